Context: an optimization exercise on an open-source flow, tuned for small area, a short achievable clock period and few clock cycles per item. The choices shown serve that exercise and are no tape-out recipe. RTL that was checked went through simulation tests only; none was proved equivalent to the original. The runs stand in the order in which they began. Some may have run side by side, so a run need not build on the results above it, and the first need not be the original design. Not every run is shown, and edits may drop behaviour that the tests do not exercise. Only the layout flow was run in runs 5 to 9 and 18; the RTL was not checked for function there.

==> flow/design.v <==
module bpm_pos_calc #(
    parameter int DATA_W  = 32,
    parameter int DIA_W   = 16,
    parameter int SCALE   = 250,
    parameter int SCALE_W = 8
) (
    input  logic                    clk,
    input  logic                    rst,
    input  logic                    data_valid,
    input  logic [DATA_W-1:0]       A_IN,
    input  logic [DATA_W-1:0]       B_IN,
    input  logic [DATA_W-1:0]       C_IN,
    input  logic [DATA_W-1:0]       D_IN,
    input  logic [DIA_W-1:0]        Diameter,
    output logic [DIA_W+SCALE_W:0]  X,
    output logic [DIA_W+SCALE_W:0]  Y,
    output logic [DATA_W+1:0]       S,
    output logic [1:0]              err,
    output logic                    busy,
    output logic                    rdy
);
    localparam int N  = DATA_W + DIA_W + SCALE_W;
    localparam int P  = DIA_W + SCALE_W + 1;
    localparam int R  = DATA_W + 2;
    localparam int CW = $clog2(N + 1);
    localparam logic [N-1:0] SCALE_N = N'(SCALE);
    typedef enum logic [2:0] {
        IDLE, PREP_X, DIV_X, PREP_Y, DIV_Y, DONE
    } state_t;
    state_t state, state_nx;
    logic [DATA_W-1:0] a_r, b_r, c_r, d_r;
    logic [DIA_W-1:0]  dia_r;
    logic [CW-1:0]     cnt;
    logic [R-1:0]      rem;
    logic [N-1:0]      quo;
    logic [DATA_W:0]   den;
    logic              neg;
    logic              x_err, y_err;
    logic [P-1:0]      x_res, y_res;
    logic              sel_y;
    logic [DATA_W-1:0] op_p, op_n, diff;
    logic              op_neg;
    logic [DATA_W:0]   op_sum;
    logic [N-1:0]      num;
    logic [R:0]        rem_sh;
    logic [R-1:0]      rem_sub;
    logic              ge;
    logic [P-1:0]      mag, res;
    logic              last;
    logic [DATA_W+1:0] sum4;
    assign busy = (state != IDLE);
    always_comb begin
        sel_y   = (state == PREP_Y);
        op_p    = sel_y ? c_r : a_r;
        op_n    = sel_y ? d_r : b_r;
        op_neg  = (op_n > op_p);
        diff    = op_neg ? (op_n - op_p) : (op_p - op_n);
        op_sum  = {1'b0, op_p} + {1'b0, op_n};
        num     = N'(dia_r) * SCALE_N * N'(diff);
        rem_sh  = {rem, quo[N-1]};
        rem_sub = R'(rem_sh - (R+1)'(den));
        ge      = (rem_sh >= (R+1)'(den));
        mag     = quo[P-1:0];
        res     = (den == '0) ? '0 : (neg ? ('0 - mag) : mag);
        last    = (cnt == CW'(N - 1));
        sum4    = {2'b0, a_r} + {2'b0, b_r} + {2'b0, c_r} + {2'b0, d_r};
    end
    always_comb begin
        state_nx = state;
        unique case (state)
            IDLE:    if (data_valid) state_nx = PREP_X;
            PREP_X:  state_nx = DIV_X;
            DIV_X:   if (last) state_nx = PREP_Y;
            PREP_Y:  state_nx = DIV_Y;
            DIV_Y:   if (last) state_nx = DONE;
            DONE:    if (cnt == CW'(1)) state_nx = IDLE;
            default: state_nx = IDLE;
        endcase
    end
    always_ff @(posedge clk or posedge rst) begin
        if (rst) state <= IDLE;
        else     state <= state_nx;
    end
    always_ff @(posedge clk or posedge rst) begin
        if (rst) begin
            a_r   <= '0;
            b_r   <= '0;
            c_r   <= '0;
            d_r   <= '0;
            dia_r <= '0;
            cnt   <= '0;
            rem   <= '0;
            quo   <= '0;
            den   <= '0;
            neg   <= 1'b0;
            x_err <= 1'b0;
            y_err <= 1'b0;
            x_res <= '0;
            y_res <= '0;
            X     <= '0;
            Y     <= '0;
            S     <= '0;
            err   <= '0;
            rdy   <= 1'b0;
        end else begin
            rdy <= 1'b0;
            unique case (state)
                IDLE: begin
                    cnt <= '0;
                    if (data_valid) begin
                        a_r   <= A_IN;
                        b_r   <= B_IN;
                        c_r   <= C_IN;
                        d_r   <= D_IN;
                        dia_r <= Diameter;
                    end
                end
                PREP_X, PREP_Y: begin
                    cnt <= '0;
                    rem <= '0;
                    quo <= num;
                    den <= op_sum;
                    neg <= op_neg;
                    if (sel_y) begin
                        x_res <= res;
                        x_err <= (den == '0);
                    end
                end
                DIV_X, DIV_Y: begin
                    cnt <= last ? '0 : cnt + CW'(1);
                    rem <= ge ? rem_sub : rem_sh[R-1:0];
                    quo <= {quo[N-2:0], ge};
                end
                DONE: begin
                    cnt <= cnt + CW'(1);
                    if (cnt == '0) begin
                        y_res <= res;
                        y_err <= (den == '0);
                    end else begin
                        X   <= x_res;
                        Y   <= y_res;
                        S   <= sum4;
                        err <= {y_err, x_err};
                        rdy <= 1'b1;
                    end
                end
                default: cnt <= '0;
            endcase
        end
    end
endmodule
==> flow/run.sh <==
#!/bin/bash
# synth_recipe.tcl (not shown) runs the flow's synth.tcl, then flattens the netlist and writes it again
# the make line also repeats each setting of config.mk as NAME=value (left out here)
make -C /OpenROAD-flow-scripts/flow DESIGN_CONFIG=/design/flow/config.mk WORK_HOME=/design/flow/orfs CLKGATE_MAP_FILE= SYNTH_SCRIPT=/design/flow/synth_recipe.tcl finish
==> flow/config.mk <==
export PLATFORM = sky130hd
export DESIGN_NAME = bpm_pos_calc
export DESIGN_NICKNAME = bpm_pos_calc
export VERILOG_FILES = /design/flow/design.v
export SDC_FILE = /design/flow/constraint.sdc
export NUM_CORES = 4
export LEC_CHECK = 0
export CAP_MARGIN = 20
export CORE_MARGIN = 2
export CORE_UTILIZATION = 40
export SLEW_MARGIN = 20
==> flow/constraint.sdc <==
create_clock -name core_clock -period 13.0 [get_ports {clk}]
set_input_delay 2.6000 -clock core_clock [delete_from_list [all_inputs] [get_ports {clk}]]
set_output_delay 2.6000 -clock core_clock [all_outputs]
set_load 0.01 [all_outputs]
==> results of run 1 <==
[final timing paths]
check,end,from
max,quo[48],state[0]
min in group asynchronous,X[3],rst
max reg2reg,quo[48],state[0]
min reg2reg,X[15],x_res[15]
min,X[15],x_res[15]
max in group asynchronous,dia_r[7],rst
[layout make-up]
class,count,area (um2)
tap,1755,2200
timing repair buffer,330,3110
fill,12700,72100
clock buffer,69,1430
inverter,925,3480
clock inverter,23,357
antenna,1,2.50
sequential,416,10400
multi-input combinational,4189,38200
[flip-flops by register name, summed over array words and instances, names as in the netlist, 32 cells and up]
signal / cells
rem: 34
b_r: 32
quo: 56
den: 33
S: 34
c_r: 32
d_r: 32
a_r: 32
[layer usage]
| metal | wire length [um] | vias up | part of all wire |
|---|---|---|---|
| met5 | 0 | - | 0 |
| met4 | 3070 | 0 | 0.021 |
| met2 | 71800 | 1060 | 0.49 |
| met3 | 6950 | 176 | 0.047 |
| li1 | - | 18700 | - |
| met1 | 66200 | 20600 | 0.45 |
[Yosys cell counts (18+ instances only)]
cell type	count
or3_1	21
o21a_1	27
ha_1	398
nor2b_1	27
fa_1	749
inv_1	918
and2_1	153
xnor2_1	147
buf_2	68
a211oi_1	18
nand4_1	28
mux2_2	190
a22oi_1	50
a21o_1	81
a31oi_1	21
nor3_1	33
o31ai_1	27
a21oi_1	230
nor2_1	194
mux2i_1	35
clkbuf_1	191
nor4_1	20
o21ai_0	321
nand2b_1	77
xor2_1	57
nand2_1	955
dfrtp_1	416
nand3_1	78
and3_1	24
o21bai_1	37
[cell families after synthesis]
| group | share of synthesized area |
|---|---|
| adders and majority gates | 0.378 |
| muxes | 0.0474 |
| and+or+nand+nor | 0.140 |
| xor gates and xnor gates | 0.0366 |
| DFF | 0.197 |
| buffers and inverters | 0.0877 |
| AOI/OAI and AO/OA | 0.113 |
[worst min-delay path, delay by kind of cell (launching register included)]
kind / cells / cell delay (ns)
and+or+nand+nor: 2 / 0.10
DFF: 1 / 0.34
[per-stage QoR]
step	hold WS (ns)	instance area, um2
global placement	0.442	57400
floorplan	0.433	52800
CTS	0.469	59200
global route	0.482	59200
finish	0.464	59200
detailed placement	0.453	57400
==> impl_results.md, run 1 <==
* Outcome: no timing/DRC/antenna violations
* Ports at 235
* Non-filler instance count after layout at 7708
* Final worst slack at 0.648 ns
* Worst Hold Class: reg2reg
* Post-route minimum period at 12.35 ns
* Register-to-Register Path Depth at 40
* Rel. slew slack at 0.238
* RSZ-0062 raised after global routing: no
* Hold path cells at 2
* Met1 global-route usage at 0.311
* Layout area overhead at 12.0%
* Kind of end point of the critical path: register
* HPWL after DPL at 119000 um
* Vias in the first global route at 41700
* Share of cells above drive strength 1 at 0.0806
* Cell family with most CP delay: adder cells
* Mapped Cells at 5804
* Avg Synthesized Cell Area at 9.10 um2
* Cells taking the most area after synthesis: fa_1 28%, dfrtp_1 20%, ha_1 9.4%
* Worst-case clock skew at 0.0835 ns
* Drt via density at 5.27
* Most Crowded Layer GR: met2
* Post_cts resized at 0
* CTS Root Buffer Type: clkbuf_16
* Vias at 40600
* Met3 Resource Use GR at 0.0218
* Ys Warns at 1
* Number of unique standard cell types used by synthesis at 92
* R2r setup slk at 0.65 ns
* Crit. path cell count at 40
* Num rows at 133
* Clock latency (worst-skew pair) at 0.67 ns
* Post-synth EDFFs at 0
* WL final at 148000 um
* Max cap viols at 0
* Max H-tree Level at 2
* Fin Setup TNS at 0 ns
* CTS max path bufs at 3
* Post-Synthesis Cell Area at 52800 um2
* First-pass GRT wire length at 238000 um
* Critical path class: reg2reg
* CP required at 13.51 ns
* Predominant post-synthesis flop cell: dfrtp_1
* Port Buffer Count at 234
* CP max stage cell: xnor2_2
* Slew Limit Fails at 0
* Worst slew pin tran at 1.14 ns
* Most frequent cells in the layout: 952 x nand2_1, 917 x inv_1, 749 x fa_1
* Num Clock Sinks at 416
* Flops & latches, synth at 416
* CTS tree: built
* Share of the clock period used by the worst path at 0.950
* Nets at 7206
* Syn_nets at 7098
* CP most frequent cell: fa_1
* Cells after DPL at 7615
* Sequential fraction of the synthesis area at 0.197
* Num CTS Buffers at 50
* Tot GR Track Use at 0.221
* Initial antenna violation count at 2
* Drt wl/cell at 19.2 um
* Final core occ at 0.451
* Post-CTS Setup Inserts at 0
* Die H at 367 um
* Starting Density at 0.402
* Largest area contributor in the synthesized netlist: fa_1
* Worst path max stage delay at 0.66 ns
* CP Data Arrival Time at 12.86 ns
* Met2 Usage GRT at 0.369
* Largest net degree at the start of global routing at 162
* Drc violations at 0
* Synth top area share at 0.284
* Die X at 367 um
* Post-CTS Hold Fix Bufs at 0
* Initial drt markers at 2775
* Final Hold Fails at 0
* Setup WS pre-CTS at 0.853 ns
* Setup violations, final at 0
* Congestion Overflow GR at 0
* TritonRoute pass-1 iters at 7
* Post-route ant nets at 0
* Core Footprint at 131000 um2
* Die Area at 135000 um2
* CP bufs+invs at 8
* Clock-pin slew on the worst setup and hold paths at 0.06 ns
* Asr flop ratio synth at 1.00
* Critical Path Fanout Max at 37
* Commonest non-fill, non-tap cell in the layout: nand2_1
* Fmax at 81.0 MHz
* Placer congestion estimate at 0.919
* Worst setup SP type: register
Testbench counts, summed over its fixed seeds: cycles 112,320, items 960.
Power of run 1 is left out: the tool's default activity adds up to more than one toggle a clock period on the data nets, which glitch-free logic cannot reach.
==> run 2, diff against run 1 <==
==> flow/design.v (replaced) <==
module bpm_pos_calc (
    input  logic        clk,
    input  logic        rst,
    input  logic        data_valid,
    input  logic [31:0] A_IN,
    input  logic [31:0] B_IN,
    input  logic [31:0] C_IN,
    input  logic [31:0] D_IN,
    input  logic [15:0] Diameter,
    output logic [24:0] X,
    output logic [24:0] Y,
    output logic [33:0] S,
    output logic [1:0]  err,
    output logic        busy,
    output logic        rdy
);
    logic [31:0] a_r, c_r;
    logic [32:0] sab, scd;
    logic [24:0] kr;
    logic [32:0] rx, ry;
    logic [24:0] qx, qy;
    logic [4:0]  cnt;
    logic        fin;
    logic b24, b23;
    assign b24 = (Diameter >= 16'd33555);
    assign b23 = ((Diameter >= 16'd16778) && !b24) || (Diameter >= 16'd50332);
    logic [22:0] p125;
    logic [24:0] p500;
    assign p125 = {kr[15:0], 7'b0} - {7'b0, kr[15:0]} - {6'b0, kr[15:0], 1'b0};
    assign p500 = {p125, 2'b00};
    function automatic logic [34:0] step_r(input logic [32:0] r, input logic [31:0] a,
                                           input logic [32:0] s, input logic k);
        logic [34:0] r2, d1, d2;
        r2 = {1'b0, r, 1'b0} + {3'b0, a & {32{k}}};
        d1 = r2 - {2'b0, s};
        d2 = r2 - {1'b0, s, 1'b0};
        if (!d2[34])      step_r = {2'd2, d2[32:0]};
        else if (!d1[34]) step_r = {2'd1, d1[32:0]};
        else              step_r = {2'd0, r2[32:0]};
    endfunction
    function automatic logic [24:0] step_q(input logic [24:0] q, input logic [1:0] t);
        logic [24:0] qi;
        qi = q + 25'd1;
        step_q = t[1] ? {qi[23:0], 1'b0} : {q[23:0], t[0]};
    endfunction
    function automatic logic [24:0] fin_res(input logic [24:0] q, input logic [32:0] r,
                                            input logic [23:0] k, input logic z);
        logic [25:0] d;
        logic        up;
        d  = {1'b0, q} - {2'b0, k};
        up = d[25] && (r != 33'd0);
        fin_res = z ? 25'd0 : (d[24:0] + {24'd0, up});
    endfunction
    logic [1:0]  tx, ty;
    logic [32:0] nrx, nry;
    assign {tx, nrx} = step_r(rx, a_r, sab, kr[24]);
    assign {ty, nry} = step_r(ry, c_r, scd, kr[24]);
    always_ff @(posedge clk or posedge rst) begin
        if (rst) begin
            busy <= 1'b0;
            fin  <= 1'b0;
            rdy  <= 1'b0;
            X    <= '0;
            Y    <= '0;
            S    <= '0;
            err  <= '0;
        end else begin
            rdy <= 1'b0;
            if (!busy) begin
                busy <= data_valid;
            end else if (fin) begin
                busy <= 1'b0;
                fin  <= 1'b0;
                rdy  <= 1'b1;
                X    <= fin_res(qx, rx, kr[24:1], sab == 33'd0);
                Y    <= fin_res(qy, ry, kr[24:1], scd == 33'd0);
                S    <= {1'b0, sab} + {1'b0, scd};
                err  <= {scd == 33'd0, sab == 33'd0};
            end else if (cnt == 5'd23) begin
                fin  <= 1'b1;
            end
        end
    end
    always_ff @(posedge clk) begin
        if (!busy) begin
            a_r <= A_IN;
            c_r <= C_IN;
            sab <= {1'b0, A_IN} + {1'b0, B_IN};
            scd <= {1'b0, C_IN} + {1'b0, D_IN};
            rx  <= (b24 && B_IN != 32'd0) ? {1'b0, A_IN} : 33'd0;
            ry  <= (b24 && D_IN != 32'd0) ? {1'b0, C_IN} : 33'd0;
            qx  <= {24'd0, b24 && B_IN == 32'd0};
            qy  <= {24'd0, b24 && D_IN == 32'd0};
            kr  <= {b23, 8'd0, Diameter};
            cnt <= 5'd0;
        end else if (!fin) begin
            rx  <= nrx;
            ry  <= nry;
            qx  <= step_q(qx, tx);
            qy  <= step_q(qy, ty);
            cnt <= cnt + 5'd1;
            if (cnt == 5'd0) kr <= {p500[22:0], p500[24:23]};
            else             kr <= {kr[23:0], kr[24]};
        end
    end
endmodule
==> run 2 against run 1 <==
Effect of this change: critical path type unchanged; clock-buffer cell count fell by 4; core utilization is 1.4 points higher; still clean on timing, DRC and antenna; synthesized cell count decreased by 33%.
==> impl_results.md, run 2 <==
* Outcome: no timing/DRC/antenna violations
* Number of unique standard cell types used by synthesis at 93 (+1.1%)
* Post-Synthesis Cell Area at 33700 um2 (-36%)
* Num CTS Buffers at 46 (-8.0%)
* Share of cells above drive strength 1 at 0.0398 (-0.0408)
* Placer congestion estimate at 0.931 (+1.4%)
* Critical Path Fanout Max at 21 (-43%)
* RR Endpoint: rx[16]
* Share of the clock period used by the worst path at 0.643 (-0.308)
* Worst hold path startpoint: Y[2]
* Post-CTS Setup Inserts at 0 (unchanged)
* Critical path class: reg2reg
* Flops & latches, synth at 365 (-12%)
* Worst flop-to-flop path startpoint: kr[24]
* Met1 global-route usage at 0.329 (+0.0184)
* Cells taking the most area after synthesis: edfxtp_1 19%, ha_1 14%, dfrtp_1 6.6%
* CTS Root Buffer Type: clkbuf_16
* CP max stage cell: xor2_1
* Worst setup SP type: register
* Cells after DPL at 5138 (-33%)
* Drt via density at 5.83 (+11%)
* Top cells by count, synth: 374 x ha_1, 326 x nand2_1, 318 x a21oi_1, 286 x o21ai_0, 253 x xnor2_1
* Vias at 30500 (-25%)
* TritonRoute pass-1 iters at 5 (-2)
* Final Hold Fails at 0 (unchanged)
* Post_cts resized at 0 (unchanged)
* Max cap viols at 0 (unchanged)
* R2r setup slk at 4.65 ns (+4.00 ns)
* N_diodes at 0 (-1)
* First-pass GRT wire length at 167000 um (-30%)
* Post-CTS Hold Fix Bufs at 0 (unchanged)
* Sequential fraction of the synthesis area at 0.294 (+0.0968)
* Asr flop ratio synth at 0.244 (-0.756)
* Worst slew pin tran at 1.16 ns (+0.0230 ns)
* Num Clock Sinks at 365 (-12%)
* HPWL after DPL at 86600 um (-27%)
* Post-synth EDFFs at 215 (+215)
* RSZ-0062 raised after global routing: no
* CP Data Arrival Time at 8.75 ns (-4.11 ns)
* Port Buffer Count at 234 (unchanged)
* Initial drt markers at 2313 (-17%)
* Worst path max stage delay at 0.88 ns (+0.22 ns)
* Hold Path End: Y[2]
* Fin Setup TNS at 0 ns (unchanged)
* Die Area at 86600 um2 (-36%)
* Post-route ant nets at 0 (unchanged)
* Clock latency (worst-skew pair) at 0.61 ns (-0.06 ns)
* Commonest non-fill, non-tap cell in the layout: ha_1
* CTS max path bufs at 3 (unchanged)
* Drt wl/cell at 20.9 um (+9.1%)
* CTS tree: built
* Nets at 4647 (-36%)
* Fmax at 120 MHz (+48%)
* Cell family with most CP delay: compound AO/OA/AOI/OAI gates
* Most frequent cells in the layout: 374 x ha_1, 323 x nand2_1, 317 x a21oi_1
* Rel. slew slack at 0.221 (-0.0165)
* Setup violations, final at 0 (unchanged)
* Worst-case clock skew at 0.0255 ns (-0.0580 ns)
* Die H at 294 um (-20%)
* Met2 Usage GRT at 0.405 (+0.0365)
* WL final at 109000 um (-26%)
* Worst Hold Class: reg2reg
* CP bufs+invs at 1 (-7)
* Largest net degree at the start of global routing at 66 (-59%)
* Starting Density at 0.403 (+0.00102)
* Syn_nets at 4437 (-37%)
* Avg Synthesized Cell Area at 8.65 um2 (-5.0%)
* Die X at 294 um (-20%)
* Synth top area share at 0.192 (-0.0923)
* Hold path cells at 2 (unchanged)
* Num rows at 106 (-20%)
* Largest area contributor in the synthesized netlist: edfxtp_1
* Tot GR Track Use at 0.247 (+0.0258)
* Met3 Resource Use GR at 0.0399 (+0.0181)
* CP required at 13.40 ns (-0.11 ns)
* Predominant post-synthesis flop cell: edfxtp_1
* Post-route minimum period at 8.35 ns (-4.00 ns)
* Initial antenna violation count at 5 (+3)
* Register-to-Register Path Depth at 22 (-45%)
* Slew Limit Fails at 0 (unchanged)
* Kind of end point of the critical path: register
* Clock-pin slew on the worst setup and hold paths at 0.06 ns (about the same)
* Vias in the first global route at 28900 (-31%)
* Register with the most flip-flops: S
* Mapped Cells at 3896 (-33%)
* Non-filler instance count after layout at 5224 (-32%)
* Layout area overhead at 15.3%
* Ys Warns at 1 (unchanged)
* Flip-flop count of the largest register after layout at 34 (-39%)
* Core Footprint at 83600 um2 (-36%)
* Worst path cell trace: and2_1, ha_1, fa_1, a211oi_1, o21ai_0, a2111oi_0, nor2_1, a21oi_1, inv_1, a21oi_1, xnor2_1, ha_1, and3_1, a22o_1, or3_1, o2bb2ai_1, o221ai_1, o211ai_1, o21ai_1, xor2_1, nand2_1, o221ai_1
* Max H-tree Level at 2 (unchanged)
* Ports at 235 (unchanged)
* Drc violations at 0 (unchanged)
* Count leader, synth: ha_1
* Most Crowded Layer GR: met2
* Congestion Overflow GR at 0 (unchanged)
## run 2: cell count changes after synthesis, moves of 58 or more
cell	change
dfrtp_1	-327
dfxtp_1	+61
a21oi_1	+88
a21o_1	+60
clkbuf_1	-105
edfxtp_1	+215
mux2_2	-189
nand2_1	-629
and2_1	-71
inv_1	-689
xor2_1	+70
xnor2_1	+106
fa_1	-729
buf_2	-58
## run 2: worst register-to-register path, stage by stage, from the launching register on
cell	delay (ns)
edfxtp_1	0.65
and2_1	0.26
ha_1	0.22
fa_1	0.44
a211oi_1	0.28
o21ai_0	0.17
a2111oi_0	0.72
nor2_1	0.15
a21oi_1	0.29
inv_1	0.07
a21oi_1	0.19
xnor2_1	0.22
ha_1	0.35
and3_1	0.21
a22o_1	0.27
or3_1	0.38
o2bb2ai_1	0.26
o221ai_1	0.34
o211ai_1	0.19
o21ai_1	0.31
xor2_1	0.88
nand2_1	0.86
o221ai_1	0.46
## run 2: cells by family (layout without fill, tap and decap cells)
logic type               after synthesis  after routing  synth area share
XOR/XNOR                             380            380            0.0987
flip-flops                           365            365             0.294
AO/OA/AOI/OAI                       1247           1247             0.241
AND/OR/NAND/NOR                     1160           1160             0.172
adder cells (fa/ha/maj)              394            394             0.151
multiplexers                          21             21           0.00627
buffers and inverters                329            577            0.0371
## run 2: worst max-delay path by stage
stage | end | start | slack, ns | cells past startpoint
floorplan | rx[3] | kr[24] | 6.83 | 27
global placement | rx[1] | kr[24] | 4.92 | 22
detailed placement | rx[16] | kr[24] | 4.73 | 22
CTS | rx[16] | kr[24] | 4.68 | 22
global route | qy[24] | kr[24] | 3.97 | 26
finish | rx[16] | kr[24] | 4.65 | 22
## run 2: final cells by class
cell class | count | area (um2)
clock buffer | 65 | 1360
timing repair buffer | 261 | 2540
sequential | 365 | 9910
clock inverter | 21 | 194
inverter | 230 | 871
multi-input combinational | 3202 | 22600
fill | 8145 | 44700
tap | 1080 | 1350
## run 2: stage by stage
stage | setup WS, ns | hold slack (ns) | utilization | area, um2
global placement | 4.92 | 0.463 | 0.446 | 37300
finish | 4.65 | 0.476 | 0.465 | 38900
detailed placement | 4.73 | 0.463 | 0.446 | 37300
floorplan | 6.83 | 0.436 | - | 33700
CTS | 4.68 | 0.482 | 0.465 | 38900
global route | 3.97 | 0.508 | 0.465 | 38900
## run 2: metal layers
metal	share of wire	wire, um	vias to the layer above
met5	0.00054	59	-
met4	0.035	3780	8
met3	0.066	7170	181
met2	0.45	49700	974
met1	0.45	48700	14400
li1	-	-	14900
Testbench counts for the RTL of run 2, summed over its fixed seeds: cycles 24,960, items 960.
Power of run 2 is not shown: the default activity estimate is doubtful for this run.
==> run 3, diff against run 2 <==
--- a/flow/config.mk
+++ b/flow/config.mk
@@ -5,7 +5,9 @@
 export SDC_FILE = /design/flow/constraint.sdc
 export NUM_CORES = 4
 export LEC_CHECK = 0
+export ABC_CLOCK_PERIOD_IN_PS = 4000
 export CAP_MARGIN = 20
 export CORE_MARGIN = 2
 export CORE_UTILIZATION = 40
+export SETUP_SLACK_MARGIN = 5
 export SLEW_MARGIN = 20
==> run 3 against run 2 <==
Effect of this change: largest cell class unchanged; register-to-register slack better by 0.76 ns; clock skew down 0.0046 ns; hold slack about the same; wire length about the same; design area up 0.15%.
==> impl_results.md, run 3 <==
* Final Hold Fails at 0 (unchanged)
* Simple-gate share of the synthesized area at 0.172 (unchanged)
* Core Footprint at 83600 um2 (unchanged)
* First-pass GRT wire length at 167000 um (about the same)
* Post-synth EDFFs at 215 (unchanged)
* Tot GR Track Use at 0.247 (about the same)
* Slew Limit Fails at 0 (unchanged)
* Predominant post-synthesis flop cell: edfxtp_1
* Worst path max stage delay at 0.69 ns (-0.19 ns)
* RSZ-0062 raised after global routing: no
* # fillers at 8141 (-0.049%)
* Flops & latches, synth at 365 (unchanged)
* Drt via density at 5.84 (about the same)
* Clock latency (worst-skew pair) at 0.60 ns (about the same)
* Largest net degree at the start of global routing at 66 (unchanged)
* Placer congestion estimate at 0.931 (unchanged)
* Vias at 30500 (+0.15%)
* Cells taking the most area after synthesis: edfxtp_1 19%, ha_1 14%, dfrtp_1 6.6%
* Commonest non-fill, non-tap cell in the layout: ha_1
* Flip-flop count of the largest register after layout at 34 (unchanged)
* Number of unique standard cell types used by synthesis at 93 (unchanged)
* Main combinational cell family by area after synthesis: compound AO/OA/AOI/OAI gates
* Num CTS Buffers at 46 (unchanged)
* Mux share of post-synthesis cell area at 0.00627 (unchanged)
* Synth top area share at 0.192 (unchanged)
* Fmax at 132 MHz (+10%)
* Mapped Cells at 3896 (unchanged)
* Ys Warns at 1 (unchanged)
* Share of cells above drive strength 1 at 0.0417 (+0.00190)
* N_diodes at 0 (unchanged)
* CP most frequent cell: a21oi_1
* Drc violations at 0 (unchanged)
* Count leader, synth: ha_1
* CP required at 13.36 ns (-0.04 ns)
* CTS max path bufs at 3 (unchanged)
* Top cells by count, synth: 374 x ha_1, 326 x nand2_1, 318 x a21oi_1, 286 x o21ai_0, 253 x xnor2_1
* Post-Synthesis Cell Area at 33700 um2 (unchanged)
* Max cap viols at 0 (unchanged)
* CP max stage cell: a311oi_1
* TritonRoute pass-1 iters at 5 (unchanged)
* Avg Synthesized Cell Area at 8.65 um2 (unchanged)
* Max H-tree Level at 2 (unchanged)
* CTS Root Buffer Type: clkbuf_16
* Initial antenna violation count at 5 (unchanged)
* Worst Hold Class: reg2reg
* Num Clock Sinks at 365 (unchanged)
* CTS tree: built
* Share of the clock period used by the worst path at 0.584 (-0.0588)
* Critical Path Fanout Max at 55 (+160%)
* Largest area contributor in the synthesized netlist: edfxtp_1
* Worst-case clock skew at 0.0209 ns (-0.00461 ns)
* Post-synthesis compound-gate area fraction at 0.241 (unchanged)
* Nets at 4650 (+0.065%)
* Outcome: no timing/DRC/antenna violations
* Post-CTS Hold Fix Bufs at 0 (unchanged)
* Most frequent cells in the layout: 374 x ha_1, 321 x nand2_1, 317 x a21oi_1
* Layout area overhead at 15.5%
* Port Buffer Count at 234 (unchanged)
* Sequential fraction of the synthesis area at 0.294 (unchanged)
* Clock-pin slew on the worst setup and hold paths at 0.06 ns (about the same)
* XOR/XNOR Fraction of Synth Area at 0.0987 (unchanged)
* CP bufs+invs at 2 (+1)
* Drt wl/cell at 21.0 um (about the same)
* Worst slew pin tran at 1.10 ns (-0.0536 ns)
* Critical path class: reg2reg
* Post-route minimum period at 7.59 ns (-0.764 ns)
* Die X at 294 um (unchanged)
* Initial drt markers at 2215 (-4.2%)
* Asr flop ratio synth at 0.244 (unchanged)
* Ports at 235 (unchanged)
* HPWL after DPL at 86600 um (unchanged)
* Adder-Cell Fraction of Synth Area at 0.151 (unchanged)
* Fin Setup TNS at 0 ns (unchanged)
* Vias in the first global route at 28900 (+0.024%)
* Die Area at 86600 um2 (unchanged)
* Congestion Overflow GR at 0 (unchanged)
* Setup violations, final at 0 (unchanged)
* Worst setup SP type: register
* Register with the most flip-flops: S
* Starting Density at 0.403 (unchanged)
* CP Data Arrival Time at 7.95 ns (-0.80 ns)
* Cell family with most CP delay: compound AO/OA/AOI/OAI gates
* Syn_nets at 4437 (unchanged)
* Num rows at 106 (unchanged)
* Die H at 294 um (unchanged)
* Rel. slew slack at 0.257 (+0.0360)
* Post-route ant nets at 0 (unchanged)
* Kind of end point of the critical path: register
* WL final at 110000 um (about the same)
## run 3: cell count changes in the layout (fill, tap and decap cells not counted), sizes merged
cell,change
buf,+3
## run 3: what timing repair did
item	CTS	global route
pin swaps	1	0
setup endpoints to repair	49	87
gates resized for setup	2	7
setup buffers	2	1
## run 3: cell type report
cell class	count	area, um2	area share
Multi-Input combinational cell	3202	22700	0.582
Sequential cell	365	9910	0.255
Timing Repair Buffer	264	2570	0.0661
Clock buffer	65	1360	0.0349
Tap cell	1080	1350	0.0347
Inverter	230	871	0.0224
Clock inverter	21	194	0.00498
## run 3: routing by layer
| layer | GRT usage | share of wire | vias to the layer above |
|---|---|---|---|
| met5 | 0 | 0.00054 | - |
| met4 | 0.0820 | 0.035 | 8 |
| met3 | 0.0399 | 0.067 | 184 |
| met2 | 0.406 | 0.45 | 990 |
| met1 | 0.329 | 0.44 | 14400 |
| li1 | - | - | 14900 |
## run 3: worst register-to-register path: stages, from the launching register on
cell and delay [ns]:
edfxtp_1 0.57, buf_6 0.30, and2_1 0.21, ha_1 0.23
fa_1 0.44, a211oi_1 0.31, o21ai_0 0.25, and2_1 0.25
a21oi_1 0.23, o21bai_1 0.09, a21oi_1 0.19, xnor2_1 0.15
ha_1 0.35, and4_1 0.31, and3_1 0.19, nand3_1 0.08
nand3_1 0.30, a21oi_1 0.23, a311oi_1 0.69, a41oi_1 0.32
and3_1 0.29, a221oi_4 0.18, buf_4 0.55, nand2b_1 0.34
mux2i_1 0.12, a22o_1 0.18
## run 3: cell families after synthesis
| kind of cell | count (synthesis) |
|---|---|
| XOR/XNOR | 380 |
| buffers and inverters | 329 |
| flip-flops | 365 |
| AND/OR/NAND/NOR | 1160 |
| AO/OA/AOI/OAI | 1247 |
| adder cells (fa/ha/maj) | 394 |
| multiplexers | 21 |
## run 3: path summary, 6_finish.rpt
kind | from | to | slack (ns) | cells after the start
min reg2reg | Y[2] | Y[2] | 0.48 | 2
max in group asynchronous | rst | S[9] | 9.34 | 3
max | kr[24] | ry[0] | 5.41 | 25
min | Y[2] | Y[2] | 0.48 | 2
max reg2reg | kr[24] | ry[0] | 5.41 | 25
min in group asynchronous | rst | X[22] | 2.43 | 2
## run 3: metrics by stage
stage                     setup WS (ns)  std cells  cell area (um2)  hold WS (ns)  utilization
after floorplan                    6.83       3896            33700         0.436            -
after global placement             4.92       5138            37300         0.463        0.446
after detailed placement           4.73       5138            37300         0.463        0.446
after CTS                          5.00       5226            38900         0.482        0.465
after global routing               5.02       5227            38900         0.508        0.466
final                              5.41       5227            38900         0.476        0.466
Power of run 3 is not shown: the default activity estimate is doubtful for this run.
==> run 4, diff against run 3 <==
--- a/flow/config.mk
+++ b/flow/config.mk
@@ -5,7 +5,6 @@
 export SDC_FILE = /design/flow/constraint.sdc
 export NUM_CORES = 4
 export LEC_CHECK = 0
-export ABC_CLOCK_PERIOD_IN_PS = 4000
 export CAP_MARGIN = 20
 export CORE_MARGIN = 2
 export CORE_UTILIZATION = 40
==> run 4 against run 3 <==
Effect of this change: clock skew is the same; critical endpoint unchanged; clock-buffer cell count unchanged; final cell count unchanged; critical path depth unchanged; critical path type unchanged; synthesized cell count did not move; synthesized area unchanged; highest routed layer unchanged; sequential cell count did not move; die area did not move.
==> impl_results.md, run 4 <==
* Critical Path Fanout Max at 55 (unchanged)
* Port Buffer Count at 234 (unchanged)
* Clock-pin slew on the worst setup and hold paths at 0.06 ns (about the same)
* Hold slack at 0.476 ns (unchanged)
* Setup violations, final at 0 (unchanged)
* HPWL after DPL at 86600 um (unchanged)
* Critical path class: reg2reg
* Fin Setup TNS at 0 ns (unchanged)
* R2r setup slk at 5.41 ns (about the same)
* RR Endpoint: ry[0]
* Cell area after layout at 38900 um2 (unchanged)
* Final worst slack at 5.41 ns (unchanged)
* Max cap viols at 0 (unchanged)
* TritonRoute pass-1 iters at 5 (unchanged)
* Number of unique standard cell types used by synthesis at 93 (unchanged)
* N_diodes at 0 (unchanged)
* CP max stage cell: a311oi_1
* CP Data Arrival Time at 7.95 ns (about the same)
* Slew Limit Fails at 0 (unchanged)
* Ys Warns at 1 (unchanged)
* Asr flop ratio synth at 0.244 (unchanged)
* RSZ-0062 raised after global routing: no
* Tot GR Track Use at 0.247 (unchanged)
* Setup WS pre-CTS at 4.73 ns (unchanged)
* Outcome: no timing/DRC/antenna violations
* Post-synth EDFFs at 215 (unchanged)
* Sequential fraction of the synthesis area at 0.294 (unchanged)
* Num CTS Buffers at 46 (unchanged)
* CTS Root Buffer Type: clkbuf_16
* Register-to-Register Path Depth at 25 (unchanged)
* Core Footprint at 83600 um2 (unchanged)
* Predominant post-synthesis flop cell: edfxtp_1
* Worst path max stage delay at 0.69 ns (about the same)
* Initial antenna violation count at 5 (unchanged)
* Worst slew pin tran at 1.10 ns (unchanged)
* Die X at 294 um (unchanged)
* Placer congestion estimate at 0.931 (unchanged)
* Layout area overhead at 15.5% (unchanged)
* Largest area contributor in the synthesized netlist: edfxtp_1
* Synth top area share at 0.192 (unchanged)
* Register with the most flip-flops: S
* Syn_nets at 4437 (unchanged)
* WL final at 110000 um (unchanged)
* CTS max path bufs at 3 (unchanged)
* Clock latency (worst-skew pair) at 0.60 ns (about the same)
* Drt wl/cell at 21.0 um (unchanged)
* Final Hold Fails at 0 (unchanged)
* CTS tree: built
* Post-CTS Hold Fix Bufs at 0 (unchanged)
* Post-route minimum period at 7.59 ns (unchanged)
* Cells taking the most area after synthesis: edfxtp_1 19%, ha_1 14%, dfrtp_1 6.6%
* Commonest non-fill, non-tap cell in the layout: ha_1
* Mapped Cells at 3896 (unchanged)
* Avg Synthesized Cell Area at 8.65 um2 (unchanged)
* Num Clock Sinks at 365 (unchanged)
* Count leader, synth: ha_1
* Kind of end point of the critical path: register
* Nets at 4650 (unchanged)
* Most frequent cells in the layout: 374 x ha_1, 321 x nand2_1, 317 x a21oi_1
* Die Area at 86600 um2 (unchanged)
* Worst-case clock skew at 0.0209 ns (unchanged)
* Congestion Overflow GR at 0 (unchanged)
* Initial drt markers at 2215 (unchanged)
* Num rows at 106 (unchanged)
* Top cells by count, synth: 374 x ha_1, 326 x nand2_1, 318 x a21oi_1, 286 x o21ai_0, 253 x xnor2_1
* Worst flop-to-flop path startpoint: kr[24]
* Worst Hold Class: reg2reg
* Vias in the first global route at 28900 (unchanged)
* First-pass GRT wire length at 167000 um (unchanged)
* Share of the clock period used by the worst path at 0.584 (unchanged)
* Worst hold path startpoint: Y[2]
* Vias at 30500 (unchanged)
* Cell family with most CP delay: compound AO/OA/AOI/OAI gates
* CP required at 13.36 ns (about the same)
* Flip-flop count of the largest register after layout at 34 (unchanged)
* Drc violations at 0 (unchanged)
* Drt via density at 5.84 (unchanged)
* Fmax at 132 MHz (unchanged)
* Hold Path End: Y[2]
* Share of cells above drive strength 1 at 0.0417 (unchanged)
* Flops & latches, synth at 365 (unchanged)
* Post-Synthesis Cell Area at 33700 um2 (unchanged)
* Worst setup SP type: register
* Ports at 235 (unchanged)
* Rel. slew slack at 0.257 (unchanged)
* Max H-tree Level at 2 (unchanged)
* Hold path cells at 2 (unchanged)
* Largest net degree at the start of global routing at 66 (unchanged)
* Die H at 294 um (unchanged)
* CP bufs+invs at 2 (unchanged)
* Starting Density at 0.403 (unchanged)
* Post-route ant nets at 0 (unchanged)
* CP most frequent cell: a21oi_1
* Placed Area at 37300 um2 (unchanged)
-- run 4: per-stage QoR --
| step | utilization | std cells |
|---|---|---|
| 4_1_cts | 0.465 | 5226 |
| 5_1_grt | 0.466 | 5227 |
| 6_report | 0.466 | 5227 |
| 2_1_floorplan | - | 3896 |
| 3_3_place_gp | 0.446 | 5138 |
| 3_5_place_dp | 0.446 | 5138 |
-- run 4: how the worst max path moves through the flow --
stage / from / end / slack, ns / cells after the start
CTS: kr[24] / rx[16] / 5.00 / 22
finish: kr[24] / ry[0] / 5.41 / 25
global route: kr[24] / ry[28] / 5.02 / 23
detailed placement: kr[24] / rx[16] / 4.73 / 22
global placement: kr[24] / rx[1] / 4.92 / 22
floorplan: kr[24] / rx[3] / 6.83 / 27
-- run 4: cell families (layout without fill, tap and decap cells) --
| logic type | count (synthesis) | in the layout | share of synthesized area |
|---|---|---|---|
| AO/OA/AOI/OAI | 1247 | 1247 | 0.241 |
| multiplexers | 21 | 21 | 0.00627 |
| flip-flops | 365 | 365 | 0.294 |
| AND/OR/NAND/NOR | 1160 | 1160 | 0.172 |
| adder cells (fa/ha/maj) | 394 | 394 | 0.151 |
| buffers and inverters | 329 | 580 | 0.0371 |
| XOR/XNOR | 380 | 380 | 0.0987 |
-- run 4: routing by layer --
metal / wire, um / GRT usage / share of wire
met1: 48600 / 0.329 / 0.44
met2: 49700 / 0.406 / 0.45
met3: 7340 / 0.0399 / 0.067
met4: 3790 / 0.0820 / 0.035
met5: 59 / 0 / 0.00054
-- run 4: final cells by class --
class | count | area [um2]
fill | 8141 | 44600
clock buffer | 65 | 1360
sequential | 365 | 9910
tap | 1080 | 1350
timing repair buffer | 264 | 2570
inverter | 230 | 871
multi-input combinational | 3202 | 22700
clock inverter | 21 | 194
-- run 4: tightest hold or removal path: cells and delay by family, from the launching register on --
kind | cells | cell delay, ns
simple gates | 1 | 0.04
flops | 1 | 0.34
compound gates | 1 | 0.06
-- run 4: timing repair --
| action | in CTS | in global routing |
|---|---|---|
| resized for setup | 2 | 7 |
| pin swaps | 1 | 0 |
| setup endpoints to repair | 49 | 87 |
| setup buffers | 2 | 1 |
Power of run 4 is not shown: the default activity estimate is doubtful for this run.
==> run 5, diff against run 4 <==
==> flow/design.v (replaced) <==
module bpm_pos_calc (
    input  logic        clk,
    input  logic        rst,
    input  logic        data_valid,
    input  logic [31:0] A_IN,
    input  logic [31:0] B_IN,
    input  logic [31:0] C_IN,
    input  logic [31:0] D_IN,
    input  logic [15:0] Diameter,
    output logic [24:0] X,
    output logic [24:0] Y,
    output logic [33:0] S,
    output logic [1:0]  err,
    output logic        busy,
    output logic        rdy
);
    logic [31:0] a_r, c_r;
    logic [32:0] sab, scd;
    logic [22:0] kr;
    logic [32:0] rx, ry;
    logic [25:0] vx, vy;
    logic [4:0]  cnt;
    logic        fin;
    logic b24, b23;
    assign b24 = (Diameter >= 16'd33555);
    assign b23 = ((Diameter >= 16'd16778) && !b24) || (Diameter >= 16'd50332);
    logic [22:0] p125;
    assign p125 = {kr[15:0], 7'b0} - {7'b0, kr[15:0]} - {6'b0, kr[15:0], 1'b0};
    function automatic logic [34:0] step_r(input logic [32:0] r, input logic [31:0] a,
                                           input logic [32:0] s, input logic k);
        logic [34:0] c0, c1, c2, ka;
        ka = {3'b0, a & {32{k}}};
        c0 = {1'b0, r, 1'b0} + ka;
        c1 = {1'b0, r, 1'b0} + ka - {2'b0, s};
        c2 = {1'b0, r, 1'b0} + ka - {1'b0, s, 1'b0};
        if (!c2[34])      step_r = {2'd2, c2[32:0]};
        else if (!c1[34]) step_r = {2'd1, c1[32:0]};
        else              step_r = {2'd0, c0[32:0]};
    endfunction
    function automatic logic [25:0] step_v(input logic [25:0] v, input logic k,
                                           input logic [1:0] t);
        logic [25:0] w;
        w = {v[24:0], 1'b0} - {25'd0, k};
        step_v = t[1] ? w + 26'd4 : (t[0] ? w + 26'd2 : w);
    endfunction
    function automatic logic [24:0] fin_res(input logic [25:0] v, input logic [32:0] r,
                                            input logic z);
        logic up;
        up = v[25] && (r != 33'd0);
        fin_res = z ? 25'd0 : (v[25:1] + {24'd0, up});
    endfunction
    logic [1:0]  tx, ty;
    logic [32:0] nrx, nry;
    assign {tx, nrx} = step_r(rx, a_r, sab, kr[22]);
    assign {ty, nry} = step_r(ry, c_r, scd, kr[22]);
    always_ff @(posedge clk or posedge rst) begin
        if (rst) begin
            busy <= 1'b0;
            fin  <= 1'b0;
            rdy  <= 1'b0;
            X    <= '0;
            Y    <= '0;
            S    <= '0;
            err  <= '0;
        end else begin
            rdy <= 1'b0;
            if (!busy) begin
                busy <= data_valid;
            end else if (fin) begin
                busy <= 1'b0;
                fin  <= 1'b0;
                rdy  <= 1'b1;
                X    <= fin_res(vx, rx, sab == 33'd0);
                Y    <= fin_res(vy, ry, scd == 33'd0);
                S    <= {1'b0, sab} + {1'b0, scd};
                err  <= {scd == 33'd0, sab == 33'd0};
            end else if (cnt == 5'd23) begin
                fin  <= 1'b1;
            end
        end
    end
    logic bz, dz;
    assign bz = (B_IN == 32'd0);
    assign dz = (D_IN == 32'd0);
    always_ff @(posedge clk) begin
        if (!busy) begin
            a_r <= A_IN;
            c_r <= C_IN;
            sab <= {1'b0, A_IN} + {1'b0, B_IN};
            scd <= {1'b0, C_IN} + {1'b0, D_IN};
            rx  <= (b24 && !bz) ? {1'b0, A_IN} : 33'd0;
            ry  <= (b24 && !dz) ? {1'b0, C_IN} : 33'd0;
            vx  <= b24 ? (bz ? 26'd1 : '1) : 26'd0;
            vy  <= b24 ? (dz ? 26'd1 : '1) : 26'd0;
            kr  <= {b23, 6'd0, Diameter};
            cnt <= 5'd0;
        end else if (!fin) begin
            rx  <= nrx;
            ry  <= nry;
            vx  <= step_v(vx, kr[22], tx);
            vy  <= step_v(vy, kr[22], ty);
            cnt <= cnt + 5'd1;
            if (cnt == 5'd0) kr <= {p125[20:0], 2'b00};
            else             kr <= {kr[21:0], 1'b0};
        end
    end
endmodule
==> flow/flow/run.sh (new file) <==
#!/bin/bash
set -euo pipefail
bash standard.sh SETUP_SLACK_MARGIN=9 finish > standard_make.log 2>&1
==> flow/standard.sh (new file) <==
#!/bin/bash
# synth_recipe.tcl (not shown) runs the flow's synth.tcl, then flattens the netlist and writes it again
# the make line also repeats each setting of config.mk as NAME=value (left out here)
make -C /OpenROAD-flow-scripts/flow DESIGN_CONFIG=/design/flow/config.mk WORK_HOME=/design/flow/orfs CLKGATE_MAP_FILE= SYNTH_SCRIPT=/design/flow/synth_recipe.tcl "${@:-finish}"
--- a/flow/config.mk
+++ b/flow/config.mk
@@ -8,5 +8,4 @@
 export CAP_MARGIN = 20
 export CORE_MARGIN = 2
 export CORE_UTILIZATION = 40
-export SETUP_SLACK_MARGIN = 5
 export SLEW_MARGIN = 20
removed: flow/run.sh
==> run 5 against run 4 <==
Effect of this change: sequential share of layout area fell by 1.4 points; highest routed layer unchanged; die area fell by 1.3%; core utilization rose by 5.8 points; critical endpoint is now vx[19]; global-route usage rose by 0.59 points; still clean on timing, DRC and antenna.
==> impl_results.md, run 5 <==
* CTS Root Buffer Type: clkbuf_16
* Register-to-Register Path Depth at 29 (+16%)
* Worst slew pin tran at 1.08 ns (-0.0286 ns)
* CP Data Arrival Time at 6.66 ns (-1.29 ns)
* CP max stage cell: edfxtp_1
* Share of the clock period used by the worst path at 0.486 (-0.0979)
* Post-route minimum period at 6.32 ns (-1.27 ns)
* Layout area overhead at 29.5%
* Placer congestion estimate at 0.950 (+2.0%)
* Post-route ant nets at 0 (unchanged)
* Count leader, synth: nand2_1
* Port Buffer Count at 234 (unchanged)
* Number of unique standard cell types used by synthesis at 110 (+18%)
* Worst Hold Class: reg2reg
* Congestion Overflow GR at 0 (unchanged)
* Setup WS pre-CTS at 5.69 ns (+0.954 ns)
* Main combinational cell family by area after synthesis: compound AO/OA/AOI/OAI gates
* Predominant post-synthesis flop cell: edfxtp_1
* RR Endpoint: vx[19]
* Commonest non-fill, non-tap cell in the layout: nand2_1
* Num Clock Sinks at 364 (-0.27%)
* Ports at 235 (unchanged)
* Final Hold Fails at 0 (unchanged)
* First-pass GRT wire length at 170000 um (+1.9%)
* Core Footprint at 82200 um2 (-1.6%)
* Flip-flop count of the largest register after layout at 34 (unchanged)
* Crit. path cell count at 29 (+16%)
* Asr flop ratio synth at 0.245 (+0.000670)
* Fmax at 158 MHz (+20%)
* Largest area contributor in the synthesized netlist: edfxtp_1
* Mapped Cells at 3801 (-2.4%)
* Mux share of post-synthesis cell area at 0.00707 (+0.000798)
* WL final at 113000 um (+3.1%)
* Top cells by count, synth: 335 x nand2_1, 327 x ha_1, 272 x nor2_1, 271 x a21oi_1, 264 x edfxtp_1
* Setup crit start: kr[22]
* Die X at 292 um (-0.65%)
* Die H at 292 um (-0.65%)
* Most frequent cells in the layout: 326 x nand2_1, 264 x edfxtp_1, 256 x ha_1
* Final worst slack at 6.68 ns (+1.27 ns)
* Cells taking the most area after synthesis: edfxtp_1 24%, ha_1 12%, dfrtp_1 6.7%
* Worst path max stage delay at 0.47 ns (-0.22 ns)
* Vias in the first global route at 29300 (+1.6%)
* Initial antenna violation count at 6 (+1)
* Num rows at 105 (-0.94%)
* Vias at 30700 (+0.47%)
* Kind of end point of the critical path: register
* Final core occ at 0.524 (+0.0579)
* Simple-gate share of the synthesized area at 0.178 (+0.00658)
* Post-CTS Hold Fix Bufs at 0 (unchanged)
* Max H-tree Level at 2 (unchanged)
* Nets at 4700 (+1.1%)
* Flops & latches, synth at 364 (-0.27%)
* Synth top area share at 0.238 (+0.0468)
* Outcome: no timing/DRC/antenna violations
* Worst flop-to-flop path startpoint: kr[22]
* TritonRoute pass-1 iters at 7 (+2)
* R2r setup slk at 6.68 ns (+1.27 ns)
* Setup crit end: vx[19]
* Max cap viols at 0 (unchanged)
* Syn_nets at 4293 (-3.2%)
* Starting Density at 0.404 (+0.00106)
* Tot GR Track Use at 0.253 (+0.00587)
* Clock latency (worst-skew pair) at 0.59 ns (about the same)
* RSZ-0062 raised after global routing: yes
* Drc violations at 0 (unchanged)
* Slew Limit Fails at 0 (unchanged)
* Share of cells above drive strength 1 at 0.188 (+0.146)
* CTS max path bufs at 3 (unchanged)
* Critical Path Fanout Max at 5 (-91%)
* Post-synthesis compound-gate area fraction at 0.229 (-0.0126)
* # fillers at 7679 (-5.7%)
* Sequential fraction of the synthesis area at 0.312 (+0.0181)
* Non-filler instance count after layout at 5314 (+1.7%)
* Initial drt markers at 2124 (-4.1%)
* Rel. slew slack at 0.283 (+0.0254)
* Adder-Cell Fraction of Synth Area at 0.134 (-0.0169)
* Avg Synthesized Cell Area at 8.75 um2 (+1.2%)
* Setup violations, final at 0 (unchanged)
* Cell family with most CP delay: compound AO/OA/AOI/OAI gates
* Register with the most flip-flops: S
* CP bufs+invs at 3 (+1)
* Post-Synthesis Cell Area at 33300 um2 (-1.3%)
* Ys Warns at 1 (unchanged)
* Clock-pin slew on the worst setup and hold paths at 0.06 ns (about the same)
* Critical path class: reg2reg
* Fin Setup TNS at 0 ns (unchanged)
* Largest net degree at the start of global routing at 154 (+130%)
* CP required at 13.34 ns (-0.02 ns)
* Num CTS Buffers at 43 (-6.5%)
* Post-synth EDFFs at 264 (+23%)
* Die Area at 85500 um2 (-1.3%)
* XOR/XNOR Fraction of Synth Area at 0.100 (+0.00132)
* Cells after DPL at 5001 (-2.7%)
* Worst-case clock skew at 0.0153 ns (-0.00559 ns)
* Worst setup SP type: register
* Drt wl/cell at 21.2 um (+1.4%)
* HPWL after DPL at 81400 um (-6.0%)
* CTS tree: built
* Drt via density at 5.77 (-1.2%)
run 5: cell types whose count changed in the layout (fill, tap and decap cells not counted), sizes merged, moves of 16 or more:
cell,change
buf,+241
clkdlybuf4s50,-153
dlygate4sd2,+109
dfxtp,-50
edfxtp,+49
a21oi,-47
ha,-47
nor2,+30
o221ai,-25
nand2b,-22
nor3,+16
run 5: per-stage QoR:
step	hold slack, ns	cell area [um2]
floorplan	0.431	33900
global placement	0.445	37200
detailed placement	0.454	37200
CTS	0.469	41500
global route	0.498	43100
finish	0.462	43100
run 5: cell families after synthesis:
family | Yosys count
adders and majority gates | 345
AOI/OAI and AO/OA | 1154
xor gates and xnor gates | 380
DFF | 364
muxes | 23
and+or+nand+nor | 1191
buffers and inverters | 344
run 5: what timing repair did:
action                                  CTS  global route
endpoints found under the setup margin  268           170
pin swaps                               161           130
setup buffers                           138            77
gates cloned                             14             3
resized for setup                       591           202
run 5: routing by layer:
layer	up-vias	part of all wire	track usage
met1	14700	0.44	0.340
li1	14900	-	-
met3	172	0.056	0.0297
met5	-	0.00012	0
met2	907	0.47	0.427
met4	2	0.029	0.0740
run 5: tightest hold or removal path, delay by kind of cell (launching register included):
family | cells | cell delay (ns)
compound gates | 2 | 0.11
flops | 1 | 0.32
run 5: cell type report:
type	count	area, um2	share of cell area
inverter	220	843	0.0196
multi-input combinational	3094	24300	0.564
clock inverter	15	118	0.00273
sequential	364	10400	0.241
antenna	2	5.00	0.000116
timing repair buffer	485	4840	0.112
clock buffer	64	1260	0.0293
tap	1070	1340	0.0311
run 5: worst min path at each step:
stage               startpoint      to  slack [ns]  depth (start not counted)
global placement        kr[18]  kr[18]        0.44                          2
detailed placement      kr[18]  kr[18]        0.45                          2
floorplan               kr[18]  kr[18]        0.43                          2
finish                  kr[18]  kr[18]        0.46                          2
global route              Y[7]    Y[7]        0.50                          2
CTS                     kr[18]  kr[18]        0.47                          2
Power of run 5 is not shown: the default activity estimate is doubtful for this run.
==> run 6, diff against run 5 <==
==> flow/flow/run.sh (replaced) <==
#!/bin/bash
set -euo pipefail
bash standard.sh SETUP_SLACK_MARGIN=7 finish > standard_make.log 2>&1
==> run 6 against run 5 <==
Effect of this change: final cell count decreased by 1.2%; critical path type unchanged; design area decreased by 2.9%; still clean; register-to-register slack got worse by 0.07 ns; via count decreased by 0.76%; synthesized cell count unchanged; sequential cell count unchanged; sequential share of layout area increased by 0.73 points; maximum frequency decreased by 1.2%; worst setup slack got worse by 0.074 ns; synthesized area unchanged.
==> impl_results.md, run 6 <==
* Initial antenna violation count at 4 (-2)
* WL final at 113000 um (about the same)
* Drt wl/cell at 21.5 um (+1.2%)
* Worst setup SP type: register
* Number of unique standard cell types used by synthesis at 110 (unchanged)
* Die Area at 85500 um2 (unchanged)
* Worst path max stage delay at 0.42 ns (-0.05 ns)
* Mapped Cells at 3801 (unchanged)
* Post-synthesis compound-gate area fraction at 0.229 (unchanged)
* Die X at 292 um (unchanged)
* Cells taking the most area after synthesis: edfxtp_1 24%, ha_1 12%, dfrtp_1 6.7%
* Rel. slew slack at 0.196 (-0.0871)
* Critical Path Fanout Max at 7 (+2)
* Ports at 235 (unchanged)
* Drt via density at 5.80 (+0.48%)
* Clock latency (worst-skew pair) at 0.61 ns (+0.02 ns)
* Slew Limit Fails at 0 (unchanged)
* Num CTS Buffers at 47 (+9.3%)
* Worst Hold Class: reg2reg
* Count leader, synth: nand2_1
* Top cells by count, synth: 335 x nand2_1, 327 x ha_1, 272 x nor2_1, 271 x a21oi_1, 264 x edfxtp_1
* Register with the most flip-flops: S
* Share of cells above drive strength 1 at 0.142 (-0.0462)
* TritonRoute pass-1 iters at 9 (+2)
* Placer congestion estimate at 0.958 (+0.90%)
* Adder-Cell Fraction of Synth Area at 0.134 (unchanged)
* Main combinational cell family by area after synthesis: compound AO/OA/AOI/OAI gates
* Post-route ant nets at 0 (unchanged)
* Worst slew pin tran at 1.20 ns (+0.122 ns)
* Fin Setup TNS at 0 ns (unchanged)
* Post-CTS Hold Fix Bufs at 0 (unchanged)
* Vias at 30400 (-0.76%)
* Mux share of post-synthesis cell area at 0.00707 (unchanged)
* CTS Root Buffer Type: clkbuf_16
* Layout area overhead at 25.7%
* Flops & latches, synth at 364 (unchanged)
* Worst-case clock skew at 0.0222 ns (+0.00693 ns)
* Nets at 4631 (-1.5%)
* Starting Density at 0.404 (unchanged)
* CTS tree: built
* HPWL after DPL at 82000 um (+0.84%)
* Max H-tree Level at 2 (unchanged)
* Largest area contributor in the synthesized netlist: edfxtp_1
* First-pass GRT wire length at 168000 um (-1.0%)
* Flip-flop count of the largest register after layout at 34 (unchanged)
* Simple-gate share of the synthesized area at 0.178 (unchanged)
* Num Clock Sinks at 364 (unchanged)
* Most frequent cells in the layout: 312 x nand2_1, 302 x ha_1, 264 x edfxtp_1
* Fmax at 156 MHz (-1.2%)
* Predominant post-synthesis flop cell: edfxtp_1
* Ys Warns at 1 (unchanged)
* Share of the clock period used by the worst path at 0.492 (+0.00568)
* RSZ-0062 raised after global routing: yes
* Num rows at 105 (unchanged)
* Outcome: no timing/DRC/antenna violations
* Tot GR Track Use at 0.251 (-0.00176)
* Initial drt markers at 2389 (+12%)
* Setup violations, final at 0 (unchanged)
* Synth top area share at 0.238 (unchanged)
* Sequential fraction of the synthesis area at 0.312 (unchanged)
* Largest net degree at the start of global routing at 159 (+3.2%)
* Final Hold Fails at 0 (unchanged)
* Critical path class: reg2reg
* CP max stage cell: edfxtp_1
* Clock-pin slew on the worst setup and hold paths at 0.06 ns (about the same)
* Kind of end point of the critical path: register
* Core Footprint at 82200 um2 (unchanged)
* Max cap viols at 0 (unchanged)
* Die H at 292 um (unchanged)
* CTS max path bufs at 3 (unchanged)
* Syn_nets at 4293 (unchanged)
* XOR/XNOR Fraction of Synth Area at 0.100 (unchanged)
* Post-route minimum period at 6.39 ns (+0.0738 ns)
* CP Data Arrival Time at 6.73 ns (+0.07 ns)
* Port Buffer Count at 234 (unchanged)
* Post-synth EDFFs at 264 (unchanged)
* Commonest non-fill, non-tap cell in the layout: nand2_1
* Avg Synthesized Cell Area at 8.75 um2 (unchanged)
* Asr flop ratio synth at 0.245 (unchanged)
* Drc violations at 0 (unchanged)
* CP required at 13.34 ns (about the same)
* Congestion Overflow GR at 0 (unchanged)
* Post-Synthesis Cell Area at 33300 um2 (unchanged)
* Vias in the first global route at 28900 (-1.3%)
-- run 6: cell counts after synthesis --
No cell type changed its count.
-- run 6: layout make-up --
| class | instances | area (um2) |
|---|---|---|
| Sequential cell | 364 | 10400 |
| Timing Repair Buffer | 411 | 4260 |
| Tap cell | 1070 | 1340 |
| Antenna cell | 1 | 2.50 |
| Clock inverter | 20 | 165 |
| Multi-Input combinational cell | 3095 | 23300 |
| Clock buffer | 67 | 1480 |
| Fill cell | 7736 | 40400 |
| Inverter | 220 | 838 |
-- run 6: what timing repair did --
action	in CTS	in global routing
cloned	10	6
pin swaps	83	120
endpoints found under the setup margin	128	126
resized for setup	185	243
setup buffers	85	54
-- run 6: kinds of logic after synthesis --
group                      Yosys count
buffers and inverters              344
and+or+nand+nor                   1191
muxes                               23
adders and majority gates          345
AOI/OAI and AO/OA                 1154
xor gates and xnor gates           380
DFF                                364
-- run 6: worst max-delay path: cells and delay by family (launching register included) --
kind	cells	cell delay (ns)
buffers and inverters	8	1.00
AND/OR/NAND/NOR	8	1.26
flip-flops	1	0.42
AO/OA/AOI/OAI	12	2.41
adder cells (fa/ha/maj)	3	0.81
XOR/XNOR	1	0.19
-- run 6: worst paths after layout --
path                        start  endpoint  slack [ns]  cells after the start
min in group asynchronous     rst     X[13]        2.43                      2
max in group asynchronous     rst      busy        9.40                      3
max                        kr[22]    ry[28]        6.61                     32
max reg2reg                kr[22]    ry[28]        6.61                     32
min                        kr[16]    kr[17]        0.48                      2
min reg2reg                kr[16]    kr[17]        0.48                      2
-- run 6: routing by layer --
layer  vias up  part of all wire  wire (um)  GRT usage
met5         -                 0          0          0
met4         0             0.038       4340     0.0928
met3       205             0.065       7300     0.0328
met2       974              0.46      51600      0.414
met1     14500              0.44      49600      0.336
li1      14700                 -          -          -
-- run 6: metrics by stage --
| stage | setup WS, ns | hold slack [ns] | utilization | std cells | instance area, um2 |
|---|---|---|---|---|---|
| global route | 6.46 | 0.493 | 0.508 | 5247 | 41800 |
| finish | 6.61 | 0.476 | 0.508 | 5248 | 41800 |
| CTS | 6.81 | 0.471 | 0.490 | 5187 | 40300 |
| global placement | 5.68 | 0.459 | 0.448 | 5005 | 36800 |
| floorplan | 6.90 | 0.431 | - | 3801 | 33400 |
| detailed placement | 5.55 | 0.463 | 0.448 | 5005 | 36800 |
Power of run 6 is not shown: the default activity estimate is doubtful for this run.
==> run 7, diff against run 6 <==
==> flow/design.v (replaced) <==
module bpm_pos_calc (
    input  logic        clk,
    input  logic        rst,
    input  logic        data_valid,
    input  logic [31:0] A_IN,
    input  logic [31:0] B_IN,
    input  logic [31:0] C_IN,
    input  logic [31:0] D_IN,
    input  logic [15:0] Diameter,
    output logic [24:0] X,
    output logic [24:0] Y,
    output logic [33:0] S,
    output logic [1:0]  err,
    output logic        busy,
    output logic        rdy
);
    logic [31:0] a_r, c_r;
    logic [32:0] sab, scd;
    logic [22:0] kr;
    logic [32:0] rx, ry;
    logic [25:0] vx, vy;
    logic [4:0]  cnt;
    logic        last;
    assign last = (cnt == 5'd23);
    logic b24, b23;
    assign b24 = (Diameter >= 16'd33555);
    assign b23 = ((Diameter >= 16'd16778) && !b24) || (Diameter >= 16'd50332);
    logic [22:0] p125;
    assign p125 = {kr[15:0], 7'b0} - {7'b0, kr[15:0]} - {6'b0, kr[15:0], 1'b0};
    function automatic logic [34:0] add3(input logic [34:0] p, input logic [34:0] x,
                                         input logic [34:0] y);
        logic [34:0] sm, cy;
        sm = p ^ x ^ y;
        cy = (p & x) | (p & y) | (x & y);
        add3 = sm + {cy[33:0], 1'b1};
    endfunction
    function automatic logic [34:0] step_r(input logic [32:0] r, input logic [31:0] a,
                                           input logic [32:0] s, input logic k);
        logic [34:0] r2, ka, c0, c1, c2;
        r2 = {1'b0, r, 1'b0};
        ka = {3'b0, a & {32{k}}};
        c0 = r2 + ka;
        c1 = add3(r2, ka, ~{2'b0, s});
        c2 = add3(r2, ka, ~{1'b0, s, 1'b0});
        if (!c2[34])      step_r = {2'd2, c2[32:0]};
        else if (!c1[34]) step_r = {2'd1, c1[32:0]};
        else              step_r = {2'd0, c0[32:0]};
    endfunction
    function automatic logic [25:0] step_v(input logic [25:0] v, input logic k,
                                           input logic [1:0] t);
        logic [24:0] vm1, vp1, vp2;
        vm1 = v[24:0] - 25'd1;
        vp1 = v[24:0] + 25'd1;
        vp2 = v[24:0] + 25'd2;
        case ({k, t})
            3'b000, 3'b101: step_v = {v[24:0], k};
            3'b001, 3'b110: step_v = {vp1, k};
            3'b010:         step_v = {vp2, 1'b0};
            default:        step_v = {vm1, 1'b1};
        endcase
    endfunction
    function automatic logic [24:0] fin_res(input logic [25:0] v, input logic [32:0] r,
                                            input logic [32:0] s, input logic t);
        logic [24:0] vp1, vp2;
        logic        vneg, vm1, rnz, r2eq;
        vp1  = v[24:0] + 25'd1;
        vp2  = v[24:0] + 25'd2;
        vneg = v[25];
        vm1  = (v == '1);
        rnz  = (r != 33'd0);
        r2eq = ({r, 1'b0} == {1'b0, s});
        if (s == 33'd0)  fin_res = 25'd0;
        else if (!t)     fin_res = (vneg && rnz) ? vp1 : v[24:0];
        else             fin_res = (vneg && !vm1 && !r2eq) ? vp2 : vp1;
    endfunction
    logic [1:0]  tx, ty;
    logic [32:0] nrx, nry;
    assign {tx, nrx} = step_r(rx, a_r, sab, kr[22]);
    assign {ty, nry} = step_r(ry, c_r, scd, kr[22]);
    always_ff @(posedge clk or posedge rst) begin
        if (rst) begin
            busy <= 1'b0;
            rdy  <= 1'b0;
            X    <= '0;
            Y    <= '0;
            S    <= '0;
            err  <= '0;
        end else begin
            rdy <= 1'b0;
            if (!busy) begin
                busy <= data_valid;
            end else if (last) begin
                busy <= 1'b0;
                rdy  <= 1'b1;
                X    <= fin_res(vx, rx, sab, tx[0]);
                Y    <= fin_res(vy, ry, scd, ty[0]);
                S    <= {1'b0, sab} + {1'b0, scd};
                err  <= {scd == 33'd0, sab == 33'd0};
            end
        end
    end
    always_ff @(posedge clk) begin
        if (!busy) begin
            a_r <= A_IN;
            c_r <= C_IN;
            sab <= {1'b0, A_IN} + {1'b0, B_IN};
            scd <= {1'b0, C_IN} + {1'b0, D_IN};
        end
    end
    always_ff @(posedge clk) begin
        if (!busy) begin
            rx  <= b24 ? {1'b0, A_IN} : 33'd0;
            ry  <= b24 ? {1'b0, C_IN} : 33'd0;
            vx  <= {26{b24}};
            vy  <= {26{b24}};
            kr  <= {b23, 6'd0, Diameter};
            cnt <= 5'd0;
        end else begin
            rx  <= nrx;
            ry  <= nry;
            vx  <= step_v(vx, kr[22], tx);
            vy  <= step_v(vy, kr[22], ty);
            cnt <= cnt + 5'd1;
            if (cnt == 5'd0) kr <= {p125[20:0], 2'b00};
            else             kr <= {kr[21:0], 1'b0};
        end
    end
endmodule
==> flow/flow/run.sh (replaced) <==
#!/bin/bash
set -euo pipefail
bash standard.sh SETUP_SLACK_MARGIN=9 finish > standard_make.log 2>&1
==> run 7 against run 6 <==
Effect of this change: still clean; register-to-register slack better by 1.7 ns; design area up 25%; sequential share of layout area down 7.6 points; critical path type is now in2reg; critical endpoint is now scd[28]; largest cell class unchanged; highest routed layer is now met5.
==> impl_results.md, run 7 <==
* Outcome: no timing/DRC/antenna violations
* Worst slew pin tran at 1.11 ns (-0.0850 ns)
* Post-CTS Hold Fix Bufs at 0 (unchanged)
* Number of unique standard cell types used by synthesis at 111 (+0.91%)
* Post-route minimum period at 5.02 ns (-1.37 ns)
* Hold slack at 0.456 ns (-0.0199 ns)
* CTS tree: built
* Mapped Cells at 4281 (+13%)
* Commonest non-fill, non-tap cell in the layout: nand2_1
* Core Footprint at 91500 um2 (+11%)
* Worst setup SP type: input port
* Num rows at 111 (+5.7%)
* Share of the clock period used by the worst path at 0.386 (-0.106)
* Die H at 308 um (+5.2%)
* Avg Synthesized Cell Area at 8.62 um2 (-1.5%)
* Drt wl/cell at 26.2 um (+22%)
* Final core occ at 0.571 (+0.0632)
* Critical path class: in2reg
* Congestion Overflow GR at 0 (unchanged)
* Most frequent cells in the layout: 353 x nand2_1, 289 x ha_1, 246 x buf_4
* Ports at 235 (unchanged)
* Num Clock Sinks at 363 (-0.27%)
* Post-synth EDFFs at 130 (-51%)
* Top cells by count, synth: 407 x nand2_1, 400 x ha_1, 328 x a21oi_1, 303 x o21ai_0, 260 x nor2_1
* Max cap viols at 0 (unchanged)
* Vias at 38100 (+25%)
* RSZ-0062 raised after global routing: yes
* Vias in the first global route at 36800 (+27%)
* Fmax at 199 MHz (+27%)
* Worst Hold Class: reg2reg
* Fin Setup TNS at 0 ns (unchanged)
* Post-Synthesis Cell Area at 36900 um2 (+11%)
* Sequential fraction of the synthesis area at 0.244 (-0.0677)
* Worst path max stage delay at 0.37 ns (-0.05 ns)
* First-pass GRT wire length at 234000 um (+39%)
* Largest net degree at the start of global routing at 76 (-52%)
* Critical Path Fanout Max at 3 (-4)
* Count leader, synth: nand2_1
* Placer congestion estimate at 0.977 (+1.9%)
* Rel. slew slack at 0.251 (+0.0556)
* Non-filler instance count after layout at 6164 (+17%)
* WL final at 161000 um (+43%)
* Slew Limit Fails at 0 (unchanged)
* # fillers at 7802 (+0.85%)
* Initial drt markers at 4222 (+77%)
* Synth top area share at 0.136 (-0.103)
* Clock latency (worst-skew pair) at 0.64 ns (+0.03 ns)
* Ys Warns at 1 (unchanged)
* CTS max path bufs at 3 (unchanged)
* TritonRoute pass-1 iters at 7 (-2)
* Flops & latches, synth at 363 (-0.27%)
* Asr flop ratio synth at 0.242 (-0.00208)
* Layout area overhead at 41.8%
* Kind of end point of the critical path: register
* Post-route ant nets at 0 (unchanged)
* CP required at 13.38 ns (+0.04 ns)
* Cells taking the most area after synthesis: ha_1 14%, edfxtp_1 11%, dfxtp_1 7.9%
* Worst path cell trace: buf_6, ha_4, inv_2, fa_2, nor2b_2, o2111a_1, o21bai_2, a21oi_2, a2111oi_4, o31ai_2, buf_4, o41a_1, a41oi_2, a211o_1, buf_4, xnor2_1
* Share of cells above drive strength 1 at 0.283 (+0.142)
* Register with the most flip-flops: S
* Initial antenna violation count at 13 (+9)
* Largest area contributor in the synthesized netlist: ha_1
* Num CTS Buffers at 48 (+2.1%)
* Predominant post-synthesis flop cell: dfxtp_1
* Max H-tree Level at 2 (unchanged)
* Clock-pin slew on the worst setup and hold paths at 0.06 ns (about the same)
* Die X at 308 um (+5.2%)
* Port Buffer Count at 234 (unchanged)
* Final Hold Fails at 0 (unchanged)
* CP bufs+invs at 4 (-4)
* Nets at 5623 (+21%)
* CTS Root Buffer Type: clkbuf_16
* Cells after DPL at 5555 (+11%)
* Drt via density at 6.18 (+6.6%)
* CP max stage cell: a211o_1
* HPWL after DPL at 103000 um (+25%)
* Flip-flop count of the largest register after layout at 34 (unchanged)
* Cell family with most CP delay: compound AO/OA/AOI/OAI gates
* Die Area at 94600 um2 (+11%)
* Tot GR Track Use at 0.326 (+0.0747)
* CP most frequent cell: buf_4
* Syn_nets at 4968 (+16%)
* Drc violations at 0 (unchanged)
* Setup violations, final at 0 (unchanged)
* CP Data Arrival Time at 5.39 ns (-1.34 ns)
* Starting Density at 0.403 (-0.00146)
* Worst-case clock skew at 0.0382 ns (+0.0160 ns)
run 7: logic make-up (layout without fill, tap and decap cells):
group	after synthesis	after routing	synth area share
compound gates	1304	1304	0.230
fa+ha+maj	540	540	0.212
xor+xnor	366	366	0.0869
buf+inv	364	1035	0.0400
other cells	0	2	0
flops	363	363	0.244
simple gates	1310	1334	0.177
mux	34	34	0.0102
run 7: per-stage QoR:
stage / instance area (um2) / setup WS (ns)
after global placement: 41600 / 6.63
final: 52300 / 7.98
after global routing: 52300 / 7.89
after CTS: 50100 / 7.85
after floorplan: 38800 / 7.86
after detailed placement: 41600 / 6.54
run 7: timing repair:
item / CTS / global route
setup endpoints to repair: 309 / 214
pin swaps: 327 / 270
resized for setup: 1000 / 312
setup buffers: 351 / 108
gates cloned: 52 / 5
run 7: layout make-up:
class / count / area [um2] / area share
antenna: 2 / 5.00 / 0.0000957
clock buffer: 64 / 1350 / 0.0259
clock inverter: 26 / 280 / 0.00536
inverter: 197 / 754 / 0.0144
multi-input combinational: 3578 / 31300 / 0.598
sequential: 363 / 9020 / 0.173
tap: 1186 / 1480 / 0.0284
timing repair buffer: 748 / 8110 / 0.155
run 7: final timing paths:
path	start	end	slack, ns	cells past startpoint
setup / recovery	D_IN[0]	scd[28]	7.98	16
hold / removal	kr[16]	kr[17]	0.46	2
setup reg to reg	kr[22]	Y[23]	8.27	21
hold reg to reg	kr[16]	kr[17]	0.46	2
max in group asynchronous	rst	busy	9.33	4
min in group asynchronous	rst	Y[21]	2.35	2
run 7: worst reg2reg max path, stage by stage (launching register included):
cell and delay (ns):
dfxtp_4 0.40, buf_6 0.15, buf_8 0.13, buf_16 0.15
and2_4 0.14, buf_6 0.11, buf_12 0.12, fa_2 0.55
ha_4 0.21, and3_4 0.18, a311oi_2 0.28, o22a_1 0.24
nand2_4 0.11, o41ai_4 0.42, buf_6 0.17, buf_6 0.10
o211ai_4 0.11, buf_8 0.19, nor2_4 0.23, o211ai_1 0.16
xor2_1 0.36, o21ai_1 0.09
run 7: metal layers:
metal	part of all wire	routed length, um	global-route usage	up-vias
met5	0.00081	130	0	-
met4	0.062	9960	0.162	20
met3	0.11	17000	0.0757	606
met2	0.42	68500	0.493	2121
met1	0.41	65800	0.435	18300
li1	-	-	-	17000
Power of run 7 is left out: the tool's default activity adds up to more than one toggle a clock period on the data nets, which glitch-free logic cannot reach.
==> run 8, diff against run 7 <==
==> flow/run.sh (new file) <==
#!/bin/bash
# synth_recipe.tcl (not shown) runs the flow's synth.tcl, then flattens the netlist and writes it again
# the make line also repeats each setting of config.mk as NAME=value (left out here)
make -C /OpenROAD-flow-scripts/flow DESIGN_CONFIG=/design/flow/config.mk WORK_HOME=/design/flow/orfs CLKGATE_MAP_FILE= SYNTH_SCRIPT=/design/flow/synth_recipe.tcl finish
--- a/flow/config.mk
+++ b/flow/config.mk
@@ -8,4 +8,5 @@
 export CAP_MARGIN = 20
 export CORE_MARGIN = 2
 export CORE_UTILIZATION = 40
+export SETUP_SLACK_MARGIN = 5
 export SLEW_MARGIN = 20
removed: flow/flow/run.sh
removed: flow/standard.sh
==> run 8 against run 7 <==
Effect of this change: still clean on timing, DRC and antenna; core utilization fell by 11 points; register-to-register slack got worse by 1.8 ns; worst setup slack got worse by 1.5 ns; clock skew fell by 0.0052 ns; sequential share of layout area rose by 4.3 points; die area did not move; wire length fell by 19%.
==> impl_results.md, run 8 <==
* Share of cells above drive strength 1 at 0.0479 (-0.235)
* Post-CTS Setup Inserts at 0 (-100%)
* Initial antenna violation count at 0 (-13)
* Post_cts resized at 0 (-100%)
* Predominant post-synthesis flop cell: dfxtp_1
* Vias at 33600 (-12%)
* Setup violations, final at 0 (unchanged)
* HPWL after DPL at 103000 um (about the same)
* Most frequent cells in the layout: 407 x nand2_1, 400 x ha_1, 328 x a21oi_1
* Syn_nets at 4968 (unchanged)
* Final worst slack at 6.49 ns (-1.49 ns)
* Setup WS pre-CTS at 6.27 ns (-0.274 ns)
* Core Footprint at 91500 um2 (unchanged)
* Die Area at 94600 um2 (unchanged)
* Register with the most flip-flops: S
* Top cells by count, synth: 407 x nand2_1, 400 x ha_1, 328 x a21oi_1, 303 x o21ai_0, 260 x nor2_1
* Die X at 308 um (unchanged)
* Nets at 5114 (-9.1%)
* Mapped Cells at 4281 (unchanged)
* Num Clock Sinks at 363 (unchanged)
* Rel. slew slack at 0.288 (+0.0366)
* Flip-flop count of the largest register after layout at 34 (unchanged)
* Initial drt markers at 3050 (-28%)
* Post-synth EDFFs at 130 (unchanged)
* Congestion Overflow GR at 0 (unchanged)
* Max cap viols at 0 (unchanged)
* Worst Hold Class: reg2reg
* Max H-tree Level at 2 (unchanged)
* Number of unique standard cell types used by synthesis at 111 (unchanged)
* WL final at 131000 um (-19%)
* CP most frequent cell: buf_4
* Critical path class: reg2reg
* Synth top area share at 0.136 (unchanged)
* Largest net degree at the start of global routing at 93 (+22%)
* Largest area contributor in the synthesized netlist: ha_1
* Worst-case clock skew at 0.0330 ns (-0.00521 ns)
* Critical Path Fanout Max at 66 (+63)
* Commonest non-fill, non-tap cell in the layout: nand2_1
* Vias in the first global route at 32500 (-12%)
* Ports at 235 (unchanged)
* Outcome: no timing/DRC/antenna violations
* Fin Setup TNS at 0 ns (unchanged)
* CTS max path bufs at 3 (unchanged)
* Fmax at 154 MHz (-23%)
* Final Hold Fails at 0 (unchanged)
* Drt via density at 5.94 (-3.8%)
* Post-route ant nets at 0 (unchanged)
* Num CTS Buffers at 48 (unchanged)
* Drc violations at 0 (unchanged)
* Num rows at 111 (unchanged)
* Final core occ at 0.457 (-0.115)
* CP max stage cell: buf_4
* Slew Limit Fails at 0 (unchanged)
* Die H at 308 um (unchanged)
* CP Data Arrival Time at 7.00 ns (+1.61 ns)
* Share of the clock period used by the worst path at 0.500 (+0.115)
* Placer congestion estimate at 0.965 (-1.2%)
* Worst path cell trace: buf_4, buf_4, and2_1, fa_1, ha_1, and3_1, nand4_1, or2_2, o22a_1, nand2_2, o211a_1, or2_2, buf_4, nand3_2, o21ai_0, o21ai_0, a221o_1
* Count leader, synth: nand2_1
* Layout area overhead at 13.3%
* Worst slew pin tran at 1.07 ns (-0.0447 ns)
* Cell family with most CP delay: simple AND/OR/NAND/NOR gates
* TritonRoute pass-1 iters at 6 (-1)
* Ys Warns at 1 (unchanged)
* First-pass GRT wire length at 199000 um (-15%)
* Hold slack at 0.437 ns (-0.0190 ns)
* CTS tree: built
* Post-CTS Hold Fix Bufs at 0 (unchanged)
* Port Buffer Count at 234 (unchanged)
* CP required at 13.50 ns (+0.12 ns)
* CTS Root Buffer Type: clkbuf_16
* RSZ-0062 raised after global routing: no
* Clock latency (worst-skew pair) at 0.62 ns (-0.02 ns)
* Drt wl/cell at 23.2 um (-11%)
* Tot GR Track Use at 0.273 (-0.0528)
* Clock-pin slew on the worst setup and hold paths at 0.06 ns (about the same)
* # fillers at 9045 (+16%)
* Starting Density at 0.403 (unchanged)
* Cells taking the most area after synthesis: ha_1 14%, edfxtp_1 11%, dfxtp_1 7.9%
* CP bufs+invs at 3 (-1)
* Avg Synthesized Cell Area at 8.62 um2 (unchanged)
* Asr flop ratio synth at 0.242 (unchanged)
* Sequential fraction of the synthesis area at 0.244 (unchanged)
* Worst setup SP type: register
* Kind of end point of the critical path: register
* Worst path max stage delay at 0.78 ns (+0.41 ns)
* Post-Synthesis Cell Area at 36900 um2 (unchanged)
* Post-route minimum period at 6.51 ns (+1.49 ns)
* Flops & latches, synth at 363 (unchanged)
run 8: cell counts after synthesis:
Identical to the previous run, type by type.
run 8: through the flow:
stage | cells | instance area [um2]
6_report | 5653 | 41800
5_1_grt | 5651 | 41800
4_1_cts | 5651 | 41800
3_5_place_dp | 5563 | 40200
3_3_place_gp | 5563 | 40200
2_1_floorplan | 4281 | 36900
run 8: logic make-up (layout without fill, tap and decap cells):
kind of cell,count (synthesis),in the layout,synth area share
flops,363,363,0.244
compound gates,1304,1304,0.230
xor+xnor,366,366,0.0869
buf+inv,364,548,0.0400
simple gates,1310,1310,0.177
fa+ha+maj,540,540,0.212
mux,34,34,0.0102
other cells,0,2,0
run 8: path summary, 6_finish.rpt:
check	startpoint	endpoint	slack (ns)	cells after the start
worst min-delay path	kr[16]	kr[17]	0.44	2
worst min register to register	kr[16]	kr[17]	0.44	2
min in group asynchronous	rst	Y[1]	2.33	2
worst max-delay path	kr[22]	vy[15]	6.49	17
worst max register to register	kr[22]	vy[15]	6.49	17
max in group asynchronous	rst	busy	9.35	3
run 8: worst min-delay path, stage by stage (launching register included):
cell	delay, ns
dfxtp_1	0.29
nand2_1	0.04
a21oi_1	0.05
run 8: area by class of cell:
cell class | count | area, um2 | area share
timing repair buffer | 263 | 2560 | 0.0612
clock buffer | 63 | 1340 | 0.0321
multi-input combinational | 3554 | 26400 | 0.632
inverter | 197 | 749 | 0.0179
clock inverter | 25 | 221 | 0.00530
antenna | 2 | 5.00 | 0.000120
tap | 1186 | 1480 | 0.0355
sequential | 363 | 9020 | 0.216
run 8: routing by layer:
| layer | part of all wire | vias to the layer above | global-route usage | wire length [um] |
|---|---|---|---|---|
| met3 | 0.080 | 222 | 0.0500 | 10500 |
| met4 | 0.034 | 0 | 0.0843 | 4480 |
| met5 | 0 | - | 0 | 0 |
| met2 | 0.44 | 1328 | 0.429 | 57500 |
| met1 | 0.45 | 16100 | 0.379 | 58800 |
| li1 | - | 15900 | - | - |
Power of run 8 is not shown: the default activity estimate is doubtful for this run.
==> run 9, diff against run 8 <==
--- a/flow/design.v
+++ b/flow/design.v
@@ -16,7 +16,8 @@
 );
     logic [31:0] a_r, c_r;
     logic [32:0] sab, scd;
-    logic [22:0] kr;
+    logic [21:0] kr;      
+    logic        kx, kyn;   
     logic [32:0] rx, ry;
     logic [25:0] vx, vy;
     logic [4:0]  cnt;
@@ -75,8 +76,8 @@
     endfunction
     logic [1:0]  tx, ty;
     logic [32:0] nrx, nry;
-    assign {tx, nrx} = step_r(rx, a_r, sab, kr[22]);
-    assign {ty, nry} = step_r(ry, c_r, scd, kr[22]);
+    assign {tx, nrx} = step_r(rx, a_r, sab, kx);
+    assign {ty, nry} = step_r(ry, c_r, scd, !kyn);
     always_ff @(posedge clk or posedge rst) begin
         if (rst) begin
             busy <= 1'b0;
@@ -113,16 +114,25 @@
             ry  <= b24 ? {1'b0, C_IN} : 33'd0;
             vx  <= {26{b24}};
             vy  <= {26{b24}};
-            kr  <= {b23, 6'd0, Diameter};
+            kx  <= b23;
+            kyn <= !b23;
+            kr  <= {6'd0, Diameter};
             cnt <= 5'd0;
         end else begin
             rx  <= nrx;
             ry  <= nry;
-            vx  <= step_v(vx, kr[22], tx);
-            vy  <= step_v(vy, kr[22], ty);
+            vx  <= step_v(vx, kx, tx);
+            vy  <= step_v(vy, !kyn, ty);
             cnt <= cnt + 5'd1;
-            if (cnt == 5'd0) kr <= {p125[20:0], 2'b00};
-            else             kr <= {kr[21:0], 1'b0};
+            if (cnt == 5'd0) begin
+                kx  <= p125[20];
+                kyn <= !p125[20];
+                kr  <= {p125[19:0], 2'b00};
+            end else begin
+                kx  <= kr[21];
+                kyn <= !kr[21];
+                kr  <= {kr[20:0], 1'b0};
+            end
         end
     end
 endmodule
==> run 9 against run 8 <==
Effect of this change: still clean on timing, DRC and antenna; synthesized cell count rose by 1.1%; critical path depth decreased by 2; worst setup slack improved by 0.20 ns; hold slack worse by 0.0024 ns; non-clock buffer count is 1 higher; clock-buffer cell count grew 1; critical path type unchanged.
==> impl_results.md, run 9 <==
* Vias at 34300 (+2.2%)
* Layout area overhead at 13.8%
* Critical path class: reg2reg
* Initial drt markers at 3275 (+7.4%)
* N_diodes at 0 (-2)
* Multi-input gate area at 26500 um2 (+0.38%)
* Core Footprint at 91700 um2 (+0.15%)
* Number of unique standard cell types used by synthesis at 104 (-6.3%)
* Max cap viols at 0 (unchanged)
* Final worst slack at 6.70 ns (+0.205 ns)
* Sequential fraction of the synthesis area at 0.245 (+0.000355)
* Congestion Overflow GR at 0 (unchanged)
* Fmax at 159 MHz (+3.3%)
* Post-synth EDFFs at 130 (unchanged)
* Outcome: no timing/DRC/antenna violations
* Slew Limit Fails at 0 (unchanged)
* Most frequent cells in the layout: 401 x ha_1, 375 x nand2_1, 353 x a21oi_1
* Placed Area at 40400 um2 (+0.49%)
* Syn_nets at 5018 (+1.0%)
* Critical Path Fanout Max at 75 (+14%)
* WL final at 132000 um (+0.39%)
* Post-Synthesis Cell Area at 37000 um2 (+0.30%)
* Setup violations, final at 0 (unchanged)
* CTS Root Buffer Type: clkbuf_16
* Flip-flop count of the largest register after layout at 34 (unchanged)
* Clock-pin slew on the worst setup and hold paths at 0.06 ns (about the same)
* Vias in the first global route at 32800 (+1.1%)
* Starting Density at 0.404 (+0.000591)
* Post_cts resized at 0 (unchanged)
* Die Area at 94900 um2 (+0.30%)
* Register with the most flip-flops: S
* Share of the clock period used by the worst path at 0.485 (-0.0158)
* Drc violations at 0 (unchanged)
* Cells taking the most area after synthesis: ha_1 14%, edfxtp_1 11%, dfxtp_1 8.0%
* Clock latency (worst-skew pair) at 0.62 ns (about the same)
* Initial antenna violation count at 5 (+5)
* Asr flop ratio synth at 0.241 (-0.00133)
* Post-CTS Hold Fix Bufs at 0 (unchanged)
* TritonRoute pass-1 iters at 8 (+2)
* Worst-case clock skew at 0.0278 ns (-0.00522 ns)
* Post-CTS Setup Inserts at 0 (unchanged)
* Count leader, synth: ha_1
* Worst slew pin tran at 1.06 ns (-0.0109 ns)
* Mapped Cells at 4330 (+1.1%)
* Placer congestion estimate at 0.979 (+1.5%)
* CP required at 13.49 ns (about the same)
* Largest net degree at the start of global routing at 82 (-12%)
* Flops & latches, synth at 365 (+0.55%)
* Num rows at 111 (unchanged)
* Worst Hold Class: reg2reg
* Hold slack at 0.435 ns (-0.00242 ns)
* Avg Synthesized Cell Area at 8.54 um2 (-0.84%)
* Kind of end point of the critical path: register
* Predominant post-synthesis flop cell: dfxtp_1
* Commonest non-fill, non-tap cell in the layout: ha_1
* RSZ-0062 raised after global routing: no
* Rel. slew slack at 0.277 (-0.0110)
* Die H at 308 um (+0.15%)
* Final Hold Fails at 0 (unchanged)
* Share of cells above drive strength 1 at 0.0434 (-0.00448)
* Drt wl/cell at 23.1 um (-0.39%)
* CP Data Arrival Time at 6.79 ns (-0.21 ns)
* CTS max path bufs at 3 (unchanged)
* Cell area after layout at 42100 um2 (+0.68%)
* Die X at 308 um (+0.15%)
* Setup WS pre-CTS at 6.21 ns (-0.0547 ns)
* Worst setup SP type: register
* Synth top area share at 0.136 (about the same)
* Num Clock Sinks at 365 (+0.55%)
* Num CTS Buffers at 49 (+2.1%)
* # fillers at 8967 (-0.86%)
* Largest area contributor in the synthesized netlist: ha_1
* Port Buffer Count at 234 (unchanged)
* Ports at 235 (unchanged)
* Register area at 9050 um2 (+0.43%)
* Tot GR Track Use at 0.275 (+0.00168)
* Post-route ant nets at 0 (unchanged)
* CTS tree: built
* Post-route minimum period at 6.30 ns (-0.205 ns)
* Top cells by count, synth: 401 x ha_1, 375 x nand2_1, 353 x a21oi_1, 326 x o21ai_0, 285 x nor2_1
* Max H-tree Level at 2 (unchanged)
* First-pass GRT wire length at 201000 um (+1.1%)
* Ys Warns at 1 (unchanged)
* Nets at 5158 (+0.86%)
* HPWL after DPL at 102000 um (-0.90%)
* Drt via density at 6.03 (+1.4%)
* Fin Setup TNS at 0 ns (unchanged)
-- run 9: stage by stage --
step                utilization  instances
CTS                       0.459       5697
detailed placement        0.441       5605
global placement          0.441       5604
floorplan                     -       4330
global route              0.459       5697
finish                    0.459       5697
-- run 9: kinds of logic (layout without fill, tap and decap cells) --
family,after synthesis,count (layout),share of synthesized area
DFF,365,365,0.245
xor gates and xnor gates,340,340,0.0807
adders and majority gates,541,541,0.211
buffers and inverters,385,566,0.0404
AOI/OAI and AO/OA,1349,1349,0.238
and+or+nand+nor,1320,1320,0.177
muxes,30,30,0.00842
-- run 9: final cells by class --
| class | count | area share |
|---|---|---|
| Multi-Input combinational cell | 3580 | 0.630 |
| Inverter | 210 | 0.0190 |
| Tap cell | 1186 | 0.0353 |
| Clock buffer | 64 | 0.0331 |
| Timing Repair Buffer | 264 | 0.0610 |
| Sequential cell | 365 | 0.215 |
| Clock inverter | 28 | 0.00618 |
-- run 9: per-layer routing --
layer / track usage / vias up / routed length, um / share of wire
li1: - / 16200 / - / -
met1: 0.394 / 16600 / 60600 / 0.46
met2: 0.422 / 1360 / 57000 / 0.43
met3: 0.0497 / 166 / 10700 / 0.081
met4: 0.0739 / 6 / 3520 / 0.027
met5: 0 / - / 41 / 0.00031
-- run 9: worst paths after layout --
check | start | to | slack (ns) | depth (start not counted)
setup / recovery | kx | rx[27] | 6.70 | 15
hold / removal | kr[16] | kr[17] | 0.43 | 2
setup reg to reg | kx | rx[27] | 6.70 | 15
hold reg to reg | kr[16] | kr[17] | 0.43 | 2
max in group asynchronous | rst | busy | 9.35 | 3
min in group asynchronous | rst | Y[6] | 2.30 | 2
-- run 9: critical path: stages (launching register included) --
cell	delay [ns]
dfxtp_2	0.31
buf_4	0.61
and2_1	0.32
fa_1	0.47
ha_1	0.37
a21oi_1	0.25
o21ai_0	0.15
a221oi_1	0.67
o2bb2ai_1	0.23
o21a_1	0.26
a211oi_4	0.77
buf_4	0.67
nor2_1	0.38
o311a_1	0.23
a221oi_1	0.30
o21ai_0	0.15
Power of run 9 is not shown: the default activity estimate is doubtful for this run.
==> run 10, diff against run 9 <==
--- a/flow/design.v
+++ b/flow/design.v
@@ -16,10 +16,11 @@
 );
     logic [31:0] a_r, c_r;
     logic [32:0] sab, scd;
-    logic [21:0] kr;      
+    logic [21:0] kr;        
     logic        kx, kyn;   
+    logic        kp;        
     logic [32:0] rx, ry;
-    logic [25:0] vx, vy;
+    logic [24:0] wx, wy;
     logic [4:0]  cnt;
     logic        last;
     assign last = (cnt == 5'd23);
@@ -47,32 +48,28 @@
         else if (!c1[34]) step_r = {2'd1, c1[32:0]};
         else              step_r = {2'd0, c0[32:0]};
     endfunction
-    function automatic logic [25:0] step_v(input logic [25:0] v, input logic k,
+    function automatic logic [24:0] step_w(input logic [24:0] w, input logic kp,
                                            input logic [1:0] t);
-        logic [24:0] vm1, vp1, vp2;
-        vm1 = v[24:0] - 25'd1;
-        vp1 = v[24:0] + 25'd1;
-        vp2 = v[24:0] + 25'd2;
-        case ({k, t})
-            3'b000, 3'b101: step_v = {v[24:0], k};
-            3'b001, 3'b110: step_v = {vp1, k};
-            3'b010:         step_v = {vp2, 1'b0};
-            default:        step_v = {vm1, 1'b1};
+        logic [24:0] wm1, wp1;
+        wm1 = w - 25'd1;
+        wp1 = w + 25'd1;
+        case ({kp, t})
+            3'b000, 3'b101: step_w = {w[23:0], 1'b0};
+            3'b001, 3'b110: step_w = {w[23:0], 1'b1};
+            3'b010:         step_w = {wp1[23:0], 1'b0};
+            default:        step_w = {wm1[23:0], 1'b1};
         endcase
     endfunction
-    function automatic logic [24:0] fin_res(input logic [25:0] v, input logic [32:0] r,
+    function automatic logic [24:0] fin_res(input logic [24:0] w, input logic [32:0] r,
                                             input logic [32:0] s, input logic t);
-        logic [24:0] vp1, vp2;
-        logic        vneg, vm1, rnz, r2eq;
-        vp1  = v[24:0] + 25'd1;
-        vp2  = v[24:0] + 25'd2;
-        vneg = v[25];
-        vm1  = (v == '1);
-        rnz  = (r != 33'd0);
-        r2eq = ({r, 1'b0} == {1'b0, s});
-        if (s == 33'd0)  fin_res = 25'd0;
-        else if (!t)     fin_res = (vneg && rnz) ? vp1 : v[24:0];
-        else             fin_res = (vneg && !vm1 && !r2eq) ? vp2 : vp1;
+        logic [24:0] wp1;
+        logic        up;
+        wp1 = w + 25'd1;
+        up  = w[24] && (t ? ({r, 1'b0} != {1'b0, s}) : (r != 33'd0));
+        if (s == 33'd0) fin_res = 25'd0;
+        else if (!up)   fin_res = {w[23:0], t};
+        else if (t)     fin_res = {wp1[23:0], 1'b0};
+        else            fin_res = {w[23:0], 1'b1};
     endfunction
     logic [1:0]  tx, ty;
     logic [32:0] nrx, nry;
@@ -93,8 +90,8 @@
             end else if (last) begin
                 busy <= 1'b0;
                 rdy  <= 1'b1;
-                X    <= fin_res(vx, rx, sab, tx[0]);
-                Y    <= fin_res(vy, ry, scd, ty[0]);
+                X    <= fin_res(wx, rx, sab, tx[0]);
+                Y    <= fin_res(wy, ry, scd, ty[0]);
                 S    <= {1'b0, sab} + {1'b0, scd};
                 err  <= {scd == 33'd0, sab == 33'd0};
             end
@@ -112,8 +109,9 @@
         if (!busy) begin
             rx  <= b24 ? {1'b0, A_IN} : 33'd0;
             ry  <= b24 ? {1'b0, C_IN} : 33'd0;
-            vx  <= {26{b24}};
-            vy  <= {26{b24}};
+            wx  <= 25'd0;
+            wy  <= 25'd0;
+            kp  <= b24;
             kx  <= b23;
             kyn <= !b23;
             kr  <= {6'd0, Diameter};
@@ -121,8 +119,9 @@
         end else begin
             rx  <= nrx;
             ry  <= nry;
-            vx  <= step_v(vx, kx, tx);
-            vy  <= step_v(vy, !kyn, ty);
+            wx  <= step_w(wx, kp, tx);
+            wy  <= step_w(wy, kp, ty);
+            kp  <= kx;
             cnt <= cnt + 5'd1;
             if (cnt == 5'd0) begin
                 kx  <= p125[20];
==> run 10 against run 9 <==
Effect of this change: final cell count shrank 6.4%; synthesized cell count shrank 9.1%; maximum frequency shrank 7.0%; design area shrank 6.4%; global-route usage shrank 2.5 points; clock-buffer cell count shrank 4; critical endpoint is now scd[30]; largest cell class unchanged.
==> impl_results.md, run 10 <==
* Critical Path Fanout Max at 4 (-95%)
* Post_cts resized at 0 (unchanged)
* Critical path class: in2reg
* Clock-pin slew on the worst setup and hold paths at 0.06 ns (about the same)
* Post-route ant nets at 0 (unchanged)
* Asr flop ratio synth at 0.242 (+0.000662)
* Non-filler instance count after layout at 5332 (-6.4%)
* Setup violations, final at 0 (unchanged)
* Congestion Overflow GR at 0 (unchanged)
* CP required at 13.35 ns (-0.14 ns)
* Fin Setup TNS at 0 ns (unchanged)
* Die Area at 87600 um2 (-7.7%)
* Post-CTS Setup Inserts at 0 (unchanged)
* Initial antenna violation count at 12 (+7)
* Commonest non-fill, non-tap cell in the layout: inv_1
* Register with the most flip-flops: S
* Hold slack at 0.434 ns (-0.000261 ns)
* CTS tree: built
* Starting Density at 0.402 (-0.00168)
* Vias at 29300 (-15%)
* Vias in the first global route at 28200 (-14%)
* Post-synth EDFFs at 130 (unchanged)
* Tot GR Track Use at 0.250 (-0.0245)
* Register-to-Register Path Depth at 17 (+2)
* Initial drt markers at 1912 (-42%)
* Synth top area share at 0.146 (+0.00999)
* Worst flop-to-flop path startpoint: kx
* Number of unique standard cell types used by synthesis at 87 (-16%)
* Final Hold Fails at 0 (unchanged)
* Die X at 296 um (-3.9%)
* Drc violations at 0 (unchanged)
* Flip-flop count of the largest register after layout at 34 (unchanged)
* RSZ-0062 raised after global routing: no
* Fmax at 148 MHz (-7.0%)
* CTS max path bufs at 3 (unchanged)
* Placer congestion estimate at 0.926 (-5.5%)
* Top cells by count, synth: 414 x inv_1, 397 x ha_1, 313 x nand2_1, 298 x nor2_1, 270 x a21oi_1
* Ports at 235 (unchanged)
* Worst slew pin tran at 1.10 ns (+0.0434 ns)
* WL final at 110000 um (-16%)
* Largest area contributor in the synthesized netlist: ha_1
* Drt wl/cell at 20.7 um (-11%)
* Core Footprint at 84900 um2 (-7.4%)
* Post-route minimum period at 6.78 ns (+0.474 ns)
* Post-Synthesis Cell Area at 34100 um2 (-7.8%)
* Setup crit end: scd[30]
* Share of the clock period used by the worst path at 0.521 (+0.0365)
* Layout area overhead at 15.5%
* Cells taking the most area after synthesis: ha_1 15%, edfxtp_1 11%, dfxtp_1 8.6%
* Die H at 296 um (-3.9%)
* Max H-tree Level at 2 (unchanged)
* Sequential fraction of the synthesis area at 0.265 (+0.0201)
* R2r setup slk at 7.01 ns (+0.31 ns)
* Clock latency (worst-skew pair) at 0.62 ns (about the same)
* Worst Hold Class: reg2reg
* HPWL after DPL at 87700 um (-14%)
* Port Buffer Count at 234 (unchanged)
* Flops & latches, synth at 364 (-0.27%)
* Final core occ at 0.464 (+0.00499)
* Kind of end point of the critical path: register
* Avg Synthesized Cell Area at 8.67 um2 (+1.4%)
* Nets at 4828 (-6.4%)
* Num rows at 107 (-3.6%)
* CTS Root Buffer Type: clkbuf_16
* Post-CTS Hold Fix Bufs at 0 (unchanged)
* Largest net degree at the start of global routing at 88 (+7.3%)
* Share of cells above drive strength 1 at 0.0382 (-0.00521)
* Slew Limit Fails at 0 (unchanged)
* Ys Warns at 1 (unchanged)
* Most frequent cells in the layout: 413 x inv_1, 397 x ha_1, 313 x nand2_1
* Count leader, synth: inv_1
* Worst setup SP type: input port
* Drt via density at 5.50 (-8.7%)
* RR Endpoint: rx[24]
* Setup crit start: D_IN[0]
* TritonRoute pass-1 iters at 5 (-3)
* CP Data Arrival Time at 7.13 ns (+0.34 ns)
* Num CTS Buffers at 46 (-6.1%)
* Max cap viols at 0 (unchanged)
* Rel. slew slack at 0.264 (-0.0131)
* Num Clock Sinks at 364 (-0.27%)
* Cells after DPL at 5242 (-6.5%)
* Mapped Cells at 3936 (-9.1%)
* Predominant post-synthesis flop cell: dfxtp_1
* First-pass GRT wire length at 168000 um (-16%)
* Worst-case clock skew at 0.0297 ns (+0.00193 ns)
* Outcome: no timing/DRC/antenna violations
* Syn_nets at 4618 (-8.0%)
run 10: cell types whose count changed in the layout (fill, tap and decap cells not counted), sizes merged, moves of 28 or more:
cell / change
xor2: +30
o21ai: -70
nand4: -30
nand2: -63
nor2b: -28
a21oi: -84
nand3: -57
inv: +206
run 10: layer usage:
layer	vias to the layer above	wire [um]	global-route usage
li1	14300	-	-
met1	14100	50600	0.350
met2	815	50000	0.404
met3	155	7030	0.0381
met4	16	2600	0.0622
met5	-	100	0
run 10: metrics by stage:
| step | setup WS, ns | cell area (um2) |
|---|---|---|
| after floorplan | 7.49 | 34100 |
| after global placement | 5.61 | 37700 |
| after detailed placement | 5.55 | 37700 |
| after CTS | 6.15 | 39400 |
| after global routing | 5.81 | 39400 |
| final | 6.22 | 39400 |
run 10: cell families after synthesis:
kind of cell	synth area share
AND/OR/NAND/NOR	0.152
buffers and inverters	0.0569
flip-flops	0.265
AO/OA/AOI/OAI	0.202
adder cells (fa/ha/maj)	0.227
multiplexers	0.00400
XOR/XNOR	0.0939
run 10: critical path: stages:
cell	delay (ns)
clkdlybuf4s50_1	0.55
ha_1	0.31
inv_1	0.08
fa_1	0.22
nor2b_1	0.07
o31ai_1	0.42
a211oi_1	0.24
o311ai_0	0.45
o21ai_0	0.30
o41ai_1	0.87
o21ai_0	0.36
o21a_1	0.25
nor2_1	0.15
a21oi_1	0.10
xor2_1	0.14
run 10: worst min-delay path by stage:
stage | from | endpoint | slack, ns | depth (start not counted)
floorplan | kr[16] | kr[17] | 0.42 | 2
global placement | kr[16] | kr[17] | 0.43 | 2
detailed placement | kr[16] | kr[17] | 0.43 | 2
CTS | kr[16] | kr[17] | 0.44 | 2
global route | kr[18] | kr[19] | 0.46 | 2
finish | kr[18] | kr[19] | 0.43 | 2
run 10: cell type report:
class / count / area, um2
tap: 1144 / 1430
inverter: 416 / 1570
sequential: 364 / 9030
multi-input combinational: 3061 / 23200
clock buffer: 60 / 1350
antenna: 4 / 10.0
fill: 8402 / 45500
timing repair buffer: 257 / 2510
clock inverter: 26 / 295
Testbench counts for the RTL of run 10, summed over its fixed seeds: cycles 24,000, items 960.
Power of run 10 is not shown: the default activity estimate is doubtful for this run.
==> run 11, diff against run 10 <==
==> flow/flow/run.sh (new file) <==
#!/bin/bash
set -euo pipefail
bash standard.sh SETUP_SLACK_MARGIN=7 finish > standard_make.log 2>&1
==> flow/standard.sh (new file) <==
#!/bin/bash
# synth_recipe.tcl (not shown) runs the flow's synth.tcl, then flattens the netlist and writes it again
# the make line also repeats each setting of config.mk as NAME=value (left out here)
make -C /OpenROAD-flow-scripts/flow DESIGN_CONFIG=/design/flow/config.mk WORK_HOME=/design/flow/orfs CLKGATE_MAP_FILE= SYNTH_SCRIPT=/design/flow/synth_recipe.tcl "${@:-finish}"
--- a/flow/config.mk
+++ b/flow/config.mk
@@ -8,5 +8,4 @@
 export CAP_MARGIN = 20
 export CORE_MARGIN = 2
 export CORE_UTILIZATION = 40
-export SETUP_SLACK_MARGIN = 5
 export SLEW_MARGIN = 20
removed: flow/run.sh
==> run 11 against run 10 <==
Effect of this change: still clean on timing, DRC and antenna; clock-buffer cell count stayed put; hold slack worse by 0.00051 ns; core utilization is 0.097 points higher; sequential cell count stayed put; register-to-register slack better by 0.30 ns; critical path depth stayed put; wire length is 0.29% higher; synthesized area stayed put; via count is 0.25% higher; design area is 0.21% higher; highest routed layer unchanged.
==> impl_results.md, run 11 <==
* CP max stage cell: clkdlybuf4s50_1
* Clock latency (worst-skew pair) at 0.61 ns (about the same)
* Largest area contributor in the synthesized netlist: ha_1
* Core Footprint at 84900 um2 (unchanged)
* Synth top area share at 0.146 (unchanged)
* First-pass GRT wire length at 168000 um (about the same)
* HPWL after DPL at 87700 um (unchanged)
* Rel. slew slack at 0.231 (-0.0324)
* Post-route ant nets at 0 (unchanged)
* Ports at 235 (unchanged)
* Num Clock Sinks at 364 (unchanged)
* RSZ-0062 raised after global routing: yes
* Slew Limit Fails at 0 (unchanged)
* Flops & latches, synth at 364 (unchanged)
* CTS tree: built
* Initial drt markers at 1965 (+2.8%)
* Starting Density at 0.402 (unchanged)
* Commonest non-fill, non-tap cell in the layout: inv_1
* Vias at 29400 (+0.25%)
* Mapped Cells at 3936 (unchanged)
* Placer congestion estimate at 0.926 (unchanged)
* Fin Setup TNS at 0 ns (unchanged)
* Die Area at 87600 um2 (unchanged)
* CP required at 13.35 ns (about the same)
* Max H-tree Level at 2 (unchanged)
* Num rows at 107 (unchanged)
* Register with the most flip-flops: S
* Kind of end point of the critical path: register
* Worst path cell trace: clkdlybuf4s50_1, ha_1, inv_1, fa_1, nor2b_1, o31ai_2, a211oi_1, o311ai_1, o21ai_1, o41ai_4, o21ai_0, o21a_1, nor2_1, a21oi_1, xor2_1
* Avg Synthesized Cell Area at 8.67 um2 (unchanged)
* Layout area overhead at 15.7%
* Drc violations at 0 (unchanged)
* Drt via density at 5.51 (+0.21%)
* Worst setup SP type: input port
* Post-Synthesis Cell Area at 34100 um2 (unchanged)
* Final Hold Fails at 0 (unchanged)
* Predominant post-synthesis flop cell: dfxtp_1
* Post-CTS Hold Fix Bufs at 0 (unchanged)
* Vias in the first global route at 28200 (+0.018%)
* Number of unique standard cell types used by synthesis at 87 (unchanged)
* Cells taking the most area after synthesis: ha_1 15%, edfxtp_1 11%, dfxtp_1 8.6%
* Hold path cells at 2 (unchanged)
* Met2 Usage GRT at 0.404 (unchanged)
* Post-route minimum period at 5.98 ns (-0.796 ns)
* Asr flop ratio synth at 0.242 (unchanged)
* WL final at 111000 um (+0.29%)
* Clock-pin slew on the worst setup and hold paths at 0.06 ns (about the same)
* Tot GR Track Use at 0.250 (about the same)
* Flip-flop count of the largest register after layout at 34 (unchanged)
* Post-synth EDFFs at 130 (unchanged)
* Most frequent cells in the layout: 413 x inv_1, 397 x ha_1, 313 x nand2_1
* Max cap viols at 0 (unchanged)
* Worst-case clock skew at 0.0287 ns (-0.00108 ns)
* Syn_nets at 4618 (unchanged)
* Critical path class: in2reg
* Share of the clock period used by the worst path at 0.460 (-0.0612)
* CP Data Arrival Time at 6.33 ns (-0.80 ns)
* Met3 Resource Use GR at 0.0381 (unchanged)
* Fmax at 167 MHz (+13%)
* Setup violations, final at 0 (unchanged)
* Count leader, synth: inv_1
* Port Buffer Count at 234 (unchanged)
* CTS Root Buffer Type: clkbuf_16
* Die H at 296 um (unchanged)
* TritonRoute pass-1 iters at 5 (unchanged)
* Share of cells above drive strength 1 at 0.0406 (+0.00237)
* Sequential fraction of the synthesis area at 0.265 (unchanged)
* Num CTS Buffers at 46 (unchanged)
* Nets at 4830 (+0.041%)
* Outcome: no timing/DRC/antenna violations
* Worst Hold Class: reg2reg
* Initial antenna violation count at 12 (unchanged)
* Worst path max stage delay at 0.62 ns (-0.25 ns)
* Drt wl/cell at 20.7 um (+0.26%)
* Largest net degree at the start of global routing at 88 (unchanged)
* Top cells by count, synth: 414 x inv_1, 397 x ha_1, 313 x nand2_1, 298 x nor2_1, 270 x a21oi_1
* Worst slew pin tran at 1.15 ns (+0.0459 ns)
* Met1 global-route usage at 0.350 (about the same)
* Most Crowded Layer GR: met2
* CTS max path bufs at 3 (unchanged)
* Congestion Overflow GR at 0 (unchanged)
* Die X at 296 um (unchanged)
* Ys Warns at 1 (unchanged)
* Critical Path Fanout Max at 4 (unchanged)
* Register-to-Register Path Depth at 18 (+1)
## run 11: logic make-up after synthesis
group                    synth area share
AND/OR/NAND/NOR                     0.152
AO/OA/AOI/OAI                       0.202
adder cells (fa/ha/maj)             0.227
buffers and inverters              0.0569
flip-flops                          0.265
XOR/XNOR                           0.0939
multiplexers                      0.00400
## run 11: per-layer routing
layer	vias to the layer above	part of all wire
met5	-	0.00090
met4	16	0.024
li1	14300	-
met3	157	0.062
met2	852	0.45
met1	14100	0.46
## run 11: through the flow
stage	hold slack [ns]	instances	worst slack (ns)	utilization	area [um2]
detailed placement	0.429	5242	5.55	0.445	37700
global route	0.455	5333	6.82	0.465	39500
global placement	0.431	5242	5.61	0.445	37700
floorplan	0.417	3936	7.49	-	34100
finish	0.434	5334	7.02	0.465	39500
CTS	0.436	5328	6.91	0.464	39400
## run 11: layout make-up
class	instances	area (um2)
Fill cell	8394	45400
Multi-Input combinational cell	3062	23300
Sequential cell	364	9030
Timing Repair Buffer	258	2530
Inverter	416	1570
Tap cell	1144	1430
Clock buffer	60	1350
Clock inverter	26	295
Antenna cell	4	10.0
## run 11: path summary, 6_finish.rpt
kind,from,end,slack (ns)
max in group asynchronous,rst,busy,9.38
hold reg to reg,kr[18],kr[19],0.43
setup reg to reg,kx,X[5],7.31
hold / removal,kr[18],kr[19],0.43
setup / recovery,D_IN[0],scd[30],7.02
min in group asynchronous,rst,err[0],2.29
## run 11: what timing repair did
action                                  CTS  global route
pin swaps                                 0             3
gates cloned                              0             1
endpoints found under the setup margin    7            55
resized for setup                         6             8
setup buffers                             0             1
## run 11: worst max-delay path, delay by kind of cell
kind,cells,cell delay (ns)
fa+ha+maj,2,0.70
buf+inv,2,0.69
simple gates,2,0.25
compound gates,8,2.00
xor+xnor,1,0.09
Power of run 11 is not shown: the default activity estimate is doubtful for this run.
==> run 12, diff against run 11 <==
==> flow/flow/run.sh (replaced) <==
#!/bin/bash
set -euo pipefail
bash standard.sh SETUP_SLACK_MARGIN=7 MATCH_CELL_FOOTPRINT=0 "BUFFER_PORTS_ARGS=-buffer_cell sky130_fd_sc_hd__buf_4" finish > standard_make.log 2>&1
==> run 12 against run 11 <==
Effect of this change: worst setup slack better by 0.12 ns; still clean on timing, DRC and antenna; first-iteration DRC count grew 15%; core utilization down 0.89 points; via count hardly changed; clock skew grew 0.0044 ns; maximum frequency rose by 2.1%; synthesized area stayed put; register-to-register slack got worse by 0.08 ns; wire length is 0.71% lower; sequential share of layout area increased by 0.45 points; hold slack improved by 0.0063 ns; final cell count about the same.
==> impl_results.md, run 12 <==
* Max cap viols at 0 (unchanged)
* HPWL after DPL at 87200 um (-0.56%)
* Mapped Cells at 3936 (unchanged)
* Ports at 235 (unchanged)
* CTS tree: built
* WL final at 110000 um (-0.71%)
* Starting Density at 0.402 (unchanged)
* Asr flop ratio synth at 0.242 (unchanged)
* Post-Synthesis Cell Area at 34100 um2 (unchanged)
* Post-route ant nets at 0 (unchanged)
* Vias in the first global route at 27800 (-1.3%)
* Placed Area at 37100 um2 (-1.6%)
* Fin Setup TNS at 0 ns (unchanged)
* Port Buffer Count at 234 (unchanged)
* Largest area contributor in the synthesized netlist: ha_1
* Critical Path Fanout Max at 4 (unchanged)
* Worst setup SP type: input port
* Vias at 29400 (-0.078%)
* Cells after DPL at 5241 (-0.019%)
* CP Data Arrival Time at 6.20 ns (-0.13 ns)
* Num CTS Buffers at 46 (unchanged)
* Share of cells above drive strength 1 at 0.0923 (+0.0517)
* Placer congestion estimate at 0.929 (+0.36%)
* First-pass GRT wire length at 167000 um (-0.69%)
* Predominant post-synthesis flop cell: dfxtp_1
* Kind of end point of the critical path: register
* Largest net degree at the start of global routing at 88 (unchanged)
* Number of unique standard cell types used by synthesis at 87 (unchanged)
* Worst path cell trace: buf_4, ha_1, inv_1, fa_1, nor2b_1, o31ai_1, a211oi_1, o311ai_0, o21ai_0, o41ai_4, o21ai_0, o21a_1, nor2_1, a21oi_1, xor2_1
* Sequential fraction of the synthesis area at 0.265 (unchanged)
* Post-CTS Hold Fix Bufs at 0 (unchanged)
* Non-filler instance count after layout at 5329 (-0.094%)
* Commonest non-fill, non-tap cell in the layout: inv_1
* Slew Limit Fails at 0 (unchanged)
* TritonRoute pass-1 iters at 5 (unchanged)
* Worst Hold Class: reg2reg
* Final Hold Fails at 0 (unchanged)
* Die H at 296 um (unchanged)
* Count leader, synth: inv_1
* Drc violations at 0 (unchanged)
* Post-synth EDFFs at 130 (unchanged)
* Layout area overhead at 13.5%
* Post-route minimum period at 5.86 ns (-0.124 ns)
* Num rows at 107 (unchanged)
* Drt wl/cell at 20.6 um (-0.62%)
* Critical path class: in2reg
* Congestion Overflow GR at 0 (unchanged)
* Max H-tree Level at 2 (unchanged)
* Initial drt markers at 2254 (+15%)
* Core Footprint at 84900 um2 (unchanged)
* Outcome: no timing/DRC/antenna violations
* Ys Warns at 1 (unchanged)
* Worst-case clock skew at 0.0330 ns (+0.00439 ns)
* Worst path max stage delay at 0.53 ns (-0.09 ns)
* Nets at 4827 (-0.062%)
* RSZ-0062 raised after global routing: yes
* Register with the most flip-flops: S
* Tot GR Track Use at 0.248 (-0.00232)
* Top cells by count, synth: 414 x inv_1, 397 x ha_1, 313 x nand2_1, 298 x nor2_1, 270 x a21oi_1
* CTS Root Buffer Type: clkbuf_16
* Setup violations, final at 0 (unchanged)
* Synth top area share at 0.146 (unchanged)
* Flip-flop count of the largest register after layout at 34 (unchanged)
* Most frequent cells in the layout: 413 x inv_1, 397 x ha_1, 313 x nand2_1
* Initial antenna violation count at 3 (-9)
* Share of the clock period used by the worst path at 0.450 (-0.00953)
* Fmax at 171 MHz (+2.1%)
* Die Area at 87600 um2 (unchanged)
* Flops & latches, synth at 364 (unchanged)
* Die X at 296 um (unchanged)
* Avg Synthesized Cell Area at 8.67 um2 (unchanged)
* CP most frequent cell: o21ai_0
* Worst slew pin tran at 1.07 ns (-0.0792 ns)
* Clock latency (worst-skew pair) at 0.63 ns (+0.02 ns)
* Drt via density at 5.51 (about the same)
* Syn_nets at 4618 (unchanged)
* Num Clock Sinks at 364 (unchanged)
* CTS max path bufs at 3 (unchanged)
* Cells taking the most area after synthesis: ha_1 15%, edfxtp_1 11%, dfxtp_1 8.6%
* CP required at 13.35 ns (about the same)
* Rel. slew slack at 0.286 (+0.0547)
* Cell area after layout at 38700 um2 (-1.9%)
* Clock-pin slew on the worst setup and hold paths at 0.06 ns (about the same)
* CP max stage cell: o41ai_4
[run 12: path summary, 6_finish.rpt]
| check | from | slack, ns | cells after the start | end |
|---|---|---|---|---|
| hold / removal | kr[17] | 0.44 | 2 | kr[18] |
| min in group asynchronous | rst | 1.97 | 2 | X[20] |
| hold reg to reg | kr[17] | 0.44 | 2 | kr[18] |
| max in group asynchronous | rst | 9.76 | 3 | busy |
| setup reg to reg | kx | 7.23 | 19 | rx[24] |
| setup / recovery | D_IN[0] | 7.14 | 15 | scd[30] |
[run 12: cell type report]
| type | count | area (um2) |
|---|---|---|
| Multi-Input combinational cell | 3061 | 23200 |
| Tap cell | 1144 | 1430 |
| Fill cell | 8435 | 46200 |
| Timing Repair Buffer | 256 | 1920 |
| Sequential cell | 364 | 9030 |
| Clock inverter | 27 | 275 |
| Inverter | 416 | 1570 |
| Clock buffer | 59 | 1260 |
| Antenna cell | 2 | 5.00 |
[run 12: worst max-delay path, delay by kind of cell]
family                   cells  cell delay [ns]
AO/OA/AOI/OAI                8             2.55
AND/OR/NAND/NOR              2             0.22
adder cells (fa/ha/maj)      2             0.45
XOR/XNOR                     1             0.14
buffers and inverters        2             0.23
[run 12: cells by family after synthesis]
| family | Yosys count | share of synthesized area |
|---|---|---|
| AO/OA/AOI/OAI | 1068 | 0.202 |
| XOR/XNOR | 363 | 0.0939 |
| adder cells (fa/ha/maj) | 535 | 0.227 |
| buffers and inverters | 511 | 0.0569 |
| flip-flops | 364 | 0.265 |
| multiplexers | 13 | 0.00400 |
| AND/OR/NAND/NOR | 1082 | 0.152 |
[run 12: through the flow]
| stage | util | hold WS [ns] | setup WS (ns) |
|---|---|---|---|
| 6_report | 0.456 | 0.440 | 7.14 |
| 5_1_grt | 0.456 | 0.450 | 6.82 |
| 4_1_cts | 0.456 | 0.441 | 7.02 |
| 3_5_place_dp | 0.438 | 0.435 | 6.10 |
| 3_3_place_gp | 0.438 | 0.431 | 6.12 |
| 2_1_floorplan | - | 0.417 | 7.49 |
[run 12: routing by layer]
metal	routed length, um	vias up	GRT usage
li1	-	14300	-
met1	50800	14100	0.348
met2	49700	851	0.400
met3	6660	136	0.0350
met4	2660	2	0.0642
met5	16	-	0
[run 12: what timing repair did]
| item | in CTS | in global routing |
|---|---|---|
| setup buffers | 0 | 0 |
| resized for setup | 1 | 4 |
| endpoints found under the setup margin | 3 | 32 |
Power of run 12 is not shown: the default activity estimate is doubtful for this run.
==> run 13, diff against run 12 <==
==> flow/flow/run.sh (replaced) <==
#!/bin/bash
set -euo pipefail
bash standard.sh SETUP_SLACK_MARGIN=7 "BUFFER_PORTS_ARGS=-buffer_cell sky130_fd_sc_hd__buf_4" finish > standard_make.log 2>&1
==> run 13 against run 12 <==
Effect of this change: clock-buffer cell count stayed put; sequential cell count stayed put; sequential share of layout area is the same; wire length did not move; largest cell class unchanged.
==> impl_results.md, run 13 <==
* First-pass GRT wire length at 167000 um (unchanged)
* Flip-flop count of the largest register after layout at 34 (unchanged)
* CP Data Arrival Time at 6.20 ns (about the same)
* CTS tree: built
* Multi-input gate area at 23200 um2 (unchanged)
* Initial antenna violation count at 3 (unchanged)
* Number of unique standard cell types used by synthesis at 87 (unchanged)
* Post-CTS Hold Fix Bufs at 0 (unchanged)
* HPWL after DPL at 87200 um (unchanged)
* Most frequent cells in the layout: 413 x inv_1, 397 x ha_1, 313 x nand2_1
* Ports at 235 (unchanged)
* Avg Synthesized Cell Area at 8.67 um2 (unchanged)
* Max cap viols at 0 (unchanged)
* Core Footprint at 84900 um2 (unchanged)
* Clock-pin slew on the worst setup and hold paths at 0.06 ns (about the same)
* Num CTS Buffers at 46 (unchanged)
* Rel. slew slack at 0.286 (unchanged)
* Post-Synthesis Cell Area at 34100 um2 (unchanged)
* Starting Density at 0.402 (unchanged)
* Vias at 29400 (unchanged)
* Largest area contributor in the synthesized netlist: ha_1
* Worst-case clock skew at 0.0330 ns (unchanged)
* Layout area overhead at 13.5% (unchanged)
* Commonest non-fill, non-tap cell in the layout: inv_1
* Die Area at 87600 um2 (unchanged)
* Predominant post-synthesis flop cell: dfxtp_1
* Post-route minimum period at 5.86 ns (unchanged)
* Register with the most flip-flops: S
* Top cells by count, synth: 414 x inv_1, 397 x ha_1, 313 x nand2_1, 298 x nor2_1, 270 x a21oi_1
* Synth top area share at 0.146 (unchanged)
* Share of the clock period used by the worst path at 0.450 (unchanged)
* Nets at 4827 (unchanged)
* Drc violations at 0 (unchanged)
* Num rows at 107 (unchanged)
* Die H at 296 um (unchanged)
* Syn_nets at 4618 (unchanged)
* Initial drt markers at 2254 (unchanged)
* Setup violations, final at 0 (unchanged)
* Outcome: no timing/DRC/antenna violations
* TritonRoute pass-1 iters at 5 (unchanged)
* Sequential fraction of the synthesis area at 0.265 (unchanged)
* Kind of end point of the critical path: register
* # fillers at 8435 (unchanged)
* Num Clock Sinks at 364 (unchanged)
* Critical Path Fanout Max at 4 (unchanged)
* Port Buffer Count at 234 (unchanged)
* Die X at 296 um (unchanged)
* Cells taking the most area after synthesis: ha_1 15%, edfxtp_1 11%, dfxtp_1 8.6%
* Tot GR Track Use at 0.248 (unchanged)
* Congestion Overflow GR at 0 (unchanged)
* Placer congestion estimate at 0.929 (unchanged)
* Vias in the first global route at 27800 (unchanged)
* Max H-tree Level at 2 (unchanged)
* Asr flop ratio synth at 0.242 (unchanged)
* Fmax at 171 MHz (unchanged)
* CTS max path bufs at 3 (unchanged)
* Critical path class: in2reg
* Post-route ant nets at 0 (unchanged)
* Drt via density at 5.51 (unchanged)
* Slew Limit Fails at 0 (unchanged)
* WL final at 110000 um (unchanged)
* Largest net degree at the start of global routing at 88 (unchanged)
* Worst Hold Class: reg2reg
* Worst setup SP type: input port
* Worst slew pin tran at 1.07 ns (unchanged)
* Count leader, synth: inv_1
* Final Hold Fails at 0 (unchanged)
* Post-synth EDFFs at 130 (unchanged)
* Drt wl/cell at 20.6 um (unchanged)
* Register area at 9030 um2 (unchanged)
* RSZ-0062 raised after global routing: yes
* CP required at 13.35 ns (about the same)
* Fin Setup TNS at 0 ns (unchanged)
* Ys Warns at 1 (unchanged)
* Clock latency (worst-skew pair) at 0.63 ns (about the same)
* Flops & latches, synth at 364 (unchanged)
* Mapped Cells at 3936 (unchanged)
* Share of cells above drive strength 1 at 0.0923 (unchanged)
* CTS Root Buffer Type: clkbuf_16
run 13: metrics by stage:
stage,setup slack [ns],cell area (um2),utilization,hold slack [ns],std cells
CTS,7.02,38700,0.456,0.441,5327
global placement,6.12,37100,0.438,0.431,5241
global route,6.82,38700,0.456,0.450,5328
floorplan,7.49,34100,-,0.417,3936
finish,7.14,38700,0.456,0.440,5329
detailed placement,6.10,37100,0.438,0.435,5241
run 13: layout make-up:
type	instances	share of cell area
clock buffer	59	0.0326
multi-input combinational	3061	0.600
sequential	364	0.233
inverter	416	0.0406
tap	1144	0.0370
timing repair buffer	256	0.0496
clock inverter	27	0.00711
antenna	2	0.000129
run 13: worst paths after layout:
kind / startpoint / to / slack, ns / depth (start not counted)
setup / recovery: D_IN[0] / scd[30] / 7.14 / 15
hold / removal: kr[17] / kr[18] / 0.44 / 2
setup reg to reg: kx / rx[24] / 7.23 / 19
hold reg to reg: kr[17] / kr[18] / 0.44 / 2
max in group asynchronous: rst / busy / 9.76 / 3
min in group asynchronous: rst / X[20] / 1.97 / 2
run 13: routing by layer:
metal,track usage,up-vias,share of wire
met5,0,-,0.00015
met4,0.0642,2,0.024
met3,0.0350,136,0.061
met2,0.400,851,0.45
met1,0.348,14100,0.46
li1,-,14300,-
run 13: cell families (layout without fill, tap and decap cells):
family	Yosys count	in the layout	synth area share
buffers and inverters	511	758	0.0569
DFF	364	364	0.265
AOI/OAI and AO/OA	1068	1068	0.202
xor gates and xnor gates	363	363	0.0939
and+or+nand+nor	1082	1082	0.152
adders and majority gates	535	535	0.227
other	0	2	0
muxes	13	13	0.00400
run 13: worst max-delay path, cell delays in order:
cell	delay, ns
buf_4	0.14
ha_1	0.24
inv_1	0.09
fa_1	0.21
nor2b_1	0.07
o31ai_1	0.40
a211oi_1	0.24
o311ai_0	0.42
o21ai_0	0.39
o41ai_4	0.53
o21ai_0	0.25
o21a_1	0.22
nor2_1	0.15
a21oi_1	0.10
xor2_1	0.14
run 13: what timing repair did:
item                       CTS  global route
setup buffers                0             0
setup endpoints to repair    3            32
gates resized for setup      1             4
Power of run 13 is not shown: the default activity estimate is doubtful for this run.
==> run 14, diff against run 13 <==
--- a/flow/config.mk
+++ b/flow/config.mk
@@ -7,5 +7,5 @@
 export LEC_CHECK = 0
 export CAP_MARGIN = 20
 export CORE_MARGIN = 2
-export CORE_UTILIZATION = 40
+export CORE_UTILIZATION = 60
 export SLEW_MARGIN = 20
==> run 14 against run 13 <==
Effect of this change: synthesized area did not move; register-to-register slack improved by 0.03 ns; global-route usage rose by 10 points; final cell count fell by 7.4%; non-clock buffer count fell by 2; synthesized cell count did not move; wire length fell by 5.9%; first-iteration DRC count rose by 3.7%; hold slack barely moved.
==> impl_results.md, run 14 <==
* Syn_nets at 4618 (unchanged)
* Ports at 235 (unchanged)
* RSZ-0062 raised after global routing: no
* Critical path class: in2reg
* Vias in the first global route at 28500 (+2.5%)
* Clock latency (worst-skew pair) at 0.60 ns (-0.03 ns)
* Largest net degree at the start of global routing at 87 (-1.1%)
* Initial antenna violation count at 5 (+2)
* Tot GR Track Use at 0.349 (+0.101)
* Num CTS Buffers at 44 (-4.3%)
* Num rows at 87 (-19%)
* Count leader, synth: inv_1
* Initial drt markers at 2338 (+3.7%)
* Max H-tree Level at 2 (unchanged)
* Mapped Cells at 3936 (unchanged)
* Hold path cells at 2 (unchanged)
* Top cells by count, synth: 414 x inv_1, 397 x ha_1, 313 x nand2_1, 298 x nor2_1, 270 x a21oi_1
* Die Area at 58800 um2 (-33%)
* Outcome: no timing/DRC/antenna violations
* Most frequent cells in the layout: 413 x inv_1, 397 x ha_1, 313 x nand2_1
* Predominant post-synthesis flop cell: dfxtp_1
* Commonest non-fill, non-tap cell in the layout: inv_1
* Share of the clock period used by the worst path at 0.444 (-0.00682)
* Num Clock Sinks at 364 (unchanged)
* Fin Setup TNS at 0 ns (unchanged)
* Drc violations at 0 (unchanged)
* Post-CTS Hold Fix Bufs at 0 (unchanged)
* Die H at 242 um (-18%)
* Drt via density at 6.02 (+9.2%)
* Nets at 4823 (-0.083%)
* Fmax at 173 MHz (+1.5%)
* Final core occ at 0.678 (+0.222)
* Flops & latches, synth at 364 (unchanged)
* Post-synth EDFFs at 130 (unchanged)
* HPWL after DPL at 81200 um (-6.9%)
* Synth top area share at 0.146 (unchanged)
* Worst slew pin tran at 1.08 ns (+0.0161 ns)
* Sequential fraction of the synthesis area at 0.265 (unchanged)
* Worst-case clock skew at 0.0145 ns (-0.0185 ns)
* Vias at 29700 (+1.1%)
* Number of unique standard cell types used by synthesis at 87 (unchanged)
* WL final at 103000 um (-5.9%)
* Cells taking the most area after synthesis: ha_1 15%, edfxtp_1 11%, dfxtp_1 8.6%
* Flip-flop count of the largest register after layout at 34 (unchanged)
* TritonRoute pass-1 iters at 6 (+1)
* Post-Synthesis Cell Area at 34100 um2 (unchanged)
* Post-route minimum period at 5.77 ns (-0.0886 ns)
* Drt wl/cell at 21.0 um (+1.6%)
* Register-to-Register Path Depth at 17 (-2)
* Layout area overhead at 11.9%
* Core Footprint at 56300 um2 (-34%)
* Setup violations, final at 0 (unchanged)
* CTS tree: built
* Share of cells above drive strength 1 at 0.0929 (+0.000611)
* Congestion Overflow GR at 0 (unchanged)
* Asr flop ratio synth at 0.242 (unchanged)
* Slew Limit Fails at 0 (unchanged)
* CTS max path bufs at 3 (unchanged)
* CP required at 13.34 ns (about the same)
* Max cap viols at 0 (unchanged)
* Rel. slew slack at 0.277 (-0.00917)
* Post-route ant nets at 0 (unchanged)
* Ys Warns at 1 (unchanged)
* Final Hold Fails at 0 (unchanged)
* Die X at 242 um (-18%)
* Largest area contributor in the synthesized netlist: ha_1
* Worst Hold Class: reg2reg
* Starting Density at 0.606 (+0.204)
* CP Data Arrival Time at 6.10 ns (-0.10 ns)
* Clock-pin slew on the worst setup and hold paths at 0.06 ns (about the same)
* Port Buffer Count at 234 (unchanged)
* Avg Synthesized Cell Area at 8.67 um2 (unchanged)
* First-pass GRT wire length at 162000 um (-3.3%)
* CTS Root Buffer Type: clkbuf_16
* Placer congestion estimate at 0.955 (+2.7%)
* Register with the most flip-flops: S
* Critical Path Fanout Max at 4 (unchanged)
* Worst setup SP type: input port
* Kind of end point of the critical path: register
## run 14: cell count changes in the layout (fill, tap and decap cells not counted), moves of 2 or more
cell        before  now
clkbuf_8         4   10
clkinv_1         6    2
clkinvlp_4       2    5
buf_4          256  254
clkbuf_1         8    6
clkbuf_16       47   45
## run 14: cell type report
type	instances	area, um2
Antenna cell	3	7.51
Clock buffer	61	1290
Clock inverter	21	191
Fill cell	4803	18100
Inverter	416	1570
Multi-Input combinational cell	3061	23200
Sequential cell	364	9030
Tap cell	756	946
Timing Repair Buffer	254	1910
## run 14: what timing repair did
item / in CTS / in global routing
setup buffers: 0 / 0
setup endpoints to repair: 1 / 4
gates resized for setup: 1 / 2
endpoints found under the hold margin: 0 / 0
## run 14: cells by family (layout without fill, tap and decap cells)
kind of cell,after synthesis,count (layout),share of synthesized area
xor gates and xnor gates,363,363,0.0939
and+or+nand+nor,1082,1082,0.152
DFF,364,364,0.265
adders and majority gates,535,535,0.227
buffers and inverters,511,752,0.0569
other,0,3,0
muxes,13,13,0.00400
AOI/OAI and AO/OA,1068,1068,0.202
## run 14: metrics by stage
| stage | setup slack (ns) | area (um2) | hold WS [ns] | cells |
|---|---|---|---|---|
| after global routing | 7.01 | 38200 | 0.449 | 4936 |
| after CTS | 7.14 | 38100 | 0.439 | 4933 |
| final | 7.23 | 38200 | 0.440 | 4936 |
| after detailed placement | 6.34 | 36700 | 0.436 | 4851 |
| after floorplan | 7.49 | 34100 | 0.417 | 3936 |
| after global placement | 6.36 | 36700 | 0.431 | 4851 |
## run 14: path summary, 6_finish.rpt
check / startpoint / to / slack, ns
worst max-delay path: A_IN[0] / sab[30] / 7.23
max in group asynchronous: rst / S[27] / 9.79
min in group asynchronous: rst / err[0] / 2.01
worst min register to register: kr[18] / kr[19] / 0.44
worst max register to register: kx / rx[29] / 7.26
worst min-delay path: kr[18] / kr[19] / 0.44
## run 14: critical path, cell delays in order
cell	delay [ns]
buf_4	0.13
ha_1	0.21
inv_1	0.07
fa_1	0.20
nor2b_1	0.05
o21ai_0	0.22
a21boi_0	0.19
o31a_1	0.36
o211ai_1	0.33
a31oi_1	0.29
o311ai_0	0.74
nand3_1	0.16
o211ai_1	0.25
mux2i_1	0.22
nand3_1	0.07
## run 14: routing by layer
metal	part of all wire	global-route usage	vias to the layer above	wire length, um
met5	0.000087	0	-	9
met4	0.032	0.105	2	3270
met3	0.077	0.0538	181	7960
met2	0.45	0.560	1088	46800
met1	0.44	0.485	14100	45400
li1	-	-	14300	-
Power of run 14 is not shown: the default activity estimate is doubtful for this run.
==> run 15, diff against run 14 <==
==> flow/flow/run.sh (replaced) <==
#!/bin/bash
set -euo pipefail
bash standard.sh SETUP_SLACK_MARGIN=8.5 "BUFFER_PORTS_ARGS=-buffer_cell sky130_fd_sc_hd__buf_4" finish > standard_make.log 2>&1
--- a/flow/config.mk
+++ b/flow/config.mk
@@ -7,5 +7,5 @@
 export LEC_CHECK = 0
 export CAP_MARGIN = 20
 export CORE_MARGIN = 2
-export CORE_UTILIZATION = 60
+export CORE_UTILIZATION = 40
 export SLEW_MARGIN = 20
==> run 15 against run 14 <==
Effect of this change: clock skew is 0.011 ns higher; final cell count is 9.9% higher; synthesized cell count stayed put; critical path type unchanged.
==> impl_results.md, run 15 <==
* HPWL after DPL at 86600 um (+6.6%)
* Clock-pin slew on the worst setup and hold paths at 0.06 ns (about the same)
* Drt via density at 5.54 (-8.0%)
* Ys Warns at 1 (unchanged)
* Syn_nets at 4618 (unchanged)
* CP max stage cell: or4_4
* Post-synth EDFFs at 130 (unchanged)
* CP Data Arrival Time at 5.29 ns (-0.81 ns)
* Drt wl/cell at 20.9 um (-0.40%)
* WL final at 113000 um (+9.4%)
* Worst path max stage delay at 0.44 ns (-0.30 ns)
* CTS tree: built
* Layout area overhead at 20.4%
* Post-route minimum period at 4.96 ns (-0.807 ns)
* Synth top area share at 0.146 (unchanged)
* Commonest non-fill, non-tap cell in the layout: inv_1
* Fmax at 202 MHz (+16%)
* Num CTS Buffers at 46 (+4.5%)
* Routed wl met2 at 50400 um (+7.7%)
* Rel. slew slack at 0.375 (+0.0977)
* Worst path cell trace: buf_6, ha_4, a21oi_2, a21oi_2, o21a_1, o21bai_4, a21o_1, o311a_1, a31o_4, or4_4, a31oi_4, o21bai_1, xor2_1
* Num rows at 107 (+23%)
* Initial drt markers at 2022 (-14%)
* Final Hold Fails at 0 (unchanged)
* Number of unique standard cell types used by synthesis at 87 (unchanged)
* Critical path class: in2reg
* Fin Setup TNS at 0 ns (unchanged)
* Nets at 4923 (+2.1%)
* Critical Path Fanout Max at 4 (unchanged)
* Post-route ant nets at 0 (unchanged)
* # fillers at 8230 (+71%)
* Largest net degree at the start of global routing at 87 (unchanged)
* Share of cells above drive strength 1 at 0.152 (+0.0591)
* Predominant post-synthesis flop cell: dfxtp_1
* Tot GR Track Use at 0.250 (-0.0991)
* Register with the most flip-flops: S
* Worst-case clock skew at 0.0256 ns (+0.0110 ns)
* Drc violations at 0 (unchanged)
* Largest area contributor in the synthesized netlist: ha_1
* Post-CTS Hold Fix Bufs at 0 (unchanged)
* Max H-tree Level at 2 (unchanged)
* Top cells by count, synth: 414 x inv_1, 397 x ha_1, 313 x nand2_1, 298 x nor2_1, 270 x a21oi_1
* Slew Limit Fails at 0 (unchanged)
* Core Footprint at 84900 um2 (+51%)
* Register area at 9040 um2 (about the same)
* Most frequent cells in the layout: 410 x inv_1, 359 x ha_1, 316 x buf_4
* Vias at 30000 (+1.1%)
* Initial antenna violation count at 1 (-4)
* CP required at 13.33 ns (about the same)
* Cells taking the most area after synthesis: ha_1 15%, edfxtp_1 11%, dfxtp_1 8.6%
* Vias in the first global route at 28600 (+0.21%)
* Placer congestion estimate at 0.958 (+0.36%)
* Max cap viols at 0 (unchanged)
* CP most frequent cell: a21oi_2
* CTS Root Buffer Type: clkbuf_16
* Flip-flop count of the largest register after layout at 34 (unchanged)
* Share of the clock period used by the worst path at 0.382 (-0.0621)
* Clock latency (worst-skew pair) at 0.60 ns (about the same)
* Flops & latches, synth at 364 (unchanged)
* RSZ-0062 raised after global routing: yes
* Die H at 296 um (+22%)
* First-pass GRT wire length at 169000 um (+4.6%)
* Mapped Cells at 3936 (unchanged)
* Wl on met1 at 51900 um (+14%)
* Multi-input gate area at 24400 um2 (+5.3%)
* Die X at 296 um (+22%)
* Cell family with most CP delay: compound AO/OA/AOI/OAI gates
* Asr flop ratio synth at 0.242 (unchanged)
* Post-Synthesis Cell Area at 34100 um2 (unchanged)
* Outcome: no timing/DRC/antenna violations
* Worst setup SP type: input port
* CTS max path bufs at 3 (unchanged)
* Congestion Overflow GR at 0 (unchanged)
* Starting Density at 0.402 (-0.204)
* Max layer used: met4
* Worst Hold Class: reg2reg
* Avg Synthesized Cell Area at 8.67 um2 (unchanged)
* Kind of end point of the critical path: register
* Setup violations, final at 0 (unchanged)
* Met3 WL at 7810 um (-1.8%)
* Sequential fraction of the synthesis area at 0.265 (unchanged)
* CP bufs+invs at 1 (-1)
* Num Clock Sinks at 364 (unchanged)
* Die Area at 87600 um2 (+49%)
* Ports at 235 (unchanged)
* TritonRoute pass-1 iters at 6 (unchanged)
* Port Buffer Count at 234 (unchanged)
* Count leader, synth: inv_1
* Worst slew pin tran at 0.928 ns (-0.155 ns)
==> run 15: cell count changes in the layout (fill, tap and decap cells not counted), moves of 16 or more <==
cell	delta
ha_4	+28
a21oi_1	-19
a21oi_2	+16
buf_4	+62
ha_1	-38
o21ai_0	-18
==> run 15: kinds of logic (layout without fill, tap and decap cells) <==
| logic type | Yosys count | count (layout) | synth area share |
|---|---|---|---|
| simple gates | 1082 | 1083 | 0.152 |
| compound gates | 1068 | 1068 | 0.202 |
| fa+ha+maj | 535 | 535 | 0.227 |
| buf+inv | 511 | 852 | 0.0569 |
| flops | 364 | 364 | 0.265 |
| xor+xnor | 363 | 363 | 0.0939 |
| mux | 13 | 13 | 0.00400 |
| other cells | 0 | 1 | 0 |
==> run 15: cell type report <==
| type | instances | area share |
|---|---|---|
| clock buffer | 64 | 0.0337 |
| tap | 1144 | 0.0349 |
| sequential | 364 | 0.220 |
| multi-input combinational | 3062 | 0.595 |
| clock inverter | 21 | 0.00469 |
| antenna | 1 | 0.0000610 |
| inverter | 416 | 0.0384 |
| timing repair buffer | 351 | 0.0726 |
==> run 15: worst paths after layout <==
path	from	cells after the start	slack, ns	to
setup / recovery	D_IN[8]	13	8.04	scd[29]
min in group asynchronous	rst	2	2.08	err[1]
hold / removal	kr[16]	2	0.43	kr[17]
setup reg to reg	kyn	20	8.58	ry[12]
max in group asynchronous	rst	3	9.60	busy
hold reg to reg	kr[16]	2	0.43	kr[17]
==> run 15: what timing repair did <==
action,CTS,global route
cloned,3,7
endpoints found under the setup margin,189,173
pin swaps,46,52
setup buffers,37,49
gates resized for setup,116,135
==> run 15: per-stage QoR <==
stage	std cells	setup WS [ns]	util	hold slack, ns	cell area [um2]
2_1_floorplan	3936	7.68	-	0.417	34400
3_3_place_gp	5241	7.01	0.441	0.430	37400
3_5_place_dp	5241	6.80	0.441	0.426	37400
4_1_cts	5366	8.03	0.470	0.424	39900
5_1_grt	5422	7.98	0.484	0.462	41100
6_report	5423	8.04	0.484	0.427	41100
==> run 15: worst register-to-register path: cells and delay by family, from the launching register on <==
kind	cells	cell delay [ns]
buffers and inverters	7	1.08
xor gates and xnor gates	1	0.09
and+or+nand+nor	2	0.43
AOI/OAI and AO/OA	8	1.59
DFF	1	0.40
adders and majority gates	2	0.73
==> run 15: per-layer routing <==
| metal | up-vias | track usage |
|---|---|---|
| met2 | 1029 | 0.397 |
| met4 | 0 | 0.0669 |
| li1 | 14500 | - |
| met3 | 176 | 0.0377 |
| met1 | 14300 | 0.352 |
| met5 | - | 0 |
Power of run 15 is not shown: the default activity estimate is doubtful for this run.
==> run 16, diff against run 15 <==
==> flow/flow/run.sh (replaced) <==
#!/bin/bash
set -euo pipefail
bash standard.sh SETUP_SLACK_MARGIN=8 "BUFFER_PORTS_ARGS=-buffer_cell sky130_fd_sc_hd__buf_4" finish > standard_make.log 2>&1
--- a/flow/config.mk
+++ b/flow/config.mk
@@ -7,5 +7,5 @@
 export LEC_CHECK = 0
 export CAP_MARGIN = 20
 export CORE_MARGIN = 2
-export CORE_UTILIZATION = 40
+export CORE_UTILIZATION = 60
 export SLEW_MARGIN = 20
==> run 16 against run 15 <==
Effect of this change: still clean on timing, DRC and antenna; synthesized cell count is the same; core utilization grew 21 points; register-to-register slack got worse by 0.43 ns; clock-buffer cell count is 1 lower; sequential cell count stayed put; die area decreased by 33%; clock skew about the same; via count up 1.5%; critical path depth is the same; synthesized area unchanged; maximum frequency decreased by 1.6%; critical path type unchanged; largest cell class unchanged.
==> impl_results.md, run 16 <==
* Outcome: no timing/DRC/antenna violations
* Share of the clock period used by the worst path at 0.388 (+0.00624)
* Flops & latches, synth at 364 (unchanged)
* Max cap viols at 0 (unchanged)
* Clock latency (worst-skew pair) at 0.61 ns (about the same)
* Critical Path Fanout Max at 4 (unchanged)
* Worst Hold Class: reg2reg
* HPWL after DPL at 81900 um (-5.4%)
* Avg Synthesized Cell Area at 8.67 um2 (unchanged)
* Sequential fraction of the synthesis area at 0.265 (unchanged)
* Num Clock Sinks at 364 (unchanged)
* Slew Limit Fails at 0 (unchanged)
* CP Data Arrival Time at 5.39 ns (+0.10 ns)
* Die H at 242 um (-18%)
* Non-filler instance count after layout at 4980 (-8.2%)
* Worst setup SP type: input port
* Core Footprint at 56300 um2 (-34%)
* Final worst slack at 7.96 ns (-0.0812 ns)
* Post-CTS Hold Fix Bufs at 0 (unchanged)
* Post-route minimum period at 5.04 ns (+0.0812 ns)
* Drt wl/cell at 21.5 um (+3.0%)
* Setup WS pre-CTS at 6.81 ns (+0.0101 ns)
* Max H-tree Level at 2 (unchanged)
* Post-Synthesis Cell Area at 34100 um2 (unchanged)
* Die Area at 58800 um2 (-33%)
* Share of cells above drive strength 1 at 0.119 (-0.0333)
* Worst slew pin tran at 1.13 ns (+0.198 ns)
* Largest area contributor in the synthesized netlist: ha_1
* Post-synth EDFFs at 130 (unchanged)
* Top cells by count, synth: 414 x inv_1, 397 x ha_1, 313 x nand2_1, 298 x nor2_1, 270 x a21oi_1
* Fin Setup TNS at 0 ns (unchanged)
* Post-route ant nets at 0 (unchanged)
* Flip-flop count of the largest register after layout at 34 (unchanged)
* Num rows at 87 (-19%)
* Cells after DPL at 4850 (-7.5%)
* Placer congestion estimate at 0.968 (+1.1%)
* First-pass GRT wire length at 165000 um (-2.6%)
* Clock-pin slew on the worst setup and hold paths at 0.06 ns (about the same)
* Cells taking the most area after synthesis: ha_1 15%, edfxtp_1 11%, dfxtp_1 8.6%
* CTS max path bufs at 3 (unchanged)
* Layout area overhead at 14.8%
* Drt via density at 6.12 (+11%)
* Predominant post-synthesis flop cell: dfxtp_1
* Commonest non-fill, non-tap cell in the layout: inv_1
* Port Buffer Count at 234 (unchanged)
* Register with the most flip-flops: S
* Worst-case clock skew at 0.0260 ns (+0.000475 ns)
* Drc violations at 0 (unchanged)
* Starting Density at 0.606 (+0.204)
* Congestion Overflow GR at 0 (unchanged)
* Kind of end point of the critical path: register
* Most frequent cells in the layout: 411 x inv_1, 378 x ha_1, 309 x nand2_1
* Rel. slew slack at 0.243 (-0.132)
* Tot GR Track Use at 0.357 (+0.107)
* Setup violations, final at 0 (unchanged)
* CTS tree: built
* Largest net degree at the start of global routing at 85 (-2.3%)
* Critical path class: in2reg
* Nets at 4867 (-1.1%)
* Ports at 235 (unchanged)
* Synth top area share at 0.146 (unchanged)
* Count leader, synth: inv_1
* Vias at 30500 (+1.5%)
* TritonRoute pass-1 iters at 6 (unchanged)
* Mapped Cells at 3936 (unchanged)
* Die X at 242 um (-18%)
* Syn_nets at 4618 (unchanged)
* Initial antenna violation count at 3 (+2)
* Fmax at 198 MHz (-1.6%)
* CTS Root Buffer Type: clkbuf_16
* Initial drt markers at 2516 (+24%)
* Number of unique standard cell types used by synthesis at 87 (unchanged)
* CP required at 13.35 ns (+0.02 ns)
* Num CTS Buffers at 45 (-2.2%)
* Final Hold Fails at 0 (unchanged)
* WL final at 107000 um (-5.5%)
* Asr flop ratio synth at 0.242 (unchanged)
* Ys Warns at 1 (unchanged)
* RSZ-0062 raised after global routing: yes
* Vias in the first global route at 28700 (+0.39%)
## run 16: cell counts after synthesis
Identical to the previous run, type by type.
## run 16: per-layer routing
metal  up-vias  track usage  routed length [um]  part of all wire
met3       206       0.0611                9180             0.086
met1     14600        0.501               46400              0.43
li1      14400            -                   -                 -
met2      1258        0.558               47800              0.45
met5         -            0                  11           0.00010
met4         2        0.120                3620             0.034
## run 16: through the flow
stage          hold slack, ns  utilization  area (um2)
2_1_floorplan           0.417            -       34300
3_3_place_gp            0.430        0.654       36800
3_5_place_dp            0.437        0.654       36800
4_1_cts                 0.443        0.687       38700
5_1_grt                 0.464        0.696       39200
6_report                0.440        0.696       39200
## run 16: kinds of logic after synthesis
logic type | after synthesis | share of synthesized area
AND/OR/NAND/NOR | 1082 | 0.152
AO/OA/AOI/OAI | 1068 | 0.202
adder cells (fa/ha/maj) | 535 | 0.227
buffers and inverters | 511 | 0.0569
flip-flops | 364 | 0.265
XOR/XNOR | 363 | 0.0939
multiplexers | 13 | 0.00400
## run 16: cell type report
type                    instances  area (um2)
multi-input cells            3062       23800
fillers                      4657       17100
flip-flops and latches        364        9030
repair buffers                296        2320
inverters                     416        1570
clock buffers                  63        1310
well taps                     756         946
clock inverters                21         174
diodes                          2        5.00
## run 16: what timing repair did
item	CTS	global route
setup buffers	22	21
gates resized for setup	37	67
endpoints found under the setup margin	140	143
pin swaps	14	31
cloned	1	0
## run 16: critical path, cell delays in order
cell      delay, ns
buf_6          0.10
ha_4           0.25
a211oi_2       0.26
nor2_2         0.09
nor4_2         0.20
o31ai_1        0.10
a21o_1         0.21
o311a_1        0.39
a31o_4         0.24
or4_4          0.44
a31oi_4        0.24
o21bai_1       0.11
xor2_1         0.16
## run 16: final timing paths
path	slack, ns	start	end	cells after the start
min in group asynchronous	1.99	rst	X[2]	2
max in group asynchronous	9.79	rst	busy	3
min	0.44	kr[17]	kr[18]	2
max	7.96	C_IN[12]	scd[29]	13
max reg2reg	8.15	kx	wx[24]	20
min reg2reg	0.44	kr[17]	kr[18]	2
Power of run 16 is not shown: the default activity estimate is doubtful for this run.
==> run 17, diff against run 16 <==
--- a/flow/config.mk
+++ b/flow/config.mk
@@ -7,5 +7,5 @@
 export LEC_CHECK = 0
 export CAP_MARGIN = 20
 export CORE_MARGIN = 2
-export CORE_UTILIZATION = 60
+export CORE_UTILIZATION = 40
 export SLEW_MARGIN = 20
==> run 17 against run 16 <==
Effect of this change: die area up 49%; still clean on timing, DRC and antenna; first-iteration DRC count down 14%; highest routed layer unchanged; critical endpoint unchanged; clock skew down 0.014 ns; sequential cell count unchanged; design area up 1.5%.
==> impl_results.md, run 17 <==
* Main combinational cell family by area after synthesis: adder cells
* Avg Synthesized Cell Area at 8.67 um2 (unchanged)
* Drt via density at 5.51 (-10%)
* Adder-Cell Fraction of Synth Area at 0.227 (unchanged)
* WL final at 110000 um (+2.6%)
* Synth top area share at 0.146 (unchanged)
* Mapped Cells at 3936 (unchanged)
* Worst path max stage delay at 0.44 ns (about the same)
* Critical path class: in2reg
* Most frequent cells in the layout: 411 x inv_1, 383 x ha_1, 308 x nand2_1
* Ys Warns at 1 (unchanged)
* Initial drt markers at 2167 (-14%)
* Cells taking the most area after synthesis: ha_1 15%, edfxtp_1 11%, dfxtp_1 8.6%
* RR Endpoint: rx[13]
* Count leader, synth: inv_1
* Mux share of post-synthesis cell area at 0.00400 (unchanged)
* Register-to-Register Path Depth at 16 (-20%)
* HPWL after DPL at 86400 um (+5.5%)
* Hold path cells at 2 (unchanged)
* Final core occ at 0.468 (-0.228)
* Flops & latches, synth at 364 (unchanged)
* Syn_nets at 4618 (unchanged)
* Largest net degree at the start of global routing at 88 (+3.5%)
* Worst Hold Class: reg2reg
* CP required at 13.33 ns (-0.02 ns)
* Worst setup SP type: input port
* Register with the most flip-flops: S
* Core Footprint at 84900 um2 (+51%)
* Number of unique standard cell types used by synthesis at 87 (unchanged)
* Kind of end point of the critical path: register
* Worst path cell trace: buf_4, ha_4, a21o_1, o21a_1, o21bai_4, a21o_1, o311a_1, a31o_4, or4_4, a31oi_4, o21bai_1, xor2_1
* Rel. slew slack at 0.407 (+0.164)
* Vias at 29600 (-3.0%)
* CP max stage cell: or4_4
* Max H-tree Level at 2 (unchanged)
* CP bufs+invs at 1 (unchanged)
* Die X at 296 um (+22%)
* Die H at 296 um (+22%)
* Congestion Overflow GR at 0 (unchanged)
* Simple-gate share of the synthesized area at 0.152 (unchanged)
* Post-Synthesis Cell Area at 34100 um2 (unchanged)
* CP Data Arrival Time at 5.35 ns (-0.04 ns)
* Outcome: no timing/DRC/antenna violations
* Setup violations, final at 0 (unchanged)
* Clock latency (worst-skew pair) at 0.59 ns (-0.02 ns)
* RSZ-0062 raised after global routing: yes
* Share of cells above drive strength 1 at 0.121 (+0.00220)
* Share of the clock period used by the worst path at 0.386 (-0.00157)
* Worst hold path startpoint: kr[17]
* Post-synthesis compound-gate area fraction at 0.202 (unchanged)
* Num CTS Buffers at 47 (+4.4%)
* Slew Limit Fails at 0 (unchanged)
* R2r setup slk at 8.09 ns (-0.06 ns)
* Critical Path Fanout Max at 4 (unchanged)
* Cells after DPL at 5241 (+8.1%)
* Ports at 235 (unchanged)
* N_diodes at 0 (-2)
* Post-route ant nets at 0 (unchanged)
* Num Clock Sinks at 364 (unchanged)
* Top cells by count, synth: 414 x inv_1, 397 x ha_1, 313 x nand2_1, 298 x nor2_1, 270 x a21oi_1
* Nets at 4873 (+0.12%)
* Worst slew pin tran at 0.889 ns (-0.237 ns)
* Cell family with most CP delay: compound AO/OA/AOI/OAI gates
* Non-filler instance count after layout at 5372 (+7.9%)
* Flip-flop count of the largest register after layout at 34 (unchanged)
* Initial antenna violation count at 4 (+1)
* Placer congestion estimate at 0.939 (-3.0%)
* Post-CTS Hold Fix Bufs at 0 (unchanged)
* Hold Path End: kr[18]
* Largest area contributor in the synthesized netlist: ha_1
* Fin Setup TNS at 0 ns (unchanged)
* Sequential fraction of the synthesis area at 0.265 (unchanged)
* Vias in the first global route at 28000 (-2.5%)
* XOR/XNOR Fraction of Synth Area at 0.0939 (unchanged)
* Post-route minimum period at 5.02 ns (-0.0205 ns)
* Drt wl/cell at 20.4 um (-4.9%)
* CP most frequent cell: a21o_1
* CTS max path bufs at 3 (unchanged)
* Starting Density at 0.402 (-0.204)
* Clock-pin slew on the worst setup and hold paths at 0.05 ns (about the same)
* Num rows at 107 (+23%)
* Asr flop ratio synth at 0.242 (unchanged)
* Worst-case clock skew at 0.0123 ns (-0.0137 ns)
* Tot GR Track Use at 0.247 (-0.110)
* Max cap viols at 0 (unchanged)
* Port Buffer Count at 234 (unchanged)
* Final Hold Fails at 0 (unchanged)
* Predominant post-synthesis flop cell: dfxtp_1
* Placed Area at 37300 um2 (+1.3%)
* Die Area at 87600 um2 (+49%)
* Post-synth EDFFs at 130 (unchanged)
* TritonRoute pass-1 iters at 6 (unchanged)
* CTS tree: built
* First-pass GRT wire length at 168000 um (+1.8%)
* CTS Root Buffer Type: clkbuf_16
* Worst flop-to-flop path startpoint: kx
* Layout area overhead at 16.5%
* Fmax at 199 MHz (+0.41%)
* Cell area after layout at 39700 um2 (+1.5%)
* Commonest non-fill, non-tap cell in the layout: inv_1
* Drc violations at 0 (unchanged)
-- run 17: kinds of logic after synthesis --
group / count (synthesis)
and+or+nand+nor: 1082
AOI/OAI and AO/OA: 1068
adders and majority gates: 535
buffers and inverters: 511
DFF: 364
xor gates and xnor gates: 363
muxes: 13
-- run 17: layer usage --
| layer | up-vias | routed length, um | track usage |
|---|---|---|---|
| li1 | 14400 | - | - |
| met1 | 14100 | 51000 | 0.356 |
| met2 | 982 | 48900 | 0.391 |
| met3 | 128 | 7300 | 0.0328 |
| met4 | 2 | 2520 | 0.0590 |
| met5 | - | 12 | 0 |
-- run 17: tightest hold or removal path, cell delays in order (launching register included) --
cell and delay, ns:
dfxtp_1 0.29, nand2_1 0.05, a21oi_1 0.05
-- run 17: layout make-up --
class,count,area (um2)
fill,8323,45100
multi-input combinational,3062,23700
sequential,364,9030
timing repair buffer,300,2370
inverter,416,1570
tap,1144,1430
clock buffer,64,1400
clock inverter,22,198
-- run 17: what timing repair did --
item,in CTS,in global routing
setup buffers,19,24
pin swaps,26,42
gates resized for setup,51,47
endpoints found under the setup margin,148,128
cloned,1,1
-- run 17: worst max-delay path by stage --
| stage | startpoint | to | cells after the start | slack [ns] |
|---|---|---|---|---|
| 3_3_place_gp | C_IN[0] | scd[30] | 15 | 6.83 |
| 4_1_cts | kyn | Y[23] | 17 | 7.80 |
| 6_report | C_IN[10] | scd[29] | 12 | 7.98 |
| 2_1_floorplan | C_IN[12] | scd[29] | 12 | 7.68 |
| 5_1_grt | C_IN[10] | scd[29] | 12 | 7.93 |
| 3_5_place_dp | C_IN[0] | scd[30] | 15 | 6.86 |
-- run 17: stage by stage --
step,setup slack [ns],hold WS (ns)
3_5_place_dp,6.86,0.433
5_1_grt,7.93,0.470
2_1_floorplan,7.68,0.417
3_3_place_gp,6.83,0.434
4_1_cts,7.80,0.441
6_report,7.98,0.438
Power of run 17 is not shown: the default activity estimate is doubtful for this run.
==> run 18, diff against run 17 <==
--- a/flow/design.v
+++ b/flow/design.v
@@ -29,6 +29,22 @@
     assign b23 = ((Diameter >= 16'd16778) && !b24) || (Diameter >= 16'd50332);
     logic [22:0] p125;
     assign p125 = {kr[15:0], 7'b0} - {7'b0, kr[15:0]} - {6'b0, kr[15:0], 1'b0};
+    function automatic logic [32:0] add_ks(input logic [31:0] x, input logic [31:0] y);
+        logic [31:0] g, p, g2, p2;
+        g = x & y;
+        p = x ^ y;
+        for (int d = 1; d < 32; d = d * 2) begin
+            g2 = g;
+            p2 = p;
+            for (int i = d; i < 32; i++) begin
+                g2[i] = g[i] | (p[i] & g[i-d]);
+                p2[i] = p[i] & p[i-d];
+            end
+            g = g2;
+            p = p2;
+        end
+        add_ks = {g[31], (x ^ y) ^ {g[30:0], 1'b0}};
+    endfunction
     function automatic logic [34:0] add3(input logic [34:0] p, input logic [34:0] x,
                                          input logic [34:0] y);
         logic [34:0] sm, cy;
@@ -101,8 +117,8 @@
         if (!busy) begin
             a_r <= A_IN;
             c_r <= C_IN;
-            sab <= {1'b0, A_IN} + {1'b0, B_IN};
-            scd <= {1'b0, C_IN} + {1'b0, D_IN};
+            sab <= add_ks(A_IN, B_IN);
+            scd <= add_ks(C_IN, D_IN);
         end
     end
     always_ff @(posedge clk) begin
==> run 18 against run 17 <==
Effect of this change: still clean; sequential cell count unchanged; die area increased by 3.0%; synthesized cell count increased by 3.3%; clock-buffer cell count decreased by 7; non-clock buffer count decreased by 14; synthesized area increased by 3.1%; register-to-register slack improved by 0.10 ns; core utilization decreased by 0.40 points; maximum frequency increased by 1.9%.
==> impl_results.md, run 18 <==
* Clock latency (worst-skew pair) at 0.62 ns (+0.03 ns)
* Largest area contributor in the synthesized netlist: ha_1
* Rel. slew slack at 0.209 (-0.198)
* Flip-flop count of the largest register after layout at 34 (unchanged)
* Count leader, synth: inv_1
* WL final at 117000 um (+6.9%)
* Initial antenna violation count at 7 (+3)
* Starting Density at 0.405 (+0.00273)
* Fin Setup TNS at 0 ns (unchanged)
* Cells taking the most area after synthesis: ha_1 14%, edfxtp_1 11%, dfxtp_1 8.3%
* Post-route minimum period at 4.93 ns (-0.0947 ns)
* Post-Synthesis Cell Area at 35200 um2 (+3.1%)
* CTS max path bufs at 3 (unchanged)
* Setup violations, final at 0 (unchanged)
* Predominant post-synthesis flop cell: dfxtp_1
* Kind of end point of the critical path: register
* CP max stage cell: o211ai_1
* Worst path max stage delay at 0.51 ns (+0.07 ns)
* Worst path cell trace: buf_4, ha_1, or4_1, o21ai_0, nand3b_1, nand2_1, o211ai_1, a21o_1, a21bo_2, o21ai_0, xor2_1
* Layout area overhead at 14.7%
* Die Area at 90300 um2 (+3.0%)
* Critical Path Fanout Max at 4 (unchanged)
* Die H at 300 um (+1.5%)
* Drc violations at 0 (unchanged)
* Worst-case clock skew at 0.0282 ns (+0.0158 ns)
* Worst slew pin tran at 1.18 ns (+0.291 ns)
* Num Clock Sinks at 364 (unchanged)
* Ports at 235 (unchanged)
* Slew Limit Fails at 0 (unchanged)
* Nets at 4967 (+1.9%)
* Num CTS Buffers at 47 (unchanged)
* Register with the most flip-flops: S
* Max cap viols at 0 (unchanged)
* Placer congestion estimate at 0.962 (+2.4%)
* Largest net degree at the start of global routing at 84 (-4.5%)
* N_diodes at 0 (unchanged)
* Tot GR Track Use at 0.255 (+0.00807)
* Initial drt markers at 2759 (+27%)
* Post-CTS Hold Fix Bufs at 0 (unchanged)
* Fmax at 203 MHz (+1.9%)
* Congestion Overflow GR at 0 (unchanged)
* Share of cells above drive strength 1 at 0.112 (-0.00916)
* First-pass GRT wire length at 179000 um (+6.7%)
* CTS tree: built
* Share of the clock period used by the worst path at 0.379 (-0.00729)
* Num rows at 108 (+0.93%)
* CTS Root Buffer Type: clkbuf_16
* Post-synth EDFFs at 130 (unchanged)
* Drt via density at 5.72 (+3.8%)
* Ys Warns at 1 (unchanged)
* Commonest non-fill, non-tap cell in the layout: inv_1
* Port Buffer Count at 234 (unchanged)
* TritonRoute pass-1 iters at 6 (unchanged)
* Asr flop ratio synth at 0.242 (unchanged)
* Worst Hold Class: reg2reg
* Syn_nets at 4748 (+2.8%)
* Flops & latches, synth at 364 (unchanged)
* Vias at 31300 (+5.9%)
* Mapped Cells at 4066 (+3.3%)
* Sequential fraction of the synthesis area at 0.257 (-0.00787)
* Most frequent cells in the layout: 414 x inv_1, 397 x ha_1, 301 x nand2_1
* Avg Synthesized Cell Area at 8.65 um2 (-0.23%)
* Clock-pin slew on the worst setup and hold paths at 0.06 ns (about the same)
* Max H-tree Level at 2 (unchanged)
* RSZ-0062 raised after global routing: yes
* Vias in the first global route at 29800 (+6.4%)
* Number of unique standard cell types used by synthesis at 102 (+17%)
* CP required at 13.36 ns (+0.03 ns)
* Critical path class: in2reg
* Outcome: no timing/DRC/antenna violations
* Top cells by count, synth: 416 x inv_1, 397 x ha_1, 303 x nand2_1, 294 x a21oi_1, 245 x o21ai_0
* CP most frequent cell: o21ai_0
* Die X at 300 um (+1.5%)
* Post-route ant nets at 0 (unchanged)
* HPWL after DPL at 92200 um (+6.7%)
* # fillers at 8541 (+2.6%)
* Worst setup SP type: input port
* Final Hold Fails at 0 (unchanged)
* Synth top area share at 0.141 (-0.00433)
* CP Data Arrival Time at 5.29 ns (-0.06 ns)
* Core Footprint at 86900 um2 (+2.4%)
* Drt wl/cell at 21.4 um (+4.8%)
[run 18: cell types whose count changed in the layout (fill, tap and decap cells not counted), sizes merged, moves of 14 or more]
| cell | before | now |
|---|---|---|
| buf | 299 | 285 |
| a21o | 125 | 146 |
| a21oi | 270 | 295 |
| nand3 | 61 | 107 |
| mux2i | 8 | 29 |
| or3 | 21 | 38 |
| xor2 | 168 | 139 |
| a32oi | 13 | 29 |
| or4 | 2 | 32 |
| nor2 | 298 | 224 |
| xnor2 | 195 | 174 |
[run 18: area by class of cell]
class	instances	area [um2]	area share
inverter	418	1580	0.0392
multi-input combinational	3168	24500	0.607
clock buffer	57	1240	0.0309
timing repair buffer	286	2170	0.0537
clock inverter	31	363	0.00900
tap	1155	1450	0.0358
sequential	364	9030	0.224
[run 18: worst paths after layout]
path                                 to    start  depth (start not counted)  slack, ns
worst max-delay path            sab[31]  A_IN[4]                         11       8.07
worst min-delay path             kr[18]   kr[17]                          2       0.44
worst max register to register   rx[21]       kx                         17       8.19
worst min register to register   kr[18]   kr[17]                          2       0.44
max in group asynchronous          busy      rst                          3       9.80
min in group asynchronous        err[0]      rst                          2       2.00
[run 18: per-stage QoR]
stage | util | instance area [um2] | cells | hold WS, ns | setup WS (ns)
floorplan | - | 35200 | 4066 | 0.417 | 8.01
global placement | 0.439 | 38200 | 5367 | 0.430 | 7.02
detailed placement | 0.439 | 38200 | 5367 | 0.438 | 6.98
CTS | 0.460 | 40000 | 5464 | 0.445 | 8.00
global route | 0.464 | 40300 | 5479 | 0.466 | 7.98
finish | 0.464 | 40300 | 5479 | 0.442 | 8.07
[run 18: metal layers]
| layer | track usage | share of wire | up-vias |
|---|---|---|---|
| met5 | 0.00899 | 0.0016 | - |
| li1 | - | - | 15100 |
| met4 | 0.0652 | 0.027 | 14 |
| met2 | 0.388 | 0.43 | 1040 |
| met3 | 0.0501 | 0.077 | 165 |
| met1 | 0.367 | 0.47 | 15000 |
[run 18: kinds of logic (layout without fill, tap and decap cells)]
family | count (synthesis) | count (layout) | synth area share
adder cells (fa/ha/maj) | 535 | 535 | 0.220
flip-flops | 364 | 364 | 0.257
AND/OR/NAND/NOR | 1151 | 1152 | 0.167
AO/OA/AOI/OAI | 1134 | 1134 | 0.211
buffers and inverters | 535 | 792 | 0.0584
multiplexers | 34 | 34 | 0.00986
XOR/XNOR | 313 | 313 | 0.0780
[run 18: critical path: cells and delay by family]
kind	cells	cell delay (ns)
adder cells (fa/ha/maj)	1	0.33
XOR/XNOR	1	0.15
AO/OA/AOI/OAI	5	1.18
AND/OR/NAND/NOR	3	0.89
buffers and inverters	1	0.12
[run 18: timing repair]
item / in CTS / in global routing
gates resized for setup: 32 / 48
gates cloned: 1 / 0
pin swaps: 5 / 12
setup buffers: 8 / 15
setup endpoints to repair: 160 / 159
Power of run 18 is not shown: the default activity estimate is doubtful for this run.
==> run 19, diff against run 18 <==
--- a/flow/design.v
+++ b/flow/design.v
@@ -29,22 +29,6 @@
     assign b23 = ((Diameter >= 16'd16778) && !b24) || (Diameter >= 16'd50332);
     logic [22:0] p125;
     assign p125 = {kr[15:0], 7'b0} - {7'b0, kr[15:0]} - {6'b0, kr[15:0], 1'b0};
-    function automatic logic [32:0] add_ks(input logic [31:0] x, input logic [31:0] y);
-        logic [31:0] g, p, g2, p2;
-        g = x & y;
-        p = x ^ y;
-        for (int d = 1; d < 32; d = d * 2) begin
-            g2 = g;
-            p2 = p;
-            for (int i = d; i < 32; i++) begin
-                g2[i] = g[i] | (p[i] & g[i-d]);
-                p2[i] = p[i] & p[i-d];
-            end
-            g = g2;
-            p = p2;
-        end
-        add_ks = {g[31], (x ^ y) ^ {g[30:0], 1'b0}};
-    endfunction
     function automatic logic [34:0] add3(input logic [34:0] p, input logic [34:0] x,
                                          input logic [34:0] y);
         logic [34:0] sm, cy;
@@ -117,8 +101,8 @@
         if (!busy) begin
             a_r <= A_IN;
             c_r <= C_IN;
-            sab <= add_ks(A_IN, B_IN);
-            scd <= add_ks(C_IN, D_IN);
+            sab <= {1'b0, A_IN} + {1'b0, B_IN};
+            scd <= {1'b0, C_IN} + {1'b0, D_IN};
         end
     end
     always_ff @(posedge clk) begin
==> flow/flow/run.sh (replaced) <==
#!/bin/bash
set -euo pipefail
bash standard.sh SETUP_SLACK_MARGIN=8 "BUFFER_PORTS_ARGS=-buffer_cell sky130_fd_sc_hd__buf_2" finish > standard_make.log 2>&1
==> run 19 against run 18 <==
Effect of this change: still clean on timing, DRC and antenna; synthesized cell count is 3.2% lower; sequential share of layout area grew 0.72 points; die area down 2.9%; wire length down 6.5%; final cell count decreased by 2.1%; clock skew increased by 0.017 ns; global-route usage down 0.86 points; design area down 3.2%; maximum frequency fell by 2.7%; register-to-register slack improved by 0.05 ns.
==> impl_results.md, run 19 <==
* Asr flop ratio synth at 0.242 (unchanged)
* Placer congestion estimate at 0.955 (-0.77%)
* Sequential fraction of the synthesis area at 0.265 (+0.00787)
* Post-route minimum period at 5.06 ns (+0.138 ns)
* Avg Synthesized Cell Area at 8.67 um2 (+0.23%)
* Num CTS Buffers at 47 (unchanged)
* Critical path class: in2reg
* Nets at 4857 (-2.2%)
* Met2 Usage GRT at 0.394 (+0.00554)
* Port Buffer Count at 234 (unchanged)
* Worst slew pin tran at 1.01 ns (-0.167 ns)
* Rel. slew slack at 0.324 (+0.115)
* Hold slack at 0.433 ns (-0.00839 ns)
* Initial drt markers at 2055 (-26%)
* Slew Limit Fails at 0 (unchanged)
* Hold path cells at 2 (unchanged)
* First-pass GRT wire length at 167000 um (-6.8%)
* Largest area contributor in the synthesized netlist: ha_1
* Cells after DPL at 5241 (-2.3%)
* Die X at 296 um (-1.5%)
* Fin Setup TNS at 0 ns (unchanged)
* RR Endpoint: rx[13]
* Worst setup SP type: input port
* Register with the most flip-flops: S
* CTS max path bufs at 3 (unchanged)
* Max cap viols at 0 (unchanged)
* Vias at 29500 (-5.8%)
* Num Clock Sinks at 364 (unchanged)
* Count leader, synth: inv_1
* TritonRoute pass-1 iters at 5 (-1)
* Die H at 296 um (-1.5%)
* Outcome: no timing/DRC/antenna violations
* Largest net degree at the start of global routing at 82 (-2.4%)
* Drt via density at 5.50 (-3.7%)
* Ports at 235 (unchanged)
* WL final at 110000 um (-6.5%)
* # fillers at 8402 (-1.6%)
* Synth top area share at 0.146 (+0.00433)
* Top cells by count, synth: 414 x inv_1, 397 x ha_1, 313 x nand2_1, 298 x nor2_1, 270 x a21oi_1
* Post-Synthesis Cell Area at 34100 um2 (-3.0%)
* Fmax at 197 MHz (-2.7%)
* Met3 Resource Use GR at 0.0334 (-0.0166)
* Clock-pin slew on the worst setup and hold paths at 0.06 ns (about the same)
* Critical Path Fanout Max at 3 (-1)
* Drt wl/cell at 20.5 um (-4.5%)
* Drc violations at 0 (unchanged)
* Flip-flop count of the largest register after layout at 34 (unchanged)
* Starting Density at 0.402 (-0.00273)
* Predominant post-synthesis flop cell: dfxtp_1
* Ys Warns at 1 (unchanged)
* Mapped Cells at 3936 (-3.2%)
* Final worst slack at 7.94 ns (-0.138 ns)
* Setup WS pre-CTS at 6.92 ns (-0.0546 ns)
* Worst Hold Class: reg2reg
* Share of cells above drive strength 1 at 0.117 (+0.00553)
* Layout area overhead at 14.5%
* Post-synth EDFFs at 130 (unchanged)
* Share of the clock period used by the worst path at 0.389 (+0.0106)
* CP required at 13.34 ns (-0.02 ns)
* Post-route ant nets at 0 (unchanged)
* Tot GR Track Use at 0.246 (-0.00864)
* Max H-tree Level at 2 (unchanged)
* Met1 global-route usage at 0.349 (-0.0178)
* RSZ-0062 raised after global routing: yes
* Clock latency (worst-skew pair) at 0.63 ns (about the same)
* Core Footprint at 84900 um2 (-2.3%)
* Kind of end point of the critical path: register
* Most Crowded Layer GR: met2
* R2r setup slk at 8.24 ns (+0.05 ns)
* HPWL after DPL at 85800 um (-6.9%)
* Worst flop-to-flop path startpoint: kx
* Initial antenna violation count at 4 (-3)
* Commonest non-fill, non-tap cell in the layout: inv_1
* Worst-case clock skew at 0.0449 ns (+0.0168 ns)
* Syn_nets at 4618 (-2.7%)
* Most frequent cells in the layout: 411 x inv_1, 382 x ha_1, 309 x nand2_1
* Flops & latches, synth at 364 (unchanged)
* Register-to-Register Path Depth at 16 (-1)
* Vias in the first global route at 28000 (-5.9%)
* Cells taking the most area after synthesis: ha_1 15%, edfxtp_1 11%, dfxtp_1 8.6%
* Non-filler instance count after layout at 5362 (-2.1%)
* CP Data Arrival Time at 5.40 ns (+0.11 ns)
* Num rows at 107 (-0.93%)
* Number of unique standard cell types used by synthesis at 87 (-15%)
* Worst hold path startpoint: kr[16]
* Die Area at 87600 um2 (-2.9%)
* CTS Root Buffer Type: clkbuf_16
* Congestion Overflow GR at 0 (unchanged)
* Hold Path End: kr[17]
* Setup violations, final at 0 (unchanged)
* CTS tree: built
* Final Hold Fails at 0 (unchanged)
[run 19: changes by cell type after synthesis, moves of 21 or more]
cell,change
a21oi_1,-24
mux2i_1,-21
xor2_1,+28
a21o_1,-21
nand3_1,-45
nor2_1,+75
or4_1,-25
[run 19: how the worst max path moves through the flow]
stage | start | depth (start not counted) | to | slack (ns)
2_1_floorplan | C_IN[12] | 12 | scd[29] | 7.68
3_3_place_gp | C_IN[0] | 15 | scd[30] | 6.86
3_5_place_dp | C_IN[0] | 15 | scd[30] | 6.92
4_1_cts | C_IN[0] | 15 | scd[30] | 7.83
5_1_grt | C_IN[0] | 15 | scd[30] | 7.87
6_report | C_IN[0] | 15 | scd[30] | 7.94
[run 19: cells by family after synthesis]
group | count (synthesis) | share of synthesized area
AOI/OAI and AO/OA | 1068 | 0.202
xor gates and xnor gates | 363 | 0.0939
adders and majority gates | 535 | 0.227
buffers and inverters | 511 | 0.0569
DFF | 364 | 0.265
muxes | 13 | 0.00400
and+or+nand+nor | 1082 | 0.152
[run 19: final cells by class]
type                    count  area, um2  area share
multi-input cells        3062      23700       0.608
diodes                      4       10.0    0.000256
flip-flops and latches    364       9030       0.231
inverters                 416       1570      0.0402
clock inverters            27        234     0.00599
clock buffers              61       1360      0.0349
well taps                1144       1430      0.0367
repair buffers            284       1670      0.0427
[run 19: critical path, cell delays in order]
cell and delay [ns]:
buf_2 0.13, ha_4 0.18, inv_2 0.06, fa_2 0.22, nor2b_2 0.06, o31ai_4 0.26
a211oi_2 0.15, o311ai_2 0.38, o21ai_2 0.19, o41ai_4 0.44, o21ai_2 0.14, o21a_1 0.21
nor2_2 0.17, a21oi_2 0.08, xor2_1 0.14
[run 19: metal layers]
layer	share of wire	vias to the layer above
met5	0.00015	-
met4	0.025	2
met3	0.063	149
met2	0.45	916
met1	0.47	14100
li1	-	14400
[run 19: what timing repair did]
| action | CTS | global route |
|---|---|---|
| cloned | 1 | 1 |
| gates resized for setup | 46 | 52 |
| setup endpoints to repair | 130 | 141 |
| pin swaps | 18 | 32 |
| hold buffers | 0 | 0 |
| setup buffers | 14 | 13 |
[run 19: per-stage QoR]
| step | utilization | area [um2] |
|---|---|---|
| global route | 0.460 | 39000 |
| floorplan | - | 34300 |
| global placement | 0.433 | 36700 |
| CTS | 0.456 | 38700 |
| finish | 0.460 | 39100 |
| detailed placement | 0.433 | 36700 |
Testbench counts for the RTL of run 19, summed over its fixed seeds: cycles 24,000, items 960.
Power of run 19 is not shown: the default activity estimate is doubtful for this run.
==> run 20, diff against run 19 <==
==> flow/flow/run.sh (replaced) <==
#!/bin/bash
set -euo pipefail
bash standard.sh SETUP_SLACK_MARGIN=8.5 TNS_END_PERCENT=10 "BUFFER_PORTS_ARGS=-buffer_cell sky130_fd_sc_hd__buf_1" finish > standard_make.log 2>&1
==> run 20 against run 19 <==
Effect of this change: design area increased by 1.9%; critical path depth stayed put; maximum frequency is 0.71% higher; global-route usage is essentially flat; clock-buffer cell count up 3; sequential cell count did not move; worst setup slack gained 0.036 ns; critical path type is now reg2reg; largest cell class unchanged; highest routed layer is now met4.
==> impl_results.md, run 20 <==
* Outcome: no timing/DRC/antenna violations
* Cells taking the most area after synthesis: ha_1 15%, edfxtp_1 11%, dfxtp_1 8.6%
* Ports at 235 (unchanged)
* Tot GR Track Use at 0.246 (about the same)
* Clock-pin slew on the worst setup and hold paths at 0.06 ns (about the same)
* RSZ-0062 raised after global routing: yes
* Vias in the first global route at 28000 (-0.064%)
* Largest area contributor in the synthesized netlist: ha_1
* Largest net degree at the start of global routing at 94 (+15%)
* CP required at 13.47 ns (+0.13 ns)
* Die H at 296 um (unchanged)
* Vias at 29800 (+0.91%)
* Post-CTS Hold Fix Bufs at 0 (unchanged)
* Die Area at 87600 um2 (unchanged)
* CTS tree: built
* Count leader, synth: inv_1
* Core Footprint at 84900 um2 (unchanged)
* Initial drt markers at 2056 (+0.049%)
* Clock latency (worst-skew pair) at 0.61 ns (-0.02 ns)
* WL final at 111000 um (+0.77%)
* Setup violations, final at 0 (unchanged)
* Sequential fraction of the synthesis area at 0.265 (unchanged)
* Post-Synthesis Cell Area at 34100 um2 (unchanged)
* Critical path class: reg2reg
* Port Buffer Count at 234 (unchanged)
* TritonRoute pass-1 iters at 6 (+1)
* Post-synth EDFFs at 130 (unchanged)
* Syn_nets at 4618 (unchanged)
* Commonest non-fill, non-tap cell in the layout: inv_1
* Worst-case clock skew at 0.0207 ns (-0.0243 ns)
* CP max stage cell: a2111oi_1
* Nets at 4909 (+1.1%)
* Worst path cell trace: buf_12, nor2b_2, fa_1, ha_1, nand2b_1, o21ai_0, a31o_2, a2111oi_1, o21ai_0, a21oi_1, a21oi_1, a31oi_1, o21ai_0, xnor2_1, o221ai_1
* Worst flop-to-flop path startpoint: kyn
* Drc violations at 0 (unchanged)
* Num CTS Buffers at 47 (unchanged)
* Mapped Cells at 3936 (unchanged)
* Num rows at 107 (unchanged)
* Ys Warns at 1 (unchanged)
* Avg Synthesized Cell Area at 8.67 um2 (unchanged)
* Die X at 296 um (unchanged)
* CP bufs+invs at 1 (-1)
* Worst slew pin tran at 0.968 ns (-0.0450 ns)
* Critical Path Fanout Max at 8 (+5)
* Kind of end point of the critical path: register
* Worst Hold Class: reg2reg
* Share of the clock period used by the worst path at 0.387 (-0.00276)
* Final Hold Fails at 0 (unchanged)
* Setup crit start: kyn
* Fin Setup TNS at 0 ns (unchanged)
* Flip-flop count of the largest register after layout at 34 (unchanged)
* Flops & latches, synth at 364 (unchanged)
* Most frequent cells in the layout: 411 x inv_1, 357 x ha_1, 309 x nand2_1
* Post-route minimum period at 5.03 ns (-0.0359 ns)
* First-pass GRT wire length at 166000 um (-0.60%)
* CTS Root Buffer Type: clkbuf_16
* HPWL after DPL at 85200 um (-0.77%)
* Top cells by count, synth: 414 x inv_1, 397 x ha_1, 313 x nand2_1, 298 x nor2_1, 270 x a21oi_1
* Share of cells above drive strength 1 at 0.0910 (-0.0263)
* Worst path max stage delay at 0.61 ns (+0.17 ns)
* Starting Density at 0.402 (unchanged)
* Num Clock Sinks at 364 (unchanged)
* CP most frequent cell: o21ai_0
* Final core occ at 0.469 (+0.00865)
* Post-route ant nets at 0 (unchanged)
* Cell family with most CP delay: compound AO/OA/AOI/OAI gates
* Layout area overhead at 16.6%
* Synth top area share at 0.146 (unchanged)
* Drt via density at 5.50 (about the same)
* Slew Limit Fails at 0 (unchanged)
* Placer congestion estimate at 0.938 (-1.7%)
* CTS max path bufs at 3 (unchanged)
* Fmax at 199 MHz (+0.71%)
* Predominant post-synthesis flop cell: dfxtp_1
* Initial antenna violation count at 3 (-1)
* Number of unique standard cell types used by synthesis at 87 (unchanged)
* Worst setup SP type: register
* Register with the most flip-flops: S
* Max H-tree Level at 2 (unchanged)
* Congestion Overflow GR at 0 (unchanged)
* Asr flop ratio synth at 0.242 (unchanged)
* Drt wl/cell at 20.4 um (-0.16%)
* Max cap viols at 0 (unchanged)
* Rel. slew slack at 0.349 (+0.0251)
* CP Data Arrival Time at 5.49 ns (+0.09 ns)
* Worst hold path startpoint: kr[17]
run 20: metrics by stage:
| step | hold slack (ns) | worst slack [ns] | instances | instance area, um2 |
|---|---|---|---|---|
| floorplan | 0.417 | 7.68 | 3936 | 34300 |
| global placement | 0.431 | 6.36 | 5239 | 36400 |
| detailed placement | 0.430 | 6.35 | 5239 | 36400 |
| CTS | 0.438 | 8.00 | 5366 | 38800 |
| global route | 0.462 | 7.76 | 5411 | 39800 |
| finish | 0.437 | 7.97 | 5412 | 39800 |
run 20: logic make-up (layout without fill, tap and decap cells):
family	after synthesis	in the layout	synth area share
AO/OA/AOI/OAI	1068	1068	0.202
XOR/XNOR	363	363	0.0939
adder cells (fa/ha/maj)	535	535	0.227
buffers and inverters	511	839	0.0569
flip-flops	364	364	0.265
multiplexers	13	13	0.00400
other	0	2	0
AND/OR/NAND/NOR	1082	1084	0.152
run 20: path summary, 6_finish.rpt:
check | slack, ns | to | cells past startpoint
min in group asynchronous | 2.12 | X[23] | 2
setup reg to reg | 7.97 | ry[31] | 15
max in group asynchronous | 9.87 | busy | 3
hold / removal | 0.44 | kr[18] | 2
setup / recovery | 7.97 | ry[31] | 15
hold reg to reg | 0.44 | kr[18] | 2
run 20: timing repair:
| item | CTS | global route |
|---|---|---|
| endpoints found under the setup margin | 200 | 191 |
| resized for setup | 96 | 138 |
| setup buffers | 37 | 40 |
| endpoints found under the hold margin | 0 | 0 |
| pin swaps | 40 | 44 |
| cloned | 2 | 4 |
run 20: routing by layer:
metal | vias to the layer above | track usage | wire length [um]
met5 | - | 0 | 0
met4 | 0 | 0.0806 | 4010
met3 | 193 | 0.0420 | 7630
met2 | 917 | 0.378 | 47600
met1 | 14200 | 0.351 | 51300
li1 | 14500 | - | -
run 20: cell type report:
type                       instances  area [um2]
tap                             1144        1430
inverter                         416        1570
sequential                       364        9030
clock inverter                    24         279
timing repair buffer             335        1860
clock buffer                      64        1300
fill                            8384       45100
multi-input combinational       3063       24300
antenna                            2        5.00
run 20: worst min-delay path, stage by stage, from the launching register on:
cell and delay (ns):
dfxtp_1 0.30, nand2_1 0.05, a21oi_1 0.05
Power of run 20 is not shown: the default activity estimate is doubtful for this run.
==> run 21, diff against run 20 <==
==> flow/flow/run.sh (replaced) <==
#!/bin/bash
set -euo pipefail
bash standard.sh SETUP_SLACK_MARGIN=9 TNS_END_PERCENT=10 "BUFFER_PORTS_ARGS=-buffer_cell sky130_fd_sc_hd__buf_1" finish > standard_make.log 2>&1
==> run 21 against run 20 <==
Effect of this change: final cell count is 0.98% higher; global-route usage is 0.63 points higher; die area stayed put; worst setup slack better by 0.060 ns; critical endpoint is now scd[29]; largest cell class unchanged.
==> impl_results.md, run 21 <==
* Outcome: no timing/DRC/antenna violations
* Fin Setup TNS at 0 ns (unchanged)
* Num Clock Sinks at 364 (unchanged)
* Drt via density at 5.57 (+1.2%)
* Vias at 30400 (+2.1%)
* Placer congestion estimate at 0.938 (unchanged)
* Ports at 235 (unchanged)
* Post-route minimum period at 4.97 ns (-0.0597 ns)
* Flops & latches, synth at 364 (unchanged)
* Worst path cell trace: buf_6, ha_4, a211oi_2, nor2_2, nor4_2, o31ai_1, a21o_1, o311a_1, a31o_4, or4_4, a31oi_4, o21bai_1, xor2_1
* CP required at 13.36 ns (-0.11 ns)
* Initial drt markers at 2182 (+6.1%)
* Kind of end point of the critical path: register
* CTS Root Buffer Type: clkbuf_16
* Die Area at 87600 um2 (unchanged)
* Post-CTS Hold Fix Bufs at 0 (unchanged)
* Worst flop-to-flop path startpoint: scd[20]
* Port Buffer Count at 234 (unchanged)
* Largest net degree at the start of global routing at 94 (unchanged)
* Max H-tree Level at 2 (unchanged)
* Cells taking the most area after synthesis: ha_1 15%, edfxtp_1 11%, dfxtp_1 8.6%
* CTS max path bufs at 3 (unchanged)
* Asr flop ratio synth at 0.242 (unchanged)
* Share of the clock period used by the worst path at 0.382 (-0.00459)
* Register area at 9040 um2 (about the same)
* Num CTS Buffers at 47 (unchanged)
* Initial antenna violation count at 3 (unchanged)
* Drc violations at 0 (unchanged)
* Core Footprint at 84900 um2 (unchanged)
* Rel. slew slack at 0.285 (-0.0644)
* Post-synth EDFFs at 130 (unchanged)
* TritonRoute pass-1 iters at 6 (unchanged)
* Worst setup SP type: input port
* First-pass GRT wire length at 169000 um (+2.2%)
* Synth top area share at 0.146 (unchanged)
* Setup violations, final at 0 (unchanged)
* # fillers at 8184 (-2.4%)
* Final Hold Fails at 0 (unchanged)
* CP bufs+invs at 1 (unchanged)
* Cell family with most CP delay: compound AO/OA/AOI/OAI gates
* Largest area contributor in the synthesized netlist: ha_1
* Die H at 296 um (unchanged)
* Most frequent cells in the layout: 407 x inv_1, 328 x ha_1, 296 x nand2_1
* Worst slew pin tran at 1.06 ns (+0.0959 ns)
* Nets at 4962 (+1.1%)
* WL final at 114000 um (+3.3%)
* Slew Limit Fails at 0 (unchanged)
* Predominant post-synthesis flop cell: dfxtp_1
* CP Data Arrival Time at 5.33 ns (-0.16 ns)
* Syn_nets at 4618 (unchanged)
* Setup crit start: D_IN[12]
* Tot GR Track Use at 0.253 (+0.00626)
* Worst hold path startpoint: kr[16]
* Mapped Cells at 3936 (unchanged)
* Top cells by count, synth: 414 x inv_1, 397 x ha_1, 313 x nand2_1, 298 x nor2_1, 270 x a21oi_1
* Clock latency (worst-skew pair) at 0.62 ns (about the same)
* Layout area overhead at 21.5%
* Share of cells above drive strength 1 at 0.131 (+0.0403)
* Post-Synthesis Cell Area at 34100 um2 (unchanged)
* Critical Path Fanout Max at 4 (-4)
* Ys Warns at 1 (unchanged)
* HPWL after DPL at 85200 um (unchanged)
* Number of unique standard cell types used by synthesis at 87 (unchanged)
* Worst Hold Class: reg2reg
* Fmax at 201 MHz (+1.2%)
* Starting Density at 0.402 (unchanged)
* Congestion Overflow GR at 0 (unchanged)
* Worst path max stage delay at 0.43 ns (-0.18 ns)
* Drt wl/cell at 20.9 um (+2.3%)
* Clock-pin slew on the worst setup and hold paths at 0.06 ns (about the same)
* Die X at 296 um (unchanged)
* Register with the most flip-flops: S
* Commonest non-fill, non-tap cell in the layout: inv_1
* Count leader, synth: inv_1
* Worst-case clock skew at 0.0176 ns (-0.00309 ns)
* Multi-input gate area at 25200 um2 (+3.8%)
* Flip-flop count of the largest register after layout at 34 (unchanged)
* CTS tree: built
* RSZ-0062 raised after global routing: yes
* Sequential fraction of the synthesis area at 0.265 (unchanged)
* Vias in the first global route at 28600 (+2.1%)
* Avg Synthesized Cell Area at 8.67 um2 (unchanged)
* Num rows at 107 (unchanged)
* Max cap viols at 0 (unchanged)
* CP max stage cell: or4_4
* Critical path class: in2reg
* Post-route ant nets at 0 (unchanged)
## run 21: cell counts after synthesis
Identical to the previous run, type by type.
## run 21: kinds of logic after synthesis
logic type,after synthesis,synth area share
simple gates,1082,0.152
buf+inv,511,0.0569
flops,364,0.265
fa+ha+maj,535,0.227
compound gates,1068,0.202
xor+xnor,363,0.0939
mux,13,0.00400
## run 21: cell type report
cell class	count	share of cell area
Multi-Input combinational cell	3062	0.609
Sequential cell	364	0.218
Timing Repair Buffer	389	0.0624
Inverter	416	0.0379
Tap cell	1144	0.0345
Clock buffer	64	0.0315
Clock inverter	24	0.00673
Antenna cell	2	0.000121
## run 21: tightest hold or removal path: cells and delay by family (launching register included)
family	cells	cell delay [ns]
flops	1	0.29
compound gates	1	0.05
simple gates	1	0.04
## run 21: path summary, 6_finish.rpt
path                       depth (start not counted)  slack, ns  endpoint
max                                               13       8.03   scd[29]
min                                                2       0.43    kr[17]
max reg2reg                                       15       8.56      Y[3]
min reg2reg                                        2       0.43    kr[17]
max in group asynchronous                          3       9.88      busy
min in group asynchronous                          2       2.11     X[23]
## run 21: timing repair
action                     CTS  global route
resized for setup          266           189
gates cloned                 7             4
setup buffers               78            47
pin swaps                   83            90
setup endpoints to repair  214           221
## run 21: stage by stage
stage,util,setup WS [ns],std cells,hold slack (ns),instance area (um2)
final,0.488,8.03,5465,0.433,41400
after global routing,0.488,7.87,5464,0.462,41400
after CTS,0.472,8.00,5412,0.438,40100
after detailed placement,0.429,6.35,5239,0.430,36400
after global placement,0.429,6.36,5239,0.431,36400
after floorplan,-,7.68,3936,0.417,34300
## run 21: metal layers
metal  track usage  part of all wire  up-vias
met2         0.383              0.43     1059
li1              -                 -    14600
met5             0                 0        -
met1         0.357              0.45    14600
met3        0.0452             0.076      212
met4        0.0961             0.040        0
Power of run 21 is not shown: the default activity estimate is doubtful for this run.
==> run 22, diff against run 21 <==
==> flow/flow/run.sh (replaced) <==
#!/bin/bash
set -euo pipefail
bash standard.sh SETUP_SLACK_MARGIN=8 "BUFFER_PORTS_ARGS=-buffer_cell sky130_fd_sc_hd__buf_1" finish > standard_make.log 2>&1
==> run 22 against run 21 <==
Effect of this change: still clean; synthesized area unchanged; final cell count down 1.9%; via count shrank 2.9%; critical path type unchanged; largest cell class unchanged.
==> impl_results.md, run 22 <==
* Outcome: no timing/DRC/antenna violations
* Worst setup SP type: input port
* Tot GR Track Use at 0.248 (-0.00483)
* Cells taking the most area after synthesis: ha_1 15%, edfxtp_1 11%, dfxtp_1 8.6%
* CTS Root Buffer Type: clkbuf_16
* Post-route ant nets at 0 (unchanged)
* Worst Hold Class: reg2reg
* Vias in the first global route at 28400 (-0.66%)
* Congestion Overflow GR at 0 (unchanged)
* Clock-pin slew on the worst setup and hold paths at 0.06 ns (about the same)
* HPWL after DPL at 86500 um (+1.6%)
* First-pass GRT wire length at 167000 um (-1.1%)
* Top cells by count, synth: 414 x inv_1, 397 x ha_1, 313 x nand2_1, 298 x nor2_1, 270 x a21oi_1
* Final Hold Fails at 0 (unchanged)
* Post-CTS Hold Fix Bufs at 0 (unchanged)
* Ys Warns at 1 (unchanged)
* Placer congestion estimate at 0.951 (+1.4%)
* CTS tree: built
* CP max stage cell: o41ai_4
* Setup violations, final at 0 (unchanged)
* Post-route minimum period at 4.98 ns (+0.00749 ns)
* Worst-case clock skew at 0.0223 ns (+0.00475 ns)
* Largest net degree at the start of global routing at 87 (-7.4%)
* Ports at 235 (unchanged)
* CP required at 13.36 ns (about the same)
* # fillers at 8455 (+3.3%)
* Core Footprint at 84900 um2 (unchanged)
* Initial drt markers at 2134 (-2.2%)
* Initial antenna violation count at 4 (+1)
* Synth top area share at 0.146 (unchanged)
* Avg Synthesized Cell Area at 8.67 um2 (unchanged)
* R2r setup slk at 8.19 ns (-0.37 ns)
* Drt wl/cell at 20.5 um (-1.7%)
* Register with the most flip-flops: S
* Clock latency (worst-skew pair) at 0.61 ns (about the same)
* Kind of end point of the critical path: register
* Sequential fraction of the synthesis area at 0.265 (unchanged)
* Predominant post-synthesis flop cell: dfxtp_1
* Max H-tree Level at 2 (unchanged)
* Critical path class: in2reg
* WL final at 110000 um (-3.5%)
* Register-to-Register Path Depth at 15 (unchanged)
* Setup crit end: scd[30]
* Flops & latches, synth at 364 (unchanged)
* Multi-input gate area at 23800 um2 (-5.8%)
* Num rows at 107 (unchanged)
* Port Buffer Count at 234 (unchanged)
* Rel. slew slack at 0.348 (+0.0632)
* Share of the clock period used by the worst path at 0.383 (+0.000576)
* Mapped Cells at 3936 (unchanged)
* CP Data Arrival Time at 5.33 ns (about the same)
* Setup WS pre-CTS at 6.77 ns (+0.417 ns)
* Worst slew pin tran at 0.974 ns (-0.0902 ns)
* Setup crit start: C_IN[0]
* Num CTS Buffers at 47 (unchanged)
* RR Endpoint: rx[13]
* Slew Limit Fails at 0 (unchanged)
* Num Clock Sinks at 364 (unchanged)
* Nets at 4861 (-2.0%)
* Commonest non-fill, non-tap cell in the layout: inv_1
* TritonRoute pass-1 iters at 5 (-1)
* Flip-flop count of the largest register after layout at 34 (unchanged)
* Drc violations at 0 (unchanged)
* Syn_nets at 4618 (unchanged)
* Max cap viols at 0 (unchanged)
* Fmax at 201 MHz (-0.15%)
* Asr flop ratio synth at 0.242 (unchanged)
* Die Area at 87600 um2 (unchanged)
* CTS max path bufs at 3 (unchanged)
* Worst flop-to-flop path startpoint: kx
* RSZ-0062 raised after global routing: yes
* Worst path cell trace: buf_1, ha_2, inv_1, fa_1, nor2b_1, o31ai_4, a211oi_2, o311ai_2, o21ai_2, o41ai_4, o21ai_1, o21a_1, nor2_1, a21oi_1, xor2_1
* Post-Synthesis Cell Area at 34100 um2 (unchanged)
* Post-synth EDFFs at 130 (unchanged)
* Register area at 9030 um2 (about the same)
* Fin Setup TNS at 0 ns (unchanged)
* Share of cells above drive strength 1 at 0.0657 (-0.0656)
* Drt via density at 5.51 (-1.0%)
* Count leader, synth: inv_1
* Starting Density at 0.402 (unchanged)
* Layout area overhead at 13.7%
* Number of unique standard cell types used by synthesis at 87 (unchanged)
* Final worst slack at 8.02 ns (-0.00749 ns)
* Worst path max stage delay at 0.36 ns (-0.07 ns)
* Critical Path Fanout Max at 4 (unchanged)
* Vias at 29500 (-2.9%)
* Die H at 296 um (unchanged)
* Die X at 296 um (unchanged)
* Largest area contributor in the synthesized netlist: ha_1
* Hold path cells at 2 (unchanged)
* Most frequent cells in the layout: 412 x inv_1, 380 x ha_1, 310 x nand2_1
-- run 22: through the flow --
| step | instance area, um2 | instances | hold slack, ns | utilization |
|---|---|---|---|---|
| finish | 38800 | 5363 | 0.435 | 0.457 |
| global route | 38800 | 5363 | 0.459 | 0.457 |
| CTS | 38400 | 5345 | 0.434 | 0.452 |
| detailed placement | 36400 | 5239 | 0.425 | 0.429 |
| global placement | 36400 | 5239 | 0.424 | 0.429 |
| floorplan | 34300 | 3936 | 0.417 | - |
-- run 22: repair_timing --
| item | 4_1_cts | 5_1_grt |
|---|---|---|
| gates cloned | 1 | 1 |
| resized for setup | 50 | 56 |
| pin swaps | 27 | 36 |
| setup endpoints to repair | 157 | 141 |
| hold endpoints to repair | 0 | 0 |
| setup buffers | 17 | 16 |
-- run 22: logic make-up (layout without fill, tap and decap cells) --
| group | Yosys count | after routing | synth area share |
|---|---|---|---|
| AOI/OAI and AO/OA | 1068 | 1068 | 0.202 |
| xor gates and xnor gates | 363 | 363 | 0.0939 |
| adders and majority gates | 535 | 535 | 0.227 |
| buffers and inverters | 511 | 792 | 0.0569 |
| DFF | 364 | 364 | 0.265 |
| muxes | 13 | 13 | 0.00400 |
| other | 0 | 1 | 0 |
| and+or+nand+nor | 1082 | 1083 | 0.152 |
-- run 22: critical path, delay by kind of cell --
kind / cells / cell delay, ns
AOI/OAI and AO/OA: 8 / 1.75
adders and majority gates: 2 / 0.43
and+or+nand+nor: 2 / 0.23
buffers and inverters: 2 / 0.18
xor gates and xnor gates: 1 / 0.14
-- run 22: metal layers --
metal	vias to the layer above	wire length, um	GRT usage	part of all wire
li1	14400	-	-	-
met2	869	49500	0.396	0.45
met3	163	7160	0.0371	0.065
met1	14100	50700	0.348	0.46
met4	2	2750	0.0673	0.025
met5	-	13	0	0.00012
-- run 22: worst min-delay path by stage --
stage          endpoint    from
6_report         kr[17]  kr[16]
5_1_grt          kr[17]  kr[16]
4_1_cts          kr[17]  kr[16]
3_5_place_dp     kr[17]  kr[16]
3_3_place_gp     kr[17]  kr[16]
2_1_floorplan    kr[17]  kr[16]
-- run 22: layout make-up --
| class | instances | share of cell area |
|---|---|---|
| antenna | 1 | 0.0000645 |
| clock buffer | 66 | 0.0351 |
| clock inverter | 22 | 0.00603 |
| inverter | 416 | 0.0405 |
| multi-input combinational | 3062 | 0.613 |
| sequential | 364 | 0.233 |
| tap | 1144 | 0.0369 |
| timing repair buffer | 288 | 0.0360 |
Power of run 22 is not shown: the default activity estimate is doubtful for this run.
==> run 23, diff against run 22 <==
==> flow/flow/run.sh (replaced) <==
#!/bin/bash
set -euo pipefail
bash standard.sh SETUP_SLACK_MARGIN=8 CAP_MARGIN=10 SLEW_MARGIN=10 "BUFFER_PORTS_ARGS=-buffer_cell sky130_fd_sc_hd__buf_1" finish > standard_make.log 2>&1
==> run 23 against run 22 <==
Effect of this change: maximum frequency is essentially flat; hold slack is essentially flat; sequential cell count unchanged; synthesized cell count did not move; final cell count barely moved; worst setup slack lost 0.0031 ns; core utilization is the same; first-iteration DRC count down 0.56%; critical path type unchanged; non-clock buffer count unchanged; die area stayed put; clock skew fell by 0.00065 ns.
==> impl_results.md, run 23 <==
* Outcome: no timing/DRC/antenna violations
* Num rows at 107 (unchanged)
* Worst slew pin tran at 1.26 ns (+0.287 ns)
* Non-filler instance count after layout at 5365 (+0.037%)
* Share of the clock period used by the worst path at 0.383 (about the same)
* Die Area at 87600 um2 (unchanged)
* Mux share of post-synthesis cell area at 0.00400 (unchanged)
* Clock latency (worst-skew pair) at 0.61 ns (about the same)
* Ys Warns at 1 (unchanged)
* Post-route minimum period at 4.98 ns (+0.00312 ns)
* Drt wl/cell at 20.5 um (about the same)
* Clock-pin slew on the worst setup and hold paths at 0.06 ns (about the same)
* Critical path class: in2reg
* CP required at 13.36 ns (about the same)
* Simple-gate share of the synthesized area at 0.152 (unchanged)
* Num CTS Buffers at 47 (unchanged)
* Worst Hold Class: reg2reg
* Drt via density at 5.51 (about the same)
* Post-route ant nets at 0 (unchanged)
* Max H-tree Level at 2 (unchanged)
* Post-synth EDFFs at 130 (unchanged)
* Cells after DPL at 5239 (unchanged)
* Asr flop ratio synth at 0.242 (unchanged)
* Starting Density at 0.402 (unchanged)
* Worst setup SP type: input port
* Layout area overhead at 13.7% (unchanged)
* Adder-Cell Fraction of Synth Area at 0.227 (unchanged)
* Worst-case clock skew at 0.0217 ns (-0.000649 ns)
* Commonest non-fill, non-tap cell in the layout: inv_1
* Port Buffer Count at 234 (unchanged)
* Congestion Overflow GR at 0 (unchanged)
* Most frequent cells in the layout: 412 x inv_1, 380 x ha_1, 310 x nand2_1
* Kind of end point of the critical path: register
* Vias in the first global route at 28400 (unchanged)
* Flip-flop count of the largest register after layout at 34 (unchanged)
* First-pass GRT wire length at 167000 um (unchanged)
* Max cap viols at 0 (unchanged)
* Fin Setup TNS at 0 ns (unchanged)
* Ports at 235 (unchanged)
* XOR/XNOR Fraction of Synth Area at 0.0939 (unchanged)
* Predominant post-synthesis flop cell: dfxtp_1
* Fmax at 201 MHz (about the same)
* Synth top area share at 0.146 (unchanged)
* WL final at 110000 um (about the same)
* Num Clock Sinks at 364 (unchanged)
* RSZ-0062 raised after global routing: yes
* CTS tree: built
* Initial drt markers at 2122 (-0.56%)
* Main combinational cell family by area after synthesis: adder cells
* Post-synthesis compound-gate area fraction at 0.202 (unchanged)
* Mapped Cells at 3936 (unchanged)
* Setup violations, final at 0 (unchanged)
* Post-CTS Hold Fix Bufs at 0 (unchanged)
* Share of cells above drive strength 1 at 0.0654 (-0.000237)
* HPWL after DPL at 86500 um (unchanged)
* Rel. slew slack at 0.152 (-0.196)
* Largest area contributor in the synthesized netlist: ha_1
* Syn_nets at 4618 (unchanged)
* CTS Root Buffer Type: clkbuf_16
* Largest net degree at the start of global routing at 87 (unchanged)
* Tot GR Track Use at 0.248 (unchanged)
* Avg Synthesized Cell Area at 8.67 um2 (unchanged)
* Cells taking the most area after synthesis: ha_1 15%, edfxtp_1 11%, dfxtp_1 8.6%
* CP Data Arrival Time at 5.34 ns (about the same)
* Count leader, synth: inv_1
* Nets at 4861 (unchanged)
* Register with the most flip-flops: S
* Slew Limit Fails at 0 (unchanged)
* Flops & latches, synth at 364 (unchanged)
* Vias at 29500 (-0.0034%)
* Final Hold Fails at 0 (unchanged)
* Post-Synthesis Cell Area at 34100 um2 (unchanged)
* Sequential fraction of the synthesis area at 0.265 (unchanged)
* Initial antenna violation count at 4 (unchanged)
* R2r setup slk at 8.17 ns (-0.02 ns)
* TritonRoute pass-1 iters at 6 (+1)
* Top cells by count, synth: 414 x inv_1, 397 x ha_1, 313 x nand2_1, 298 x nor2_1, 270 x a21oi_1
* Critical Path Fanout Max at 4 (unchanged)
* Placer congestion estimate at 0.951 (unchanged)
* Die H at 296 um (unchanged)
* Die X at 296 um (unchanged)
* Drc violations at 0 (unchanged)
* Number of unique standard cell types used by synthesis at 87 (unchanged)
* Core Footprint at 84900 um2 (unchanged)
* CTS max path bufs at 3 (unchanged)
run 23: cells by family (layout without fill, tap and decap cells):
family                     count (synthesis)  in the layout
AOI/OAI and AO/OA                       1068           1068
xor gates and xnor gates                 363            363
adders and majority gates                535            535
buffers and inverters                    511            792
DFF                                      364            364
muxes                                     13             13
other                                      0              3
and+or+nand+nor                         1082           1083
run 23: what timing repair did:
item	4_1_cts	5_1_grt
setup buffers	17	16
pin swaps	27	36
endpoints found under the setup margin	157	141
cloned	1	1
gates resized for setup	50	56
run 23: layout make-up:
cell class | instances | area (um2)
Timing Repair Buffer | 288 | 1400
Tap cell | 1144 | 1430
Clock buffer | 66 | 1360
Sequential cell | 364 | 9030
Inverter | 416 | 1570
Fill cell | 8455 | 46100
Clock inverter | 22 | 234
Antenna cell | 3 | 7.51
Multi-Input combinational cell | 3062 | 23800
run 23: worst paths after layout:
path / start / endpoint / cells after the start
setup / recovery: C_IN[0] / scd[30] / 15
max in group asynchronous: rst / busy / 3
setup reg to reg: kx / rx[13] / 15
hold / removal: kr[16] / kr[17] / 2
hold reg to reg: kr[16] / kr[17] / 2
min in group asynchronous: rst / X[20] / 2
run 23: stage by stage:
step	instance area [um2]	setup WS [ns]	util	hold slack (ns)
3_3_place_gp	36400	6.87	0.429	0.424
5_1_grt	38800	7.86	0.457	0.459
4_1_cts	38400	7.86	0.452	0.434
6_report	38800	8.02	0.457	0.435
2_1_floorplan	34300	7.68	-	0.417
3_5_place_dp	36400	6.77	0.429	0.425
run 23: routing by layer:
| metal | routed length (um) | GRT usage | vias to the layer above | share of wire |
|---|---|---|---|---|
| met5 | 13 | 0 | - | 0.00012 |
| met4 | 2730 | 0.0673 | 2 | 0.025 |
| met3 | 7170 | 0.0371 | 159 | 0.065 |
| met2 | 49500 | 0.396 | 883 | 0.45 |
| met1 | 50800 | 0.348 | 14100 | 0.46 |
| li1 | - | - | 14400 | - |
run 23: critical path, cell delays in order:
cell	delay, ns
buf_1	0.11
ha_2	0.23
inv_1	0.07
fa_1	0.20
nor2b_1	0.09
o31ai_4	0.30
a211oi_2	0.15
o311ai_2	0.29
o21ai_2	0.18
o41ai_4	0.36
o21ai_1	0.17
o21a_1	0.20
nor2_1	0.14
a21oi_1	0.10
xor2_1	0.14
Power of run 23 is not shown: the default activity estimate is doubtful for this run.
==> run 24, diff against run 23 <==
==> flow/flow/run.sh (replaced) <==
#!/bin/bash
set -euo pipefail
bash standard.sh SETUP_SLACK_MARGIN=8 "CTS_BUF_LIST=sky130_fd_sc_hd__clkbuf_8 sky130_fd_sc_hd__clkbuf_4" CTS_CLUSTER_SIZE=30 "BUFFER_PORTS_ARGS=-buffer_cell sky130_fd_sc_hd__buf_1" finish > standard_make.log 2>&1
==> run 24 against run 23 <==
Effect of this change: via count grew 1.2%; core utilization shrank 0.093 points; first-iteration DRC count shrank 1.7%; wire length grew 0.64%; synthesized cell count is the same; worst setup slack gained 0.0011 ns; sequential share of layout area is essentially flat; final cell count grew 0.82%.
==> impl_results.md, run 24 <==
* Outcome: no timing/DRC/antenna violations
* Flops & latches, synth at 364 (unchanged)
* Worst flop-to-flop path startpoint: kx
* Fmax at 201 MHz (about the same)
* CTS max path bufs at 3 (unchanged)
* Number of unique standard cell types used by synthesis at 87 (unchanged)
* Count leader, synth: inv_1
* Vias at 29900 (+1.2%)
* Worst setup SP type: input port
* Starting Density at 0.402 (unchanged)
* Cells taking the most area after synthesis: ha_1 15%, edfxtp_1 11%, dfxtp_1 8.6%
* Largest net degree at the start of global routing at 87 (unchanged)
* Synth top area share at 0.146 (unchanged)
* CTS Root Buffer Type: clkbuf_8
* RR Endpoint: rx[13]
* Die X at 296 um (unchanged)
* Max cap viols at 0 (unchanged)
* Num Clock Sinks at 364 (unchanged)
* Predominant post-synthesis flop cell: dfxtp_1
* Register-to-Register Path Depth at 15 (unchanged)
* Cell area after layout at 38700 um2 (-0.20%)
* Die H at 296 um (unchanged)
* Worst slew pin tran at 1.01 ns (-0.252 ns)
* Final Hold Fails at 0 (unchanged)
* Port Buffer Count at 234 (unchanged)
* Placer congestion estimate at 0.951 (unchanged)
* Worst-case clock skew at 0.0561 ns (+0.0345 ns)
* Share of the clock period used by the worst path at 0.383 (about the same)
* Post-Synthesis Cell Area at 34100 um2 (unchanged)
* Die Area at 87600 um2 (unchanged)
* Avg Synthesized Cell Area at 8.67 um2 (unchanged)
* Ports at 235 (unchanged)
* Mapped Cells at 3936 (unchanged)
* HPWL after DPL at 86500 um (unchanged)
* TritonRoute pass-1 iters at 6 (unchanged)
* First-pass GRT wire length at 169000 um (+0.63%)
* Hold Path End: kr[17]
* Largest area contributor in the synthesized netlist: ha_1
* Core Footprint at 84900 um2 (unchanged)
* Worst hold path startpoint: kr[16]
* Share of cells above drive strength 1 at 0.0776 (+0.0122)
* Post-route ant nets at 0 (unchanged)
* Initial antenna violation count at 4 (unchanged)
* Rel. slew slack at 0.325 (+0.173)
* Initial drt markers at 2085 (-1.7%)
* Setup violations, final at 0 (unchanged)
* Slew Limit Fails at 0 (unchanged)
* Register with the most flip-flops: S
* RSZ-0062 raised after global routing: yes
* Placed Area at 36400 um2 (unchanged)
* Flip-flop count of the largest register after layout at 34 (unchanged)
* Drc violations at 0 (unchanged)
* Top cells by count, synth: 414 x inv_1, 397 x ha_1, 313 x nand2_1, 298 x nor2_1, 270 x a21oi_1
* Critical Path Fanout Max at 6 (+2)
* Post-CTS Hold Fix Bufs at 0 (unchanged)
* Ys Warns at 1 (unchanged)
* R2r setup slk at 8.19 ns (+0.02 ns)
* WL final at 111000 um (+0.64%)
* Setup crit start: C_IN[8]
* Sequential fraction of the synthesis area at 0.265 (unchanged)
* Drt wl/cell at 20.5 um (-0.18%)
* CP required at 13.43 ns (+0.07 ns)
* Critical path class: in2reg
* Clock latency (worst-skew pair) at 0.72 ns (+0.11 ns)
* Post-route minimum period at 4.98 ns (-0.00111 ns)
* Asr flop ratio synth at 0.242 (unchanged)
* Nets at 4884 (+0.47%)
* Tot GR Track Use at 0.250 (+0.00253)
* Worst Hold Class: reg2reg
* Most frequent cells in the layout: 412 x inv_1, 381 x ha_1, 309 x nand2_1
* Drt via density at 5.52 (+0.35%)
* Post-synth EDFFs at 130 (unchanged)
* Num rows at 107 (unchanged)
* Hold path cells at 2 (unchanged)
* Max H-tree Level at 3 (+1)
* Clock-pin slew on the worst setup and hold paths at 0.06 ns (about the same)
* Congestion Overflow GR at 0 (unchanged)
* Syn_nets at 4618 (unchanged)
* Layout area overhead at 13.5%
* Num CTS Buffers at 73 (+55%)
* Commonest non-fill, non-tap cell in the layout: inv_1
* Kind of end point of the critical path: register
* CTS tree: built
* Vias in the first global route at 28700 (+1.0%)
* Fin Setup TNS at 0 ns (unchanged)
* CP Data Arrival Time at 5.41 ns (+0.07 ns)
[run 24: cell families after synthesis]
| logic type | after synthesis | synth area share |
|---|---|---|
| and+or+nand+nor | 1082 | 0.152 |
| AOI/OAI and AO/OA | 1068 | 0.202 |
| adders and majority gates | 535 | 0.227 |
| buffers and inverters | 511 | 0.0569 |
| DFF | 364 | 0.265 |
| xor gates and xnor gates | 363 | 0.0939 |
| muxes | 13 | 0.00400 |
[run 24: layout make-up]
cell class              count  area, um2
diodes                      2       5.00
clock buffers             111       1370
clock inverters            25        195
fillers                  8519      46200
inverters                 416       1570
multi-input cells        3062      23700
flip-flops and latches    364       9030
well taps                1144       1430
repair buffers            285       1360
[run 24: worst max-delay path by stage]
stage | to | slack (ns) | cells after the start
global route | ry[28] | 7.97 | 17
finish | scd[29] | 8.02 | 13
CTS | scd[31] | 8.01 | 13
floorplan | scd[29] | 7.68 | 12
global placement | scd[30] | 6.87 | 15
detailed placement | rx[29] | 6.77 | 17
[run 24: layer usage]
metal  vias up  wire, um  GRT usage
met5         -        11          0
met1     14300     50900      0.349
met2       996     49400      0.397
met3       175      7360     0.0381
met4         2      3200     0.0815
li1      14400         -          -
[run 24: critical path, stage by stage]
cell,delay (ns)
buf_2,0.13
ha_4,0.25
a21oi_4,0.12
a21oi_2,0.07
o21a_2,0.21
o21bai_4,0.20
a21o_1,0.26
o311a_4,0.41
a31o_4,0.24
or4_4,0.43
a31oi_4,0.24
o21bai_1,0.10
xor2_1,0.14
[run 24: per-stage QoR]
stage                     hold slack (ns)  utilization  instances  setup WS (ns)
after global placement              0.424        0.429       5239           6.87
after detailed placement            0.425        0.429       5239           6.77
after CTS                           0.434        0.452       5393           8.01
final                               0.436        0.456       5409           8.02
after floorplan                     0.417            -       3936           7.68
after global routing                0.463        0.456       5409           7.97
[run 24: timing repair]
action / 4_1_cts / 5_1_grt
cloned: 1 / 1
setup endpoints to repair: 150 / 130
setup buffers: 17 / 13
endpoints found under the hold margin: 0 / 0
pin swaps: 17 / 40
gates resized for setup: 40 / 68
Power of run 24 is not shown: the default activity estimate is doubtful for this run.
==> run 25, diff against run 24 <==
--- a/flow/config.mk
+++ b/flow/config.mk
@@ -7,5 +7,5 @@
 export LEC_CHECK = 0
 export CAP_MARGIN = 20
 export CORE_MARGIN = 2
-export CORE_UTILIZATION = 40
+export CORE_UTILIZATION = 55
 export SLEW_MARGIN = 20
==> run 25 against run 24 <==
Effect of this change: still clean; synthesized area unchanged; maximum frequency fell by 1.3%; sequential cell count stayed put; first-iteration DRC count up 0.86%; register-to-register slack got worse by 0.04 ns; final cell count fell by 6.7%; sequential share of layout area increased by 0.27 points; non-clock buffer count shrank 5; die area fell by 27%; hold slack lost 0.0011 ns; synthesized cell count is the same; critical endpoint unchanged; highest routed layer unchanged.
==> impl_results.md, run 25 <==
* Most frequent cells in the layout: 413 x inv_1, 379 x ha_1, 308 x nand2_1
* Initial antenna violation count at 2 (-2)
* Register with the most flip-flops: S
* Worst slew pin tran at 0.932 ns (-0.0773 ns)
* Critical Path Fanout Max at 6 (unchanged)
* Worst Hold Class: reg2reg
* Max H-tree Level at 3 (unchanged)
* Share of the clock period used by the worst path at 0.388 (+0.00519)
* Worst hold path startpoint: kr[17]
* Drt via density at 5.88 (+6.5%)
* CTS max path bufs at 3 (unchanged)
* Ports at 235 (unchanged)
* Post-synthesis compound-gate area fraction at 0.202 (unchanged)
* Max cap viols at 0 (unchanged)
* Simple-gate share of the synthesized area at 0.152 (unchanged)
* Kind of end point of the critical path: register
* Syn_nets at 4618 (unchanged)
* CP required at 13.44 ns (about the same)
* Rel. slew slack at 0.379 (+0.0540)
* Largest net degree at the start of global routing at 89 (+2.3%)
* Setup violations, final at 0 (unchanged)
* CP Data Arrival Time at 5.49 ns (+0.08 ns)
* Final Hold Fails at 0 (unchanged)
* Critical path class: in2reg
* Top cells by count, synth: 414 x inv_1, 397 x ha_1, 313 x nand2_1, 298 x nor2_1, 270 x a21oi_1
* Layout area overhead at 12.2%
* Fmax at 198 MHz (-1.3%)
* Post-route ant nets at 0 (unchanged)
* Port Buffer Count at 234 (unchanged)
* XOR/XNOR Fraction of Synth Area at 0.0939 (unchanged)
* Num Clock Sinks at 364 (unchanged)
* Flip-flop count of the largest register after layout at 34 (unchanged)
* Num rows at 91 (-15%)
* Drt wl/cell at 21.2 um (+3.3%)
* Worst flop-to-flop path startpoint: kyn
* Fin Setup TNS at 0 ns (unchanged)
* Post-synth EDFFs at 130 (unchanged)
* Ys Warns at 1 (unchanged)
* Largest area contributor in the synthesized netlist: ha_1
* Post-route minimum period at 5.04 ns (+0.0674 ns)
* Mux share of post-synthesis cell area at 0.00400 (unchanged)
* Commonest non-fill, non-tap cell in the layout: inv_1
* Nets at 4878 (-0.12%)
* Mapped Cells at 3936 (unchanged)
* Flops & latches, synth at 364 (unchanged)
* Worst-case clock skew at 0.0457 ns (-0.0104 ns)
* Vias in the first global route at 28000 (-2.4%)
* Avg Synthesized Cell Area at 8.67 um2 (unchanged)
* Sequential fraction of the synthesis area at 0.265 (unchanged)
* Slew Limit Fails at 0 (unchanged)
* Placer congestion estimate at 0.959 (+0.81%)
* Post-CTS Hold Fix Bufs at 0 (unchanged)
* Worst setup SP type: input port
* Die H at 253 um (-15%)
* WL final at 107000 um (-3.6%)
* Clock latency (worst-skew pair) at 0.70 ns (-0.02 ns)
* Asr flop ratio synth at 0.242 (unchanged)
* Number of unique standard cell types used by synthesis at 87 (unchanged)
* CTS Root Buffer Type: clkbuf_8
* # fillers at 5599 (-34%)
* Clock-pin slew on the worst setup and hold paths at 0.06 ns (about the same)
* Initial drt markers at 2103 (+0.86%)
* Drc violations at 0 (unchanged)
* Setup crit start: D_IN[8]
* Die X at 253 um (-15%)
* Share of cells above drive strength 1 at 0.0731 (-0.00455)
* Predominant post-synthesis flop cell: dfxtp_1
* Tot GR Track Use at 0.332 (+0.0819)
* Main combinational cell family by area after synthesis: adder cells
* Count leader, synth: inv_1
* RSZ-0062 raised after global routing: yes
* Congestion Overflow GR at 0 (unchanged)
* Adder-Cell Fraction of Synth Area at 0.227 (unchanged)
* Post-Synthesis Cell Area at 34100 um2 (unchanged)
* Vias at 29700 (-0.61%)
* CTS tree: built
* Num CTS Buffers at 72 (-1.4%)
* Core Footprint at 61500 um2 (-28%)
* TritonRoute pass-1 iters at 6 (unchanged)
* HPWL after DPL at 83500 um (-3.4%)
* Outcome: no timing/DRC/antenna violations
* First-pass GRT wire length at 163000 um (-3.1%)
* Cells taking the most area after synthesis: ha_1 15%, edfxtp_1 11%, dfxtp_1 8.6%
* Synth top area share at 0.146 (unchanged)
* Starting Density at 0.555 (+0.153)
* Die Area at 64000 um2 (-27%)
## run 25: layout make-up
cell class | instances | area (um2) | area share
flip-flops and latches | 364 | 9030 | 0.236
clock inverters | 31 | 278 | 0.00726
inverters | 416 | 1570 | 0.0411
well taps | 790 | 988 | 0.0258
clock buffers | 102 | 1280 | 0.0334
diodes | 2 | 5.00 | 0.000131
multi-input cells | 3062 | 23700 | 0.620
repair buffers | 280 | 1390 | 0.0364
## run 25: worst paths after layout
path                            to  slack, ns  depth (start not counted)
min reg2reg                 kr[18]       0.44                          2
min                         kr[18]       0.44                          2
min in group asynchronous   err[0]       1.88                          2
max in group asynchronous     busy       9.94                          3
max                        scd[29]       7.96                         13
max reg2reg                 ry[31]       8.15                         15
## run 25: worst max-delay path: stages
cell	delay, ns
buf_6	0.10
ha_4	0.26
a21oi_2	0.14
a21oi_2	0.07
o21a_1	0.19
o21bai_4	0.20
a21o_1	0.22
o311a_1	0.41
a31o_4	0.25
or4_4	0.53
a31oi_4	0.24
o21bai_1	0.11
xor2_1	0.16
## run 25: through the flow
step	std cells	cell area, um2	utilization	hold WS (ns)	worst slack (ns)
final	5047	38300	0.622	0.435	7.96
after global routing	5046	38300	0.622	0.456	7.87
after CTS	5028	37800	0.615	0.433	8.01
after detailed placement	4887	36000	0.585	0.428	6.88
after global placement	4887	36000	0.585	0.421	6.90
after floorplan	3936	34300	-	0.417	7.68
## run 25: metal layers
layer  GRT usage  routed length (um)  vias up
met5           0                  17        -
met4      0.0915                2840        2
met3      0.0640                7280      167
met2       0.534               48300      901
met1       0.456               48400    14200
li1            -                   -    14400
## run 25: logic make-up (layout without fill, tap and decap cells)
family / after synthesis / in the layout
other: 0 / 2
buffers and inverters: 511 / 829
AO/OA/AOI/OAI: 1068 / 1068
multiplexers: 13 / 13
flip-flops: 364 / 364
adder cells (fa/ha/maj): 535 / 535
XOR/XNOR: 363 / 363
AND/OR/NAND/NOR: 1082 / 1083
## run 25: repair_timing
action,4_1_cts,5_1_grt
pin swaps,9,39
resized for setup,31,81
gates cloned,1,0
setup buffers,7,17
endpoints found under the setup margin,130,134
Power of run 25 is not shown: the default activity estimate is doubtful for this run.
==> run 26, diff against run 25 <==
==> flow/flow/run.sh (replaced) <==
#!/bin/bash
set -euo pipefail
bash standard.sh SETUP_SLACK_MARGIN=8 "CTS_BUF_LIST=sky130_fd_sc_hd__clkbuf_4" CTS_CLUSTER_SIZE=50 "BUFFER_PORTS_ARGS=-buffer_cell sky130_fd_sc_hd__buf_1" finish > standard_make.log 2>&1
==> run 26 against run 25 <==
Effect of this change: still clean on timing, DRC and antenna; final cell count rose by 1.1%; design area fell by 1.2%; worst setup slack improved by 0.044 ns; sequential share of layout area rose by 0.29 points; hold slack got worse by 0.0061 ns; global-route usage barely moved; non-clock buffer count fell by 8; via count rose by 0.24%; synthesized cell count did not move; register-to-register slack improved by 0.05 ns; die area did not move; largest cell class unchanged; highest routed layer unchanged.
==> impl_results.md, run 26 <==
* CTS max path bufs at 3 (unchanged)
* TritonRoute pass-1 iters at 6 (unchanged)
* Num CTS Buffers at 107 (+49%)
* Outcome: no timing/DRC/antenna violations
* Predominant post-synthesis flop cell: dfxtp_1
* Drt wl/cell at 20.9 um (-1.5%)
* Number of unique standard cell types used by synthesis at 87 (unchanged)
* Fin Setup TNS at 0 ns (unchanged)
* Ports at 235 (unchanged)
* Post-route minimum period at 5.00 ns (-0.0442 ns)
* Num rows at 91 (unchanged)
* Kind of end point of the critical path: register
* Asr flop ratio synth at 0.242 (unchanged)
* Commonest non-fill, non-tap cell in the layout: inv_1
* Die H at 253 um (unchanged)
* Worst path cell trace: buf_1, ha_1, inv_1, fa_1, nor2b_1, o31ai_2, a211oi_2, o311ai_2, o21ai_1, o41ai_2, buf_4, o21ai_1, o21a_1, nor2_1, a21oi_1, xor2_1
* Placer congestion estimate at 0.959 (unchanged)
* Register with the most flip-flops: S
* Die Area at 64000 um2 (unchanged)
* Post-Synthesis Cell Area at 34100 um2 (unchanged)
* CP Data Arrival Time at 5.63 ns (+0.14 ns)
* CP most frequent cell: o21ai_1
* Critical Path Fanout Max at 4 (-2)
* Worst path max stage delay at 0.34 ns (-0.19 ns)
* CTS Root Buffer Type: clkbuf_4
* Drc violations at 0 (unchanged)
* Post-route ant nets at 0 (unchanged)
* Initial drt markers at 2116 (+0.62%)
* CTS tree: built
* Congestion Overflow GR at 0 (unchanged)
* Worst-case clock skew at 0.0796 ns (+0.0339 ns)
* Port Buffer Count at 234 (unchanged)
* Count leader, synth: inv_1
* Synth top area share at 0.146 (unchanged)
* Mapped Cells at 3936 (unchanged)
* Largest area contributor in the synthesized netlist: ha_1
* Cells after DPL at 4887 (unchanged)
* Share of cells above drive strength 1 at 0.0726 (-0.000519)
* CP max stage cell: o311ai_2
* Core Footprint at 61500 um2 (unchanged)
* Cell family with most CP delay: compound AO/OA/AOI/OAI gates
* Starting Density at 0.555 (unchanged)
* Non-filler instance count after layout at 5105 (+1.1%)
* Vias in the first global route at 28400 (+1.4%)
* Fmax at 200 MHz (+0.88%)
* Cells taking the most area after synthesis: ha_1 15%, edfxtp_1 11%, dfxtp_1 8.6%
* Worst setup SP type: input port
* RSZ-0062 raised after global routing: yes
* Max H-tree Level at 3 (unchanged)
* Setup violations, final at 0 (unchanged)
* Sequential fraction of the synthesis area at 0.265 (unchanged)
* First-pass GRT wire length at 163000 um (-0.15%)
* Cell area after layout at 37800 um2 (-1.2%)
* Syn_nets at 4618 (unchanged)
* Vias at 29800 (+0.24%)
* Largest net degree at the start of global routing at 89 (unchanged)
* WL final at 107000 um (-0.37%)
* Worst slew pin tran at 0.937 ns (+0.00492 ns)
* Nets at 4905 (+0.55%)
* Flops & latches, synth at 364 (unchanged)
* Rel. slew slack at 0.375 (-0.00328)
* Most frequent cells in the layout: 413 x inv_1, 388 x ha_1, 308 x nand2_1
* Slew Limit Fails at 0 (unchanged)
* Worst Hold Class: reg2reg
* Ys Warns at 1 (unchanged)
* Drt via density at 5.83 (-0.90%)
* CP required at 13.63 ns (+0.19 ns)
* Post-CTS Hold Fix Bufs at 0 (unchanged)
* Max cap viols at 0 (unchanged)
* Flip-flop count of the largest register after layout at 34 (unchanged)
* Clock latency (worst-skew pair) at 0.92 ns (+0.22 ns)
* R2r setup slk at 8.20 ns (+0.05 ns)
* Final Hold Fails at 0 (unchanged)
* Layout area overhead at 10.8%
* Post-synth EDFFs at 130 (unchanged)
* Initial antenna violation count at 4 (+2)
* Tot GR Track Use at 0.332 (about the same)
* HPWL after DPL at 83500 um (unchanged)
* Avg Synthesized Cell Area at 8.67 um2 (unchanged)
* Num Clock Sinks at 364 (unchanged)
* Top cells by count, synth: 414 x inv_1, 397 x ha_1, 313 x nand2_1, 298 x nor2_1, 270 x a21oi_1
* Die X at 253 um (unchanged)
* Clock-pin slew on the worst setup and hold paths at 0.07 ns (about the same)
* CP bufs+invs at 3 (+2)
* Critical path class: in2reg
* Placed Area at 36000 um2 (unchanged)
* Share of the clock period used by the worst path at 0.385 (-0.00340)
-- run 26: cell count changes in the layout (fill, tap and decap cells not counted), sizes merged --
cell and change:
bufinv -3, clkinv +20, clkbuf +45, clkinvlp -1, inv -3
-- run 26: layer usage --
layer	up-vias	routed length, um	share of wire	GRT usage
met1	14100	47200	0.44	0.450
met5	-	17	0.00016	0
met4	2	3530	0.033	0.124
met3	189	8410	0.079	0.0716
li1	14500	-	-	-
met2	1014	47300	0.44	0.521
-- run 26: what timing repair did --
action / CTS / global route
setup endpoints to repair: 107 / 140
setup buffers: 6 / 10
gates cloned: 1 / 0
gates resized for setup: 22 / 28
pin swaps: 4 / 12
-- run 26: cell families (layout without fill, tap and decap cells) --
kind of cell             count (synthesis)  count (layout)  share of synthesized area
AND/OR/NAND/NOR                       1082            1083                      0.152
multiplexers                            13              13                    0.00400
AO/OA/AOI/OAI                         1068            1068                      0.202
flip-flops                             364             364                      0.265
adder cells (fa/ha/maj)                535             535                      0.227
other                                    0               2                          0
XOR/XNOR                               363             363                     0.0939
buffers and inverters                  511             887                     0.0569
-- run 26: cell type report --
type / count / area [um2]
diodes: 2 / 5.00
clock buffers: 155 / 1160
clock inverters: 44 / 226
fillers: 5697 / 23700
inverters: 416 / 1570
multi-input cells: 3062 / 23500
flip-flops and latches: 364 / 9030
well taps: 790 / 988
repair buffers: 272 / 1270
-- run 26: final timing paths --
| check | from | end | cells past startpoint |
|---|---|---|---|
| max | C_IN[0] | scd[30] | 16 |
| min | kr[18] | kr[19] | 2 |
| max reg2reg | kx | rx[31] | 19 |
| min reg2reg | kr[18] | kr[19] | 2 |
| max in group asynchronous | rst | busy | 3 |
| min in group asynchronous | rst | X[16] | 2 |
-- run 26: tightest hold or removal path: stages, from the launching register on --
cell and delay, ns:
dfxtp_1 0.30, nand2_1 0.04, a21oi_1 0.05
-- run 26: stage by stage --
step                hold WS, ns   util  setup slack (ns)
floorplan                 0.417      -              7.68
global route              0.433  0.615              7.85
detailed placement        0.428  0.585              6.88
CTS                       0.432  0.611              8.00
global placement          0.421  0.585              6.90
finish                    0.429  0.615              8.00
Power of run 26 is not shown: the default activity estimate is doubtful for this run.
==> run 27, diff against run 26 <==
==> flow/flow/run.sh (replaced) <==
#!/bin/bash
set -euo pipefail
bash standard.sh SETUP_SLACK_MARGIN=8 "BUFFER_PORTS_ARGS=-buffer_cell sky130_fd_sc_hd__buf_1" finish > standard_make.log 2>&1
==> run 27 against run 26 <==
Effect of this change: clock-buffer cell count decreased by 95; core utilization increased by 0.73 points; synthesized cell count unchanged; hold slack improved by 0.00059 ns; via count decreased by 0.85%; die area unchanged; sequential share of layout area decreased by 0.28 points; wire length about the same; maximum frequency increased by 0.36%; global-route usage decreased by 0.14 points; critical path depth decreased by 3; non-clock buffer count increased by 12; critical path type unchanged.
==> impl_results.md, run 27 <==
* Outcome: no timing/DRC/antenna violations
* Port Buffer Count at 234 (unchanged)
* CTS max path bufs at 3 (unchanged)
* Share of the clock period used by the worst path at 0.383 (-0.00137)
* Asr flop ratio synth at 0.242 (unchanged)
* Initial antenna violation count at 0 (-4)
* Placer congestion estimate at 0.959 (unchanged)
* Post-route minimum period at 4.98 ns (-0.0178 ns)
* Non-filler instance count after layout at 4999 (-2.1%)
* Drc violations at 0 (unchanged)
* Drt via density at 5.90 (+1.3%)
* Critical Path Fanout Max at 6 (+2)
* Largest net degree at the start of global routing at 89 (unchanged)
* Post-synth EDFFs at 130 (unchanged)
* Core Footprint at 61500 um2 (unchanged)
* Nets at 4855 (-1.0%)
* Top cells by count, synth: 414 x inv_1, 397 x ha_1, 313 x nand2_1, 298 x nor2_1, 270 x a21oi_1
* TritonRoute pass-1 iters at 6 (unchanged)
* Kind of end point of the critical path: register
* Share of cells above drive strength 1 at 0.0639 (-0.00866)
* Cells taking the most area after synthesis: ha_1 15%, edfxtp_1 11%, dfxtp_1 8.6%
* Syn_nets at 4618 (unchanged)
* N_diodes at 0 (-2)
* RSZ-0062 raised after global routing: yes
* WL final at 106000 um (about the same)
* Post-route ant nets at 0 (unchanged)
* Vias in the first global route at 27900 (-1.7%)
* Layout area overhead at 12.1%
* Mapped Cells at 3936 (unchanged)
* CP required at 13.33 ns (-0.30 ns)
* Num Clock Sinks at 364 (unchanged)
* Worst Hold Class: reg2reg
* First-pass GRT wire length at 164000 um (+0.24%)
* Critical path class: in2reg
* Fmax at 201 MHz (+0.36%)
* Register with the most flip-flops: S
* Clock-pin slew on the worst setup and hold paths at 0.06 ns (about the same)
* Vias at 29500 (-0.85%)
* Tot GR Track Use at 0.331 (-0.00140)
* Avg Synthesized Cell Area at 8.67 um2 (unchanged)
* Count leader, synth: inv_1
* Max H-tree Level at 2 (-1)
* Worst slew pin tran at 0.913 ns (-0.0244 ns)
* Num CTS Buffers at 45 (-58%)
* Most frequent cells in the layout: 411 x inv_1, 380 x ha_1, 308 x nand2_1
* Initial drt markers at 2159 (+2.0%)
* Worst-case clock skew at 0.0255 ns (-0.0541 ns)
* Slew Limit Fails at 0 (unchanged)
* Congestion Overflow GR at 0 (unchanged)
* Commonest non-fill, non-tap cell in the layout: inv_1
* HPWL after DPL at 83500 um (unchanged)
* Number of unique standard cell types used by synthesis at 87 (unchanged)
* CTS Root Buffer Type: clkbuf_16
* Post-CTS Hold Fix Bufs at 0 (unchanged)
* Starting Density at 0.555 (unchanged)
* Ports at 235 (unchanged)
* Worst setup SP type: input port
* Predominant post-synthesis flop cell: dfxtp_1
* Die Area at 64000 um2 (unchanged)
* Sequential fraction of the synthesis area at 0.265 (unchanged)
* Die H at 253 um (unchanged)
* CP Data Arrival Time at 5.32 ns (-0.31 ns)
* CTS tree: built
* Setup violations, final at 0 (unchanged)
* Cells after DPL at 4887 (unchanged)
* Drt wl/cell at 21.3 um (+2.1%)
* Flip-flop count of the largest register after layout at 34 (unchanged)
* Final Hold Fails at 0 (unchanged)
* Die X at 253 um (unchanged)
* Rel. slew slack at 0.392 (+0.0162)
* Clock latency (worst-skew pair) at 0.60 ns (-0.32 ns)
* Num rows at 91 (unchanged)
* Largest area contributor in the synthesized netlist: ha_1
* Flops & latches, synth at 364 (unchanged)
* Synth top area share at 0.146 (unchanged)
* Post-Synthesis Cell Area at 34100 um2 (unchanged)
* Fin Setup TNS at 0 ns (unchanged)
* Max cap viols at 0 (unchanged)
* Ys Warns at 1 (unchanged)
-- run 27: cells by family (layout without fill, tap and decap cells) --
family,count (synthesis),in the layout,share of synthesized area
buffers and inverters,511,783,0.0569
AOI/OAI and AO/OA,1068,1068,0.202
DFF,364,364,0.265
xor gates and xnor gates,363,363,0.0939
adders and majority gates,535,535,0.227
and+or+nand+nor,1082,1083,0.152
muxes,13,13,0.00400
-- run 27: metal layers --
layer,global-route usage,part of all wire,vias up
met3,0.0524,0.072,143
li1,-,-,14300
met2,0.539,0.46,984
met4,0.0790,0.024,0
met1,0.460,0.45,14100
met5,0,0,-
-- run 27: critical path, cell delays in order --
cell and delay [ns]:
buf_8 0.10, ha_4 0.26, a21oi_2 0.15, a21oi_2 0.07, o21a_1 0.19, o21bai_4 0.20
a21o_1 0.21, o311a_1 0.35, a31o_4 0.25, or4_4 0.43, a31oi_4 0.25, o21bai_1 0.10
xor2_1 0.15
-- run 27: area by class of cell --
type	instances	area, um2
Sequential cell	364	9030
Fill cell	5559	23200
Timing Repair Buffer	284	1390
Clock buffer	60	1220
Clock inverter	23	323
Inverter	416	1570
Multi-Input combinational cell	3062	23700
Tap cell	790	988
-- run 27: path summary, 6_finish.rpt --
check / startpoint / end / slack [ns] / cells after the start
min: kr[17] / kr[18] / 0.43 / 2
max reg2reg: scd[0] / wy[22] / 8.19 / 16
max: C_IN[8] / scd[29] / 8.02 / 13
max in group asynchronous: rst / busy / 9.83 / 3
min reg2reg: kr[17] / kr[18] / 0.43 / 2
min in group asynchronous: rst / err[0] / 1.97 / 2
-- run 27: per-stage QoR --
stage | hold slack, ns | setup slack [ns] | utilization | area (um2)
after detailed placement | 0.428 | 6.88 | 0.585 | 36000
after global placement | 0.421 | 6.90 | 0.585 | 36000
after global routing | 0.437 | 7.91 | 0.622 | 38200
after floorplan | 0.417 | 7.68 | - | 34300
after CTS | 0.437 | 7.99 | 0.616 | 37900
final | 0.430 | 8.02 | 0.622 | 38200
-- run 27: timing repair --
action                     CTS  global route
pin swaps                   26            33
gates resized for setup     45            67
setup endpoints to repair  125           151
gates cloned                 1             0
setup buffers               13            15
Power of run 27 is not shown: the default activity estimate is doubtful for this run.
==> run 28, diff against run 27 <==
--- a/flow/config.mk
+++ b/flow/config.mk
@@ -7,5 +7,5 @@
 export LEC_CHECK = 0
 export CAP_MARGIN = 20
 export CORE_MARGIN = 2
-export CORE_UTILIZATION = 55
+export CORE_UTILIZATION = 65
 export SLEW_MARGIN = 20
==> run 28 against run 27 <==
Effect of this change: critical path depth unchanged; clock-buffer cell count decreased by 4; final cell count decreased by 2.2%; maximum frequency decreased by 2.9%; register-to-register slack got worse by 0.08 ns; first-iteration DRC count increased by 27%; critical endpoint unchanged; largest cell class unchanged.
==> impl_results.md, run 28 <==
* CTS tree: built
* Fmax at 195 MHz (-2.9%)
* Cell family with most CP delay: compound AO/OA/AOI/OAI gates
* Worst setup SP type: input port
* Worst Hold Class: reg2reg
* Asr flop ratio synth at 0.242 (unchanged)
* Most frequent cells in the layout: 412 x inv_1, 378 x ha_1, 307 x nand2_1
* Worst flop-to-flop path startpoint: sab[1]
* Initial antenna violation count at 6 (+6)
* # fillers at 4070 (-27%)
* Rel. slew slack at 0.308 (-0.0835)
* Top cells by count, synth: 414 x inv_1, 397 x ha_1, 313 x nand2_1, 298 x nor2_1, 270 x a21oi_1
* Fin Setup TNS at 0 ns (unchanged)
* Count leader, synth: inv_1
* Post-route ant nets at 0 (unchanged)
* CP bufs+invs at 1 (unchanged)
* Synth top area share at 0.146 (unchanged)
* Main combinational cell family by area after synthesis: adder cells
* Num CTS Buffers at 44 (-2.2%)
* Port Buffer Count at 234 (unchanged)
* CP required at 13.34 ns (about the same)
* Sequential fraction of the synthesis area at 0.265 (unchanged)
* Drt via density at 6.20 (+4.9%)
* Final core occ at 0.739 (+0.117)
* Final Hold Fails at 0 (unchanged)
* CTS Root Buffer Type: clkbuf_16
* CP Data Arrival Time at 5.47 ns (+0.15 ns)
* Syn_nets at 4618 (unchanged)
* XOR/XNOR Fraction of Synth Area at 0.0939 (unchanged)
* Cells taking the most area after synthesis: ha_1 15%, edfxtp_1 11%, dfxtp_1 8.6%
* Starting Density at 0.661 (+0.106)
* Register-to-Register Path Depth at 16 (unchanged)
* Nets at 4852 (-0.062%)
* Mapped Cells at 3936 (unchanged)
* Flops & latches, synth at 364 (unchanged)
* Setup violations, final at 0 (unchanged)
* Initial drt markers at 2732 (+27%)
* Adder-Cell Fraction of Synth Area at 0.227 (unchanged)
* Vias in the first global route at 28400 (+1.9%)
* Slew Limit Fails at 0 (unchanged)
* Setup crit end: scd[29]
* Worst path max stage delay at 0.43 ns (about the same)
* R2r setup slk at 8.11 ns (-0.08 ns)
* Num Clock Sinks at 364 (unchanged)
* Share of cells above drive strength 1 at 0.0644 (+0.000521)
* Simple-gate share of the synthesized area at 0.152 (unchanged)
* Max H-tree Level at 2 (unchanged)
* Mux share of post-synthesis cell area at 0.00400 (unchanged)
* Core Footprint at 51600 um2 (-16%)
* Post-Synthesis Cell Area at 34100 um2 (unchanged)
* Post-synthesis compound-gate area fraction at 0.202 (unchanged)
* Max cap viols at 0 (unchanged)
* Die Area at 54300 um2 (-15%)
* Number of unique standard cell types used by synthesis at 87 (unchanged)
* Avg Synthesized Cell Area at 8.67 um2 (unchanged)
* Hold slack at 0.435 ns (+0.00574 ns)
* Vias at 30300 (+2.6%)
* Commonest non-fill, non-tap cell in the layout: inv_1
* First-pass GRT wire length at 160000 um (-1.9%)
* Setup crit start: D_IN[1]
* Outcome: no timing/DRC/antenna violations
* Ports at 235 (unchanged)
* RSZ-0062 raised after global routing: yes
* Register with the most flip-flops: S
* Worst-case clock skew at 0.0286 ns (+0.00311 ns)
* Critical path class: in2reg
* Worst slew pin tran at 1.04 ns (+0.125 ns)
* Post-route minimum period at 5.13 ns (+0.151 ns)
* RR Endpoint: rx[13]
* CTS max path bufs at 3 (unchanged)
* Drc violations at 0 (unchanged)
* TritonRoute pass-1 iters at 6 (unchanged)
* Drt wl/cell at 21.4 um (+0.39%)
* Kind of end point of the critical path: register
* Congestion Overflow GR at 0 (unchanged)
* Clock-pin slew on the worst setup and hold paths at 0.06 ns (about the same)
* Die H at 233 um (-7.9%)
* Predominant post-synthesis flop cell: dfxtp_1
* Clock latency (worst-skew pair) at 0.60 ns (about the same)
* Worst path cell trace: buf_1, ha_4, a211oi_4, o21ai_2, nand2_2, o21bai_4, a21o_1, o311a_1, a31o_4, or4_4, a31oi_4, o21bai_1, xor2_1
* Share of the clock period used by the worst path at 0.395 (+0.0116)
* Layout area overhead at 11.8%
* Tot GR Track Use at 0.381 (+0.0501)
* Ys Warns at 1 (unchanged)
* Largest area contributor in the synthesized netlist: ha_1
* Die X at 233 um (-7.9%)
* WL final at 105000 um (-1.8%)
* CP max stage cell: or4_4
* Critical Path Fanout Max at 5 (-1)
* Largest net degree at the start of global routing at 101 (+13%)
* HPWL after DPL at 80200 um (-3.9%)
* Flip-flop count of the largest register after layout at 34 (unchanged)
* Num rows at 83 (-8.8%)
* Post-synth EDFFs at 130 (unchanged)
* Crit. path cell count at 13 (unchanged)
* Placer congestion estimate at 0.983 (+2.6%)
==> run 28: cell counts after synthesis <==
No cell type changed its count.
==> run 28: repair_timing <==
| action | 4_1_cts | 5_1_grt |
|---|---|---|
| pin swaps | 11 | 37 |
| gates resized for setup | 40 | 99 |
| endpoints found under the setup margin | 129 | 137 |
| setup buffers | 5 | 23 |
| endpoints found under the hold margin | 0 | 0 |
| hold buffers | 0 | 0 |
| cloned | 1 | 0 |
==> run 28: how the worst min path moves through the flow <==
stage / startpoint / end / cells past startpoint
floorplan: kr[16] / kr[17] / 2
global placement: kr[17] / kr[18] / 2
detailed placement: kr[18] / kr[19] / 2
CTS: kr[16] / kr[17] / 2
global route: kr[18] / kr[19] / 2
finish: kr[18] / kr[19] / 2
==> run 28: worst reg2reg max path: cells and delay by family, from the launching register on <==
family                   cells  cell delay, ns
AO/OA/AOI/OAI                7            1.61
adder cells (fa/ha/maj)      2            1.05
buffers and inverters        3            0.53
flip-flops                   1            0.51
AND/OR/NAND/NOR              4            1.12
==> run 28: cell families after synthesis <==
| logic type | after synthesis |
|---|---|
| AO/OA/AOI/OAI | 1068 |
| XOR/XNOR | 363 |
| adder cells (fa/ha/maj) | 535 |
| buffers and inverters | 511 |
| flip-flops | 364 |
| multiplexers | 13 |
| AND/OR/NAND/NOR | 1082 |
==> run 28: layout make-up <==
class | count | area (um2) | area share
Tap cell | 680 | 851 | 0.0223
Clock buffer | 56 | 1250 | 0.0328
Antenna cell | 3 | 7.51 | 0.000197
Multi-Input combinational cell | 3062 | 23800 | 0.626
Inverter | 416 | 1570 | 0.0412
Sequential cell | 364 | 9030 | 0.237
Clock inverter | 26 | 185 | 0.00486
Timing Repair Buffer | 282 | 1380 | 0.0362
==> run 28: per-layer routing <==
metal / wire length [um] / global-route usage / vias to the layer above
met3: 9400 / 0.0618 / 275
met5: 13 / 0 / -
li1: - / - / 14400
met4: 4600 / 0.155 / 2
met2: 46100 / 0.592 / 1339
met1: 44500 / 0.529 / 14300
==> run 28: metrics by stage <==
step	instance area, um2	setup WS [ns]	std cells
after floorplan	34300	7.68	3936
after global placement	35900	6.84	4775
final	38100	7.87	4889
after CTS	37500	7.84	4863
after global routing	38100	7.81	4889
after detailed placement	35900	6.91	4775
Power of run 28 is not shown: the default activity estimate is doubtful for this run.
==> run 29, diff against run 28 <==
==> flow/flow/run.sh (replaced) <==
#!/bin/bash
set -euo pipefail
bash standard.sh SETUP_SLACK_MARGIN=8.25 "BUFFER_PORTS_ARGS=-buffer_cell sky130_fd_sc_hd__buf_1" finish > standard_make.log 2>&1
--- a/flow/config.mk
+++ b/flow/config.mk
@@ -7,5 +7,5 @@
 export LEC_CHECK = 0
 export CAP_MARGIN = 20
 export CORE_MARGIN = 2
-export CORE_UTILIZATION = 65
+export CORE_UTILIZATION = 55
 export SLEW_MARGIN = 20
==> run 29 against run 28 <==
Effect of this change: core utilization shrank 11 points; critical path type unchanged; synthesized area is the same; clock skew shrank 0.0020 ns; via count shrank 1.8%; design area grew 1.7%; clock-buffer cell count grew 2; highest routed layer is now met4; still clean on timing, DRC and antenna; synthesized cell count is the same; sequential share of layout area shrank 0.40 points; hold slack gained 0.0015 ns; wire length grew 3.2%.
==> impl_results.md, run 29 <==
* Placer congestion estimate at 0.958 (-2.5%)
* Max H-tree Level at 2 (unchanged)
* Post-CTS Hold Fix Bufs at 0 (unchanged)
* Post-Synthesis Cell Area at 34100 um2 (unchanged)
* Drc violations at 0 (unchanged)
* Share of the clock period used by the worst path at 0.380 (-0.0145)
* Rel. slew slack at 0.187 (-0.121)
* Count leader, synth: inv_1
* Largest area contributor in the synthesized netlist: ha_1
* Drt wl/cell at 21.4 um (+0.26%)
* Placed Area at 36000 um2 (+0.55%)
* CP required at 13.35 ns (about the same)
* Fmax at 202 MHz (+3.8%)
* # fillers at 5536 (+36%)
* Mapped Cells at 3936 (unchanged)
* Die Area at 64000 um2 (+18%)
* Critical path class: in2reg
* Register area at 9030 um2 (about the same)
* Starting Density at 0.555 (-0.106)
* First-pass GRT wire length at 165000 um (+2.8%)
* Ports at 235 (unchanged)
* Cells taking the most area after synthesis: ha_1 15%, edfxtp_1 11%, dfxtp_1 8.6%
* Synth top area share at 0.146 (unchanged)
* TritonRoute pass-1 iters at 5 (-1)
* Num rows at 91 (+9.6%)
* Most frequent cells in the layout: 411 x inv_1, 375 x ha_1, 307 x nand2_1
* Final core occ at 0.631 (-0.108)
* Max cap viols at 0 (unchanged)
* Vias at 29800 (-1.8%)
* Worst slew pin tran at 1.22 ns (+0.182 ns)
* Initial antenna violation count at 1 (-5)
* Kind of end point of the critical path: register
* WL final at 108000 um (+3.2%)
* Sequential fraction of the synthesis area at 0.265 (unchanged)
* Critical Path Fanout Max at 5 (unchanged)
* CTS Root Buffer Type: clkbuf_16
* Congestion Overflow GR at 0 (unchanged)
* Worst-case clock skew at 0.0266 ns (-0.00201 ns)
* Cell family with most CP delay: compound AO/OA/AOI/OAI gates
* CP bufs+invs at 1 (unchanged)
* Post-route ant nets at 0 (unchanged)
* Multi-input gate area at 24000 um2 (+0.49%)
* Clock-pin slew on the worst setup and hold paths at 0.06 ns (about the same)
* Register with the most flip-flops: S
* Number of unique standard cell types used by synthesis at 87 (unchanged)
* Worst path cell trace: buf_6, ha_4, a21oi_4, a21oi_2, o21a_1, o21bai_4, a21o_1, o311a_1, a31o_4, or4_4, a31oi_4, o21bai_1, xor2_1
* Worst Hold Class: reg2reg
* Largest net degree at the start of global routing at 124 (+23%)
* Layout area overhead at 13.7%
* Tot GR Track Use at 0.334 (-0.0472)
* CTS tree: built
* Die X at 253 um (+8.6%)
* Flip-flop count of the largest register after layout at 34 (unchanged)
* Predominant post-synthesis flop cell: dfxtp_1
* Slew Limit Fails at 0 (unchanged)
* Flops & latches, synth at 364 (unchanged)
* Post-route minimum period at 4.95 ns (-0.188 ns)
* RSZ-0062 raised after global routing: yes
* Port Buffer Count at 234 (unchanged)
* CP max stage cell: or4_4
* CTS max path bufs at 3 (unchanged)
* HPWL after DPL at 83700 um (+4.4%)
* Setup violations, final at 0 (unchanged)
* CP Data Arrival Time at 5.30 ns (-0.17 ns)
* Die H at 253 um (+8.6%)
* Ys Warns at 1 (unchanged)
* Final Hold Fails at 0 (unchanged)
* Clock latency (worst-skew pair) at 0.61 ns (about the same)
* Share of cells above drive strength 1 at 0.0778 (+0.0134)
* Top cells by count, synth: 414 x inv_1, 397 x ha_1, 313 x nand2_1, 298 x nor2_1, 270 x a21oi_1
* Asr flop ratio synth at 0.242 (unchanged)
* Num CTS Buffers at 46 (+4.5%)
* Core Footprint at 61500 um2 (+19%)
* Drt via density at 5.91 (-4.6%)
* Cell area after layout at 38800 um2 (+1.7%)
* Outcome: no timing/DRC/antenna violations
* Num Clock Sinks at 364 (unchanged)
* Post-synth EDFFs at 130 (unchanged)
* Nets at 4886 (+0.70%)
* Worst path max stage delay at 0.44 ns (about the same)
* Avg Synthesized Cell Area at 8.67 um2 (unchanged)
* Vias in the first global route at 28100 (-1.0%)
* Worst setup SP type: input port
* Commonest non-fill, non-tap cell in the layout: inv_1
* Fin Setup TNS at 0 ns (unchanged)
* Initial drt markers at 2092 (-23%)
* Syn_nets at 4618 (unchanged)
==> run 29: cell counts after synthesis <==
No cell type changed its count.
==> run 29: layout make-up <==
type | count | area share
multi-input cells | 3062 | 0.618
diodes | 1 | 0.0000645
clock inverters | 28 | 0.00729
flip-flops and latches | 364 | 0.233
inverters | 416 | 0.0405
well taps | 790 | 0.0255
clock buffers | 58 | 0.0314
repair buffers | 314 | 0.0445
==> run 29: worst min-delay path, delay by kind of cell (launching register included) <==
family,cells,cell delay (ns)
AOI/OAI and AO/OA,1,0.05
and+or+nand+nor,1,0.05
DFF,1,0.29
==> run 29: final timing paths <==
| kind | cells after the start | slack, ns | from | endpoint |
|---|---|---|---|---|
| min | 2 | 0.44 | kr[18] | kr[19] |
| min in group asynchronous | 2 | 2.07 | rst | rdy |
| min reg2reg | 2 | 0.44 | kr[18] | kr[19] |
| max reg2reg | 16 | 8.39 | kx | rx[16] |
| max in group asynchronous | 3 | 9.66 | rst | S[18] |
| max | 13 | 8.05 | D_IN[8] | scd[29] |
==> run 29: metrics by stage <==
step	instances	hold WS (ns)	worst slack (ns)
after floorplan	3936	0.417	7.68
final	5033	0.437	8.05
after CTS	5004	0.438	8.09
after detailed placement	4885	0.431	7.06
after global routing	5033	0.458	7.97
after global placement	4885	0.431	7.05
==> run 29: what timing repair did <==
| item | in CTS | in global routing |
|---|---|---|
| resized for setup | 108 | 63 |
| gates cloned | 1 | 1 |
| setup endpoints to repair | 165 | 136 |
| hold endpoints to repair | 0 | 0 |
| pin swaps | 50 | 50 |
| setup buffers | 32 | 27 |
==> run 29: metal layers <==
| layer | vias to the layer above | track usage | share of wire |
|---|---|---|---|
| met5 | - | 0 | 0 |
| met4 | 0 | 0.0999 | 0.030 |
| met3 | 168 | 0.0477 | 0.067 |
| met2 | 994 | 0.528 | 0.45 |
| met1 | 14200 | 0.473 | 0.45 |
| li1 | 14400 | - | - |
==> run 29: cell families after synthesis <==
logic type,synth area share
AOI/OAI and AO/OA,0.202
xor gates and xnor gates,0.0939
adders and majority gates,0.227
buffers and inverters,0.0569
DFF,0.265
muxes,0.00400
and+or+nand+nor,0.152
Power of run 29 is not shown: the default activity estimate is doubtful for this run.
==> run 30, diff against run 29 <==
==> flow/flow/run.sh (replaced) <==
#!/bin/bash
set -euo pipefail
bash standard.sh SETUP_SLACK_MARGIN=7.75 "BUFFER_PORTS_ARGS=-buffer_cell sky130_fd_sc_hd__buf_1" finish > standard_make.log 2>&1
==> run 30 against run 29 <==
Effect of this change: still clean on timing, DRC and antenna; first-iteration DRC count grew 16%; via count shrank 0.58%; wire length shrank 1.0%; synthesized area is the same; highest routed layer unchanged.
==> impl_results.md, run 30 <==
* Die H at 253 um (unchanged)
* Setup violations, final at 0 (unchanged)
* Post-synth EDFFs at 130 (unchanged)
* First-pass GRT wire length at 163000 um (-1.1%)
* Sequential fraction of the synthesis area at 0.265 (unchanged)
* CTS Root Buffer Type: clkbuf_16
* Asr flop ratio synth at 0.242 (unchanged)
* Outcome: no timing/DRC/antenna violations
* Worst path cell trace: buf_1, ha_1, inv_1, fa_1, nor2b_1, o31ai_4, a211oi_4, o311ai_2, o21ai_2, o41ai_2, o21ai_0, o21a_1, nor2_1, a21oi_1, xor2_1
* Number of unique standard cell types used by synthesis at 87 (unchanged)
* Flops & latches, synth at 364 (unchanged)
* Kind of end point of the critical path: register
* Core Footprint at 61500 um2 (unchanged)
* Largest area contributor in the synthesized netlist: ha_1
* RSZ-0062 raised after global routing: yes
* Vias in the first global route at 27800 (-1.1%)
* Post-route minimum period at 5.28 ns (+0.334 ns)
* CP required at 13.33 ns (-0.02 ns)
* Num rows at 91 (unchanged)
* Drt wl/cell at 21.4 um (-0.13%)
* Slew Limit Fails at 0 (unchanged)
* Post-CTS Hold Fix Bufs at 0 (unchanged)
* Initial drt markers at 2429 (+16%)
* CTS max path bufs at 3 (unchanged)
* Num Clock Sinks at 364 (unchanged)
* Rel. slew slack at 0.292 (+0.105)
* Register with the most flip-flops: S
* Top cells by count, synth: 414 x inv_1, 397 x ha_1, 313 x nand2_1, 298 x nor2_1, 270 x a21oi_1
* Worst slew pin tran at 1.06 ns (-0.162 ns)
* CP Data Arrival Time at 5.61 ns (+0.31 ns)
* Worst-case clock skew at 0.0209 ns (-0.00566 ns)
* Initial antenna violation count at 3 (+2)
* Max H-tree Level at 2 (unchanged)
* HPWL after DPL at 83800 um (about the same)
* Post-route ant nets at 0 (unchanged)
* CP max stage cell: o41ai_2
* Predominant post-synthesis flop cell: dfxtp_1
* Synth top area share at 0.146 (unchanged)
* Most frequent cells in the layout: 413 x inv_1, 390 x ha_1, 311 x nand2_1
* Commonest non-fill, non-tap cell in the layout: inv_1
* Share of cells above drive strength 1 at 0.0515 (-0.0263)
* Nets at 4841 (-0.92%)
* Tot GR Track Use at 0.332 (-0.00180)
* Post-Synthesis Cell Area at 34100 um2 (unchanged)
* Die Area at 64000 um2 (unchanged)
* WL final at 107000 um (-1.0%)
* Die X at 253 um (unchanged)
* Drt via density at 5.93 (+0.32%)
* Layout area overhead at 11.3%
* Clock latency (worst-skew pair) at 0.60 ns (about the same)
* Mapped Cells at 3936 (unchanged)
* Syn_nets at 4618 (unchanged)
* Vias at 29600 (-0.58%)
* Num CTS Buffers at 45 (-2.2%)
* Cells taking the most area after synthesis: ha_1 15%, edfxtp_1 11%, dfxtp_1 8.6%
* Clock-pin slew on the worst setup and hold paths at 0.06 ns (about the same)
* Fin Setup TNS at 0 ns (unchanged)
* Critical path class: in2reg
* Fmax at 189 MHz (-6.3%)
* Critical Path Fanout Max at 4 (-1)
* # fillers at 5589 (+0.96%)
* Worst setup SP type: input port
* Ports at 235 (unchanged)
* CTS tree: built
* Worst Hold Class: reg2reg
* Drc violations at 0 (unchanged)
* Share of the clock period used by the worst path at 0.406 (+0.0257)
* Port Buffer Count at 234 (unchanged)
* Flip-flop count of the largest register after layout at 34 (unchanged)
* Worst path max stage delay at 0.37 ns (-0.07 ns)
* TritonRoute pass-1 iters at 5 (unchanged)
* Max cap viols at 0 (unchanged)
* Final Hold Fails at 0 (unchanged)
* Avg Synthesized Cell Area at 8.67 um2 (unchanged)
* Ys Warns at 1 (unchanged)
* Starting Density at 0.555 (unchanged)
* Congestion Overflow GR at 0 (unchanged)
* Placer congestion estimate at 0.954 (-0.49%)
* Largest net degree at the start of global routing at 142 (+15%)
* Count leader, synth: inv_1
## run 30: cell counts after synthesis
Identical to the previous run, type by type.
## run 30: what timing repair did
| action | 4_1_cts | 5_1_grt |
|---|---|---|
| cloned | 1 | 0 |
| setup endpoints to repair | 127 | 133 |
| setup buffers | 7 | 8 |
| pin swaps | 8 | 12 |
| resized for setup | 28 | 33 |
## run 30: worst max-delay path, delay by kind of cell
kind / cells / cell delay (ns)
buffers and inverters: 2 / 0.21
AOI/OAI and AO/OA: 8 / 1.90
adders and majority gates: 2 / 0.51
and+or+nand+nor: 2 / 0.24
xor gates and xnor gates: 1 / 0.14
## run 30: kinds of logic (layout without fill, tap and decap cells)
family	after synthesis	after routing	synth area share
simple gates	1082	1083	0.152
compound gates	1068	1068	0.202
fa+ha+maj	535	535	0.227
buf+inv	511	769	0.0569
flops	364	364	0.265
xor+xnor	363	363	0.0939
mux	13	13	0.00400
other cells	0	3	0
## run 30: cell type report
class | count | area (um2) | area share
clock buffers | 60 | 1340 | 0.0353
diodes | 3 | 7.51 | 0.000198
flip-flops and latches | 364 | 9030 | 0.238
well taps | 790 | 988 | 0.0260
clock inverters | 23 | 243 | 0.00639
repair buffers | 270 | 1210 | 0.0319
multi-input cells | 3062 | 23600 | 0.621
inverters | 416 | 1570 | 0.0414
## run 30: through the flow
step | instance area, um2 | util | hold WS [ns] | cells | worst slack [ns]
2_1_floorplan | 34300 | - | 0.417 | 3936 | 7.68
3_3_place_gp | 36000 | 0.585 | 0.431 | 4886 | 6.59
3_5_place_dp | 36000 | 0.585 | 0.436 | 4886 | 6.56
4_1_cts | 37700 | 0.614 | 0.442 | 4977 | 7.59
5_1_grt | 38000 | 0.617 | 0.471 | 4988 | 7.59
6_report | 38000 | 0.617 | 0.441 | 4988 | 7.72
## run 30: path summary, 6_finish.rpt
path | cells after the start | from | to | slack [ns]
worst max-delay path | 15 | C_IN[0] | scd[30] | 7.72
worst min-delay path | 2 | kr[16] | kr[17] | 0.44
worst max register to register | 18 | kx | rx[0] | 7.92
worst min register to register | 2 | kr[16] | kr[17] | 0.44
max in group asynchronous | 3 | rst | S[23] | 9.83
min in group asynchronous | 2 | rst | X[24] | 1.99
## run 30: layer usage
| layer | vias to the layer above | share of wire | GRT usage |
|---|---|---|---|
| met5 | - | 0 | 0 |
| met4 | 0 | 0.034 | 0.110 |
| met3 | 180 | 0.068 | 0.0440 |
| met2 | 1006 | 0.44 | 0.522 |
| met1 | 14100 | 0.46 | 0.471 |
| li1 | 14300 | - | - |
Power of run 30 is not shown: the default activity estimate is doubtful for this run.

==> static timing again, ports no longer ideal <==
Ports are ideal in the flow. The routed layouts listed here were re-timed in OpenROAD.
Step 1 sets driving cells, clkbuf_16 on the clock port and buf_2 on the other inputs (assumed; they add their load-dependent delay and slew).
Step 2 also shifts input and output timing later by t, the mid clock arrival at the registers, as if the neighbouring blocks saw the same clock.
Slacks: ideal / step 1 / step 2; pairs: ideal / step 1.
run	t (ns)	slack for setup (ns)	hold slack, ns
run 1	0.703	0.648 / 0.648 / 0.648	0.464 / 0.464 / 0.464
run 2	0.663	4.647 / 4.647 / 4.647	0.476 / 0.476 / 0.476
run 3	0.664	5.411 / 5.411 / 5.411	0.476 / 0.476 / 0.476
run 4	0.664	5.411 / 5.411 / 5.411	0.476 / 0.476 / 0.476
run 5	0.649	6.683 / 6.683 / 6.683	0.462 / 0.462 / 0.462
run 6	0.665	6.610 / 6.610 / 6.515	0.476 / 0.476 / 0.476
run 7	0.694	7.983 / 8.007 / 7.313	0.456 / 0.456 / 0.456
run 8	0.669	6.494 / 6.494 / 6.273	0.437 / 0.437 / 0.437
run 9	0.678	6.699 / 6.699 / 6.092	0.435 / 0.435 / 0.435
run 10	0.671	6.225 / 6.234 / 5.563	0.434 / 0.434 / 0.434
run 11	0.669	7.021 / 7.008 / 6.340	0.434 / 0.434 / 0.434
run 12	0.682	7.144 / 7.152 / 6.469	0.440 / 0.440 / 0.440
run 13	0.682	7.144 / 7.152 / 6.469	0.440 / 0.440 / 0.440
run 14	0.657	7.233 / 7.265 / 6.618	0.440 / 0.440 / 0.440
run 15	0.647	8.040 / 8.071 / 7.424	0.427 / 0.427 / 0.427
run 16	0.662	7.959 / 7.991 / 7.329	0.440 / 0.440 / 0.440
run 17	0.644	7.980 / 8.014 / 7.370	0.438 / 0.438 / 0.438
run 18	0.671	8.074 / 8.114 / 7.442	0.442 / 0.442 / 0.442
run 19	0.673	7.937 / 7.979 / 7.306	0.433 / 0.433 / 0.433
run 20	0.664	7.972 / 7.972 / 7.366	0.437 / 0.437 / 0.437
run 21	0.669	8.032 / 8.061 / 7.392	0.433 / 0.433 / 0.433
run 22	0.672	8.025 / 8.073 / 7.401	0.435 / 0.435 / 0.435
run 23	0.670	8.021 / 8.069 / 7.399	0.435 / 0.435 / 0.435
run 24	0.754	8.023 / 8.063 / 7.309	0.436 / 0.436 / 0.436
run 25	0.743	7.955 / 7.985 / 7.242	0.435 / 0.435 / 0.435
run 26	0.943	7.999 / 8.041 / 7.099	0.429 / 0.429 / 0.429
run 27	0.653	8.017 / 8.028 / 7.375	0.430 / 0.430 / 0.430
run 28	0.654	7.867 / 7.897 / 7.243	0.435 / 0.435 / 0.435
run 29	0.665	8.055 / 8.090 / 7.425	0.437 / 0.437 / 0.437
run 30	0.651	7.721 / 7.767 / 7.116	0.441 / 0.441 / 0.441
After both steps setup and hold are still met in every run listed. For run 26, which loses most, drivers alone change the setup slack by +0.042 ns; drivers and shift together by -0.900 ns.
